From an optimization exercise on the open Yosys and OpenROAD flow, aimed at small area, a short achievable clock period and few clock cycles per item; shortcuts taken in it are not production practice. The RTL was checked by simulation tests, not by an equivalence proof against the original design. Runs are listed by start time; runs that overlapped did not see each other's results, and the first one shown may already differ from the original design. The series may have gaps, and a smaller design here may also do less where the tests do not look. Power figures rest on the tool's default switching activity, not on a simulated workload.

**design.v**
```verilog
package heap_layout_pkg;
  localparam int DATA_W = 16;
  localparam logic [DATA_W-1:0] BLOCK_HEADER_SIZE = 16'd8;
  localparam logic [DATA_W-1:0] MIN_ALLOC_SIZE    = 16'd16;
  localparam logic [DATA_W-1:0] LIST_HEAD_ADDR = 16'h0010;   
  localparam logic [DATA_W-1:0] HEAP_BASE      = 16'h0020;
  localparam logic [DATA_W-1:0] HEAP_BYTES     = 16'd256;
  localparam int STORE_DEPTH = 34;
  localparam int SLOT_SHIFT  = $clog2(BLOCK_HEADER_SIZE);
  localparam int SLOT_IDX_W  = $clog2(STORE_DEPTH);
  localparam int HEAP_SLOT   = (HEAP_BASE - LIST_HEAD_ADDR) / BLOCK_HEADER_SIZE;
  typedef struct packed {
    logic [DATA_W-1:0] addr;
    logic [DATA_W-1:0] size;
    logic [DATA_W-1:0] next_addr;   
  } header_t;
endpackage
package heap_bus_pkg;
  typedef enum logic [1:0] {
    LOAD            = 2'd0,
    WRITE_SIZE_NEXT = 2'd1,   
    WRITE_NEXT      = 2'd2    
  } store_op_e;
  typedef enum logic [3:0] {
    IDLE,
    SEARCH_WAIT,
    ALLOC_CHECK,
    FIT_WAIT,
    SPLIT_WAIT,
    FREE_CHECK,
    TARGET_WAIT,
    MERGE_CHECK,
    RIGHT_WAIT,
    MERGE_WRITE,
    MERGE_WAIT,
    LINK_WAIT,
    RESULT
  } seq_state_e;
  typedef enum logic [1:0] {
    NONE,
    LEFT,
    RIGHT,
    BOTH
  } free_merge_e;
endpackage
`timescale 1ns/1ps
import heap_layout_pkg::*;
import heap_bus_pkg::*;
module header_store (
  input  logic                     clk_i,
  input  logic                     rst_ni,
  input  logic                     store_req_valid_i,
  input  heap_bus_pkg::store_op_e  store_op_i,
  input  heap_layout_pkg::header_t store_header_i,
  output logic                     store_rsp_valid_o,
  output heap_layout_pkg::header_t store_rsp_header_o
);
  logic [DATA_W-1:0]     size_mem [STORE_DEPTH];
  logic [DATA_W-1:0]     next_mem [STORE_DEPTH];
  logic [DATA_W-1:0]     offset;
  logic [SLOT_IDX_W-1:0] slot;
  assign offset = store_header_i.addr - LIST_HEAD_ADDR;
  assign slot   = offset[SLOT_SHIFT +: SLOT_IDX_W];   
  always_ff @(posedge clk_i) begin
    if (!rst_ni) begin
      next_mem[0]         <= HEAP_BASE;   
      size_mem[HEAP_SLOT] <= HEAP_BYTES - BLOCK_HEADER_SIZE;
      next_mem[HEAP_SLOT] <= '0;
    end else if (store_req_valid_i) begin
      if (store_op_i == WRITE_SIZE_NEXT) begin
        size_mem[slot] <= store_header_i.size;
      end
      if (store_op_i != LOAD) begin
        next_mem[slot] <= store_header_i.next_addr;
      end
    end
  end
  always_ff @(posedge clk_i) begin
    if (!rst_ni) begin
      store_rsp_valid_o <= 1'b0;
    end else begin
      store_rsp_valid_o <= store_req_valid_i;
    end
  end
  always_ff @(posedge clk_i) begin
    if (store_req_valid_i) begin
      store_rsp_header_o.addr <= store_header_i.addr;
      store_rsp_header_o.size <= (store_op_i == WRITE_SIZE_NEXT) ? store_header_i.size
                                                                  : size_mem[slot];
      store_rsp_header_o.next_addr <= (store_op_i == LOAD) ? next_mem[slot]
                                                           : store_header_i.next_addr;
    end
  end
endmodule
`timescale 1ns/1ps
import heap_layout_pkg::*;
module fit_split_calc (
  input  heap_layout_pkg::header_t           fit_header_i,
  input  heap_layout_pkg::header_t           prev_header_i,
  input  logic [heap_layout_pkg::DATA_W-1:0] alloc_size_i,
  output logic                               do_split_o,
  output heap_layout_pkg::header_t           alloc_header_o,
  output heap_layout_pkg::header_t           remainder_header_o,
  output heap_layout_pkg::header_t           link_header_o
);
  logic [DATA_W-1:0] rest;
  assign rest       = fit_header_i.size - alloc_size_i;
  assign do_split_o = (fit_header_i.size >= alloc_size_i) &&
                      (rest >= BLOCK_HEADER_SIZE + MIN_ALLOC_SIZE);
  always_comb begin
    alloc_header_o.addr      = fit_header_i.addr;
    alloc_header_o.size      = do_split_o ? alloc_size_i : fit_header_i.size;
    alloc_header_o.next_addr = '0;   
    remainder_header_o.addr      = fit_header_i.addr + BLOCK_HEADER_SIZE + alloc_size_i;
    remainder_header_o.size      = rest - BLOCK_HEADER_SIZE;
    remainder_header_o.next_addr = fit_header_i.next_addr;
    link_header_o           = prev_header_i;
    link_header_o.next_addr = do_split_o ? remainder_header_o.addr : fit_header_i.next_addr;
  end
endmodule
`timescale 1ns/1ps
import heap_layout_pkg::*;
import heap_bus_pkg::*;
module coalesce_calc (
  input  heap_layout_pkg::header_t           curr_header_i,
  input  heap_layout_pkg::header_t           target_header_i,
  input  heap_layout_pkg::header_t           right_header_i,
  input  logic [heap_layout_pkg::DATA_W-1:0] free_addr_i,
  output heap_bus_pkg::free_merge_e          merge_o,
  output heap_layout_pkg::header_t           merged_header_o,
  output heap_layout_pkg::header_t           link_header_o
);
  logic [DATA_W-1:0] free_end;
  logic [DATA_W-1:0] curr_end;
  logic              touch_left;
  logic              touch_right;
  assign free_end    = free_addr_i + BLOCK_HEADER_SIZE + target_header_i.size;
  assign curr_end    = curr_header_i.addr + BLOCK_HEADER_SIZE + curr_header_i.size;
  assign touch_right = (curr_header_i.next_addr != '0) && (free_end == curr_header_i.next_addr);
  assign touch_left  = (curr_header_i.addr != LIST_HEAD_ADDR) && (curr_end == free_addr_i);
  always_comb begin
    if (touch_left && touch_right) begin
      merge_o = BOTH;
    end else if (touch_left) begin
      merge_o = LEFT;
    end else if (touch_right) begin
      merge_o = RIGHT;
    end else begin
      merge_o = NONE;
    end
  end
  always_comb begin
    merged_header_o.addr      = free_addr_i;
    merged_header_o.size      = target_header_i.size;
    merged_header_o.next_addr = curr_header_i.next_addr;
    unique case (merge_o)
      LEFT: begin
        merged_header_o.addr = curr_header_i.addr;
        merged_header_o.size = curr_header_i.size + BLOCK_HEADER_SIZE + target_header_i.size;
      end
      RIGHT: begin
        merged_header_o.size      = target_header_i.size + BLOCK_HEADER_SIZE + right_header_i.size;
        merged_header_o.next_addr = right_header_i.next_addr;
      end
      BOTH: begin
        merged_header_o.addr      = curr_header_i.addr;
        merged_header_o.size      = curr_header_i.size + target_header_i.size + right_header_i.size
                                    + BLOCK_HEADER_SIZE + BLOCK_HEADER_SIZE;
        merged_header_o.next_addr = right_header_i.next_addr;
      end
      default: ;
    endcase
  end
  always_comb begin
    link_header_o           = curr_header_i;
    link_header_o.next_addr = free_addr_i;
  end
endmodule
`timescale 1ns/1ps
import heap_layout_pkg::*;
import heap_bus_pkg::*;
module alloc_sequencer (
  input  logic                               clk_i,
  input  logic                               rst_ni,
  input  logic                               req_valid_i,
  input  logic                               req_is_alloc_i,
  input  logic [heap_layout_pkg::DATA_W-1:0] req_size_i,
  input  logic [heap_layout_pkg::DATA_W-1:0] req_addr_i,
  output logic                               req_ready_o,
  output logic                               res_valid_o,
  output logic [heap_layout_pkg::DATA_W-1:0] res_addr_o,
  input  logic                               res_ready_i,
  output logic                               store_req_valid_o,
  output heap_bus_pkg::store_op_e            store_op_o,
  output heap_layout_pkg::header_t           store_header_o,
  input  logic                               store_rsp_valid_i,
  input  heap_layout_pkg::header_t           store_rsp_header_i,
  output heap_layout_pkg::header_t           fit_header_o,
  output heap_layout_pkg::header_t           prev_header_o,
  output logic [heap_layout_pkg::DATA_W-1:0] alloc_size_o,
  input  logic                               do_split_i,
  input  heap_layout_pkg::header_t           alloc_header_i,
  input  heap_layout_pkg::header_t           remainder_header_i,
  input  heap_layout_pkg::header_t           fit_link_header_i,
  output heap_layout_pkg::header_t           curr_header_o,
  output heap_layout_pkg::header_t           target_header_o,
  output heap_layout_pkg::header_t           right_header_o,
  output logic [heap_layout_pkg::DATA_W-1:0] free_addr_o,
  input  heap_bus_pkg::free_merge_e          merge_i,
  input  heap_layout_pkg::header_t           merged_header_i,
  input  heap_layout_pkg::header_t           free_link_header_i
);
  heap_bus_pkg::seq_state_e        state_q;
  logic              is_alloc_q;
  logic [DATA_W-1:0] size_q;
  logic [DATA_W-1:0] addr_q;
  heap_layout_pkg::header_t           curr_q;
  heap_layout_pkg::header_t           prev_q;
  heap_layout_pkg::header_t           target_q;
  heap_layout_pkg::header_t           right_q;
  logic              fits;
  logic              in_gap;
  assign req_ready_o = (state_q == IDLE);
  assign res_valid_o = (state_q == RESULT);
  assign fit_header_o    = curr_q;
  assign prev_header_o   = prev_q;
  assign alloc_size_o    = size_q;
  assign curr_header_o   = curr_q;
  assign target_header_o = target_q;
  assign right_header_o  = right_q;
  assign free_addr_o     = addr_q;
  assign fits   = (curr_q.addr != LIST_HEAD_ADDR) && (curr_q.size >= size_q);   
  assign in_gap = (curr_q.addr < addr_q) &&
                  ((curr_q.next_addr == '0) || (addr_q < curr_q.next_addr));
  always_ff @(posedge clk_i) begin
    if (!rst_ni) begin
      state_q           <= IDLE;
      store_req_valid_o <= 1'b0;
      res_addr_o        <= '0;
    end else begin
      store_req_valid_o <= 1'b0;   
      unique case (state_q)
        IDLE: begin
          if (req_valid_i) begin
            is_alloc_q        <= req_is_alloc_i;
            size_q            <= req_size_i;
            addr_q            <= req_addr_i;
            res_addr_o        <= '0;
            store_req_valid_o <= 1'b1;
            store_op_o        <= LOAD;
            store_header_o    <= {LIST_HEAD_ADDR, {(2*DATA_W){1'b0}}};
            state_q           <= SEARCH_WAIT;
          end
        end
        SEARCH_WAIT: begin
          if (store_rsp_valid_i) begin
            prev_q  <= {curr_q.addr, {(2*DATA_W){1'b0}}};   
            curr_q  <= store_rsp_header_i;
            state_q <= is_alloc_q ? ALLOC_CHECK : FREE_CHECK;
          end
        end
        ALLOC_CHECK: begin
          if (fits) begin
            store_req_valid_o <= 1'b1;
            store_op_o        <= WRITE_SIZE_NEXT;
            store_header_o    <= alloc_header_i;
            res_addr_o        <= curr_q.addr;
            state_q           <= FIT_WAIT;
          end else if (curr_q.next_addr == '0) begin
            state_q <= RESULT;   
          end else begin
            store_req_valid_o <= 1'b1;
            store_op_o        <= LOAD;
            store_header_o    <= {curr_q.next_addr, {(2*DATA_W){1'b0}}};
            state_q           <= SEARCH_WAIT;
          end
        end
        FIT_WAIT: begin
          if (store_rsp_valid_i) begin
            store_req_valid_o <= 1'b1;
            if (do_split_i) begin
              store_op_o     <= WRITE_SIZE_NEXT;
              store_header_o <= remainder_header_i;
              state_q        <= SPLIT_WAIT;
            end else begin
              store_op_o     <= WRITE_NEXT;
              store_header_o <= fit_link_header_i;
              state_q        <= LINK_WAIT;
            end
          end
        end
        SPLIT_WAIT: begin
          if (store_rsp_valid_i) begin
            store_req_valid_o <= 1'b1;
            store_op_o        <= WRITE_NEXT;
            store_header_o    <= fit_link_header_i;
            state_q           <= LINK_WAIT;
          end
        end
        FREE_CHECK: begin
          if (in_gap) begin
            store_req_valid_o <= 1'b1;
            store_op_o        <= LOAD;
            store_header_o    <= {addr_q, {(2*DATA_W){1'b0}}};
            state_q           <= TARGET_WAIT;
          end else if (curr_q.next_addr == '0) begin
            state_q <= RESULT;   
          end else begin
            store_req_valid_o <= 1'b1;
            store_op_o        <= LOAD;
            store_header_o    <= {curr_q.next_addr, {(2*DATA_W){1'b0}}};
            state_q           <= SEARCH_WAIT;
          end
        end
        TARGET_WAIT: begin
          if (store_rsp_valid_i) begin
            target_q <= {{DATA_W{1'b0}}, store_rsp_header_i.size, {DATA_W{1'b0}}};   
            state_q  <= MERGE_CHECK;
          end
        end
        MERGE_CHECK: begin
          if ((merge_i == RIGHT) || (merge_i == BOTH)) begin
            store_req_valid_o <= 1'b1;
            store_op_o        <= LOAD;
            store_header_o    <= {curr_q.next_addr, {(2*DATA_W){1'b0}}};
            state_q           <= RIGHT_WAIT;
          end else begin
            state_q <= MERGE_WRITE;
          end
        end
        RIGHT_WAIT: begin
          if (store_rsp_valid_i) begin
            right_q <= {{DATA_W{1'b0}}, store_rsp_header_i.size, store_rsp_header_i.next_addr};   
            state_q <= MERGE_WRITE;
          end
        end
        MERGE_WRITE: begin
          store_req_valid_o <= 1'b1;
          store_op_o        <= WRITE_SIZE_NEXT;
          store_header_o    <= merged_header_i;
          state_q           <= MERGE_WAIT;
        end
        MERGE_WAIT: begin
          if (store_rsp_valid_i) begin
            if ((merge_i == NONE) || (merge_i == RIGHT)) begin
              store_req_valid_o <= 1'b1;
              store_op_o        <= WRITE_NEXT;
              store_header_o    <= free_link_header_i;
              state_q           <= LINK_WAIT;
            end else begin
              state_q <= RESULT;   
            end
          end
        end
        LINK_WAIT: begin
          if (store_rsp_valid_i) begin
            state_q <= RESULT;
          end
        end
        RESULT: begin
          if (res_ready_i) begin
            state_q <= IDLE;
          end
        end
        default: state_q <= IDLE;
      endcase
    end
  end
endmodule
`timescale 1ns/1ps
import heap_layout_pkg::*;
import heap_bus_pkg::*;
module heap_alloc_top (
  input  logic                               clk_i,
  input  logic                               rst_ni,
  input  logic                               req_valid_i,
  input  logic                               req_is_alloc_i,
  input  logic [heap_layout_pkg::DATA_W-1:0] req_size_i,
  input  logic [heap_layout_pkg::DATA_W-1:0] req_addr_i,
  output logic                               req_ready_o,
  output logic                               res_valid_o,
  output logic [heap_layout_pkg::DATA_W-1:0] res_addr_o,
  input  logic                               res_ready_i
);
  logic              store_req_valid;
  heap_bus_pkg::store_op_e         store_op;
  heap_layout_pkg::header_t           store_header;
  logic              store_rsp_valid;
  heap_layout_pkg::header_t           store_rsp_header;
  heap_layout_pkg::header_t           fit_header;
  heap_layout_pkg::header_t           prev_header;
  logic [DATA_W-1:0] alloc_size;
  logic              do_split;
  heap_layout_pkg::header_t           alloc_header;
  heap_layout_pkg::header_t           remainder_header;
  heap_layout_pkg::header_t           fit_link_header;
  heap_layout_pkg::header_t           curr_header;
  heap_layout_pkg::header_t           target_header;
  heap_layout_pkg::header_t           right_header;
  logic [DATA_W-1:0] free_addr;
  heap_bus_pkg::free_merge_e       merge;
  heap_layout_pkg::header_t           merged_header;
  heap_layout_pkg::header_t           free_link_header;
  alloc_sequencer seq_i (
    .clk_i(clk_i), .rst_ni(rst_ni),
    .req_valid_i(req_valid_i), .req_is_alloc_i(req_is_alloc_i),
    .req_size_i(req_size_i), .req_addr_i(req_addr_i), .req_ready_o(req_ready_o),
    .res_valid_o(res_valid_o), .res_addr_o(res_addr_o), .res_ready_i(res_ready_i),
    .store_req_valid_o(store_req_valid), .store_op_o(store_op),
    .store_header_o(store_header),
    .store_rsp_valid_i(store_rsp_valid), .store_rsp_header_i(store_rsp_header),
    .fit_header_o(fit_header), .prev_header_o(prev_header), .alloc_size_o(alloc_size),
    .do_split_i(do_split), .alloc_header_i(alloc_header),
    .remainder_header_i(remainder_header), .fit_link_header_i(fit_link_header),
    .curr_header_o(curr_header), .target_header_o(target_header),
    .right_header_o(right_header), .free_addr_o(free_addr),
    .merge_i(merge), .merged_header_i(merged_header),
    .free_link_header_i(free_link_header)
  );
  fit_split_calc fit_i (
    .fit_header_i(fit_header), .prev_header_i(prev_header), .alloc_size_i(alloc_size),
    .do_split_o(do_split), .alloc_header_o(alloc_header),
    .remainder_header_o(remainder_header), .link_header_o(fit_link_header)
  );
  coalesce_calc coalesce_i (
    .curr_header_i(curr_header), .target_header_i(target_header),
    .right_header_i(right_header), .free_addr_i(free_addr),
    .merge_o(merge), .merged_header_o(merged_header), .link_header_o(free_link_header)
  );
  header_store store_i (
    .clk_i(clk_i), .rst_ni(rst_ni),
    .store_req_valid_i(store_req_valid), .store_op_i(store_op),
    .store_header_i(store_header),
    .store_rsp_valid_o(store_rsp_valid), .store_rsp_header_o(store_rsp_header)
  );
endmodule
```
**run.sh**
```bash
#!/bin/bash
# synth_recipe.tcl (not shown) runs the flow's synth.tcl, then flattens the netlist and writes it again
# the make line also repeats each setting of config.mk as NAME=value (left out here)
make -C /OpenROAD-flow-scripts/flow DESIGN_CONFIG=/design/flow/config.mk WORK_HOME=/design/flow/orfs CLKGATE_MAP_FILE= SYNTH_SCRIPT=/design/flow/synth_recipe.tcl finish
```
**config.mk**
```make
export PLATFORM = sky130hd
export DESIGN_NAME = heap_alloc_top
export DESIGN_NICKNAME = heap_alloc_top
export VERILOG_FILES = /design/flow/design.v
export SDC_FILE = /design/flow/constraint.sdc
export NUM_CORES = 4
export LEC_CHECK = 0
export CAP_MARGIN = 20
export CORE_MARGIN = 2
export CORE_UTILIZATION = 45
export SLEW_MARGIN = 20
```
**constraint.sdc**
```tcl
create_clock -name core_clock -period 6.0 [get_ports {clk_i}]
set_input_delay 1.2000 -clock core_clock [delete_from_list [all_inputs] [get_ports {clk_i}]]
set_output_delay 1.2000 -clock core_clock [all_outputs]
set_load 0.01 [all_outputs]
```
==> out/metrics.yaml, run 1 <==
min_path:
  hold_class: "flip-flop to flip-flop"
cts:
  cts.sinks: 1353
  post_cts_buffers: 0
  cts_inserted_buffers: 146
  cts.repair.resized: 0
  clk_latency_ps: 800
  hold_buffers: 0
  cts.path.max_buffers: 3
  htree_levels: 4
  clk_pin_slew_worst_paths_ps: 60
  clockRootBuffer: "clkbuf_16"
  tritoncts: "done"
run:
  max-cap-violations: 0
drt:
  wirelength_mm: 165
  via_per_inst: 6.10
  ant_nets: 0
  vias: 35700
  drc_errors: 0
  dr.first_iter.drc_count: 3943
  first_pass_iters: 6
  routedWlPerCell_um: 28.3
sta:
  relSlewSlack: 0.270
  hold_violations: 0
  worst_pin_slew_ps: 1090
  setup_ws_ps: 519
  setup_tns_ps: 0
  max_freq_ghz: 0.182
  final_max_slew_viol_count: 0
  fin_crit_ps: 5480
  rsz0062_at_grt: "false"
  setup_viol: 0
  skew_ps: 50.0
  finalCritPeriodShare: 0.914
final_layout:
  drive_above_1_share: 0.201
  antenna_cells: 0
  area_growth_pct: 13.2
  nets: 4204
critical_path:
  cp_slowest_stage_delay_ps: 770
  r2r.worst_path.cells: 14
  worst-path-stages: 14
  crit_arrival_ps: 6130
  timing.rr.start: "seq_i.curr_q[16]"
  crit_end: "seq_i.store_header_o[3]"
  cp_data_required_time_ps: 6650
  cp.buffers_inverters: 2
  critical_path_class: "flip-flop to flip-flop"
  crit_chain: "inv_1, ha_1, inv_1, fa_1, a211oi_1, o21ai_1, a2111oi_0, o31ai_1, a2111oi_0, nor4b_1, and4_1, nor2_4, o221ai_2, a221o_1"
  critPathMaxFanout: 21
  startpoint: "seq_i.curr_q[16]"
  start_kind: "flip-flop"
  reg2reg_setup_slack_ps: 520
  critPathTopFamily: "compound AO/OA/AOI/OAI gates"
  timing.rr.end: "seq_i.store_header_o[3]"
  critPathSlowestCell: "o221ai_2"
  setup.worst_path.end_class: "flip-flop"
synth:
  ys_ff_latch: 1353
  synth.avg_cell_area_sq_um: 16.2
  synth-edff-count: 1315
  synth_area_sq_um: 61500
  syn_inst: 3792
  ys.warnings.count: 4
  synth_cell_type_count: 89
  synth_seq_area_share: 0.654
  synthArstFlopShare: 0
  synthFlopType: "edfxtp_1"
global_route:
  grt_max_degree: 112
  grt_pass1_wl_mm: 242
  grt_overflow: 0
  track_usage: 0.236
  grt_pass1_vias: 35600
  antenna_found_initial: 2
floorplanning:
  initial_core_util: 0.454
  dieWidth_um: 374
  die-area_sq_um: 140000
  rows: 135
  pin_count: 55
  core_area_sq_um: 136000
  die_h_um: 374
status:
  outcome: "no timing/DRC/antenna violations"
pwr:
  ir_drop_mv: 0.337
  powerDensity_nw_per_um2: 364
  p_leak_uw: 0.0253
place:
  dp_slack_ps: 641
  hpwl_mm: 107
  place_congestion: 0.905
  port_buffers: 54
-- where the power goes --
group,internal (uW),leakage [uW],total [uW],switching (uW)
clock,4830,0.00223,8630,3810
combinational,2210,0.00895,5420,3210
sequential,10900,0.0141,11300,407
total,17900,0.0253,25400,7420
-- worst min-delay path by stage --
stage / from / to / depth (start not counted)
floorplan: store_i.store_rsp_header_o[32] / seq_i.curr_q[32] / 0
global placement: store_i.store_rsp_header_o[46] / seq_i.curr_q[46] / 0
detailed placement: store_i.store_rsp_header_o[46] / seq_i.curr_q[46] / 0
CTS: store_i.store_rsp_header_o[43] / seq_i.curr_q[43] / 0
global route: store_i.store_rsp_header_o[43] / seq_i.curr_q[43] / 0
finish: store_i.store_rsp_header_o[41] / seq_i.curr_q[41] / 0
-- placed cells by master (no fill, tap or decap), types with 25 or more instances in the layout --
master	n
o21ai_0	98
clkdlybuf4s50_1	54
edfxtp_1	1315
mux4_2	321
nand3_1	76
inv_1	113
nor2_2	57
a21oi_1	159
and3_1	36
nand2_1	200
o211ai_1	49
nor3_1	52
xor2_1	44
nand2b_1	26
nor2_1	160
clkbuf_1	40
ha_1	195
buf_4	137
dfxtp_1	37
mux2i_1	70
a21o_1	31
xnor2_1	79
o21a_1	25
mux2_2	38
clkbuf_16	147
a222oi_1	29
a211oi_1	28
clkinv_1	31
-- cells by family (layout without fill, tap and decap cells) --
group,count (synthesis),count (layout),share of synthesized area
buf+inv,302,578,0.0191
simple gates,761,761,0.0590
mux,429,429,0.136
fa+ha+maj,218,218,0.0470
xor+xnor,127,127,0.0183
flops,1353,1353,0.654
compound gates,602,602,0.0667
-- synth_stat cells (29+ instances only) --
cell type,count,area (sq um)
edfxtp_1,1315,39500
mux4_2,321,7230
nor2_1,218,818
nand2_1,200,751
ha_1,196,2450
a21oi_1,160,801
clkbuf_1,146,548
inv_1,113,424
o21ai_0,98,490
xnor2_1,80,701
nand3_1,76,380
mux2i_1,70,701
and3_1,57,357
nor3_1,55,275
o211ai_1,49,368
xor2_1,46,403
dfxtp_1,38,761
mux2_2,38,428
a21o_1,31,233
a222oi_1,29,290
buf_1,29,109
-- through the flow --
step | instance area (sq um) | hold WS (ps) | instances | power [uW] | util
2_1_floorplan | 61500 | 400 | 3792 | 15000 | -
3_3_place_gp | 64900 | 400 | 5580 | 16900 | 0.479
3_5_place_dp | 65000 | 406 | 5582 | 16900 | 0.479
4_1_cts | 69600 | 414 | 5849 | 25500 | 0.513
5_1_grt | 69700 | 417 | 5849 | 26300 | 0.514
6_report | 69700 | 419 | 5849 | 25400 | 0.514
-- worst reg2reg max path: cells and delay by family, from the launching register on --
kind / cells / cell delay [ps]
AO/OA/AOI/OAI: 7 / 2880
adder cells (fa/ha/maj): 2 / 590
buffers and inverters: 2 / 170
flip-flops: 1 / 550
AND/OR/NAND/NOR: 3 / 1180
-- flip-flops by register name (all words and copies together), names as in the netlist, 4 cells and up --
signal                      cells
store_i.next_mem              544
store_i.size_mem              544
seq_i.curr_q                   48
seq_i.store_header_o           48
store_i.store_rsp_header_o     48
seq_i.right_q                  32
seq_i.addr_q                   16
seq_i.prev_q                   16
seq_i.res_addr_o               16
seq_i.size_q                   16
seq_i.target_q                 16
seq_i.state_q                   4
-- final cells by class --
type	count	area, sq um
sequential	1353	40200
clock buffer	188	3840
fill	11000	66000
multi-input combinational	2137	20400
timing repair buffer	198	1700
tap	1781	2230
inverter	113	424
clock inverter	79	803
-- routing by layer --
metal	track usage	up-vias	wire length, um
met1	0.334	18500	71200
li1	-	15600	-
met4	0.0694	2	4650
met5	0	-	14
met3	0.0435	260	11500
met2	0.376	1391	78000
Testbench counts, summed over its fixed seeds: cycles 108,773, ops 8,000.
==> inputs of run 2 (changes only) <==
==> design.v (replaced) <==
package heap_layout_pkg;
  localparam int DATA_W = 16;
  localparam logic [DATA_W-1:0] BLOCK_HEADER_SIZE = 16'd8;
  localparam logic [DATA_W-1:0] MIN_ALLOC_SIZE    = 16'd16;
  localparam logic [DATA_W-1:0] LIST_HEAD_ADDR = 16'h0010;   
  localparam logic [DATA_W-1:0] HEAP_BASE      = 16'h0020;
  localparam logic [DATA_W-1:0] HEAP_BYTES     = 16'd256;
  localparam int STORE_DEPTH = 34;
  localparam int SLOT_SHIFT  = $clog2(BLOCK_HEADER_SIZE);
  localparam int SLOT_IDX_W  = $clog2(STORE_DEPTH);
  localparam int HEAP_SLOT   = (HEAP_BASE - LIST_HEAD_ADDR) / BLOCK_HEADER_SIZE;
  typedef struct packed {
    logic [DATA_W-1:0] addr;
    logic [DATA_W-1:0] size;
    logic [DATA_W-1:0] next_addr;   
  } header_t;
endpackage
package heap_bus_pkg;
  typedef enum logic [1:0] {
    LOAD            = 2'd0,
    WRITE_SIZE_NEXT = 2'd1,   
    WRITE_NEXT      = 2'd2    
  } store_op_e;
  typedef enum logic [3:0] {
    IDLE,
    SEARCH_WAIT,
    ALLOC_CHECK,
    FIT_WAIT,
    SPLIT_WAIT,
    FREE_CHECK,
    TARGET_WAIT,
    MERGE_CHECK,
    RIGHT_WAIT,
    MERGE_WRITE,
    MERGE_WAIT,
    LINK_WAIT,
    RESULT
  } seq_state_e;
  typedef enum logic [1:0] {
    NONE,
    LEFT,
    RIGHT,
    BOTH
  } free_merge_e;
endpackage
`timescale 1ns/1ps
module heap_alloc_top (
  input  logic        clk_i,
  input  logic        rst_ni,
  input  logic        req_valid_i,
  input  logic        req_is_alloc_i,
  input  logic [15:0] req_size_i,
  input  logic [15:0] req_addr_i,
  output logic        req_ready_o,
  output logic        res_valid_o,
  output logic [15:0] res_addr_o,
  input  logic        res_ready_i
);
  localparam int NS = 32;   
  localparam int NP = 16;   
  function automatic logic ge8(input logic [7:0] a, input logic [7:0] b);
    logic [7:0] g1, l1;
    logic [3:0] g2, l2;
    logic [1:0] g3, l3;
    logic       l4;
    g1 = a & ~b;
    l1 = ~a & b;
    for (int k = 0; k < 4; k++) begin
      g2[k] = g1[2*k+1] | (~l1[2*k+1] & g1[2*k]);
      l2[k] = l1[2*k+1] | (~g1[2*k+1] & l1[2*k]);
    end
    for (int k = 0; k < 2; k++) begin
      g3[k] = g2[2*k+1] | (~l2[2*k+1] & g2[2*k]);
      l3[k] = l2[2*k+1] | (~g2[2*k+1] & l2[2*k]);
    end
    l4  = l3[1] | (~g3[1] & l3[0]);
    ge8 = ~l4;
  endfunction
  function automatic logic gt3(input logic [2:0] a, input logic [2:0] b);
    gt3 = (a[2] & ~b[2]) |
          ((a[2] | ~b[2]) & a[1] & ~b[1]) |
          ((a[2] | ~b[2]) & (a[1] | ~b[1]) & a[0] & ~b[0]);
  endfunction
  logic       in_v_q, in_alloc_q;
  logic [7:0] in_n_q;    
  logic [5:0] in_q1_q;   
  logic [5:0] in_q3_q;   
  logic       go;
  logic [7:0] n_sat;
  assign req_ready_o = ~in_v_q | go;
  assign n_sat       = (req_size_i > 16'd248) ? 8'hFF : req_size_i[7:0];
  always_ff @(posedge clk_i) begin
    if (!rst_ni) begin
      in_v_q <= 1'b0;
    end else begin
      in_v_q <= (req_valid_i & req_ready_o) | (in_v_q & ~go);
    end
  end
  always_ff @(posedge clk_i) begin
    if (req_valid_i & req_ready_o) begin
      in_alloc_q <= req_is_alloc_i;
      in_n_q     <= req_is_alloc_i ? n_sat : (req_addr_i[7:0] - 8'h20);
      in_q1_q    <= {1'b0, n_sat[7:3]} + 6'd1;
      in_q3_q    <= {1'b0, n_sat[7:3]} + 6'd3;
    end
  end
  logic [NS-1:0] h_q, f_q;
  logic [2:0]    off_q [NS];
  logic [7:0]    sz_q  [NP];
  logic [2:0]    r;
  logic [NP-1:0] pf, pw, fitp, selp, cp;
  logic [2:0]    offf [NP];
  logic          any;
  logic [NS-1:0] s1, u, rem_dec;
  logic [NP-1:0] rem_pdec;
  assign r = in_n_q[2:0];
  always_comb begin
    logic seen;
    for (int k = 0; k < NP; k++) begin
      pf[k]   = f_q[2*k] | f_q[2*k+1];
      pw[k]   = f_q[2*k+1];
      offf[k] = pw[k] ? off_q[2*k+1] : off_q[2*k];
      fitp[k] = pf[k] & ge8(sz_q[k], in_n_q);
      cp[k]   = gt3(offf[k], ~r);   
    end
    seen = 1'b0;
    for (int k = 0; k < NP; k++) begin
      selp[k] = fitp[k] & ~seen;
      seen    = seen | fitp[k];
    end
    any = seen;
    for (int k = 0; k < NP; k++) begin
      s1[2*k]   = selp[k] & ~pw[k];
      s1[2*k+1] = selp[k] & pw[k];
    end
    for (int i = 0; i < NS; i++) begin
      u[i] = (s1[i] & ~cp[i/2]) | ((i > 0) ? (s1[(i+NS-1)%NS] & cp[(i+NS-1)/2%NP]) : 1'b0);
    end
    rem_dec = u << in_q1_q;
    for (int k = 0; k < NP; k++) rem_pdec[k] = rem_dec[2*k] | rem_dec[2*k+1];
  end
  logic [4:0]    a_slot;
  logic [NS-1:0] a_dec, a_lt, a_gt, p_dec, n_dec;
  logic [NP-1:0] a_pdec, p_pdec, n_pdec;
  logic          left, right, has_n;
  assign a_slot = in_n_q[7:3];
  always_comb begin
    logic seen;
    for (int i = 0; i < NS; i++) a_dec[i] = (a_slot == 5'(i));
    a_gt[0]  = 1'b0;
    a_lt[NS-1] = 1'b0;
    for (int i = 1; i < NS; i++) a_gt[i] = a_gt[i-1] | a_dec[i-1];
    for (int i = NS - 2; i >= 0; i--) a_lt[i] = a_lt[i+1] | a_dec[i+1];
    seen = 1'b0;
    for (int i = NS - 1; i >= 0; i--) begin
      p_dec[i] = h_q[i] & a_lt[i] & ~seen;
      seen     = seen | p_dec[i];
    end
    seen = 1'b0;
    for (int i = 0; i < NS; i++) begin
      n_dec[i] = h_q[i] & a_gt[i] & ~seen;
      seen     = seen | n_dec[i];
    end
    has_n = seen;
    left  = |(p_dec & f_q);
    right = |(n_dec & f_q);
    for (int k = 0; k < NP; k++) begin
      a_pdec[k] = a_dec[2*k] | a_dec[2*k+1];
      p_pdec[k] = p_dec[2*k] | p_dec[2*k+1];
      n_pdec[k] = n_dec[2*k] | n_dec[2*k+1];
    end
  end
  logic [NP-1:0] msel;
  logic [7:0]    s_sel, sz_n;
  logic [2:0]    o_sel;
  logic          w_sel, c_sel;
  logic [3:0]    k_sel;
  logic [7:0]    st;
  logic [8:0]    st_n;
  always_comb begin
    msel  = in_alloc_q ? selp : p_pdec;
    s_sel = '0;
    o_sel = '0;
    w_sel = 1'b0;
    k_sel = '0;
    c_sel = 1'b0;
    sz_n  = '0;
    st_n  = '0;
    for (int k = 0; k < NP; k++) begin
      s_sel = s_sel | ({8{msel[k]}} & sz_q[k]);
      o_sel = o_sel | ({3{msel[k]}} & offf[k]);
      w_sel = w_sel | (msel[k] & pw[k]);
      k_sel = k_sel | ({4{msel[k]}} & 4'(k));
      c_sel = c_sel | (selp[k] & cp[k]);
      sz_n  = sz_n | ({8{n_pdec[k]}} & sz_q[k]);
    end
    for (int i = 0; i < NS; i++) begin
      st_n = st_n | ({9{n_dec[i]}} & {1'b0, 5'(i), off_q[i]});
    end
    if (!has_n) st_n = 9'd256;
  end
  assign st = {k_sel, w_sel, o_sel};
  logic       split;
  logic [2:0] rem_off;
  logic [7:0] rem_size;
  assign split    = any & ~in_q3_q[5] & ge8(s_sel, {in_q3_q[4:0], r});
  assign rem_off  = o_sel + r;
  assign rem_size = s_sel - {in_q1_q[4:0], r};
  logic [8:0] m_end;
  logic [7:0] m_start;
  logic [7:0] m_size;
  assign m_end   = right ? (st_n + 9'd8 + {1'b0, sz_n}) : st_n;
  assign m_start = left ? st : in_n_q;
  assign m_size  = 8'(m_end - {1'b0, m_start} - 9'd8);
  logic [NS-1:0] h_set, h_clr, f_set, f_clr;
  logic [NP-1:0] sz_we;
  logic [7:0]    sz_wdata;
  assign sz_wdata = in_alloc_q ? rem_size : m_size;
  always_comb begin
    for (int i = 0; i < NS; i++) begin
      h_set[i] = go & in_alloc_q & split & rem_dec[i];
      h_clr[i] = go & ~in_alloc_q & ((a_dec[i] & left) | (n_dec[i] & right));
      f_set[i] = h_set[i] | (go & ~in_alloc_q & a_dec[i] & ~left);
      f_clr[i] = (go & in_alloc_q & s1[i]) | (go & ~in_alloc_q & n_dec[i] & right);
    end
    for (int k = 0; k < NP; k++) begin
      sz_we[k] = go & (in_alloc_q ? (split & rem_pdec[k]) : (left ? p_pdec[k] : a_pdec[k]));
    end
  end
  for (genvar i = 0; i < NS; i++) begin : g_slot
    logic       h_r, f_r;
    logic [2:0] off_r;
    if (i == 0) begin : g_base
      assign h_r   = 1'b1;
      assign off_r = 3'd0;
    end else begin : g_hdr
      always_ff @(posedge clk_i) begin
        if (!rst_ni) begin
          h_r <= 1'b0;
        end else if (h_set[i]) begin
          h_r <= 1'b1;
        end else if (h_clr[i]) begin
          h_r <= 1'b0;
        end
      end
      always_ff @(posedge clk_i) begin
        if (h_set[i]) off_r <= rem_off;
      end
    end
    always_ff @(posedge clk_i) begin
      if (!rst_ni) begin
        f_r <= (i == 0);
      end else if (f_set[i]) begin
        f_r <= 1'b1;
      end else if (f_clr[i]) begin
        f_r <= 1'b0;
      end
    end
    assign h_q[i]   = h_r;
    assign f_q[i]   = f_r;
    assign off_q[i] = off_r;
  end
  for (genvar k = 0; k < NP; k++) begin : g_pair
    logic [7:0] sz_r;
    always_ff @(posedge clk_i) begin
      if (!rst_ni && k == 0) begin
        sz_r <= 8'd248;
      end else if (sz_we[k]) begin
        sz_r <= sz_wdata;
      end
    end
    assign sz_q[k] = sz_r;
  end
  logic       out_v_q;
  logic [8:0] out_addr_q;
  assign go          = in_v_q & (~out_v_q | res_ready_i);
  assign res_valid_o = out_v_q;
  assign res_addr_o  = {7'd0, out_addr_q};
  always_ff @(posedge clk_i) begin
    if (!rst_ni) begin
      out_v_q <= 1'b0;
    end else if (go) begin
      out_v_q <= 1'b1;
    end else if (res_ready_i) begin
      out_v_q <= 1'b0;
    end
  end
  always_ff @(posedge clk_i) begin
    if (go) out_addr_q <= (in_alloc_q & any) ? ({1'b0, st} + 9'h20) : 9'd0;
  end
endmodule
==> run 2 against run 1 <==
Effect of this change: the layout now fails its checks (negative setup slack); total power shrank 77%; non-clock buffer count grew 690; design area shrank 52%; setup slack lost 1700 ps; routed wire length shrank 23%; critical endpoint is now g_pair[0].sz_r[7]; largest power group unchanged; highest routed layer unchanged.
==> out/metrics.yaml, run 2 <==
critical_path:
  crit_arrival_ps: 7600  # was 6130 ps
  cp_slowest_stage_delay_ps: 580  # was 770 ps
  path_common_cell: "buf_4"
  timing.rr.start: "in_n_q[3]"  # was seq_i.curr_q[16]
  critPathTopFamily: "simple AND/OR/NAND/NOR gates"  # was compound AO/OA/AOI/OAI gates
  cp.buffers_inverters: 8  # was 2
  critical_path_class: "flip-flop to flip-flop"  # unchanged
  startpoint: "in_n_q[3]"  # was seq_i.curr_q[16]
  critPathMaxFanout: 16  # was 21
  critPathSlowestCell: "or4_4"  # was o221ai_2
  setup.worst_path.end_class: "flip-flop"  # unchanged
  cp_data_required_time_ps: 6460  # was 6650 ps
  start_kind: "flip-flop"  # unchanged
place:
  port_buffers: 39  # was 54
  dp_slack_ps: -1660  # was 641 ps
  placed_cell_area_sq_um: 30400  # was 65,000 sq um
  hpwl_mm: 101  # was 107 mm
  place_congestion: 1.07  # was 0.905
  place_inst: 4012  # was 5,582
sta:
  final_max_slew_viol_count: 0  # unchanged
  finalCritPeriodShare: 1.19  # was 0.914
  setup_viol: 373  # was 0
  setup_ws_ps: -1140  # was 519 ps
  hold_violations: 0  # unchanged
  relSlewSlack: 0.260  # was 0.270
  fin_crit_ps: 7140  # was 5480 ps
  skew_ps: 19.4  # was 50.0 ps
  max_freq_ghz: 0.140  # was 0.182 GHz
  rsz0062_at_grt: "true"  # was false
  worst_pin_slew_ps: 1110  # was 1090 ps
  hold-worst-slack_ps: 536  # was 419 ps
final_layout:
  antenna_cells: 0  # unchanged
  design_area_sq_um: 33700  # was 69,700 sq um
  area_growth_pct: 43.1  # was 13.2%
  final_common_cell: "buf_4"  # was edfxtp_1
  layout_common_cells: "buf_4, nand2_1, edfxtp_1, nor2_1, o21ai_0"  # was edfxtp_1, mux4_2, nand2_1, ha_1, nor2_1
  drive_above_1_share: 0.357  # was 0.201
  post-route-util: 0.654  # was 0.514
  finalNonFillerCells: 4150  # was 5,849
  reg_top3: "g_pair.sz_r (128), g_slot.off_r (93), g_slot.f_r (32)"  # was store_i.next_mem (544), store_i.size_mem (544)
  largest_reg_flops: 128
  nets: 3524  # was 4,204
  top_register: "g_pair.sz_r"
drt:
  drc_errors: 0  # unchanged
  vias: 27800  # was 35.7k
  first_pass_iters: 7  # was 6
  wirelength_mm: 127  # was 165 mm
  via_per_inst: 6.70  # was 6.10
  routedWlPerCell_um: 30.7  # was 28.3 um
  ant_nets: 0  # unchanged
  dr.first_iter.drc_count: 3963  # was 3,943
status:
  violations: "negative setup slack"
  outcome: "finished with violations"  # was no timing/DRC/antenna violations
cts:
  cts_inserted_buffers: 39  # was 146
  cts.sinks: 315  # was 1,353
  clockRootBuffer: "clkbuf_16"  # unchanged
  cts.path.max_buffers: 3  # unchanged
  htree_levels: 2  # was 4
  clk_pin_slew_worst_paths_ps: 60  # about the same
  tritoncts: "done"  # unchanged
  clk_latency_ps: 580  # was 800 ps
  hold_buffers: 0  # unchanged
synth:
  synthArstFlopShare: 0  # unchanged
  synth_top_area_frac: 0.309  # was 0.642
  synth_cell_type_count: 112  # was 89
  synth_area_sq_um: 23500  # was 61,500 sq um
  ys.warnings.count: 4  # unchanged
  synth-edff-count: 242  # was 1,315
  syn_inst: 2672  # was 3,792
  ys_ff_latch: 315  # was 1,353
  synth_seq_area_share: 0.371  # was 0.654
  ys_top_cells_by_area: "edfxtp_1, dfxtp_1, nand2_1, nor2_1, o21ai_0"  # was edfxtp_1, mux4_2, ha_1, nor2_1, a21oi_1
  synth_most_common_cell: "nand2_1"  # was edfxtp_1
  synthFlopType: "edfxtp_1"  # unchanged
  synth.avg_cell_area_sq_um: 8.81  # was 16.2 sq um
  synth_largest_area_cell: "edfxtp_1"  # unchanged
  synth.cells.most_frequent: "nand2_1, edfxtp_1, nor2_1"  # was edfxtp_1, mux4_2, nor2_1
floorplanning:
  dieWidth_um: 233  # was 374 um
  initial_core_util: 0.457  # was 0.454
  die_h_um: 233  # was 374 um
  core_area_sq_um: 51500  # was 136,000 sq um
  die-area_sq_um: 54200  # was 140,000 sq um
  pin_count: 55  # unchanged
  rows: 83  # was 135
global_route:
  grt_overflow: 0  # unchanged
  antenna_found_initial: 2  # unchanged
  grt_pass1_vias: 26500  # was 35.6k
  grt_max_degree: 69  # was 112
  grt_pass1_wl_mm: 180  # was 242 mm
  track_usage: 0.462  # was 0.236
min_path:
  hold_class: "flip-flop to flip-flop"  # unchanged
  min_from: "in_v_q"  # was store_i.store_rsp_header_o[41]
pwr:
  ir_drop_mv: 0.267  # was 0.337 mV
  p_leak_uw: 0.0136  # was 0.0253 uW
  powerDensity_nw_per_um2: 172  # was 364 nW/um^2
run:
  max-cap-violations: 0  # unchanged
-- run 2: cell types whose count changed in the layout (fill, tap and decap cells not counted), moves of 47 or more --
cell,before,now
clkbuf_16,147,43
nand2_1,200,267
nor2_2,57,10
xnor2_1,79,22
buf_4,137,754
edfxtp_1,1315,242
buf_6,1,51
mux4_2,321,0
ha_1,195,30
-- run 2: power by group --
group          switching (uW)  total, uW  internal (uW)
Clock                    1010       2320           1310
Combinational             661       1060            404
Sequential               13.8       2430           2410
Total                    1680       5810           4120
-- run 2: worst paths after layout --
| check | slack, ps | endpoint | cells past startpoint |
|---|---|---|---|
| worst max-delay path | -1140 | g_pair[0].sz_r[7] | 36 |
| worst min-delay path | 540 | out_v_q | 2 |
| worst max register to register | -1140 | g_pair[0].sz_r[7] | 36 |
| worst min register to register | 540 | out_v_q | 2 |
-- run 2: layout make-up --
type	count	area, sq um
Fill cell	4286	17800
Multi-Input combinational cell	2075	14900
Sequential cell	315	8730
Timing Repair Buffer	888	7490
Clock buffer	49	1070
Tap cell	680	851
Inverter	122	463
Clock inverter	21	151
-- run 2: kinds of logic (layout without fill, tap and decap cells) --
| kind of cell | count (synthesis) | in the layout | synth area share |
|---|---|---|---|
| and+or+nand+nor | 978 | 978 | 0.207 |
| AOI/OAI and AO/OA | 856 | 856 | 0.261 |
| DFF | 315 | 315 | 0.371 |
| buffers and inverters | 288 | 1080 | 0.0526 |
| muxes | 112 | 112 | 0.0512 |
| adders and majority gates | 90 | 90 | 0.0447 |
| xor gates and xnor gates | 32 | 32 | 0.0119 |
| other | 1 | 7 | 0.000159 |
-- run 2: timing repair --
item	in CTS	in global routing
resized for setup	238	69
setup buffers	59	23
gates cloned	2	1
setup endpoints to repair	374	374
pin swaps	77	45
-- run 2: layer usage --
metal,part of all wire,global-route usage
met4,0.091,0.330
met3,0.12,0.103
met2,0.42,0.699
met5,0.00020,0
met1,0.37,0.581
-- run 2: metrics by stage --
| stage | TNS [ps] | total power [uW] |
|---|---|---|
| floorplan | -5200 | 2920 |
| global placement | -333840 | 3360 |
| detailed placement | -371410 | 3370 |
| CTS | -162290 | 5730 |
| global route | -320860 | 5920 |
| finish | -289490 | 5810 |
-- run 2: tightest hold or removal path, cell delays in order (launching register included) --
cell and delay [ps]:
dfxtp_1 340, nor2_1 110, nor2_1 50
Testbench counts for the RTL of run 2, summed over its fixed seeds: cycles 8,016, ops 8,000.
==> inputs of run 3 (changes only) <==
--- a/design.v
+++ b/design.v
@@ -78,2 +78,12 @@
   endfunction
+  function automatic logic lt5(input logic [4:0] a, input logic [4:0] b);
+    logic g, l;
+    g = 1'b0;
+    l = 1'b0;
+    for (int k = 4; k >= 0; k--) begin
+      l = l | (~g & ~a[k] & b[k]);
+      g = g | (~l & a[k] & ~b[k]);
+    end
+    lt5 = l;
+  endfunction
   function automatic logic gt3(input logic [2:0] a, input logic [2:0] b);
@@ -83,2 +93,38 @@
   endfunction
+  function automatic logic [NS-1:0] pre_or32(input logic [NS-1:0] x);
+    logic [NS-1:0] y;
+    y = x;
+    for (int d = 1; d < NS; d = d * 2) begin
+      for (int i = NS - 1; i >= d; i--) y[i] = y[i] | y[i-d];
+    end
+    pre_or32 = y;
+  endfunction
+  function automatic logic [NS-1:0] suf_or32(input logic [NS-1:0] x);
+    logic [NS-1:0] y;
+    y = x;
+    for (int d = 1; d < NS; d = d * 2) begin
+      for (int i = 0; i < NS - d; i++) y[i] = y[i] | y[i+d];
+    end
+    suf_or32 = y;
+  endfunction
+  function automatic logic [NS-1:0] pre_two32(input logic [NS-1:0] x);
+    logic [NS-1:0] a, t;
+    a = x;
+    t = '0;
+    for (int d = 1; d < NS; d = d * 2) begin
+      for (int i = NS - 1; i >= d; i--) begin
+        t[i] = t[i] | t[i-d] | (a[i] & a[i-d]);
+        a[i] = a[i] | a[i-d];
+      end
+    end
+    pre_two32 = t;
+  endfunction
+  function automatic logic [NP-1:0] pre_or16(input logic [NP-1:0] x);
+    logic [NP-1:0] y;
+    y = x;
+    for (int d = 1; d < NP; d = d * 2) begin
+      for (int i = NP - 1; i >= d; i--) y[i] = y[i] | y[i-d];
+    end
+    pre_or16 = y;
+  endfunction
   logic       in_v_q, in_alloc_q;
@@ -106,2 +152,6 @@
   end
+  logic [2:0] r;
+  logic [8:0] n8;   
+  assign r  = in_n_q[2:0];
+  assign n8 = {in_q1_q, r};
   logic [NS-1:0] h_q, f_q;
@@ -109,11 +159,8 @@
   logic [7:0]    sz_q  [NP];
-  logic [2:0]    r;
-  logic [NP-1:0] pf, pw, fitp, selp, cp;
+  logic [NP-1:0] pf, pw, fitp, selp;
   logic [2:0]    offf [NP];
   logic          any;
-  logic [NS-1:0] s1, u, rem_dec;
-  logic [NP-1:0] rem_pdec;
-  assign r = in_n_q[2:0];
+  logic [NS-1:0] s1;
   always_comb begin
-    logic seen;
+    logic [NP-1:0] seen;
     for (int k = 0; k < NP; k++) begin
@@ -123,10 +170,7 @@
       fitp[k] = pf[k] & ge8(sz_q[k], in_n_q);
-      cp[k]   = gt3(offf[k], ~r);   
-    end
-    seen = 1'b0;
-    for (int k = 0; k < NP; k++) begin
-      selp[k] = fitp[k] & ~seen;
-      seen    = seen | fitp[k];
     end
-    any = seen;
+    seen = pre_or16(fitp);
+    selp[0] = fitp[0];
+    for (int k = 1; k < NP; k++) selp[k] = fitp[k] & ~seen[k-1];
+    any = seen[NP-1];
     for (int k = 0; k < NP; k++) begin
@@ -135,31 +179,28 @@
     end
-    for (int i = 0; i < NS; i++) begin
-      u[i] = (s1[i] & ~cp[i/2]) | ((i > 0) ? (s1[(i+NS-1)%NS] & cp[(i+NS-1)/2%NP]) : 1'b0);
-    end
-    rem_dec = u << in_q1_q;
-    for (int k = 0; k < NP; k++) rem_pdec[k] = rem_dec[2*k] | rem_dec[2*k+1];
   end
   logic [4:0]    a_slot;
-  logic [NS-1:0] a_dec, a_lt, a_gt, p_dec, n_dec;
-  logic [NP-1:0] a_pdec, p_pdec, n_pdec;
-  logic          left, right, has_n;
+  logic [NS-1:0] a_dec, a_lt, a_gt, p_dec, n_dec, nn_dec;
+  logic [NP-1:0] a_pdec, p_pdec;
+  logic          left, right;
   assign a_slot = in_n_q[7:3];
   always_comb begin
-    logic seen;
-    for (int i = 0; i < NS; i++) a_dec[i] = (a_slot == 5'(i));
-    a_gt[0]  = 1'b0;
-    a_lt[NS-1] = 1'b0;
-    for (int i = 1; i < NS; i++) a_gt[i] = a_gt[i-1] | a_dec[i-1];
-    for (int i = NS - 2; i >= 0; i--) a_lt[i] = a_lt[i+1] | a_dec[i+1];
-    seen = 1'b0;
-    for (int i = NS - 1; i >= 0; i--) begin
-      p_dec[i] = h_q[i] & a_lt[i] & ~seen;
-      seen     = seen | p_dec[i];
-    end
-    seen = 1'b0;
+    logic [NS-1:0] hb, ha, sb, sa, ta;
     for (int i = 0; i < NS; i++) begin
-      n_dec[i] = h_q[i] & a_gt[i] & ~seen;
-      seen     = seen | n_dec[i];
+      a_dec[i] = (a_slot == 5'(i));
+      a_gt[i]  = lt5(a_slot, 5'(i));
+      a_lt[i]  = lt5(5'(i), a_slot);
+    end
+    hb = h_q & a_lt;
+    ha = h_q & a_gt;
+    sb = suf_or32(hb);
+    sa = pre_or32(ha);
+    ta = pre_two32(ha);
+    p_dec[NS-1]  = hb[NS-1];
+    n_dec[0]     = ha[0];
+    nn_dec[0]    = 1'b0;
+    for (int i = 0; i < NS - 1; i++) p_dec[i] = hb[i] & ~sb[i+1];
+    for (int i = 1; i < NS; i++) begin
+      n_dec[i]  = ha[i] & ~sa[i-1];
+      nn_dec[i] = ha[i] & sa[i-1] & ~ta[i-1];
     end
-    has_n = seen;
     left  = |(p_dec & f_q);
@@ -169,14 +210,21 @@
       p_pdec[k] = p_dec[2*k] | p_dec[2*k+1];
-      n_pdec[k] = n_dec[2*k] | n_dec[2*k+1];
     end
   end
-  logic [NP-1:0] msel;
-  logic [7:0]    s_sel, sz_n;
-  logic [2:0]    o_sel;
-  logic          w_sel, c_sel;
-  logic [3:0]    k_sel;
-  logic [7:0]    st;
-  logic [8:0]    st_n;
+  logic [7:0] e8_n, e8_nn, e8;
+  always_comb begin
+    e8_n  = '0;
+    e8_nn = '0;
+    for (int i = 1; i < NS; i++) begin
+      e8_n  = e8_n  | ({8{n_dec[i]}}  & {5'(i - 1), off_q[i]});
+      e8_nn = e8_nn | ({8{nn_dec[i]}} & {5'(i - 1), off_q[i]});
+    end
+    if (!(|n_dec))  e8_n  = 8'd248;   
+    if (!(|nn_dec)) e8_nn = 8'd248;
+    e8 = right ? e8_nn : e8_n;
+  end
+  logic [7:0] s_sel, st, st_p;
+  logic [2:0] o_sel;
+  logic       w_sel;
+  logic [3:0] k_sel;
   always_comb begin
-    msel  = in_alloc_q ? selp : p_pdec;
     s_sel = '0;
@@ -185,35 +233,30 @@
     k_sel = '0;
-    c_sel = 1'b0;
-    sz_n  = '0;
-    st_n  = '0;
+    st_p  = '0;
     for (int k = 0; k < NP; k++) begin
-      s_sel = s_sel | ({8{msel[k]}} & sz_q[k]);
-      o_sel = o_sel | ({3{msel[k]}} & offf[k]);
-      w_sel = w_sel | (msel[k] & pw[k]);
-      k_sel = k_sel | ({4{msel[k]}} & 4'(k));
-      c_sel = c_sel | (selp[k] & cp[k]);
-      sz_n  = sz_n | ({8{n_pdec[k]}} & sz_q[k]);
+      s_sel = s_sel | ({8{selp[k]}} & sz_q[k]);
+      o_sel = o_sel | ({3{selp[k]}} & offf[k]);
+      w_sel = w_sel | (selp[k] & pw[k]);
+      k_sel = k_sel | ({4{selp[k]}} & 4'(k));
+      st_p  = st_p | ({8{p_pdec[k]}} & {4'(k), pw[k], offf[k]});
     end
-    for (int i = 0; i < NS; i++) begin
-      st_n = st_n | ({9{n_dec[i]}} & {1'b0, 5'(i), off_q[i]});
-    end
-    if (!has_n) st_n = 9'd256;
   end
   assign st = {k_sel, w_sel, o_sel};
-  logic       split;
-  logic [2:0] rem_off;
-  logic [7:0] rem_size;
-  assign split    = any & ~in_q3_q[5] & ge8(s_sel, {in_q3_q[4:0], r});
-  assign rem_off  = o_sel + r;
-  assign rem_size = s_sel - {in_q1_q[4:0], r};
-  logic [8:0] m_end;
-  logic [7:0] m_start;
-  logic [7:0] m_size;
-  assign m_end   = right ? (st_n + 9'd8 + {1'b0, sz_n}) : st_n;
-  assign m_start = left ? st : in_n_q;
-  assign m_size  = 8'(m_end - {1'b0, m_start} - 9'd8);
+  logic          split;
+  logic [2:0]    rem_off;
+  logic [7:0]    rem;
+  logic [NS-1:0] rem_dec;
+  logic [NP-1:0] rem_pdec;
+  assign split   = any & ~in_q3_q[5] & ge8(s_sel, {in_q3_q[4:0], r});
+  assign rem     = st + n8[7:0];   
+  assign rem_off = rem[2:0];
+  always_comb begin
+    for (int i = 0; i < NS; i++) rem_dec[i] = (rem[7:3] == 5'(i));
+    for (int k = 0; k < NP; k++) rem_pdec[k] = rem_dec[2*k] | rem_dec[2*k+1];
+  end
+  logic [7:0] sub_a, sub_b, sz_wdata;
+  assign sub_a    = in_alloc_q ? s_sel : e8;
+  assign sub_b    = in_alloc_q ? n8[7:0] : (left ? st_p : in_n_q);
+  assign sz_wdata = sub_a - sub_b;
   logic [NS-1:0] h_set, h_clr, f_set, f_clr;
   logic [NP-1:0] sz_we;
-  logic [7:0]    sz_wdata;
-  assign sz_wdata = in_alloc_q ? rem_size : m_size;
   always_comb begin
==> run 3 against run 2 <==
Effect of this change: still fails the layout checks on negative setup slack; clock power shrank 6%; sequential share of layout area grew 1.3 points; sequential power is essentially flat; setup slack gained 870 ps; register-to-register slack gained 870 ps; routed wire length shrank 1.2%; die area shrank 3.0%; flip-flop and latch count shrank 1; largest power group unchanged.
==> out/metrics.yaml, run 3 <==
status:
  outcome: "finished with violations"  # unchanged
  violations: "negative setup slack"  # unchanged
critical_path:
  path_common_cell: "buf_4"  # unchanged
  crit_arrival_ps: 6750  # was 7600 ps
  critPathSlowestCell: "or4_4"  # unchanged
  r2r.worst_path.cells: 30  # was 36
  timing.rr.end: "g_pair[0].sz_r[7]"  # unchanged
  cp_slowest_stage_delay_ps: 570  # was 580 ps
  start_kind: "flip-flop"  # unchanged
  cp_data_required_time_ps: 6470  # was 6460 ps
  critical_path_class: "flip-flop to flip-flop"  # unchanged
  setup.worst_path.end_class: "flip-flop"  # unchanged
  critPathMaxFanout: 16  # unchanged
  reg2reg_setup_slack_ps: -280  # was -1140 ps
  timing.rr.start: "in_n_q[5]"  # was in_n_q[3]
drt:
  first_pass_iters: 9  # was 7
  vias: 27300  # was 27.8k
  routedWlPerCell_um: 31.6  # was 30.7 um
  drc_errors: 0  # unchanged
  ant_nets: 0  # unchanged
  via_per_inst: 6.87  # was 6.70
  dr.first_iter.drc_count: 4656  # was 3,963
  wirelength_mm: 126  # was 127 mm
synth:
  synthArstFlopShare: 0  # unchanged
  ys_top_cells_by_area: "edfxtp_1, dfxtp_1, nand2_1, a21oi_1, nor2_1"  # was edfxtp_1, dfxtp_1, nand2_1, nor2_1, o21ai_0
  synth_top_area_frac: 0.317  # was 0.309
  synth_seq_area_share: 0.381  # was 0.371
  ys.warnings.count: 4  # unchanged
  ys_ff_latch: 314  # was 315
  synth_cell_type_count: 112  # unchanged
  synth_largest_area_cell: "edfxtp_1"  # unchanged
  synth.avg_cell_area_sq_um: 8.89  # was 8.81 sq um
  synth-edff-count: 241  # was 242
  synth.cells.most_frequent: "edfxtp_1, nand2_1, nor2_1"  # was nand2_1, edfxtp_1, nor2_1
  synthFlopType: "edfxtp_1"  # unchanged
  synth_most_common_cell: "edfxtp_1"  # was nand2_1
  synth_area_sq_um: 22800  # was 23,500 sq um
  syn_inst: 2568  # was 2,672
global_route:
  grt_max_degree: 45  # was 69
  grt_pass1_wl_mm: 177  # was 180 mm
  antenna_found_initial: 3  # was 2
  track_usage: 0.462  # about the same
  grt_overflow: 0  # unchanged
  grt_pass1_vias: 26200  # was 26.5k
final_layout:
  register_area_sq_um: 8700  # was 8730 sq um
  post-route-util: 0.639  # was 0.654
  design_area_sq_um: 32000  # was 33,700 sq um
  area_growth_pct: 40.2  # was 43.1%
  final_common_cell: "buf_4"  # unchanged
  fillers: 4271  # was 4,286
  reg_top3: "g_pair.sz_r (128), g_slot.off_r (93), g_slot.f_r (32)"  # unchanged
  largest_reg_flops: 128  # unchanged
  layout_common_cells: "buf_4, edfxtp_1, nand2_1, nor2_1, a21oi_1"  # was buf_4, nand2_1, edfxtp_1, nor2_1, o21ai_0
  drive_above_1_share: 0.331  # was 0.357
  top_register: "g_pair.sz_r"  # unchanged
  nets: 3340  # was 3,524
  multi_input_area_sq_um: 13900  # was 14,900 sq um
sta:
  skew_ps: 29.6  # was 19.4 ps
  worst_pin_slew_ps: 923  # was 1110 ps
  rsz0062_at_grt: "true"  # unchanged
  relSlewSlack: 0.384  # was 0.260
  fin_crit_ps: 6280  # was 7140 ps
  hold_violations: 0  # unchanged
  setup_ws_ps: -276  # was -1140 ps
  final_max_slew_viol_count: 0  # unchanged
  setup_tns_ps: -10250  # was -289,490 ps
  hold-worst-slack_ps: 500  # was 536 ps
  finalCritPeriodShare: 1.05  # was 1.19
  max_freq_ghz: 0.159  # was 0.140 GHz
  setup_viol: 140  # was 373
min_path:
  min_path_cells: 2  # unchanged
  min_from: "g_pair[0].sz_r[2]"  # was in_v_q
  hold_path_end: "g_pair[0].sz_r[2]"  # was out_v_q
  hold_class: "flip-flop to flip-flop"  # unchanged
place:
  dp_slack_ps: -657  # was -1660 ps
  port_buffers: 39  # unchanged
  placed_cell_area_sq_um: 29300  # was 30,400 sq um
  hpwl_mm: 96.8  # was 101 mm
  place_congestion: 1.09  # was 1.07
pwr:
  powerDensity_nw_per_um2: 181  # was 172 nW/um^2
  p_clk_frac: 0.375  # was 0.399
  p_sw_uw: 1680  # about the same
  p_leak_uw: 0.0127  # was 0.0136 uW
  seq_power_share: 0.424  # was 0.418
  p_int_uw: 4130  # was 4120 uW
  sw_frac_of_total: 0.289  # was 0.290
  ir_drop_mv: 0.433  # was 0.267 mV
  combPwrFrac: 0.201  # was 0.183
floorplanning:
  dieWidth_um: 229  # was 233 um
  rows: 82  # was 83
  initial_core_util: 0.456  # was 0.457
  die-area_sq_um: 52500  # was 54,200 sq um
  pin_count: 55  # unchanged
  die_h_um: 229  # was 233 um
  core_area_sq_um: 50100  # was 51,500 sq um
cts:
  tritoncts: "done"  # unchanged
  clk_latency_ps: 550  # was 580 ps
  htree_levels: 2  # unchanged
  clockRootBuffer: "clkbuf_16"  # unchanged
  cts.path.max_buffers: 3  # unchanged
  cts_inserted_buffers: 35  # was 39
  clk_pin_slew_worst_paths_ps: 60  # about the same
  cts.sinks: 314  # was 315
run:
  max-cap-violations: 0  # unchanged
## run 3: area by class of cell
class                      count  area share
antenna                        1   0.0000782
inverter                     106      0.0127
sequential                   314       0.272
timing repair buffer         828       0.218
tap                          672      0.0263
clock inverter                19     0.00540
clock buffer                  41      0.0297
multi-input combinational   1998       0.436
## run 3: routing by layer
| layer | wire, um | vias up | GRT usage |
|---|---|---|---|
| met1 | 44500 | 13000 | 0.566 |
| met3 | 15400 | 621 | 0.117 |
| met2 | 53100 | 2212 | 0.696 |
| met5 | 28 | - | 0 |
| met4 | 12800 | 4 | 0.357 |
| li1 | - | 11500 | - |
## run 3: worst max-delay path by stage
stage / startpoint / end / slack (ps) / cells after the start
floorplan: in_n_q[5] / g_pair[6].sz_r[0] / -140 / 29
global placement: in_n_q[6] / g_slot[3].off_r[1] / -550 / 32
detailed placement: in_n_q[6] / g_slot[3].off_r[2] / -660 / 32
CTS: in_n_q[4] / g_pair[0].sz_r[7] / -40 / 29
global route: in_n_q[5] / g_pair[0].sz_r[7] / -410 / 31
finish: in_n_q[5] / g_pair[0].sz_r[7] / -280 / 30
## run 3: metrics by stage
stage          std cells  power (uW)
3_5_place_dp        3863        3530
5_1_grt             3978        5900
2_1_floorplan       2574        2950
4_1_cts             3952        5700
6_report            3979        5800
3_3_place_gp        3863        3510
## run 3: kinds of logic (layout without fill, tap and decap cells)
family / after synthesis / after routing / synth area share
compound gates: 843 / 843 / 0.267
xor+xnor: 44 / 44 / 0.0169
fa+ha+maj: 54 / 54 / 0.0267
buf+inv: 262 / 994 / 0.0509
flops: 314 / 314 / 0.381
mux: 72 / 72 / 0.0329
other cells: 1 / 8 / 0.000164
simple gates: 978 / 978 / 0.224
## run 3: worst max-delay path: cells and delay by family (launching register included)
family                   cells  cell delay, ps
buffers and inverters        7            1160
AO/OA/AOI/OAI               10            2110
XOR/XNOR                     2             340
AND/OR/NAND/NOR              8            1550
multiplexers                 1             150
adder cells (fa/ha/maj)      2             450
flip-flops                   1             420
## run 3: power groups by stage
stage / logic [uW] / clock network (uW) / registers (uW)
floorplan: 441 / 0 / 2510
global placement: 1000 / 0 / 2510
detailed placement: 1020 / 0 / 2510
CTS: 1070 / 2170 / 2460
global route: 1190 / 2250 / 2460
finish: 1170 / 2180 / 2460
## run 3: timing repair
item,in CTS,in global routing
endpoints found under the setup margin,359,359
cloned,1,5
resized for setup,92,126
setup buffers,28,21
pin swaps,19,45
hold buffers,0,0
Testbench counts for the RTL of run 3, summed over its fixed seeds: cycles 8,016, ops 8,000.
==> inputs of run 4 (changes only) <==
--- a/design.v
+++ b/design.v
@@ -46,2 +46,63 @@
 `timescale 1ns/1ps
+module heap_sub8 (
+  input  logic [7:0] a,
+  input  logic [7:0] b,
+  output logic [7:0] d
+);
+  logic [7:0] x, g0, p0, g1, p1, g2, p2, g3;
+  assign x  = ~(a ^ b);
+  assign g0 = (a & ~b) | {7'd0, (a[0] | ~b[0])};   
+  assign p0 = a | ~b;
+  for (genvar i = 0; i < 8; i++) begin : g_ks
+    if (i >= 1) begin : g_1
+      assign g1[i] = g0[i] | (p0[i] & g0[i-1]);
+      assign p1[i] = p0[i] & p0[i-1];
+    end else begin : g_1n
+      assign g1[i] = g0[i];
+      assign p1[i] = p0[i];
+    end
+    if (i >= 2) begin : g_2
+      assign g2[i] = g1[i] | (p1[i] & g1[i-2]);
+      assign p2[i] = p1[i] & p1[i-2];
+    end else begin : g_2n
+      assign g2[i] = g1[i];
+      assign p2[i] = p1[i];
+    end
+    if (i >= 4) begin : g_3
+      assign g3[i] = g2[i] | (p2[i] & g2[i-4]);
+    end else begin : g_3n
+      assign g3[i] = g2[i];
+    end
+  end
+  assign d[0] = ~x[0];
+  for (genvar i = 1; i < 8; i++) begin : g_sum
+    assign d[i] = x[i] ^ g3[i-1];
+  end
+endmodule
+module heap_ge3 (
+  input  logic [7:0] a,
+  input  logic [7:0] b,
+  input  logic [7:0] c,
+  output logic       ge
+);
+  logic [9:0] x, y, z, s, t, g, p;
+  assign x = {2'b00, a};
+  assign y = ~{2'b00, b};
+  assign z = ~{2'b00, c};
+  assign s = x ^ y ^ z;
+  assign t = {((x[8:0] & y[8:0]) | (x[8:0] & z[8:0]) | (y[8:0] & z[8:0])), 1'b1};   
+  always_comb begin
+    g = s & t;
+    p = s | t;
+    g[0] = g[0] | p[0];   
+    for (int d = 1; d < 10; d = d * 2) begin
+      for (int i = 9; i >= d; i--) begin
+        g[i] = g[i] | (p[i] & g[i-d]);
+        p[i] = p[i] & p[i-d];
+      end
+    end
+  end
+  assign ge = ~(s[9] ^ t[9] ^ g[8]);
+endmodule
+`timescale 1ns/1ps
 module heap_alloc_top (
@@ -109,14 +170,2 @@
   endfunction
-  function automatic logic [NS-1:0] pre_two32(input logic [NS-1:0] x);
-    logic [NS-1:0] a, t;
-    a = x;
-    t = '0;
-    for (int d = 1; d < NS; d = d * 2) begin
-      for (int i = NS - 1; i >= d; i--) begin
-        t[i] = t[i] | t[i-d] | (a[i] & a[i-d]);
-        a[i] = a[i] | a[i-d];
-      end
-    end
-    pre_two32 = t;
-  endfunction
   function automatic logic [NP-1:0] pre_or16(input logic [NP-1:0] x);
@@ -135,2 +184,4 @@
   logic [7:0] n_sat;
+  logic [15:0] cmp_q;    
+  logic [15:0] cmp_d;
   assign req_ready_o = ~in_v_q | go;
@@ -150,2 +201,3 @@
       in_q3_q    <= {1'b0, n_sat[7:3]} + 6'd3;
+      cmp_q      <= cmp_d;
     end
@@ -159,3 +211,3 @@
   logic [7:0]    sz_q  [NP];
-  logic [NP-1:0] pf, pw, fitp, selp;
+  logic [NP-1:0] pf, pw, fitp, selp, cp;
   logic [2:0]    offf [NP];
@@ -169,3 +221,4 @@
       offf[k] = pw[k] ? off_q[2*k+1] : off_q[2*k];
-      fitp[k] = pf[k] & ge8(sz_q[k], in_n_q);
+      fitp[k] = pf[k] & cmp_q[k];
+      cp[k]   = gt3(offf[k], ~r);   
     end
@@ -181,8 +234,8 @@
   logic [4:0]    a_slot;
-  logic [NS-1:0] a_dec, a_lt, a_gt, p_dec, n_dec, nn_dec;
-  logic [NP-1:0] a_pdec, p_pdec;
-  logic          left, right;
+  logic [NS-1:0] a_dec, a_lt, a_gt, pf_dec, nf_dec, e_dec;
+  logic [NP-1:0] a_pdec, pf_pdec;
+  logic          left, right, has_e;
   assign a_slot = in_n_q[7:3];
   always_comb begin
-    logic [NS-1:0] hb, ha, sb, sa, ta;
+    logic [NS-1:0] xb, xa, sb, sa;
     for (int i = 0; i < NS; i++) begin
@@ -192,33 +245,23 @@
     end
-    hb = h_q & a_lt;
-    ha = h_q & a_gt;
-    sb = suf_or32(hb);
-    sa = pre_or32(ha);
-    ta = pre_two32(ha);
-    p_dec[NS-1]  = hb[NS-1];
-    n_dec[0]     = ha[0];
-    nn_dec[0]    = 1'b0;
-    for (int i = 0; i < NS - 1; i++) p_dec[i] = hb[i] & ~sb[i+1];
-    for (int i = 1; i < NS; i++) begin
-      n_dec[i]  = ha[i] & ~sa[i-1];
-      nn_dec[i] = ha[i] & sa[i-1] & ~ta[i-1];
-    end
-    left  = |(p_dec & f_q);
-    right = |(n_dec & f_q);
+    xb = h_q & ~f_q & a_lt;   
+    xa = h_q & ~f_q & a_gt;   
+    sb = suf_or32(xb);
+    sa = pre_or32(xa);
+    pf_dec = f_q & a_lt & ~sb;
+    nf_dec = f_q & a_gt & ~sa;
+    e_dec[0] = xa[0];
+    for (int i = 1; i < NS; i++) e_dec[i] = xa[i] & ~sa[i-1];
+    has_e = sa[NS-1];
+    left  = |pf_dec;
+    right = |nf_dec;
     for (int k = 0; k < NP; k++) begin
-      a_pdec[k] = a_dec[2*k] | a_dec[2*k+1];
-      p_pdec[k] = p_dec[2*k] | p_dec[2*k+1];
+      a_pdec[k]  = a_dec[2*k] | a_dec[2*k+1];
+      pf_pdec[k] = pf_dec[2*k] | pf_dec[2*k+1];
     end
   end
-  logic [7:0] e8_n, e8_nn, e8;
+  logic [7:0] e8;
   always_comb begin
-    e8_n  = '0;
-    e8_nn = '0;
-    for (int i = 1; i < NS; i++) begin
-      e8_n  = e8_n  | ({8{n_dec[i]}}  & {5'(i - 1), off_q[i]});
-      e8_nn = e8_nn | ({8{nn_dec[i]}} & {5'(i - 1), off_q[i]});
-    end
-    if (!(|n_dec))  e8_n  = 8'd248;   
-    if (!(|nn_dec)) e8_nn = 8'd248;
-    e8 = right ? e8_nn : e8_n;
+    e8 = '0;
+    for (int i = 1; i < NS; i++) e8 = e8 | ({8{e_dec[i]}} & {5'(i - 1), off_q[i]});
+    if (!has_e) e8 = 8'd248;   
   end
@@ -239,3 +282,3 @@
       k_sel = k_sel | ({4{selp[k]}} & 4'(k));
-      st_p  = st_p | ({8{p_pdec[k]}} & {4'(k), pw[k], offf[k]});
+      st_p  = st_p | ({8{pf_pdec[k]}} & {4'(k), pw[k], offf[k]});
     end
@@ -245,10 +288,11 @@
   logic [2:0]    rem_off;
-  logic [7:0]    rem;
-  logic [NS-1:0] rem_dec;
+  logic [NS-1:0] u, rem_dec;
   logic [NP-1:0] rem_pdec;
   assign split   = any & ~in_q3_q[5] & ge8(s_sel, {in_q3_q[4:0], r});
-  assign rem     = st + n8[7:0];   
-  assign rem_off = rem[2:0];
+  assign rem_off = o_sel + r;
   always_comb begin
-    for (int i = 0; i < NS; i++) rem_dec[i] = (rem[7:3] == 5'(i));
+    for (int i = 0; i < NS; i++) begin
+      u[i] = (s1[i] & ~cp[i/2]) | ((i > 0) ? (s1[(i+NS-1)%NS] & cp[((i+NS-1)%NS)/2]) : 1'b0);
+    end
+    rem_dec = u << in_q1_q;
     for (int k = 0; k < NP; k++) rem_pdec[k] = rem_dec[2*k] | rem_dec[2*k+1];
@@ -258,3 +302,8 @@
   assign sub_b    = in_alloc_q ? n8[7:0] : (left ? st_p : in_n_q);
-  assign sz_wdata = sub_a - sub_b;
+  heap_sub8 sub_i (.a(sub_a), .b(sub_b), .d(sz_wdata));
+  logic       wr_ge;
+  heap_ge3 wr_ge_i (.a(sub_a), .b(sub_b), .c(n_sat), .ge(wr_ge));
+  always_comb begin
+    for (int k = 0; k < NP; k++) cmp_d[k] = sz_we[k] ? wr_ge : ge8(sz_q[k], n_sat);
+  end
   logic [NS-1:0] h_set, h_clr, f_set, f_clr;
@@ -264,8 +313,8 @@
       h_set[i] = go & in_alloc_q & split & rem_dec[i];
-      h_clr[i] = go & ~in_alloc_q & ((a_dec[i] & left) | (n_dec[i] & right));
+      h_clr[i] = go & ~in_alloc_q & ((a_dec[i] & left) | nf_dec[i]);
       f_set[i] = h_set[i] | (go & ~in_alloc_q & a_dec[i] & ~left);
-      f_clr[i] = (go & in_alloc_q & s1[i]) | (go & ~in_alloc_q & n_dec[i] & right);
+      f_clr[i] = (go & in_alloc_q & s1[i]) | (go & ~in_alloc_q & nf_dec[i]);
     end
     for (int k = 0; k < NP; k++) begin
-      sz_we[k] = go & (in_alloc_q ? (split & rem_pdec[k]) : (left ? p_pdec[k] : a_pdec[k]));
+      sz_we[k] = go & (in_alloc_q ? (split & rem_pdec[k]) : (left ? pf_pdec[k] : a_pdec[k]));
     end
--- a/config.mk
+++ b/config.mk
@@ -9,3 +9,6 @@
 export CORE_MARGIN = 2
-export CORE_UTILIZATION = 45
+export CORE_UTILIZATION = 55
+export SETUP_SLACK_MARGIN = 0.2
 export SLEW_MARGIN = 20
+export SYNTH_HIERARCHICAL = 1
+export SYNTH_MINIMUM_KEEP_SIZE = 0
==> run 4 against run 3 <==
Effect of this change: the run now finishes clean; hold slack lost 13 ps; synthesized cell count rose by 13%; non-clock buffer count fell by 533; clock skew increased by 3.8 ps; routed wire length fell by 0.51%; core utilization grew 1.0 points; critical endpoint is now g_pair[0].sz_r[6].
==> out/metrics.yaml, run 4 <==
critical_path:
  cp.buffers_inverters: 5  # was 7
  critical_path_class: "flip-flop to flip-flop"  # unchanged
  cp_data_required_time_ps: 6500  # was 6470 ps
  cp_slowest_stage_delay_ps: 580  # was 570 ps
  crit_arrival_ps: 6220  # was 6750 ps
  critPathTopFamily: "simple AND/OR/NAND/NOR gates"  # was compound AO/OA/AOI/OAI gates
  critPathSlowestCell: "nor4_1"  # was or4_4
  start_kind: "flip-flop"  # unchanged
  setup.worst_path.end_class: "flip-flop"  # unchanged
  critPathMaxFanout: 16  # unchanged
  crit_chain: "buf_12, buf_6, nand3_2, or4b_1, nand4_1, buf_4, nor4_2, and2_1, nand3_1, buf_4, o221ai_1, nor4_1, nand3_1, mux2_2, ha_1, fa_1, o21bai_2, a21oi_2, or4_1, nand3_1, buf_12, nor2_1, mux2i_1"
  path_common_cell: "nand3_1"  # was buf_4
drt:
  wirelength_mm: 125  # was 126 mm
  dr.first_iter.drc_count: 5795  # was 4,656
  ant_nets: 0  # unchanged
  drc_errors: 0  # unchanged
  routedWlPerCell_um: 34.2  # was 31.6 um
  via_per_inst: 7.79  # was 6.87
  vias: 28500  # was 27.3k
  first_pass_iters: 10  # was 9
sta:
  final_max_slew_viol_count: 0  # unchanged
  skew_ps: 33.4  # was 29.6 ps
  hold_violations: 0  # unchanged
  hold-worst-slack_ps: 487  # was 500 ps
  rsz0062_at_grt: "false"  # was true
  setup_tns_ps: 0  # was -10,250 ps
  fin_crit_ps: 5720  # was 6280 ps
  worst_pin_slew_ps: 1190  # was 923 ps
  relSlewSlack: 0.206  # was 0.384
  setup_viol: 0  # was 140
  finalCritPeriodShare: 0.954  # was 1.05
  setup_ws_ps: 276  # was -276 ps
  max_freq_ghz: 0.175  # was 0.159 GHz
pwr:
  p_leak_uw: 0.0104  # was 0.0127 uW
  powerDensity_nw_per_um2: 198  # was 181 nW/um^2
  ir_drop_mv: 0.279  # was 0.433 mV
  total_power_uw: 5850  # was 5800 uW
floorplanning:
  die-area_sq_um: 48200  # was 52,500 sq um
  pin_count: 55  # unchanged
  die_h_um: 219  # was 229 um
  initial_core_util: 0.560  # was 0.456
  rows: 78  # was 82
  dieWidth_um: 219  # was 229 um
  core_area_sq_um: 45600  # was 50,100 sq um
run:
  max-cap-violations: 0  # unchanged
synth:
  ys.warnings.count: 11  # was 4
  synth_cell_type_count: 122  # was 112
  ys_top_cells_by_area: "edfxtp_1, dfxtp_1, nand2_1, a21oi_1, nor2_1"  # unchanged
  synth_largest_area_cell: "edfxtp_1"  # unchanged
  ys_ff_latch: 331  # was 314
  synth.avg_cell_area_sq_um: 8.80  # was 8.89 sq um
  synth_top_area_frac: 0.303  # was 0.317
  synth_seq_area_share: 0.361  # was 0.381
  syn_inst: 2902  # was 2,568
  synth.cells.most_frequent: "nand2_1, edfxtp_1, nor2_1"  # was edfxtp_1, nand2_1, nor2_1
  synthArstFlopShare: 0  # unchanged
  synth_most_common_cell: "nand2_1"  # was edfxtp_1
  synthFlopType: "edfxtp_1"  # unchanged
  synth-edff-count: 258  # was 241
  synth_area_sq_um: 25500  # was 22,800 sq um
final_layout:
  largest_reg_flops: 128  # unchanged
  area_growth_pct: 15.9  # was 40.2%
  multi_input_area_sq_um: 15500  # was 13,900 sq um
  nets: 3095  # was 3,340
  drive_above_1_share: 0.182  # was 0.331
  fillers: 3816  # was 4,271
  final_common_cell: "nand2_1"  # was buf_4
  register_area_sq_um: 9210  # was 8700 sq um
  layout_common_cells: "nand2_1, edfxtp_1, buf_4, nor2_1, a21oi_1"  # was buf_4, edfxtp_1, nand2_1, nor2_1, a21oi_1
  reg_top3: "g_pair.sz_r (128), g_slot.off_r (93), g_slot.f_r (32)"  # unchanged
  design_area_sq_um: 29600  # was 32,000 sq um
  top_register: "g_pair.sz_r"  # unchanged
status:
  outcome: "no timing/DRC/antenna violations"  # was finished with violations
cts:
  clockRootBuffer: "clkbuf_16"  # unchanged
  cts_inserted_buffers: 38  # was 35
  clk_latency_ps: 600  # was 550 ps
  cts.path.max_buffers: 3  # unchanged
  clk_pin_slew_worst_paths_ps: 60  # about the same
  hold_buffers: 0  # unchanged
  htree_levels: 2  # unchanged
  cts.sinks: 331  # was 314
  tritoncts: "done"  # unchanged
global_route:
  grt_max_degree: 68  # was 45
  grt_pass1_wl_mm: 177  # about the same
  grt_pass1_vias: 25800  # was 26.2k
  antenna_found_initial: 3  # unchanged
  grt_overflow: 0  # unchanged
  track_usage: 0.510  # was 0.462
place:
  hpwl_mm: 94.8  # was 96.8 mm
  port_buffers: 39  # unchanged
  place_congestion: 1.16  # was 1.09
  dp_slack_ps: -89.0  # was -657 ps
  placed_cell_area_sq_um: 27800  # was 29,300 sq um
min_path:
  hold_class: "flip-flop to flip-flop"  # unchanged
[run 4: path summary, 6_finish.rpt]
check	slack, ps	to	cells past startpoint	startpoint
hold / removal	490	g_slot[18].h_r	2	g_slot[18].h_r
hold reg to reg	490	g_slot[18].h_r	2	g_slot[18].h_r
setup reg to reg	280	g_pair[0].sz_r[6]	23	in_n_q[6]
setup / recovery	280	g_pair[0].sz_r[6]	23	in_n_q[6]
[run 4: kinds of logic (layout without fill, tap and decap cells)]
group / count (synthesis) / after routing / synth area share
xor gates and xnor gates: 21 / 21 / 0.00720
DFF: 331 / 331 / 0.361
buffers and inverters: 297 / 447 / 0.0497
and+or+nand+nor: 1082 / 1082 / 0.222
muxes: 104 / 104 / 0.0442
other: 1 / 8 / 0.000147
AOI/OAI and AO/OA: 974 / 974 / 0.273
adders and majority gates: 92 / 92 / 0.0427
[run 4: metal layers]
layer | wire (um) | up-vias | track usage | part of all wire
met1 | 43000 | 13400 | 0.640 | 0.34
met2 | 49600 | 2900 | 0.717 | 0.40
met5 | 103 | - | 0 | 0.00082
met3 | 21400 | 690 | 0.207 | 0.17
li1 | - | 11500 | - | -
met4 | 11000 | 4 | 0.339 | 0.088
[run 4: report_power, final]
| part | internal [uW] | switching [uW] | leakage (uW) | total [uW] |
|---|---|---|---|---|
| registers | 2520 | 21.3 | 0.00293 | 2540 |
| logic | 260 | 539 | 0.00687 | 799 |
| clock network | 1460 | 1050 | 0.000633 | 2510 |
[run 4: per-module statistics from Yosys, one instance, submodules excluded]
module | times used | cell area (sq um) | cells inside
heap_alloc_top | 1 | 24800 | 2809
heap_ge3 | 1 | 267 | 29
heap_sub8 | 1 | 452 | 64
[run 4: stage by stage]
step,instances,utilization
after floorplan,2908,-
after global placement,3581,0.610
after detailed placement,3581,0.610
after CTS,3648,0.640
after global routing,3658,0.649
final,3659,0.649
[run 4: area by class of cell]
type                       instances  area share
antenna                            1   0.0000846
sequential                       331       0.311
inverter                          85      0.0108
clock inverter                    22     0.00858
timing repair buffer             295      0.0843
multi-input combinational       2280       0.524
clock buffer                      45      0.0351
tap                              600      0.0254
[run 4: what timing repair did]
action | in CTS | in global routing
hold endpoints to repair | 0 | 0
setup buffers | 0 | 9
pin swaps | 1 | 19
resized for setup | 22 | 67
gates cloned | 0 | 1
setup endpoints to repair | 18 | 128
[run 4: worst register-to-register path, stage by stage (launching register included)]
cell and delay, ps:
edfxtp_1 390, buf_12 180, buf_6 180, nand3_2 130, or4b_1 510, nand4_1 250, buf_4 170, nor4_2 50
and2_1 240, nand3_1 170, buf_4 170, o221ai_1 120, nor4_1 580, nand3_1 140, mux2_2 420, ha_1 260
fa_1 410, o21bai_2 170, a21oi_2 100, or4_1 410, nand3_1 170, buf_12 180, nor2_1 80, mux2i_1 140
Testbench counts for the RTL of run 4, summed over its fixed seeds: cycles 8,016, ops 8,000.
==> inputs of run 5 (changes only) <==
--- a/design.v
+++ b/design.v
@@ -106,2 +106,24 @@
 endmodule
+module heap_add8 (
+  input  logic [7:0] a,
+  input  logic [7:0] b,
+  output logic [7:0] s
+);
+  logic [7:0] x, g, p;
+  assign x = a ^ b;
+  always_comb begin
+    g = a & b;
+    p = a | b;
+    for (int d = 1; d < 8; d = d * 2) begin
+      for (int i = 7; i >= d; i--) begin
+        g[i] = g[i] | (p[i] & g[i-d]);
+        p[i] = p[i] & p[i-d];
+      end
+    end
+  end
+  assign s[0] = x[0];
+  for (genvar i = 1; i < 8; i++) begin : g_sum
+    assign s[i] = x[i] ^ g[i-1];
+  end
+endmodule
 `timescale 1ns/1ps
@@ -211,3 +233,3 @@
   logic [7:0]    sz_q  [NP];
-  logic [NP-1:0] pf, pw, fitp, selp, cp;
+  logic [NP-1:0] pf, pw, fitp, selp;
   logic [2:0]    offf [NP];
@@ -222,3 +244,2 @@
       fitp[k] = pf[k] & cmp_q[k];
-      cp[k]   = gt3(offf[k], ~r);   
     end
@@ -288,11 +309,10 @@
   logic [2:0]    rem_off;
-  logic [NS-1:0] u, rem_dec;
+  logic [7:0]    rem;
+  logic [NS-1:0] rem_dec;
   logic [NP-1:0] rem_pdec;
   assign split   = any & ~in_q3_q[5] & ge8(s_sel, {in_q3_q[4:0], r});
-  assign rem_off = o_sel + r;
+  assign rem_off = rem[2:0];
+  heap_add8 rem_add_i (.a(st), .b(n8[7:0]), .s(rem));   
   always_comb begin
-    for (int i = 0; i < NS; i++) begin
-      u[i] = (s1[i] & ~cp[i/2]) | ((i > 0) ? (s1[(i+NS-1)%NS] & cp[((i+NS-1)%NS)/2]) : 1'b0);
-    end
-    rem_dec = u << in_q1_q;
+    for (int i = 0; i < NS; i++) rem_dec[i] = (rem[7:3] == 5'(i));
     for (int k = 0; k < NP; k++) rem_pdec[k] = rem_dec[2*k] | rem_dec[2*k+1];
==> run 5 against run 4 <==
Effect of this change: combinational power is 16% lower; first-iteration DRC count down 43%; cell count down 16%; largest power group unchanged.
==> out/metrics.yaml, run 5 <==
final_layout:
  design_area_sq_um: 25500  # was 29,600 sq um
  layout_common_cells: "edfxtp_1, buf_4, nand2_1, nor2_1, a21oi_1"  # was nand2_1, edfxtp_1, buf_4, nor2_1, a21oi_1
  area_growth_pct: 18.3  # was 15.9%
  drive_above_1_share: 0.176  # was 0.182
  reg_top3: "g_pair.sz_r (128), g_slot.off_r (93), g_slot.f_r (32)"  # unchanged
  post-route-util: 0.660  # was 0.649
  final_common_cell: "edfxtp_1"  # was nand2_1
  nets: 2587  # was 3,095
  top_register: "g_pair.sz_r"  # unchanged
  largest_reg_flops: 128  # unchanged
critical_path:
  crit_arrival_ps: 6260  # was 6220 ps
  cp_data_required_time_ps: 6450  # was 6500 ps
  critPathSlowestCell: "o21ai_0"  # was nor4_1
  setup.worst_path.end_class: "flip-flop"  # unchanged
  start_kind: "flip-flop"  # unchanged
  cp_slowest_stage_delay_ps: 800  # was 580 ps
  crit_chain: "buf_12, buf_4, and3_1, o21ai_0, nor2_1, nand3_1, inv_1, a221oi_1, o2111ai_1, or4_1, a221oi_2, buf_4, a21oi_1, fa_1, a221oi_2, nand2_1, o31ai_4, buf_6, mux2_2"  # was buf_12, buf_6, nand3_2, or4b_1, nand4_1, buf_4, nor4_2, and2_1, nand3_1, buf_4, o221ai_1, nor4_1, nand3_1, mux2_2, ha_1, fa_1, o21bai_2, a21oi_2, or4_1, nand3_1, buf_12, nor2_1, mux2i_1
  critPathMaxFanout: 12  # was 16
  critical_path_class: "flip-flop to flip-flop"  # unchanged
floorplanning:
  core_area_sq_um: 38600  # was 45,600 sq um
  dieWidth_um: 202  # was 219 um
  die_h_um: 202  # was 219 um
  initial_core_util: 0.558  # was 0.560
  die-area_sq_um: 40800  # was 48,200 sq um
  rows: 72  # was 78
  pin_count: 55  # unchanged
synth:
  synth-edff-count: 257  # was 258
  muxShareOfSynthArea: 0.0359  # was 0.0442
  synth_xor_area_frac: 0.00732  # was 0.00720
  ys.warnings.count: 12  # was 11
  ys_top_cells_by_area: "edfxtp_1, dfxtp_1, nand2_1, a21oi_1, nor2_1"  # unchanged
  synth_fa_ha_area_frac: 0.0500  # was 0.0427
  synthSimpleGateAreaFrac: 0.193  # was 0.222
  synth_compound_area_frac: 0.237  # was 0.273
  ys_ff_latch: 330  # was 331
  synthFlopType: "edfxtp_1"  # unchanged
  synth_most_common_cell: "edfxtp_1"  # was nand2_1
  synth.avg_cell_area_sq_um: 9.24  # was 8.80 sq um
  syn_inst: 2331  # was 2,902
  synth.cells.most_frequent: "edfxtp_1, nand2_1, nor2_1"  # was nand2_1, edfxtp_1, nor2_1
  synth_top_area_frac: 0.358  # was 0.303
  synth_comb_area_leader: "compound AO/OA/AOI/OAI gates"  # unchanged
  synthArstFlopShare: 0  # unchanged
  synth_area_sq_um: 21500  # was 25,500 sq um
  synth_cell_type_count: 108  # was 122
  synth_largest_area_cell: "edfxtp_1"  # unchanged
  synth_seq_area_share: 0.426  # was 0.361
sta:
  relSlewSlack: 0.254  # was 0.206
  finalCritPeriodShare: 0.969  # was 0.954
  rsz0062_at_grt: "true"  # was false
  fin_crit_ps: 5810  # was 5720 ps
  setup_tns_ps: 0  # unchanged
  hold_violations: 0  # unchanged
  max_freq_ghz: 0.172  # was 0.175 GHz
  worst_pin_slew_ps: 1090  # was 1190 ps
  skew_ps: 19.4  # was 33.4 ps
  setup_viol: 0  # unchanged
  final_max_slew_viol_count: 0  # unchanged
drt:
  dr.first_iter.drc_count: 3297  # was 5,795
  wirelength_mm: 92.8  # was 125 mm
  drc_errors: 0  # unchanged
  via_per_inst: 7.14  # was 7.79
  ant_nets: 0  # unchanged
  first_pass_iters: 8  # was 10
  routedWlPerCell_um: 30.4  # was 34.2 um
  vias: 21800  # was 28.5k
pwr:
  powerDensity_nw_per_um2: 216  # was 198 nW/um^2
  ir_drop_mv: 0.266  # was 0.279 mV
  p_leak_uw: 0.00897  # was 0.0104 uW
  total_power_uw: 5510  # was 5850 uW
global_route:
  grt_pass1_vias: 20800  # was 25.8k
  track_usage: 0.446  # was 0.510
  grt_max_degree: 49  # was 68
  antenna_found_initial: 2  # was 3
  grt_overflow: 0  # unchanged
  grt_pass1_wl_mm: 134  # was 177 mm
cts:
  clk_pin_slew_worst_paths_ps: 70  # was 60 ps
  clockRootBuffer: "clkbuf_16"  # unchanged
  cts.sinks: 330  # was 331
  htree_levels: 2  # unchanged
  cts.path.max_buffers: 3  # unchanged
  clk_latency_ps: 590  # was 600 ps
  cts_inserted_buffers: 38  # unchanged
  tritoncts: "done"  # unchanged
place:
  hpwl_mm: 71.4  # was 94.8 mm
  place_congestion: 1.13  # was 1.16
  port_buffers: 39  # unchanged
  placed_cell_area_sq_um: 23800  # was 27,800 sq um
min_path:
  hold_class: "flip-flop to flip-flop"  # unchanged
status:
  outcome: "no timing/DRC/antenna violations"  # unchanged
run:
  max-cap-violations: 0  # unchanged
[run 5: changes by cell type after synthesis, moves of 25 or more]
cell      change
a21oi_1      -37
clkbuf_1     -37
inv_1        +29
maj3_2       -26
nand2_1      -54
nand3_1      -27
nor2_1       -77
o21a_1       -55
o21ai_0      -37
o31ai_1      +25
[run 5: cell type report]
| class | count | area (sq um) |
|---|---|---|
| Sequential cell | 330 | 9180 |
| Inverter | 109 | 413 |
| Clock inverter | 23 | 199 |
| Timing Repair Buffer | 291 | 2450 |
| Clock buffer | 45 | 977 |
| Antenna cell | 1 | 2.50 |
| Tap cell | 518 | 648 |
| Fill cell | 3187 | 13200 |
| Multi-Input combinational cell | 1741 | 11600 |
[run 5: layer usage]
| metal | vias to the layer above | GRT usage | part of all wire |
|---|---|---|---|
| met1 | 10300 | 0.557 | 0.35 |
| met4 | 2 | 0.337 | 0.094 |
| li1 | 9347 | - | - |
| met3 | 443 | 0.109 | 0.13 |
| met2 | 1746 | 0.669 | 0.42 |
| met5 | - | 0 | 0.00018 |
[run 5: power breakdown]
group / switching (uW) / internal [uW] / total, uW
registers: 19.3 / 2530 / 2550
logic: 448 / 224 / 672
clock network: 1020 / 1260 / 2290
total: 1490 / 4010 / 5510
[run 5: Yosys stat by module (local to each module, per instance)]
module,cell area (sq um),copies in the design,cells inside,flip-flops and latches
heap_ge3,284,1,31,0
heap_add8,469,1,62,0
heap_alloc_top,20300,1,2174,330
heap_sub8,452,1,64,0
[run 5: repair_timing]
item	CTS	global route
gates resized for setup	8	73
gates cloned	1	3
setup buffers	1	13
hold buffers	0	0
endpoints found under the setup margin	65	284
pin swaps	1	15
[run 5: worst paths after layout]
| kind | start | endpoint | slack (ps) | cells past startpoint |
|---|---|---|---|---|
| min | g_slot[20].h_r | g_slot[20].h_r | 490 | 2 |
| max reg2reg | in_n_q[5] | cmp_q[15] | 190 | 19 |
| max | in_n_q[5] | cmp_q[15] | 190 | 19 |
| min reg2reg | g_slot[20].h_r | g_slot[20].h_r | 490 | 2 |
[run 5: cell families (layout without fill, tap and decap cells)]
family,count (synthesis),count (layout)
muxes,74,74
xor gates and xnor gates,18,18
buffers and inverters,266,468
other,1,8
and+or+nand+nor,820,820
DFF,330,330
AOI/OAI and AO/OA,731,731
adders and majority gates,91,91
[run 5: critical path: cells and delay by family (launching register included)]
kind / cells / cell delay [ps]
buf+inv: 5 / 850
fa+ha+maj: 1 / 510
simple gates: 5 / 1130
mux: 1 / 180
compound gates: 7 / 2450
flops: 1 / 530
[run 5: per-stage QoR]
step / instances / worst slack [ps] / hold WS, ps
6_report: 3058 / 186 / 489
5_1_grt: 3057 / 98.3 / 495
4_1_cts: 3041 / 268 / 484
3_5_place_dp: 2971 / 43.8 / 475
3_3_place_gp: 2971 / 130 / 463
2_1_floorplan: 2337 / 577 / 451
Testbench counts for the RTL of run 5, summed over its fixed seeds: cycles 8,016, ops 8,000.
==> inputs of run 6 (changes only) <==
--- a/design.v
+++ b/design.v
@@ -202,4 +202,2 @@
   logic [7:0] in_n_q;    
-  logic [5:0] in_q1_q;   
-  logic [5:0] in_q3_q;   
   logic       go;
@@ -221,4 +219,2 @@
       in_n_q     <= req_is_alloc_i ? n_sat : (req_addr_i[7:0] - 8'h20);
-      in_q1_q    <= {1'b0, n_sat[7:3]} + 6'd1;
-      in_q3_q    <= {1'b0, n_sat[7:3]} + 6'd3;
       cmp_q      <= cmp_d;
@@ -229,3 +225,3 @@
   assign r  = in_n_q[2:0];
-  assign n8 = {in_q1_q, r};
+  assign n8 = {in_n_q[7:3] + 6'd1, r};
   logic [NS-1:0] h_q, f_q;
@@ -312,3 +308,5 @@
   logic [NP-1:0] rem_pdec;
-  assign split   = any & ~in_q3_q[5] & ge8(s_sel, {in_q3_q[4:0], r});
+  logic [5:0] q3;
+  assign q3    = in_n_q[7:3] + 6'd3;   
+  assign split = any & ~q3[5] & ge8(s_sel, {q3[4:0], r});
   assign rem_off = rem[2:0];
==> run 6 against run 5 <==
Effect of this change: critical path type unchanged; design area decreased by 2.4%; clock skew increased by 33 ps; hold slack got worse by 7.8 ps; synthesized area decreased by 1.1%; fmax increased by 1.1%.
==> out/metrics.yaml, run 6 <==
status:
  outcome: "no timing/DRC/antenna violations"  # unchanged
final_layout:
  drive_above_1_share: 0.160  # was 0.176
  reg_top3: "g_pair.sz_r (128), g_slot.off_r (93), g_slot.f_r (32)"  # unchanged
  layout_common_cells: "edfxtp_1, nor2_1, buf_4, nand2_1, a21oi_1"  # was edfxtp_1, buf_4, nand2_1, nor2_1, a21oi_1
  area_growth_pct: 16.7  # was 18.3%
  final_common_cell: "edfxtp_1"  # unchanged
  nets: 2558  # was 2,587
  multi_input_area_sq_um: 11600  # about the same
  antenna_cells: 0  # was 1
  largest_reg_flops: 128  # unchanged
  fillers: 3274  # was 3,187
  top_register: "g_pair.sz_r"  # unchanged
  register_area_sq_um: 8880  # was 9180 sq um
place:
  place_congestion: 1.09  # was 1.13
  hpwl_mm: 71.2  # was 71.4 mm
  dp_slack_ps: 0.503  # was 43.8 ps
  port_buffers: 39  # unchanged
drt:
  via_per_inst: 7.25  # was 7.14
  dr_wl_met3_mm: 14.3  # was 11.9 mm
  wl_met2_mm: 38.3  # was 39.4 mm
  route.layer.met1.wl_mm: 34.1  # was 32.8 mm
  dr.first_iter.drc_count: 3757  # was 3,297
  wirelength_mm: 92.5  # was 92.8 mm
  vias: 21900  # was 21.8k
  routedWlPerCell_um: 30.6  # was 30.4 um
  drc_errors: 0  # unchanged
  highest_layer: "met5"  # unchanged
  first_pass_iters: 6  # was 8
  ant_nets: 0  # unchanged
cts:
  clockRootBuffer: "clkbuf_16"  # unchanged
  tritoncts: "done"  # unchanged
  cts_inserted_buffers: 37  # was 38
  clk_pin_slew_worst_paths_ps: 60  # was 70 ps
  cts.sinks: 320  # was 330
  clk_latency_ps: 620  # was 590 ps
  hold_buffers: 0  # unchanged
  htree_levels: 2  # unchanged
  cts.path.max_buffers: 3  # unchanged
global_route:
  grt_overflow: 0  # unchanged
  grt_max_degree: 47  # was 49
  grt_pass1_vias: 20700  # was 20.8k
  track_usage: 0.450  # was 0.446
  grt_pass1_wl_mm: 134  # about the same
  antenna_found_initial: 0  # was 2
synth:
  synth_area_sq_um: 21300  # was 21,500 sq um
  syn_inst: 2318  # was 2,331
  synthArstFlopShare: 0  # unchanged
  synth_top_area_frac: 0.348  # was 0.358
  ys_ff_latch: 320  # was 330
  ys_top_cells_by_area: "edfxtp_1, dfxtp_1, nor2_1, nand2_1, a21oi_1"  # was edfxtp_1, dfxtp_1, nand2_1, a21oi_1, nor2_1
  synth_largest_area_cell: "edfxtp_1"  # unchanged
  ys.warnings.count: 12  # unchanged
  synthFlopType: "edfxtp_1"  # unchanged
  synth_cell_type_count: 119  # was 108
  synth-edff-count: 247  # was 257
  synth.avg_cell_area_sq_um: 9.19  # was 9.24 sq um
  synth_most_common_cell: "edfxtp_1"  # unchanged
  synth.cells.most_frequent: "edfxtp_1, nor2_1, nand2_1"  # was edfxtp_1, nand2_1, nor2_1
  synth_seq_area_share: 0.417  # was 0.426
sta:
  fin_crit_ps: 5750  # was 5810 ps
  rsz0062_at_grt: "false"  # was true
  hold_violations: 0  # unchanged
  relSlewSlack: 0.302  # was 0.254
  setup_tns_ps: 0  # unchanged
  setup_viol: 0  # unchanged
  setup_ws_ps: 250  # was 186 ps
  skew_ps: 52.6  # was 19.4 ps
  finalCritPeriodShare: 0.958  # was 0.969
  final_max_slew_viol_count: 0  # unchanged
  worst_pin_slew_ps: 1040  # was 1090 ps
  max_freq_ghz: 0.174  # was 0.172 GHz
floorplanning:
  dieWidth_um: 201  # was 202 um
  die-area_sq_um: 40300  # was 40,800 sq um
  die_h_um: 201  # was 202 um
  initial_core_util: 0.554  # was 0.558
  core_area_sq_um: 38500  # was 38,600 sq um
  pin_count: 55  # unchanged
  rows: 72  # unchanged
pwr:
  ir_drop_mv: 0.258  # was 0.266 mV
  p_leak_uw: 0.00876  # was 0.00897 uW
  powerDensity_nw_per_um2: 224  # was 216 nW/um^2
critical_path:
  setup.worst_path.end_class: "flip-flop"  # unchanged
  crit_arrival_ps: 6080  # was 6260 ps
  start_kind: "flip-flop"  # unchanged
  critPathMaxFanout: 10  # was 12
  cp_data_required_time_ps: 6330  # was 6450 ps
  critical_path_class: "flip-flop to flip-flop"  # unchanged
run:
  max-cap-violations: 0  # unchanged
min_path:
  hold_class: "flip-flop to flip-flop"  # unchanged
==> run 6: where the power goes <==
part | switching, uW | internal, uW | total (uW)
Sequential | 16.5 | 2460 | 2480
Clock | 1000 | 1360 | 2360
Combinational | 503 | 227 | 730
==> run 6: modules after synthesis (local to each module, per instance) <==
module	area, sq um	cells	flip-flops and latches	times used
heap_ge3	284	31	0	1
heap_add8	469	62	0	1
heap_alloc_top	20100	2161	320	1
heap_sub8	452	64	0	1
==> run 6: kinds of logic after synthesis <==
kind of cell | share of synthesized area
AO/OA/AOI/OAI | 0.242
XOR/XNOR | 0.00699
adder cells (fa/ha/maj) | 0.0453
buffers and inverters | 0.0493
flip-flops | 0.417
multiplexers | 0.0328
other | 0.000176
AND/OR/NAND/NOR | 0.207
==> run 6: through the flow <==
stage                     area (sq um)  hold WS (ps)  cells   util  total power [uW]
final                            24900           481   3023  0.647              5570
after global routing             24900           499   3023  0.647              5690
after floorplan                  21300           443   2324      -              2870
after CTS                        24700           474   3017  0.641              5510
after detailed placement         23300           466   2942  0.606              3190
after global placement           23300           460   2942  0.606              3170
==> run 6: per-layer routing <==
| metal | vias to the layer above | track usage |
|---|---|---|
| li1 | 9249 | - |
| met1 | 10400 | 0.591 |
| met2 | 1836 | 0.653 |
| met3 | 381 | 0.167 |
| met4 | 2 | 0.226 |
| met5 | - | 0 |
==> run 6: worst max-delay path, stage by stage (launching register included) <==
cell       delay, ps
edfxtp_1         360
buf_4            200
buf_4            190
nor2_1           350
nor2_1           130
a32o_1           250
and2_1           230
a221o_1          350
a2111oi_0        420
o221ai_1         330
a2111oi_1        440
and3_1           240
a32oi_2          170
buf_4            220
fa_1             520
o221ai_1         120
nor3_1           260
o31ai_1          110
buf_4            170
buf_4            140
mux2_1           280
==> run 6: area by class of cell <==
| cell class | count | area share |
|---|---|---|
| Multi-Input combinational cell | 1760 | 0.466 |
| Sequential cell | 320 | 0.357 |
| Timing Repair Buffer | 258 | 0.0841 |
| Clock buffer | 48 | 0.0397 |
| Tap cell | 518 | 0.0261 |
| Inverter | 100 | 0.0151 |
| Clock inverter | 19 | 0.0115 |
==> run 6: what timing repair did <==
item,in CTS,in global routing
resized for setup,1,36
setup buffers,8,6
pin swaps,0,5
gates cloned,0,0
endpoints found under the setup margin,12,248
==> run 6: path summary, 6_finish.rpt <==
path                          to  depth (start not counted)           start  slack, ps
setup / recovery       cmp_q[15]                         20       in_n_q[4]        250
hold / removal    g_slot[12].h_r                          2  g_slot[12].h_r        480
setup reg to reg       cmp_q[15]                         20       in_n_q[4]        250
hold reg to reg   g_slot[12].h_r                          2  g_slot[12].h_r        480
Testbench counts for the RTL of run 6, summed over its fixed seeds: cycles 8,016, ops 8,000.
==> inputs of run 7 (changes only) <==
--- a/config.mk
+++ b/config.mk
@@ -7,2 +7,3 @@
 export LEC_CHECK = 0
+export ABC_AREA = 1
 export CAP_MARGIN = 20
@@ -12,3 +13 @@
 export SLEW_MARGIN = 20
-export SYNTH_HIERARCHICAL = 1
-export SYNTH_MINIMUM_KEEP_SIZE = 0
==> run 7 against run 6 <==
Effect of this change: still clean; cell count is 29% higher; fmax increased by 1.2%; clock power grew 3%; non-clock buffer count grew 77; core utilization is 1.8 points higher; clock-buffer cell count fell by 5; first-iteration DRC count increased by 13%; die area rose by 3.0%; critical path type unchanged.
==> out/metrics.yaml, run 7 <==
status:
  outcome: "no timing/DRC/antenna violations"  # unchanged
critical_path:
  r2r.worst_path.cells: 30  # was 20
  setup.worst_path.end_class: "flip-flop"  # unchanged
  critPathTopFamily: "simple AND/OR/NAND/NOR gates"  # was compound AO/OA/AOI/OAI gates
  reg2reg_setup_slack_ps: 320  # was 250 ps
  critPathMaxFanout: 10  # unchanged
  cp_slowest_stage_delay_ps: 470  # was 520 ps
  start_kind: "flip-flop"  # unchanged
  critical_path_class: "flip-flop to flip-flop"  # unchanged
  cp.buffers_inverters: 8  # was 5
  timing.rr.start: "g_slot[11].f_r"  # was in_n_q[4]
  timing.rr.end: "g_pair[0].sz_r[0]"  # was cmp_q[15]
  critPathSlowestCell: "dfxtp_2"  # was fa_1
  crit_arrival_ps: 6180  # was 6080 ps
  cp_data_required_time_ps: 6500  # was 6330 ps
min_path:
  hold_path_end: "g_pair[0].sz_r[6]"  # was g_slot[12].h_r
  min_path_cells: 2  # unchanged
  min_from: "g_pair[0].sz_r[6]"  # was g_slot[12].h_r
  hold_class: "flip-flop to flip-flop"  # unchanged
pwr:
  combPwrFrac: 0.131  # about the same
  seq_power_share: 0.440  # was 0.445
  p_leak_uw: 0.0121  # was 0.00876 uW
  p_sw_uw: 1550  # was 1520 uW
  sw_frac_of_total: 0.274  # was 0.273
  p_int_uw: 4120  # was 4050 uW
  ir_drop_mv: 0.208  # was 0.258 mV
  p_clk_frac: 0.429  # was 0.424
  powerDensity_nw_per_um2: 216  # was 224 nW/um^2
final_layout:
  layout_common_cells: "nand2_1, nor2_1, inv_1, buf_4, edfxtp_1"  # was edfxtp_1, nor2_1, buf_4, nand2_1, a21oi_1
  antenna_cells: 0  # unchanged
  top_register: "g_pair.sz_r"  # unchanged
  nets: 3415  # was 2,558
  reg_top3: "g_pair.sz_r (128), g_slot.off_r (93), g_slot.f_r (32)"  # unchanged
  largest_reg_flops: 128  # unchanged
  post-route-util: 0.664  # was 0.647
  final_common_cell: "nand2_1"  # was edfxtp_1
  area_growth_pct: 19.6  # was 16.7%
  drive_above_1_share: 0.147  # was 0.160
cts:
  cts_inserted_buffers: 37  # unchanged
  tritoncts: "done"  # unchanged
  clk_latency_ps: 610  # was 620 ps
  cts.sinks: 320  # unchanged
  cts.path.max_buffers: 3  # unchanged
  clockRootBuffer: "clkbuf_16"  # unchanged
  clk_pin_slew_worst_paths_ps: 60  # about the same
  htree_levels: 2  # unchanged
sta:
  finalCritPeriodShare: 0.947  # was 0.958
  rsz0062_at_grt: "false"  # unchanged
  hold_violations: 0  # unchanged
  final_max_slew_viol_count: 0  # unchanged
  max_freq_ghz: 0.176  # was 0.174 GHz
  setup_tns_ps: 0  # unchanged
  relSlewSlack: 0.219  # was 0.302
  worst_pin_slew_ps: 1170  # was 1040 ps
  skew_ps: 39.5  # was 52.6 ps
  fin_crit_ps: 5680  # was 5750 ps
  setup_viol: 0  # unchanged
synth:
  synth_area_sq_um: 22000  # was 21,300 sq um
  ys_top_cells_by_area: "edfxtp_1, nand2_1, nor2_1, dfxtp_1, inv_1"  # was edfxtp_1, dfxtp_1, nor2_1, nand2_1, a21oi_1
  ys.warnings.count: 6  # was 12
  synthFlopType: "edfxtp_1"  # unchanged
  synth_most_common_cell: "nand2_1"  # was edfxtp_1
  syn_inst: 3049  # was 2,318
  synth_top_area_frac: 0.338  # was 0.348
  synthArstFlopShare: 0  # unchanged
  synth.avg_cell_area_sq_um: 7.20  # was 9.19 sq um
  synth.cells.most_frequent: "nand2_1, nor2_1, inv_1"  # was edfxtp_1, nor2_1, nand2_1
  synth_seq_area_share: 0.404  # was 0.417
  ys_ff_latch: 320  # unchanged
  synth-edff-count: 247  # unchanged
  synth_largest_area_cell: "edfxtp_1"  # unchanged
  synth_cell_type_count: 65  # was 119
global_route:
  antenna_found_initial: 1  # was 0
  track_usage: 0.467  # was 0.450
  grt_pass1_vias: 23100  # was 20.7k
  grt_max_degree: 64  # was 47
  grt_overflow: 0  # unchanged
  grt_pass1_wl_mm: 141  # was 134 mm
drt:
  via_per_inst: 6.32  # was 7.25
  dr.first_iter.drc_count: 4254  # was 3,757
  vias: 24600  # was 21.9k
  routedWlPerCell_um: 25.1  # was 30.6 um
  wirelength_mm: 97.7  # was 92.5 mm
  ant_nets: 0  # unchanged
  first_pass_iters: 9  # was 6
  drc_errors: 0  # unchanged
floorplanning:
  core_area_sq_um: 39500  # was 38,500 sq um
  initial_core_util: 0.555  # was 0.554
  die-area_sq_um: 41500  # was 40,300 sq um
  die_h_um: 204  # was 201 um
  dieWidth_um: 204  # was 201 um
  pin_count: 55  # unchanged
  rows: 73  # was 72
run:
  max-cap-violations: 0  # unchanged
place:
  place_congestion: 1.11  # was 1.09
  port_buffers: 39  # unchanged
  hpwl_mm: 76.7  # was 71.2 mm
==> run 7: kinds of logic after synthesis <==
logic type | Yosys count | share of synthesized area
and+or+nand+nor | 1750 | 0.350
buffers and inverters | 499 | 0.0910
AOI/OAI and AO/OA | 408 | 0.114
DFF | 320 | 0.404
adders and majority gates | 49 | 0.0307
xor gates and xnor gates | 16 | 0.00638
muxes | 6 | 0.00274
other | 1 | 0.000171
==> run 7: layout make-up <==
class	instances	area, sq um
Tap cell	525	657
Fill cell	3331	13300
Timing Repair Buffer	335	2800
Sequential cell	320	8880
Clock buffer	43	990
Clock inverter	25	288
Multi-Input combinational cell	2236	11100
Inverter	402	1510
==> run 7: worst max-delay path by stage <==
stage | start | endpoint | depth (start not counted)
6_report | g_slot[11].f_r | g_pair[0].sz_r[0] | 30
5_1_grt | g_slot[9].f_r | g_pair[0].sz_r[1] | 31
4_1_cts | in_n_q[7] | g_pair[0].sz_r[6] | 30
3_5_place_dp | in_n_q[7] | g_pair[0].sz_r[6] | 30
3_3_place_gp | g_slot[9].f_r | g_pair[0].sz_r[3] | 31
2_1_floorplan | g_slot[5].f_r | cmp_q[12] | 27
==> run 7: worst register-to-register path, delay by kind of cell (launching register included) <==
kind / cells / cell delay [ps]
simple gates: 14 / 2490
compound gates: 6 / 1140
buf+inv: 8 / 1130
flops: 1 / 470
fa+ha+maj: 1 / 180
xor+xnor: 1 / 170
==> run 7: layer usage <==
layer | share of wire | vias to the layer above | track usage | routed length, um
met3 | 0.15 | 497 | 0.159 | 15100
met4 | 0.076 | 2 | 0.276 | 7460
met1 | 0.35 | 11300 | 0.577 | 34300
met5 | 0.00069 | - | 0.0119 | 67
met2 | 0.42 | 2049 | 0.707 | 40900
li1 | - | 10800 | - | -
==> run 7: repair_timing <==
item | CTS | global route
hold buffers | 0 | 0
setup buffers | 0 | 6
hold endpoints to repair | 0 | 0
setup endpoints to repair | 0 | 173
gates resized for setup | 0 | 11
==> run 7: power by group through the flow <==
stage,combinational (uW),sequential [uW],clock (uW)
after floorplan,363,2540,0
after global placement,662,2550,0
after detailed placement,685,2550,0
after CTS,691,2500,2430
after global routing,780,2500,2500
final,744,2490,2440
==> run 7: through the flow <==
stage	hold slack [ps]	total power (uW)	cells	setup slack [ps]	cell area (sq um)
5_1_grt	501	5780	3886	206	26300
3_5_place_dp	449	3230	3812	383	24900
6_report	462	5680	3886	320	26300
4_1_cts	463	5620	3880	359	26200
3_3_place_gp	444	3210	3812	534	24900
2_1_floorplan	429	2900	3055	1500	22000
==> inputs of run 8 (changes only) <==
--- a/config.mk
+++ b/config.mk
@@ -7,7 +7,8 @@
 export LEC_CHECK = 0
-export ABC_AREA = 1
-export CAP_MARGIN = 20
+export CAP_MARGIN = 0
 export CORE_MARGIN = 2
 export CORE_UTILIZATION = 55
-export SETUP_SLACK_MARGIN = 0.2
-export SLEW_MARGIN = 20
+export SETUP_SLACK_MARGIN = 0.6
+export SLEW_MARGIN = 0
+export SYNTH_HIERARCHICAL = 1
+export SYNTH_MINIMUM_KEEP_SIZE = 0
==> run 8 against run 7 <==
Effect of this change: largest cell class unchanged; clock skew fell by 3.2 ps; clock-buffer cell count is 6 higher; die area decreased by 2.9%; synthesized cell count shrank 24%; largest power group unchanged; still clean on timing, DRC and antenna; non-clock buffer count shrank 33; first-iteration DRC count decreased by 0.89%.
==> out/metrics.yaml, run 8 <==
sta:
  worst_pin_slew_ps: 1150  # was 1170 ps
  final_max_slew_viol_count: 0  # unchanged
  finalCritPeriodShare: 0.915  # was 0.947
  skew_ps: 36.3  # was 39.5 ps
  setup_tns_ps: 0  # unchanged
  rsz0062_at_grt: "true"  # was false
  setup_viol: 0  # unchanged
  relSlewSlack: 0.234  # was 0.219
  max_freq_ghz: 0.182  # was 0.176 GHz
  hold_violations: 0  # unchanged
  hold-worst-slack_ps: 478  # was 462 ps
  fin_crit_ps: 5490  # was 5680 ps
cts:
  htree_levels: 2  # unchanged
  clockRootBuffer: "clkbuf_16"  # unchanged
  cts.path.max_buffers: 3  # unchanged
  hold_buffers: 0  # unchanged
  clk_pin_slew_worst_paths_ps: 60  # about the same
  cts.sinks: 320  # unchanged
  tritoncts: "done"  # unchanged
  clk_latency_ps: 620  # was 610 ps
  cts_inserted_buffers: 37  # unchanged
final_layout:
  layout_common_cells: "edfxtp_1, buf_4, nor2_1, nand2_1, a21oi_1"  # was nand2_1, nor2_1, inv_1, buf_4, edfxtp_1
  final_common_cell: "edfxtp_1"  # was nand2_1
  fillers: 3091  # was 3,331
  area_growth_pct: 22.4  # was 19.6%
  reg_top3: "g_pair.sz_r (128), g_slot.off_r (93), g_slot.f_r (32)"  # unchanged
  largest_reg_flops: 128  # unchanged
  top_register: "g_pair.sz_r"  # unchanged
  nets: 2602  # was 3,415
  finalNonFillerCells: 3070  # was 3,886
  drive_above_1_share: 0.219  # was 0.147
pwr:
  powerDensity_nw_per_um2: 216  # about the same
  ir_drop_mv: 0.268  # was 0.208 mV
  p_leak_uw: 0.00918  # was 0.0121 uW
min_path:
  hold_class: "flip-flop to flip-flop"  # unchanged
  min_path_cells: 2  # unchanged
critical_path:
  setup.worst_path.end_class: "flip-flop"  # unchanged
  start_kind: "flip-flop"  # unchanged
  crit_chain: "buf_4, mux2_2, a222oi_1, o221ai_2, nor4_1, nand4_1, ha_1, or2b_1, o311ai_4, or3b_4, xor2_4, nand2b_1, nor4_2, a31oi_4, buf_6, o22ai_2, mux2_4"
  cp_data_required_time_ps: 6370  # was 6500 ps
  critPathMaxFanout: 10  # unchanged
  critPathSlowestCell: "a222oi_1"  # was dfxtp_2
  critical_path_class: "flip-flop to flip-flop"  # unchanged
  cp_slowest_stage_delay_ps: 510  # was 470 ps
  r2r.worst_path.cells: 17  # was 30
  crit_arrival_ps: 5860  # was 6180 ps
global_route:
  grt_pass1_wl_mm: 135  # was 141 mm
  track_usage: 0.455  # was 0.467
  grt_pass1_vias: 20800  # was 23.1k
  antenna_found_initial: 1  # unchanged
  grt_max_degree: 41  # was 64
  grt_overflow: 0  # unchanged
drt:
  vias: 22400  # was 24.6k
  routedWlPerCell_um: 31.2  # was 25.1 um
  dr.first_iter.drc_count: 4216  # was 4,254
  wirelength_mm: 95.8  # was 97.7 mm
  via_per_inst: 7.30  # was 6.32
  ant_nets: 0  # unchanged
  drc_errors: 0  # unchanged
  first_pass_iters: 9  # unchanged
floorplanning:
  initial_core_util: 0.554  # was 0.555
  die_h_um: 201  # was 204 um
  rows: 72  # was 73
  core_area_sq_um: 38500  # was 39,500 sq um
  die-area_sq_um: 40300  # was 41,500 sq um
  pin_count: 55  # unchanged
  dieWidth_um: 201  # was 204 um
synth:
  ys_ff_latch: 320  # unchanged
  synthFlopType: "edfxtp_1"  # unchanged
  synth_top_area_frac: 0.348  # was 0.338
  synth_largest_area_cell: "edfxtp_1"  # unchanged
  synth-edff-count: 247  # unchanged
  ys_top_cells_by_area: "edfxtp_1, dfxtp_1, nor2_1, nand2_1, a21oi_1"  # was edfxtp_1, nand2_1, nor2_1, dfxtp_1, inv_1
  synthArstFlopShare: 0  # unchanged
  synth.avg_cell_area_sq_um: 9.19  # was 7.20 sq um
  synth_area_sq_um: 21300  # was 22,000 sq um
  synth_seq_area_share: 0.417  # was 0.404
  synth_cell_type_count: 119  # was 65
  synth.cells.most_frequent: "edfxtp_1, nor2_1, nand2_1"  # was nand2_1, nor2_1, inv_1
  synth_most_common_cell: "edfxtp_1"  # was nand2_1
  syn_inst: 2318  # was 3,049
  ys.warnings.count: 12  # was 6
status:
  outcome: "no timing/DRC/antenna violations"  # unchanged
place:
  hpwl_mm: 71.2  # was 76.7 mm
  place_inst: 2942  # was 3,812
  place_congestion: 1.09  # was 1.11
  port_buffers: 39  # unchanged
run:
  max-cap-violations: 0  # unchanged
-- run 8: cell type report --
class,count,area (sq um),area share
antenna,3,7.51,0.000288
timing repair buffer,302,2590,0.0994
multi-input combinational,1760,12300,0.472
clock buffer,49,991,0.0380
tap,518,648,0.0248
inverter,100,385,0.0148
sequential,320,8880,0.341
clock inverter,18,253,0.00969
-- run 8: kinds of logic (layout without fill, tap and decap cells) --
group | count (synthesis) | in the layout | share of synthesized area
fa+ha+maj | 78 | 78 | 0.0453
flops | 320 | 320 | 0.417
xor+xnor | 17 | 17 | 0.00699
other cells | 1 | 10 | 0.000176
simple gates | 865 | 865 | 0.207
compound gates | 727 | 727 | 0.242
mux | 66 | 66 | 0.0328
buf+inv | 244 | 469 | 0.0493
-- run 8: per-layer routing --
metal	wire length (um)	up-vias	global-route usage
li1	-	9333	-
met1	34900	10700	0.592
met2	39700	1910	0.660
met3	15000	454	0.169
met4	6100	5	0.235
met5	145	-	0.0286
-- run 8: per-module statistics from Yosys (local to each module, per instance) --
module          flip-flops and latches  times used  cells inside
heap_ge3                             0           1            31
heap_alloc_top                     320           1          2161
heap_add8                            0           1            62
heap_sub8                            0           1            64
-- run 8: stage by stage --
stage	utilization	setup WS, ps	power (uW)	area, sq um
after global placement	0.606	62.9	3170	23300
after floorplan	-	799	2870	21300
after global routing	0.678	437	5760	26100
final	0.678	507	5650	26100
after detailed placement	0.606	8.51	3190	23300
after CTS	0.648	555	5500	24900
-- run 8: power breakdown --
part	switching, uW	total [uW]	internal (uW)
sequential	17.9	2480	2460
combinational	559	843	283
clock	1010	2320	1320
-- run 8: final timing paths --
kind | start | to | slack [ps]
worst max-delay path | g_slot[3].f_r | cmp_q[5] | 510
worst min-delay path | g_slot[12].h_r | g_slot[12].h_r | 480
worst max register to register | g_slot[3].f_r | cmp_q[5] | 510
worst min register to register | g_slot[12].h_r | g_slot[12].h_r | 480
-- run 8: worst max-delay path: cells and delay by family, from the launching register on --
kind | cells | cell delay, ps
compound gates | 5 | 1450
mux | 2 | 750
buf+inv | 2 | 490
fa+ha+maj | 1 | 330
simple gates | 6 | 1490
xor+xnor | 1 | 250
flops | 1 | 440
-- run 8: what timing repair did --
| item | in CTS | in global routing |
|---|---|---|
| cloned | 1 | 4 |
| setup buffers | 15 | 38 |
| pin swaps | 10 | 50 |
| gates resized for setup | 41 | 178 |
| setup endpoints to repair | 308 | 333 |
==> inputs of run 9 (changes only) <==
--- a/config.mk
+++ b/config.mk
@@ -10,3 +10,3 @@
 export CORE_UTILIZATION = 55
-export SETUP_SLACK_MARGIN = 0.6
+export SETUP_SLACK_MARGIN = 0.2
 export SLEW_MARGIN = 0
==> run 9 against run 8 <==
Effect of this change: sequential share of layout area is 1.6 points higher; critical path type unchanged; global-route usage down 0.29 points; clock skew down 2.8 ps; design area fell by 4.5%; synthesized area did not move; highest routed layer unchanged.
==> out/metrics.yaml, run 9 <==
sta:
  max_freq_ghz: 0.175  # was 0.182 GHz
  skew_ps: 33.6  # was 36.3 ps
  finalCritPeriodShare: 0.953  # was 0.915
  setup_viol: 0  # unchanged
  setup_tns_ps: 0  # unchanged
  setup_ws_ps: 279  # was 507 ps
  final_max_slew_viol_count: 0  # unchanged
  relSlewSlack: 0.135  # was 0.234
  fin_crit_ps: 5720  # was 5490 ps
  hold_violations: 0  # unchanged
  rsz0062_at_grt: "true"  # unchanged
  worst_pin_slew_ps: 1300  # was 1150 ps
place:
  place_inst: 2942  # unchanged
  dp_slack_ps: 8.51  # unchanged
  hpwl_mm: 71.2  # unchanged
  port_buffers: 39  # unchanged
  place_congestion: 1.09  # unchanged
cts:
  cts_inserted_buffers: 37  # unchanged
  hold_buffers: 0  # unchanged
  clk_latency_ps: 610  # was 620 ps
  tritoncts: "done"  # unchanged
  clockRootBuffer: "clkbuf_16"  # unchanged
  cts.path.max_buffers: 3  # unchanged
  clk_pin_slew_worst_paths_ps: 60  # about the same
  cts.sinks: 320  # unchanged
  htree_levels: 2  # unchanged
critical_path:
  critPathMaxFanout: 11  # was 10
  crit_arrival_ps: 6080  # was 5860 ps
  cp_data_required_time_ps: 6360  # was 6370 ps
  r2r.worst_path.cells: 19  # was 17
  critical_path_class: "flip-flop to flip-flop"  # unchanged
  start_kind: "flip-flop"  # unchanged
  setup.worst_path.end_class: "flip-flop"  # unchanged
synth:
  synth_xor_area_frac: 0.00699  # unchanged
  synth_area_sq_um: 21300  # unchanged
  synth_seq_area_share: 0.417  # unchanged
  ys.warnings.count: 12  # unchanged
  synthArstFlopShare: 0  # unchanged
  synth_top_area_frac: 0.348  # unchanged
  muxShareOfSynthArea: 0.0328  # unchanged
  synth_compound_area_frac: 0.242  # unchanged
  syn_inst: 2318  # unchanged
  synthSimpleGateAreaFrac: 0.207  # unchanged
  synth_largest_area_cell: "edfxtp_1"  # unchanged
  synth.cells.most_frequent: "edfxtp_1, nor2_1, nand2_1"  # unchanged
  synth_fa_ha_area_frac: 0.0453  # unchanged
  synthFlopType: "edfxtp_1"  # unchanged
  synth_cell_type_count: 119  # unchanged
  synth-edff-count: 247  # unchanged
  ys_top_cells_by_area: "edfxtp_1, dfxtp_1, nor2_1, nand2_1, a21oi_1"  # unchanged
  synth.avg_cell_area_sq_um: 9.19  # unchanged
  synth_comb_area_leader: "compound AO/OA/AOI/OAI gates"  # unchanged
  ys_ff_latch: 320  # unchanged
  synth_most_common_cell: "edfxtp_1"  # unchanged
min_path:
  hold_class: "flip-flop to flip-flop"  # unchanged
  min_path_cells: 2  # unchanged
global_route:
  grtUsageMet1: 0.590  # was 0.592
  antenna_found_initial: 0  # was 1
  grt_most_used_layer: "met2"  # unchanged
  met3_usage: 0.169  # about the same
  grt_pass1_vias: 20800  # about the same
  met2_usage: 0.658  # was 0.660
  track_usage: 0.452  # was 0.455
  grt_pass1_wl_mm: 135  # about the same
  grt_overflow: 0  # unchanged
  grt_max_degree: 47  # was 41
drt:
  drc_errors: 0  # unchanged
  first_pass_iters: 8  # was 9
  routedWlPerCell_um: 30.9  # was 31.2 um
  dr.first_iter.drc_count: 4013  # was 4,216
  ant_nets: 0  # unchanged
  wirelength_mm: 93.5  # was 95.8 mm
  vias: 22000  # was 22.4k
  via_per_inst: 7.28  # was 7.30
floorplanning:
  initial_core_util: 0.554  # unchanged
  rows: 72  # unchanged
  pin_count: 55  # unchanged
  die-area_sq_um: 40300  # unchanged
  core_area_sq_um: 38500  # unchanged
  dieWidth_um: 201  # unchanged
  die_h_um: 201  # unchanged
final_layout:
  final_common_cell: "edfxtp_1"  # unchanged
  drive_above_1_share: 0.163  # was 0.219
  reg_top3: "g_pair.sz_r (128), g_slot.off_r (93), g_slot.f_r (32)"  # unchanged
  finalNonFillerCells: 3023  # was 3,070
  largest_reg_flops: 128  # unchanged
  area_growth_pct: 16.9  # was 22.4%
  nets: 2557  # was 2,602
  layout_common_cells: "edfxtp_1, nor2_1, buf_4, nand2_1, a21oi_1"  # was edfxtp_1, buf_4, nor2_1, nand2_1, a21oi_1
  top_register: "g_pair.sz_r"  # unchanged
pwr:
  p_leak_uw: 0.00876  # was 0.00918 uW
  powerDensity_nw_per_um2: 222  # was 216 nW/um^2
  ir_drop_mv: 0.268  # about the same
run:
  max-cap-violations: 0  # unchanged
status:
  outcome: "no timing/DRC/antenna violations"  # unchanged
run 9: cell counts after synthesis:
Identical to the previous run, type by type.
run 9: kinds of logic (layout without fill, tap and decap cells):
| family | after synthesis | in the layout |
|---|---|---|
| muxes | 66 | 66 |
| buffers and inverters | 244 | 424 |
| and+or+nand+nor | 865 | 865 |
| xor gates and xnor gates | 17 | 17 |
| other | 1 | 8 |
| DFF | 320 | 320 |
| adders and majority gates | 78 | 78 |
| AOI/OAI and AO/OA | 727 | 727 |
run 9: power by group:
part	switching [uW]	leakage [uW]	internal, uW
combinational	509	0.00535	229
clock	1000	0.000582	1320
sequential	16.9	0.00283	2460
total	1530	0.00876	4010
run 9: layer usage:
| layer | part of all wire | vias to the layer above |
|---|---|---|
| li1 | - | 9243 |
| met4 | 0.060 | 4 |
| met3 | 0.15 | 397 |
| met5 | 0.0013 | - |
| met2 | 0.42 | 1886 |
| met1 | 0.37 | 10500 |
run 9: worst paths after layout:
path,from,to,slack (ps)
setup reg to reg,g_slot[8].f_r,cmp_q[5],280
setup / recovery,g_slot[8].f_r,cmp_q[5],280
hold / removal,g_slot[12].h_r,g_slot[12].h_r,480
hold reg to reg,g_slot[12].h_r,g_slot[12].h_r,480
run 9: through the flow:
step / area [sq um] / hold WS [ps] / util / total power (uW)
CTS: 24600 / 474 / 0.640 / 5470
detailed placement: 23300 / 466 / 0.606 / 3190
finish: 24900 / 478 / 0.647 / 5530
global route: 24900 / 499 / 0.647 / 5650
floorplan: 21300 / 443 / - / 2870
global placement: 23300 / 460 / 0.606 / 3170
run 9: timing repair:
action / in CTS / in global routing
setup endpoints to repair: 12 / 286
gates cloned: 0 / 1
setup buffers: 6 / 6
gates resized for setup: 1 / 51
pin swaps: 0 / 10
run 9: critical path, cell delays in order (launching register included):
cell and delay (ps):
dfxtp_1 430, o21a_1 250, buf_4 180, nor3_1 660
nand2_1 390, o221ai_1 540, nor4_1 100, nand4_1 190
inv_1 70, ha_1 210, nand2b_1 180, a221oi_2 350
nor4b_1 110, a211o_1 340, nand2b_1 150, nor2_1 80
a31oi_4 390, buf_4 290, o22ai_1 190, mux2_4 360
run 9: layout make-up:
class / count / area [sq um]
timing repair buffer: 257 / 2110
fill: 3252 / 13600
inverter: 100 / 380
clock inverter: 18 / 253
tap: 518 / 648
antenna: 1 / 2.50
multi-input combinational: 1760 / 11600
sequential: 320 / 8880
clock buffer: 49 / 991
run 9: per-module statistics from Yosys (local to each module, per instance):
| module | flip-flops and latches | cell area, sq um | copies in the design | cells inside |
|---|---|---|---|---|
| heap_alloc_top | 320 | 20100 | 1 | 2161 |
| heap_add8 | 0 | 469 | 1 | 62 |
| heap_sub8 | 0 | 452 | 1 | 64 |
| heap_ge3 | 0 | 284 | 1 | 31 |
==> inputs of run 10 (changes only) <==
--- a/design.v
+++ b/design.v
@@ -180,3 +180,6 @@
     for (int d = 1; d < NS; d = d * 2) begin
-      for (int i = NS - 1; i >= d; i--) y[i] = y[i] | y[i-d];
+      for (int i = 2 * d - 1; i < NS; i += 2 * d) y[i] = y[i] | y[i-d];
+    end
+    for (int d = NS / 4; d >= 1; d = d / 2) begin
+      for (int i = 3 * d - 1; i < NS; i += 2 * d) y[i] = y[i] | y[i-d];
     end
@@ -185,7 +188,6 @@
   function automatic logic [NS-1:0] suf_or32(input logic [NS-1:0] x);
-    logic [NS-1:0] y;
-    y = x;
-    for (int d = 1; d < NS; d = d * 2) begin
-      for (int i = 0; i < NS - d; i++) y[i] = y[i] | y[i+d];
-    end
+    logic [NS-1:0] y, z;
+    for (int i = 0; i < NS; i++) z[i] = x[NS-1-i];
+    z = pre_or32(z);
+    for (int i = 0; i < NS; i++) y[i] = z[NS-1-i];
     suf_or32 = y;
==> run 10 against run 9 <==
Effect of this change: now fails the layout checks on max-capacitance violations, max-slew violations; fmax fell by 2.1%; total power fell by 0.60%; combinational power rose by 9.9%; sequential share of layout area fell by 0.45 points; critical path type unchanged; largest cell class unchanged; largest power group unchanged; highest routed layer unchanged.
==> out/metrics.yaml, run 10 <==
pwr:
  ir_drop_mv: 0.292  # was 0.268 mV
  sw_frac_of_total: 0.286  # was 0.276
  powerDensity_nw_per_um2: 218  # was 222 nW/um^2
  p_sw_uw: 1570  # was 1530 uW
  p_int_uw: 3930  # was 4010 uW
  combPwrFrac: 0.147  # was 0.133
  p_leak_uw: 0.00898  # was 0.00876 uW
  p_clk_frac: 0.403  # was 0.419
  seq_power_share: 0.450  # was 0.448
drt:
  vias: 22700  # was 22.0k
  dr.first_iter.drc_count: 4138  # was 4,013
  wirelength_mm: 100  # was 93.5 mm
  drc_errors: 0  # unchanged
  first_pass_iters: 9  # was 8
  ant_nets: 0  # unchanged
  via_per_inst: 7.48  # was 7.28
  routedWlPerCell_um: 33.0  # was 30.9 um
critical_path:
  critical_path_class: "flip-flop to flip-flop"  # unchanged
  crit_chain: "o21ai_4, nand4_4, buf_4, or4_4, nor2_1, a22oi_1, o211a_1, nand3_1, ha_1, fa_1, nand2b_1, a21oi_1, nor2_1, xnor2_1, buf_4, nand2_1, buf_4, nor4_1, buf_4, o21a_1"  # was o21a_1, buf_4, nor3_1, nand2_1, o221ai_1, nor4_1, nand4_1, inv_1, ha_1, nand2b_1, a221oi_2, nor4b_1, a211o_1, nand2b_1, nor2_1, a31oi_4, buf_4, o22ai_1, mux2_4
  cp_slowest_stage_delay_ps: 710  # was 660 ps
  path_common_cell: "buf_4"
  timing.rr.start: "g_slot[8].f_r"  # unchanged
  crit_arrival_ps: 6320  # was 6080 ps
  start_kind: "flip-flop"  # unchanged
  setup.worst_path.end_class: "flip-flop"  # unchanged
  startpoint: "g_slot[8].f_r"  # unchanged
  critPathSlowestCell: "xnor2_1"  # was nor3_1
  cp_data_required_time_ps: 6480  # was 6360 ps
  critPathMaxFanout: 9  # was 11
synth:
  ys_ff_latch: 320  # unchanged
  synth_most_common_cell: "edfxtp_1"  # unchanged
  synth-edff-count: 247  # unchanged
  synth_largest_area_cell: "edfxtp_1"  # unchanged
  ys_top_cells_by_area: "edfxtp_1, dfxtp_1, nand2_1, o21ai_0, nor2_1"  # was edfxtp_1, dfxtp_1, nor2_1, nand2_1, a21oi_1
  synthArstFlopShare: 0  # unchanged
  synth_area_sq_um: 21100  # was 21,300 sq um
  synth_top_area_frac: 0.352  # was 0.348
  synth.cells.most_frequent: "edfxtp_1, nand2_1, nor2_1"  # was edfxtp_1, nor2_1, nand2_1
  synthFlopType: "edfxtp_1"  # unchanged
  synth_cell_type_count: 112  # was 119
  synth_seq_area_share: 0.421  # was 0.417
  syn_inst: 2251  # was 2,318
  synth.avg_cell_area_sq_um: 9.36  # was 9.19 sq um
  ys.warnings.count: 12  # unchanged
status:
  outcome: "finished with violations"  # was no timing/DRC/antenna violations
  violations: "max-capacitance violations, max-slew violations"
final_layout:
  post-route-util: 0.670  # was 0.647
  reg_top3: "g_pair.sz_r (128), g_slot.off_r (93), g_slot.f_r (32)"  # unchanged
  layout_common_cells: "buf_4, edfxtp_1, nand2_1, nor2_1, o21ai_0"  # was edfxtp_1, nor2_1, buf_4, nand2_1, a21oi_1
  area_growth_pct: 19.7  # was 16.9%
  nets: 2574  # was 2,557
  top_register: "g_pair.sz_r"  # unchanged
  final_common_cell: "buf_4"  # was edfxtp_1
  drive_above_1_share: 0.186  # was 0.163
  largest_reg_flops: 128  # unchanged
sta:
  rsz0062_at_grt: "true"  # unchanged
  relSlewSlack: -0.00514  # was 0.135
  final_max_slew_viol_count: 32  # was 0
  setup_viol: 0  # unchanged
  worst_pin_slew_ps: 1510  # was 1300 ps
  max_freq_ghz: 0.171  # was 0.175 GHz
  setup_tns_ps: 0  # unchanged
  fin_crit_ps: 5840  # was 5720 ps
  hold_violations: 0  # unchanged
  finalCritPeriodShare: 0.974  # was 0.953
  skew_ps: 32.0  # was 33.6 ps
  setup_ws_ps: 157  # was 279 ps
cts:
  tritoncts: "done"  # unchanged
  cts.sinks: 320  # unchanged
  cts.path.max_buffers: 3  # unchanged
  clk_pin_slew_worst_paths_ps: 60  # about the same
  cts_inserted_buffers: 36  # was 37
  clk_latency_ps: 600  # was 610 ps
  htree_levels: 2  # unchanged
  clockRootBuffer: "clkbuf_16"  # unchanged
floorplanning:
  dieWidth_um: 200  # was 201 um
  rows: 71  # was 72
  core_area_sq_um: 37700  # was 38,500 sq um
  initial_core_util: 0.560  # was 0.554
  die_h_um: 200  # was 201 um
  die-area_sq_um: 39900  # was 40,300 sq um
  pin_count: 55  # unchanged
global_route:
  grt_pass1_vias: 21500  # was 20.8k
  track_usage: 0.501  # was 0.452
  grt_most_used_layer: "met2"  # unchanged
  antenna_found_initial: 4  # was 0
  met3_usage: 0.174  # was 0.169
  grt_overflow: 0  # unchanged
  grt_pass1_wl_mm: 143  # was 135 mm
  grt_max_degree: 54  # was 47
  met2_usage: 0.737  # was 0.658
  grtUsageMet1: 0.613  # was 0.590
min_path:
  hold_class: "flip-flop to flip-flop"  # unchanged
  min_from: "g_slot[31].h_r"  # was g_slot[12].h_r
place:
  port_buffers: 39  # unchanged
  place_congestion: 1.13  # was 1.09
  hpwl_mm: 75.9  # was 71.2 mm
  dp_slack_ps: 113  # was 8.51 ps
run:
  max-cap-violations: 1  # was 0
-- run 10: cell count changes after synthesis, moves of 14 or more --
cell	change
and3_1	-14
buf_2	-16
a22oi_1	+21
nor2_1	-65
o31ai_1	+24
maj3_1	+31
o211ai_1	-14
and2_1	-15
o21a_1	+32
o21ai_0	+18
o22ai_1	-16
a21oi_1	-25
-- run 10: worst paths after layout --
path,to,slack (ps),cells after the start
setup / recovery,g_slot[23].f_r,160,20
hold / removal,g_slot[31].h_r,480,2
setup reg to reg,g_slot[23].f_r,160,20
hold reg to reg,g_slot[31].h_r,480,2
-- run 10: cell type report --
class	instances	area, sq um
well taps	511	639
diodes	2	5.00
repair buffers	326	2690
fillers	3008	12400
multi-input cells	1699	11400
clock inverters	17	154
inverters	110	413
clock buffers	49	990
flip-flops and latches	320	8880
-- run 10: power by group through the flow --
| stage | logic [uW] | registers (uW) | clock network, uW |
|---|---|---|---|
| 6_report | 811 | 2470 | 2220 |
| 5_1_grt | 822 | 2470 | 2280 |
| 4_1_cts | 761 | 2470 | 2200 |
| 3_5_place_dp | 755 | 2520 | 0 |
| 3_3_place_gp | 742 | 2520 | 0 |
| 2_1_floorplan | 360 | 2520 | 0 |
-- run 10: modules after synthesis, one instance, submodules excluded --
module | flops+latches | cells inside
heap_add8 | 0 | 62
heap_alloc_top | 320 | 2094
heap_ge3 | 0 | 31
heap_sub8 | 0 | 64
-- run 10: cells by family after synthesis --
family	after synthesis	share of synthesized area
simple gates	760	0.185
compound gates	742	0.247
flops	320	0.421
buf+inv	238	0.0467
fa+ha+maj	105	0.0584
mux	69	0.0347
xor+xnor	16	0.00665
other cells	1	0.000178
-- run 10: metal layers --
| metal | wire, um | vias up |
|---|---|---|
| li1 | - | 9248 |
| met1 | 34600 | 10600 |
| met2 | 41200 | 2213 |
| met3 | 15400 | 597 |
| met4 | 8970 | 4 |
| met5 | 72 | - |
-- run 10: critical path: cells and delay by family (launching register included) --
kind | cells | cell delay (ps)
buffers and inverters | 4 | 960
AND/OR/NAND/NOR | 8 | 1980
AO/OA/AOI/OAI | 5 | 1040
flip-flops | 1 | 420
XOR/XNOR | 1 | 710
adder cells (fa/ha/maj) | 2 | 620
-- run 10: metrics by stage --
stage               area, sq um  std cells  total power (uW)  hold WS, ps
floorplan                 21100       2257              2880          446
global placement          23900       2965              3260          463
detailed placement        23900       2965              3280          469
CTS                       25100       3031              5440          479
global route              25200       3032              5570          505
finish                    25200       3034              5500          484
-- run 10: repair_timing --
action | CTS | global route
gates resized for setup | 2 | 29
pin swaps | 0 | 1
cloned | 0 | 0
hold buffers | 0 | 0
setup buffers | 0 | 1
setup endpoints to repair | 12 | 209
endpoints found under the hold margin | 0 | 0
Testbench counts for the RTL of run 10, summed over its fixed seeds: cycles 8,016, ops 8,000.
==> inputs of run 11 (changes only) <==
--- a/config.mk
+++ b/config.mk
@@ -7,3 +7,3 @@
 export LEC_CHECK = 0
-export CAP_MARGIN = 0
+export CAP_MARGIN = 20
 export CORE_MARGIN = 2
@@ -11,3 +11,3 @@
 export SETUP_SLACK_MARGIN = 0.2
-export SLEW_MARGIN = 0
+export SLEW_MARGIN = 20
 export SYNTH_HIERARCHICAL = 1
==> run 11 against run 10 <==
Effect of this change: the run now finishes clean; critical path depth down 1; sequential power about the same; non-clock buffer count unchanged; hold slack worse by 1.3 ps; core utilization up 0.19 points; clock-buffer cell count down 4; synthesized cell count unchanged; routed wire length down 1.0%; clock skew down 5.9 ps; sequential share of layout area down 0.10 points; critical endpoint unchanged; highest routed layer unchanged.
==> out/metrics.yaml, run 11 <==
synth:
  ys_ff_latch: 320  # unchanged
  ys.warnings.count: 12  # unchanged
  syn_inst: 2251  # unchanged
  synth_most_common_cell: "edfxtp_1"  # unchanged
  synth.avg_cell_area_sq_um: 9.36  # unchanged
  ys_top_cells_by_area: "edfxtp_1, dfxtp_1, nand2_1, o21ai_0, nor2_1"  # unchanged
  synthSimpleGateAreaFrac: 0.185  # unchanged
  synth_top_area_frac: 0.352  # unchanged
  synth_seq_area_share: 0.421  # unchanged
  synth_comb_area_leader: "compound AO/OA/AOI/OAI gates"  # unchanged
  synth_compound_area_frac: 0.247  # unchanged
  synth_xor_area_frac: 0.00665  # unchanged
  synthFlopType: "edfxtp_1"  # unchanged
  synth.cells.most_frequent: "edfxtp_1, nand2_1, nor2_1"  # unchanged
  synthArstFlopShare: 0  # unchanged
  muxShareOfSynthArea: 0.0347  # unchanged
  synth_area_sq_um: 21100  # unchanged
  synth_fa_ha_area_frac: 0.0584  # unchanged
  synth_largest_area_cell: "edfxtp_1"  # unchanged
  synth_cell_type_count: 112  # unchanged
  synth-edff-count: 247  # unchanged
floorplanning:
  initial_core_util: 0.560  # unchanged
  die_h_um: 200  # unchanged
  rows: 71  # unchanged
  core_area_sq_um: 37700  # unchanged
  die-area_sq_um: 39900  # unchanged
  dieWidth_um: 200  # unchanged
  pin_count: 55  # unchanged
place:
  hpwl_mm: 75.9  # about the same
  place_congestion: 1.13  # unchanged
  dp_slack_ps: 166  # was 113 ps
  port_buffers: 39  # unchanged
pwr:
  p_clk_frac: 0.413  # was 0.403
  p_int_uw: 4030  # was 3930 uW
  ir_drop_mv: 0.294  # was 0.292 mV
  p_sw_uw: 1560  # was 1570 uW
  combPwrFrac: 0.145  # was 0.147
  seq_power_share: 0.442  # was 0.450
  sw_frac_of_total: 0.279  # was 0.286
  total_power_uw: 5590  # was 5500 uW
  powerDensity_nw_per_um2: 221  # was 218 nW/um^2
  p_leak_uw: 0.00901  # was 0.00898 uW
cts:
  tritoncts: "done"  # unchanged
  cts_inserted_buffers: 36  # unchanged
  clk_pin_slew_worst_paths_ps: 70  # was 60 ps
  clockRootBuffer: "clkbuf_16"  # unchanged
  cts.sinks: 320  # unchanged
  hold_buffers: 0  # unchanged
  htree_levels: 2  # unchanged
  clk_latency_ps: 590  # was 600 ps
  cts.path.max_buffers: 3  # unchanged
drt:
  drc_errors: 0  # unchanged
  via_per_inst: 7.41  # was 7.48
  vias: 22500  # was 22.7k
  wirelength_mm: 99.2  # was 100 mm
  ant_nets: 0  # unchanged
  dr.first_iter.drc_count: 4318  # was 4,138
  routedWlPerCell_um: 32.7  # was 33.0 um
  first_pass_iters: 8  # was 9
critical_path:
  crit_arrival_ps: 6280  # was 6320 ps
  setup.worst_path.end_class: "flip-flop"  # unchanged
  critical_path_class: "flip-flop to flip-flop"  # unchanged
  cp_data_required_time_ps: 6480  # about the same
  critPathMaxFanout: 8  # was 9
  reg2reg_setup_slack_ps: 200  # was 160 ps
  start_kind: "flip-flop"  # unchanged
sta:
  hold_violations: 0  # unchanged
  finalCritPeriodShare: 0.967  # was 0.974
  setup_tns_ps: 0  # unchanged
  setup_ws_ps: 195  # was 157 ps
  skew_ps: 26.1  # was 32.0 ps
  setup_viol: 0  # unchanged
  max_freq_ghz: 0.172  # was 0.171 GHz
  final_max_slew_viol_count: 0  # was 32
  fin_crit_ps: 5800  # was 5840 ps
  worst_pin_slew_ps: 1060  # was 1510 ps
  relSlewSlack: 0.295  # was -0.00514
  rsz0062_at_grt: "false"  # was true
  hold-worst-slack_ps: 483  # was 484 ps
final_layout:
  reg_top3: "g_pair.sz_r (128), g_slot.off_r (93), g_slot.f_r (32)"  # unchanged
  top_register: "g_pair.sz_r"  # unchanged
  drive_above_1_share: 0.188  # was 0.186
  layout_common_cells: "buf_4, edfxtp_1, nand2_1, nor2_1, o21ai_0"  # unchanged
  area_growth_pct: 20.0  # was 19.7%
  register_area_sq_um: 8880  # about the same
  multi_input_area_sq_um: 11500  # was 11,400 sq um
  final_common_cell: "buf_4"  # unchanged
  nets: 2574  # unchanged
  fillers: 2980  # was 3,008
  largest_reg_flops: 128  # unchanged
min_path:
  hold_class: "flip-flop to flip-flop"  # unchanged
global_route:
  grt_overflow: 0  # unchanged
  track_usage: 0.498  # was 0.501
  grt_pass1_wl_mm: 142  # was 143 mm
  grt_pass1_vias: 21400  # was 21.5k
  grt_max_degree: 54  # unchanged
  antenna_found_initial: 1  # was 4
status:
  outcome: "no timing/DRC/antenna violations"  # was finished with violations
run:
  max-cap-violations: 0  # was 1
## run 11: cell counts after synthesis
No cell type changed its count.
## run 11: kinds of logic (layout without fill, tap and decap cells)
| logic type | Yosys count | after routing |
|---|---|---|
| AOI/OAI and AO/OA | 742 | 742 |
| xor gates and xnor gates | 16 | 16 |
| adders and majority gates | 105 | 105 |
| buffers and inverters | 238 | 501 |
| DFF | 320 | 320 |
| muxes | 69 | 69 |
| other | 1 | 9 |
| and+or+nand+nor | 760 | 760 |
## run 11: power by group through the flow
stage	registers [uW]	clock network, uW	logic, uW
3_3_place_gp	2520	0	742
4_1_cts	2470	2300	761
3_5_place_dp	2520	0	756
5_1_grt	2470	2380	821
2_1_floorplan	2520	0	360
6_report	2470	2310	808
## run 11: worst paths after layout
check,from,end,depth (start not counted)
max,g_slot[22].f_r,g_slot[23].f_r,19
max reg2reg,g_slot[22].f_r,g_slot[23].f_r,19
min reg2reg,g_slot[31].h_r,g_slot[31].h_r,2
min,g_slot[31].h_r,g_slot[31].h_r,2
## run 11: area by class of cell
class / count / area share
clock inverters: 20 / 0.00960
multi-input cells: 1699 / 0.453
well taps: 511 / 0.0253
flip-flops and latches: 320 / 0.351
clock buffers: 45 / 0.0377
inverters: 110 / 0.0163
diodes: 2 / 0.000198
repair buffers: 326 / 0.106
## run 11: modules after synthesis (local to each module, per instance)
module,times used,cells,cell area (sq um)
heap_alloc_top,1,2094,19900
heap_add8,1,62,469
heap_sub8,1,64,452
heap_ge3,1,31,284
## run 11: worst max-delay path, cell delays in order, from the launching register on
cell	delay [ps]
dfxtp_1	410
o21ai_1	460
nand4_1	290
or4_4	600
nor2_1	290
a22oi_1	150
o211a_1	140
nand3_1	100
ha_2	240
fa_1	320
nand2b_1	110
a21oi_1	160
nor2_1	70
xnor2_1	710
buf_4	250
nand2_1	130
buf_4	260
nor4_1	470
buf_4	230
o21a_1	300
## run 11: metrics by stage
step / area, sq um / cells / utilization
floorplan: 21100 / 2257 / -
global placement: 23900 / 2965 / 0.635
detailed placement: 23900 / 2965 / 0.635
CTS: 25100 / 3030 / 0.667
global route: 25300 / 3031 / 0.671
finish: 25300 / 3033 / 0.671
## run 11: timing repair
action                                 CTS  global route
setup buffers                            0             1
endpoints found under the hold margin    0             0
pin swaps                                0             0
gates resized for setup                  2            34
setup endpoints to repair                5           265
## run 11: routing by layer
metal | vias to the layer above | part of all wire | wire length (um) | GRT usage
met5 | - | 0.00065 | 64 | 0.0123
met4 | 2 | 0.093 | 9210 | 0.356
met3 | 591 | 0.15 | 14600 | 0.159
met2 | 2179 | 0.41 | 40400 | 0.733
met1 | 10500 | 0.35 | 34900 | 0.620
li1 | 9241 | - | - | -

==> separate check: timing with driven ports <==
No port has a modelled driver above. Below, the same layouts with a new extraction and two added sets of constraints.
Step 1 sets driving cells, clkbuf_16 on the clock port and buf_2 on the other inputs (assumed; they add their load-dependent delay and slew).
Step 2, shift: input delay + t, output delay - t, t = (earliest + latest rising clock arrival at the registers) / 2. This alone moves slack from input paths to output paths.
a / b / c = ideal ports / drivers / drivers and shift; a / b = the first two.
run | t, ns | setup WS [ns] | worst hold slack (ns) | worst setup path at the end | slew at the worst register clock pin (ns)
run 1 | 0.859 | 0.519 / 0.519 / 0.519 | 0.419 / 0.419 / 0.419 | register to register | 0.07 / 0.07
run 2 | 0.633 | -1.142 / -1.142 / -1.142 | 0.536 / 0.536 / 0.536 | register to register | 0.07 / 0.07
run 3 | 0.591 | -0.276 / -0.276 / -0.276 | 0.500 / 0.500 / 0.500 | register to register | 0.07 / 0.07
run 4 | 0.647 | 0.276 / 0.276 / 0.276 | 0.487 / 0.487 / 0.487 | register to register | 0.07 / 0.07
run 5 | 0.635 | 0.186 / 0.186 / 0.186 | 0.489 / 0.489 / 0.489 | register to register | 0.07 / 0.07
run 6 | 0.663 | 0.250 / 0.250 / 0.250 | 0.481 / 0.481 / 0.481 | register to register | 0.07 / 0.07
run 7 | 0.649 | 0.320 / 0.320 / 0.320 | 0.462 / 0.462 / 0.462 | register to register | 0.07 / 0.07
run 8 | 0.659 | 0.507 / 0.507 / 0.407 | 0.478 / 0.478 / 0.478 | input to register | 0.06 / 0.06
run 9 | 0.650 | 0.279 / 0.279 / 0.279 | 0.478 / 0.478 / 0.478 | register to register | 0.07 / 0.07
run 10 | 0.641 | 0.157 / 0.157 / 0.157 | 0.484 / 0.484 / 0.484 | register to register | 0.08 / 0.08
run 11 | 0.637 | 0.195 / 0.195 / 0.195 | 0.483 / 0.483 / 0.483 | register to register | 0.07 / 0.07
For run 8, which loses most, drivers alone change the setup slack by 0.000 ns; drivers and shift together by -0.100 ns.
